What follows belongs to an exercise in optimizing a design on an open flow for small area; a production flow would make more cautious choices.
RTL that was checked went through simulation tests only; none was proved equivalent to the original.
The runs stand in the order in which they began. Some may have run side by side, so a run need not build on the results above it, and the first need not be the original design.
Not every run is shown, and edits may drop behaviour that the tests do not exercise.
For runs 3 and 6, only the layout was checked, not whether the RTL still works.

<file path="design.v">
package sccb_pkg;
    typedef enum logic [3:0] {
        ST_IDLE,
        ST_ID,
        ST_ID_ACK,
        ST_SUB,
        ST_SUB_ACK,
        ST_WDAT,
        ST_WDAT_ACK,
        ST_RDAT,
        ST_RDAT_NA,
        ST_WAIT_STOP
    } sccb_state_t;
    localparam int         PHASE_LEN = 9;
    localparam logic [3:0] DATA_BITS = 4'(PHASE_LEN - 1);
    localparam logic [3:0] ACK_BIT   = 4'(PHASE_LEN);
    localparam logic ID_WR_LSB = 1'b0;
    localparam logic ID_RD_LSB = 1'b1;
endpackage
module sccb_line_sync
(
    input  logic Clk,
    input  logic Reset,
    input  logic sioc_in,
    input  logic siod_in,
    output logic sc_rise,
    output logic sc_fall,
    output logic start,
    output logic stop,
    output logic siod_s
);
    logic sc_p0, sc_p1, sc_p2;
    logic sd_p0, sd_p1, sd_p2;
    always_ff @(posedge Clk) begin
        if (!Reset) begin
            sc_p0   <= 1'b1;
            sc_p1   <= 1'b1;
            sc_p2   <= 1'b1;
            sd_p0   <= 1'b1;
            sd_p1   <= 1'b1;
            sd_p2   <= 1'b1;
            sc_rise <= 1'b0;
            sc_fall <= 1'b0;
            start   <= 1'b0;
            stop    <= 1'b0;
        end else begin
            sc_p0   <= sioc_in;
            sc_p1   <= sc_p0;
            sc_p2   <= sc_p1;
            sd_p0   <= siod_in;
            sd_p1   <= sd_p0;
            sd_p2   <= sd_p1;
            sc_rise <= sc_p1 & ~sc_p2;
            sc_fall <= ~sc_p1 & sc_p2;
            start   <= sc_p1 & sc_p2 & ~sd_p1 & sd_p2;
            stop    <= sc_p1 & sc_p2 & sd_p1 & ~sd_p2;
        end
    end
    assign siod_s = sd_p2;
endmodule
import sccb_pkg::*;
module sccb_responder
#(
    parameter logic [6:0] DEV_ID    = 7'h21,
    parameter int         REG_DEPTH = 256
) (
    input  logic       Clk,
    input  logic       Reset,
    input  logic       sioc_in,
    input  logic       siod_in,
    output logic       siod_oe,
    input  logic [7:0] obs_addr,
    output logic [7:0] obs_data,
    output logic       wr_valid,
    output logic [7:0] wr_addr,
    output logic [7:0] wr_data,
    output logic       busy,
    output logic       err
);
    logic        sc_rise, sc_fall, start_p, stop_p, sd_s;
    sccb_pkg::sccb_state_t state;
    logic [3:0]  bit_cnt;
    logic [7:0]  shreg;
    logic [7:0]  rd_sh;
    logic [7:0]  ptr;
    logic [REG_DEPTH-1:0][7:0] regfile;
    logic        rf_we;
    logic [7:0]  rx_byte;
    logic [7:0]  rd_byte;
    logic        ptr_ok;
    logic [3:0]  bits_done;
    sccb_line_sync u_sync (
        .Clk     (Clk),
        .Reset   (Reset),
        .sioc_in (sioc_in),
        .siod_in (siod_in),
        .sc_rise (sc_rise),
        .sc_fall (sc_fall),
        .start   (start_p),
        .stop    (stop_p),
        .siod_s  (sd_s)
    );
    always_comb begin
        rx_byte  = {shreg[6:0], sd_s};
        ptr_ok   = (32'(ptr) < REG_DEPTH);
        rd_byte  = ptr_ok ? regfile[ptr] : 8'h00;
        obs_data = (32'(obs_addr) < REG_DEPTH) ? regfile[obs_addr] : 8'h00;
        bits_done = (bit_cnt == 4'd0) ? 4'd0 : bit_cnt - 4'd1;
        rf_we     = !stop_p && !start_p && sc_rise && state == ST_WDAT
                    && bit_cnt == DATA_BITS - 4'd1 && ptr_ok;
    end
    always_ff @(posedge Clk) begin
        if (!Reset) begin
            state    <= ST_IDLE;
            bit_cnt  <= 4'd0;
            shreg    <= 8'h00;
            rd_sh    <= 8'h00;
            ptr      <= 8'h00;
            siod_oe  <= 1'b0;
            busy     <= 1'b0;
            err      <= 1'b0;
            wr_valid <= 1'b0;
            wr_addr  <= 8'h00;
            wr_data  <= 8'h00;
        end else begin
            err      <= 1'b0;
            wr_valid <= 1'b0;
            if (stop_p) begin
                if ((state == ST_ID || state == ST_SUB || state == ST_WDAT || state == ST_RDAT)
                    && (bits_done >= 4'd1) && (bits_done <= 4'd7)) begin
                    err <= 1'b1;
                end
                state   <= ST_IDLE;
                siod_oe <= 1'b0;
                busy    <= 1'b0;
                bit_cnt <= 4'd0;
            end else if (start_p) begin
                state   <= ST_ID;
                siod_oe <= 1'b0;
                busy    <= 1'b1;
                bit_cnt <= 4'd0;
            end else if (sc_rise) begin
                case (state)
                    ST_ID, ST_SUB, ST_WDAT: begin
                        if (bit_cnt < DATA_BITS) begin
                            shreg   <= rx_byte;
                            bit_cnt <= bit_cnt + 4'd1;
                            if (state == ST_WDAT && bit_cnt == DATA_BITS - 4'd1 && ptr_ok) begin
                                wr_valid     <= 1'b1;
                                wr_addr      <= ptr;
                                wr_data      <= rx_byte;
                            end
                        end
                    end
                    ST_ID_ACK, ST_SUB_ACK, ST_WDAT_ACK, ST_RDAT: begin
                        if (bit_cnt < ACK_BIT) begin
                            bit_cnt <= bit_cnt + 4'd1;
                        end
                    end
                    ST_RDAT_NA: begin
                        state <= ST_WAIT_STOP;
                    end
                    default: ;
                endcase
            end else if (sc_fall) begin
                case (state)
                    ST_ID: begin
                        if (bit_cnt == DATA_BITS) begin
                            if (shreg[7:1] == DEV_ID) begin
                                siod_oe <= 1'b1;
                                state   <= ST_ID_ACK;
                            end else begin
                                state   <= ST_WAIT_STOP;
                            end
                        end
                    end
                    ST_SUB: begin
                        if (bit_cnt == DATA_BITS) begin
                            ptr     <= shreg;
                            siod_oe <= 1'b1;
                            state   <= ST_SUB_ACK;
                        end
                    end
                    ST_WDAT: begin
                        if (bit_cnt == DATA_BITS) begin
                            siod_oe <= 1'b1;
                            state   <= ST_WDAT_ACK;
                        end
                    end
                    ST_ID_ACK: begin
                        if (bit_cnt == ACK_BIT) begin
                            bit_cnt <= 4'd0;
                            if (shreg[0] == ID_RD_LSB) begin
                                rd_sh   <= rd_byte;
                                siod_oe <= ~rd_byte[7];
                                state   <= ST_RDAT;
                            end else if (shreg[0] == ID_WR_LSB) begin
                                siod_oe <= 1'b0;
                                state   <= ST_SUB;
                            end else begin
                                siod_oe <= 1'b0;
                                state   <= ST_WAIT_STOP;
                            end
                        end
                    end
                    ST_SUB_ACK: begin
                        if (bit_cnt == ACK_BIT) begin
                            bit_cnt <= 4'd0;
                            siod_oe <= 1'b0;
                            state   <= ST_WDAT;
                        end
                    end
                    ST_WDAT_ACK: begin
                        if (bit_cnt == ACK_BIT) begin
                            siod_oe <= 1'b0;
                            state   <= ST_WAIT_STOP;
                        end
                    end
                    ST_RDAT: begin
                        if (bit_cnt == DATA_BITS) begin
                            siod_oe <= 1'b0;
                            state   <= ST_RDAT_NA;
                        end else begin
                            siod_oe <= ~rd_sh[6];
                            rd_sh   <= {rd_sh[6:0], 1'b0};
                        end
                    end
                    default: ;
                endcase
            end
        end
    end
    for (genvar g = 0; g < REG_DEPTH; g++) begin : g_rf
        always_ff @(posedge Clk) begin
            if (!Reset) begin
                regfile[g] <= 8'h00;
            end else if (rf_we && 32'(ptr) == g) begin
                regfile[g] <= rx_byte;
            end
        end
    end
endmodule
</file>
<file path="run.sh">
#!/bin/bash
# synth_recipe.tcl (not shown) runs the flow's synth.tcl, then flattens the netlist and writes it again
# the make line also repeats each setting of config.mk as NAME=value (left out here)
make -C /OpenROAD-flow-scripts/flow DESIGN_CONFIG=/design/flow/config.mk WORK_HOME=/design/flow/orfs CLKGATE_MAP_FILE= SYNTH_SCRIPT=/design/flow/synth_recipe.tcl finish
</file>
<file path="constraint.sdc">
create_clock -name core_clock -period 10.0 [get_ports {Clk}]
set_input_delay 2.0000 -clock core_clock [delete_from_list [all_inputs] [get_ports {Clk}]]
set_output_delay 2.0000 -clock core_clock [all_outputs]
set_load 0.01 [all_outputs]
</file>
<file path="config.mk">
export PLATFORM = sky130hd
export DESIGN_NAME = sccb_responder
export DESIGN_NICKNAME = sccb_responder
export VERILOG_FILES = /design/flow/design.v
export SDC_FILE = /design/flow/constraint.sdc
export NUM_CORES = 4
export LEC_CHECK = 0
export CAP_MARGIN = 20
export CORE_MARGIN = 2
export CORE_UTILIZATION = 40
export SLEW_MARGIN = 20
</file>
==> impl_metrics.ini, run 1 <==
[place]
port_buffers = 39
finalWeightedCongestion = 1.00
hpwlAfterDp_um = 284000
dpl-instance-area_um2 = 111000

[synth]
synth_fp_nets = 11300
asyncSetResetFlopFracSynth_pct = 0
ys_types = 66
synth.ff_latch_count = 2109
synth.cells.most_frequent = dfxtp_1, nand2_1, a21oi_1
netlist.area_leader.share_pct = 38.8
yosysSeqAreaShare_pct = 38.8
synth_area_um2 = 109000
synth_warnings = 2
synth.most_common_cell = dfxtp_1
synth.avg_cell_area_um2 = 9.63
synth_edf_count = 0
synth_cells = 11300
synth_area_leader_cell = dfxtp_1
synth_ff_type = dfxtp_1
synth.area.top_cells = dfxtp_1, mux4_2, a21oi_1, nand2_1, nand3_1

[timing]
period_minus_slack_ns = 8.48
setup_tns_ns = 0
rsz0062_at_grt = false
drv_slew = 0
skew_ns = 0.0712
min_period_over_period_pct = 84.8
final-setup-viol-count = 0
relSlewSlack_pct = 11.5
hold_viol_final = 0
fmax_mhz = 118
tightest_slew_ns = 1.33

[worst_setup_path]
crit_path_start_kind = input port
cp_data_required_time_ns = 8.00
r2r_setup_slack_ns = 5.26
cp_data_arrival_time_ns = 6.48
critPathCaptureType = output port
timing.rr.end = rd_sh[5]
crit_path_max_fanout = 62
reg2regPathDepth = 8
worst-setup-path-type = input port to output port
reg2reg_from = ptr[1]

[job]
max_cap_violations = 0

[clock_network]
clkTransAtPathRegs_ns = 0.06
clk_latency_ns = 0.97
cts_buffer_depth = 4
cts_setup_buffers = 0
cts_buffers = 236
tritoncts = built
cts_num_sinks = 2109
cts_max_level = 4
hold_buffers = 0
cts_resized = 0
cts_root_buffer = clkbuf_16

[detailed_routing]
drtIter0Drc = 14600
route.met2.wl_um = 193000
via_count = 95800
drt_wl_total_um = 433000
drc = 0
drt-pass1-iter-count = 9
met1Wirelength_um = 161000
avgRoutedWirePerCell_um = 30.1
viasPerCell = 6.67
detail-route-antenna-nets = 0
wl_met3_um = 49400
routed.top_layer = met5

[floorplan]
die_x_um = 526
pin_count = 40
core-area_um2 = 271000
fp.dieH_um = 526
initial_core_util_pct = 40.2
dieArea_um2 = 277000
row_count = 191

[finish]
final_nets = 10600
drive_gt1_share_pct = 18.4
fin_area_um2 = 119000
fin_util_pct = 44.1
area_growth_pct = 9.51

[global_route]
grt_pass1_wl_um = 626000
first_global_vias = 89200
antenna_found_initial = 28
grt_util_all_layers_pct = 30.1
grt_overflow = 0
grt_max_degree = 228

[worst_hold_path]
min_path_cells = 1
hp-class = flip-flop to flip-flop
hold_start = u_sync.sd_p0
hold_end = u_sync.sd_p1

[status]
outcome = finished clean
[cell usage in the layout (no fill, tap or decap), types with 58 or more instances in the layout]
cell type  instances
a21oi_1         1815
buf_4            169
clkbuf_16        236
clkbuf_8          58
dfxtp_1         2096
mux2i_1          349
mux4_2          1274
nand2_1         2016
nand3_1         1234
nor2_1           396
o21ai_0          576
[metal layers]
layer,vias up,global-route usage (%)
li1,40000,-
met1,47900,39.4
met2,6546,45.7
met3,1336,6.97
met4,26,17.4
met5,-,0
[worst max path at each step]
stage                           start           to  slack [ns]  depth (start not counted)
after detailed placement  obs_addr[0]  obs_data[1]        1.66                          9
after global placement    obs_addr[0]  obs_data[2]        1.64                          9
after global routing      obs_addr[0]  obs_data[7]        1.47                          9
after floorplan           obs_addr[1]  obs_data[0]        3.52                          8
final                     obs_addr[0]  obs_data[2]        1.52                          9
after CTS                 obs_addr[0]  obs_data[2]        1.65                          9
[logic make-up after synthesis]
| family | Yosys count | synth area share (%) |
|---|---|---|
| flip-flops | 2109 | 38.8 |
| adder cells (fa/ha/maj) | 5 | 0.0574 |
| AO/OA/AOI/OAI | 2525 | 11.9 |
| multiplexers | 1637 | 29.7 |
| buffers and inverters | 1227 | 4.64 |
| AND/OR/NAND/NOR | 3813 | 15.0 |
[sequential cells by signal, summed over array words and instances (netlist names), 4 cells and up]
| name | count |
|---|---|
| shreg | 8 |
| wr_data | 8 |
| wr_addr | 8 |
| ptr | 8 |
| rd_sh | 7 |
| regfile | 2048 |
| state | 4 |
| bit_cnt | 4 |
[per-stage QoR]
| stage | std cells | hold slack [ns] | worst slack (ns) |
|---|---|---|---|
| after global placement | 13900 | 0.410 | 1.64 |
| after CTS | 14400 | 0.425 | 1.65 |
| after floorplan | 11300 | 0.386 | 3.52 |
| after global routing | 14400 | 0.442 | 1.47 |
| final | 14400 | 0.420 | 1.52 |
| after detailed placement | 13900 | 0.407 | 1.66 |
[critical path: stages]
cell,delay (ns)
buf_8,0.56
buf_12,0.33
buf_4,0.37
mux4_2,0.55
mux4_2,0.46
mux4_2,0.49
a22oi_1,0.57
nand2_1,0.34
clkdlybuf4s50_1,0.56
[cell type report]
cell class	instances	area, µm²
flip-flops and latches	2109	42300
clock inverters	89	1110
fillers	25300	151000
inverters	10	45.0
clock buffers	338	6870
multi-input cells	7980	61900
repair buffers	254	2590
diodes	15	37.5
well taps	3570	4470
Power of run 1 is not shown: the default activity estimate is doubtful for this run.
==> inputs of run 2 (changes only) <==
--- a/design.v
+++ b/design.v
@@ -79,2 +79,4 @@
 );
+    localparam int NSEG = 16;
+    localparam int SLEN = 16;
     logic        sc_rise, sc_fall, start_p, stop_p, sd_s;
@@ -85,3 +87,2 @@
     logic [7:0]  ptr;
-    logic [REG_DEPTH-1:0][7:0] regfile;
     logic        rf_we;
@@ -89,4 +90,12 @@
     logic [7:0]  rd_byte;
-    logic        ptr_ok;
     logic [3:0]  bits_done;
+    logic [NSEG-1:0][SLEN-1:0][7:0] ring;
+    logic [NSEG-1:0][7:0]           head_in;
+    logic [3:0]  off;
+    logic [3:0]  scrub;
+    logic        pend_valid;
+    logic        commit;
+    logic        scrubbing;
+    logic [7:0]  cur_byte;
+    logic [3:0]  obs_pos;
     sccb_line_sync u_sync (
@@ -104,8 +113,50 @@
         rx_byte  = {shreg[6:0], sd_s};
-        ptr_ok   = (32'(ptr) < REG_DEPTH);
-        rd_byte  = ptr_ok ? regfile[ptr] : 8'h00;
-        obs_data = (32'(obs_addr) < REG_DEPTH) ? regfile[obs_addr] : 8'h00;
+        rd_byte  = cur_byte;
         bits_done = (bit_cnt == 4'd0) ? 4'd0 : bit_cnt - 4'd1;
         rf_we     = !stop_p && !start_p && sc_rise && state == ST_WDAT
-                    && bit_cnt == DATA_BITS - 4'd1 && ptr_ok;
+                    && bit_cnt == DATA_BITS - 4'd1;
+        scrubbing = !Reset || scrub != 4'd0;
+        commit    = pend_valid && off == wr_addr[3:0];
+        for (int s = 0; s < NSEG; s++) begin
+            if (scrubbing)
+                head_in[s] = 8'h00;
+            else if (commit && wr_addr[7:4] == 4'(s))
+                head_in[s] = wr_data;
+            else
+                head_in[s] = ring[s][0];
+        end
+        obs_pos = obs_addr[3:0] - off;
+        if (pend_valid && obs_addr == wr_addr)
+            obs_data = wr_data;
+        else if (obs_pos >= scrub)
+            obs_data = ring[obs_addr[7:4]][obs_pos];
+        else
+            obs_data = 8'h00;
+    end
+    always_ff @(posedge Clk) begin
+        for (int s = 0; s < NSEG; s++) begin
+            for (int p = 0; p < SLEN - 1; p++)
+                ring[s][p] <= ring[s][p+1];
+            ring[s][SLEN-1] <= head_in[s];
+        end
+    end
+    always_ff @(posedge Clk) begin
+        if (!Reset) begin
+            off        <= 4'd0;
+            scrub      <= 4'(SLEN - 1);
+            pend_valid <= 1'b0;
+            cur_byte   <= 8'h00;
+        end else begin
+            off <= off + 4'd1;
+            if (scrub != 4'd0)
+                scrub <= scrub - 4'd1;
+            if (rf_we)
+                pend_valid <= 1'b1;
+            else if (commit)
+                pend_valid <= 1'b0;
+            if (rf_we)
+                cur_byte <= rx_byte;
+            else if (off == ptr[3:0])
+                cur_byte <= head_in[ptr[7:4]];
+        end
     end
@@ -147,3 +198,3 @@
                             bit_cnt <= bit_cnt + 4'd1;
-                            if (state == ST_WDAT && bit_cnt == DATA_BITS - 4'd1 && ptr_ok) begin
+                            if (state == ST_WDAT && bit_cnt == DATA_BITS - 4'd1) begin
                                 wr_valid     <= 1'b1;
@@ -232,11 +283,2 @@
     end
-    for (genvar g = 0; g < REG_DEPTH; g++) begin : g_rf
-        always_ff @(posedge Clk) begin
-            if (!Reset) begin
-                regfile[g] <= 8'h00;
-            end else if (rf_we && 32'(ptr) == g) begin
-                regfile[g] <= rx_byte;
-            end
-        end
-    end
 endmodule
==> impl_metrics.ini, run 2 <==
[worst_setup_path]
reg2regPathDepth = 10
r2r_setup_slack_ns = 5.58
crit_path_max_fanout = 87
cp_data_arrival_time_ns = 7.43
timing.rr.end = cur_byte[3]
crit_path_start_kind = input port
critPathCaptureType = output port
crit_chain = clkdlybuf4s50_1 > inv_1 > ha_4 > inv_1 > fa_4 > buf_12 > mux4_2 > nor2_1 > o311ai_0 > o21ai_0 > o21ai_0 > buf_4 > or3_1 > clkdlybuf4s50_1
worst-setup-path-type = input port to output port
cp_data_required_time_ns = 8.00
cpPeakStageDelay_ns = 0.99
slowest_stage = fa_4
reg2reg_from = scrub[1]

[place]
dpl-instance-area_um2 = 68300
hpwlAfterDp_um = 109000
finalWeightedCongestion = 0.847
port_buffers = 39

[detailed_routing]
avgRoutedWirePerCell_um = 23.5
drt-pass1-iter-count = 6
viasPerCell = 5.27
drc = 0
drtIter0Drc = 2628
via_count = 37000
drt_wl_total_um = 165000
detail-route-antenna-nets = 0

[finish]
fillCellCount = 14300
largest_reg_flops = 2048
final_nets = 4723
layout_commonest_cell = dfxtp_1
area_growth_pct = 15.1
top_register = ring
layout.cells.most_common_list = dfxtp_1, mux4_2, mux2i_1
fin_area_um2 = 75000
drive_gt1_share_pct = 18.9

[global_route]
antenna_found_initial = 5
first_global_vias = 38100
grt_util_all_layers_pct = 19.7
grt_max_degree = 105
grt_overflow = 0
grt_pass1_wl_um = 248000

[timing]
skew_ns = 0.0429
tightest_slew_ns = 1.21
period_minus_slack_ns = 9.43
rsz0062_at_grt = false
min_period_over_period_pct = 94.3
relSlewSlack_pct = 19.0
fmax_mhz = 106
final-setup-viol-count = 0
setup_tns_ns = 0
drv_slew = 0
hold_viol_final = 0

[synth]
netlist.area_leader.share_pct = 65.3
synth_fp_nets = 4646
yosysSeqAreaShare_pct = 65.3
synth.ff_latch_count = 2126
synth.cells.most_frequent = dfxtp_1, mux4_2, mux2i_1
synth_edf_count = 0
synth_warnings = 2
ys_types = 76
synth_cells = 4618
synth_area_um2 = 65100
synth.most_common_cell = dfxtp_1
synth_area_leader_cell = dfxtp_1
synth.avg_cell_area_um2 = 14.1
synth.area.top_cells = dfxtp_1, mux4_2, mux2i_1, nand2_1, nor2_1
asyncSetResetFlopFracSynth_pct = 0
synth_ff_type = dfxtp_1

[clock_network]
cts_buffers = 196
cts_resized = 0
cts_setup_buffers = 0
hold_buffers = 0
cts_max_level = 4
clkTransAtPathRegs_ns = 0.06
cts_root_buffer = clkbuf_16
cts_num_sinks = 2126
cts_buffer_depth = 3
clk_latency_ns = 0.84
tritoncts = built

[worst_hold_path]
hp-class = flip-flop to flip-flop
min_path_cells = 0
hold_start = ring[1562]
hold_end = ring[1554]

[floorplan]
core-area_um2 = 162000
row_count = 148
pin_count = 40
dieArea_um2 = 166000
die_x_um = 408
fp.dieH_um = 408
initial_core_util_pct = 40.2

[status]
outcome = finished clean

[job]
max_cap_violations = 0
==> run 2: cell count changes in the layout (fill, tap and decap cells not counted), sizes merged, moves of 41 or more <==
cell / change
nor2: -258
clkbuf: -41
buf: -87
o21ai: -508
nand3: -1155
a211oi: +41
nand2: -1651
a21oi: -1741
mux4: -847
==> run 2: critical path: cells and delay by family <==
family          cells  cell delay (ns)
compound gates      3             1.70
fa+ha+maj           2             1.14
buf+inv             6             1.92
mux                 1             0.35
simple gates        2             0.28
==> run 2: per-layer routing <==
layer / wire (µm) / GRT usage, % / part of all wire (%)
met1: 76400 / 27.9 / 46
met4: 4720 / 6.95 / 2.9
met2: 75300 / 30.7 / 46
met3: 8690 / 3.12 / 5.3
met5: 0 / 0 / 0
==> run 2: how the worst max path moves through the flow <==
stage,startpoint,end,slack [ns],cells after the start
final,obs_addr[0],obs_data[4],0.57,14
after global routing,obs_addr[0],obs_data[4],0.48,14
after CTS,obs_addr[0],obs_data[4],0.55,14
after detailed placement,obs_addr[0],obs_data[4],0.58,14
after global placement,obs_addr[0],obs_data[4],0.57,14
after floorplan,obs_addr[0],obs_data[0],2.37,20
==> run 2: cell type report <==
cell class	count	area, µm²	share of cell area, %
tap	2175	2720	3.63
inverter	20	83.8	0.112
multi-input combinational	2180	21300	28.4
antenna	2	5.00	0.00668
timing repair buffer	171	1640	2.18
clock buffer	297	5880	7.84
clock inverter	62	807	1.08
sequential	2126	42600	56.8
==> run 2: kinds of logic after synthesis <==
group                    Yosys count  synth area share [%]
AO/OA/AOI/OAI                    476                  5.16
XOR/XNOR                          24                 0.346
adder cells (fa/ha/maj)           16                 0.319
flip-flops                      2126                  65.3
AND/OR/NAND/NOR                  848                  5.95
multiplexers                     816                  20.7
buffers and inverters            312                  2.14
==> run 2: metrics by stage <==
step | hold slack, ns | instances | utilization (%) | setup WS [ns]
after global routing | 0.302 | 7031 | 46.2 | 0.477
after detailed placement | 0.331 | 6672 | 42.1 | 0.576
after CTS | 0.294 | 7031 | 46.2 | 0.547
after floorplan | 0.326 | 4618 | - | 2.37
final | 0.304 | 7033 | 46.2 | 0.568
after global placement | 0.327 | 6671 | 42.1 | 0.575
Power of run 2 is not shown: the default activity estimate is doubtful for this run.
==> inputs of run 3 (changes only) <==
--- a/design.v
+++ b/design.v
@@ -79,4 +79,4 @@
 );
-    localparam int NSEG = 16;
-    localparam int SLEN = 16;
+    localparam int NSEG = 8;
+    localparam int SLEN = 32;
     logic        sc_rise, sc_fall, start_p, stop_p, sd_s;
@@ -89,3 +89,2 @@
     logic [7:0]  rx_byte;
-    logic [7:0]  rd_byte;
     logic [3:0]  bits_done;
@@ -93,9 +92,16 @@
     logic [NSEG-1:0][7:0]           head_in;
-    logic [3:0]  off;
-    logic [3:0]  scrub;
+    logic [4:0]  off;
+    logic [4:0]  scrub;
     logic        pend_valid;
-    logic        commit;
     logic        scrubbing;
-    logic [7:0]  cur_byte;
-    logic [3:0]  obs_pos;
+    logic        commit;
+    logic [NSEG-1:0] commit_seg;
+    logic [NSEG-1:0] keep;
+    logic [4:0]  ptr_pos;
+    logic        refresh;
+    logic [7:0]  refresh_val;
+    logic [4:0]  obs_pos;
+    logic        obs_hit;
+    logic [NSEG-1:0] seg_sel_n;
+    logic [SLEN-1:0] pos_sel_n;
     sccb_line_sync u_sync (
@@ -113,3 +119,2 @@
         rx_byte  = {shreg[6:0], sd_s};
-        rd_byte  = cur_byte;
         bits_done = (bit_cnt == 4'd0) ? 4'd0 : bit_cnt - 4'd1;
@@ -117,19 +122,26 @@
                     && bit_cnt == DATA_BITS - 4'd1;
-        scrubbing = !Reset || scrub != 4'd0;
-        commit    = pend_valid && off == wr_addr[3:0];
+        scrubbing = !Reset || scrub != 5'd0;
+        commit    = pend_valid && off == wr_addr[4:0] && !scrubbing;
         for (int s = 0; s < NSEG; s++) begin
-            if (scrubbing)
-                head_in[s] = 8'h00;
-            else if (commit && wr_addr[7:4] == 4'(s))
-                head_in[s] = wr_data;
-            else
-                head_in[s] = ring[s][0];
-        end
-        obs_pos = obs_addr[3:0] - off;
-        if (pend_valid && obs_addr == wr_addr)
-            obs_data = wr_data;
-        else if (obs_pos >= scrub)
-            obs_data = ring[obs_addr[7:4]][obs_pos];
+            commit_seg[s] = commit && wr_addr[7:5] == 3'(s);
+            keep[s]       = !scrubbing && !commit_seg[s];
+        end
+        ptr_pos = ptr[4:0] - off;
+        refresh = state != ST_RDAT && ptr_pos[3:0] == 4'd0;
+        if (scrubbing)
+            refresh_val = 8'h00;
+        else if (pend_valid && wr_addr == ptr)
+            refresh_val = wr_data;
         else
-            obs_data = 8'h00;
+            refresh_val = ring[ptr[7:5]][{ptr_pos[4], 4'd0}];
+        obs_pos = obs_addr[4:0] - off;
+        obs_hit = pend_valid && obs_addr == wr_addr;
+        for (int i = 0; i < NSEG; i++)
+            seg_sel_n[i] = !(obs_addr[7:5] == 3'(i) && !obs_hit);
+        for (int i = 0; i < SLEN; i++)
+            pos_sel_n[i] = !(obs_pos == 5'(i) && 5'(i) >= scrub);
+        for (int b = 0; b < 8; b++) begin
+            obs_l4[b] = {obs_l3[b][5:2] == 4'hf, obs_l3[b][1:0] == 2'h3};
+            obs_data[b] = (obs_hit & wr_data[b]) | ~&obs_l4[b];
+        end
     end
@@ -144,10 +156,9 @@
         if (!Reset) begin
-            off        <= 4'd0;
-            scrub      <= 4'(SLEN - 1);
+            off        <= 5'd0;
+            scrub      <= 5'(SLEN - 1);
             pend_valid <= 1'b0;
-            cur_byte   <= 8'h00;
         end else begin
-            off <= off + 4'd1;
-            if (scrub != 4'd0)
-                scrub <= scrub - 4'd1;
+            off <= off + 5'd1;
+            if (scrub != 5'd0)
+                scrub <= scrub - 5'd1;
             if (rf_we)
@@ -156,6 +167,2 @@
                 pend_valid <= 1'b0;
-            if (rf_we)
-                cur_byte <= rx_byte;
-            else if (off == ptr[3:0])
-                cur_byte <= head_in[ptr[7:4]];
         end
@@ -178,2 +185,4 @@
             wr_valid <= 1'b0;
+            if (refresh)
+                rd_sh <= refresh_val;
             if (stop_p) begin
@@ -199,5 +208,5 @@
                             if (state == ST_WDAT && bit_cnt == DATA_BITS - 4'd1) begin
-                                wr_valid     <= 1'b1;
-                                wr_addr      <= ptr;
-                                wr_data      <= rx_byte;
+                                wr_valid <= 1'b1;
+                                wr_addr  <= ptr;
+                                wr_data  <= rx_byte;
                             end
@@ -244,4 +253,3 @@
                             if (shreg[0] == ID_RD_LSB) begin
-                                rd_sh   <= rd_byte;
-                                siod_oe <= ~rd_byte[7];
+                                siod_oe <= ~rd_sh[7];
                                 state   <= ST_RDAT;
@@ -283,2 +291,61 @@
     end
+    for (genvar s = 0; s < NSEG; s++) begin : g_head
+        for (genvar b = 0; b < 8; b++) begin : g_bit
+            sccb_ao22 u_h (.a0(commit_seg[s]), .d0(wr_data[b]), .a1(keep[s]), .d1(ring[s][0][b]),
+                           .y(head_in[s][b]));
+        end
+    end
+    logic [255:0]        row_sel;
+    logic [255:0][7:0]   ring_flat;
+    logic [7:0][85:0]    obs_l1;
+    logic [7:0][21:0]    obs_l2;
+    logic [7:0][5:0]     obs_l3;
+    logic [7:0][1:0]     obs_l4;
+    assign ring_flat = ring;
+    for (genvar r = 0; r < 256; r++) begin : g_row
+        sccb_nor2 u_rs (.a(seg_sel_n[r / SLEN]), .b(pos_sel_n[r % SLEN]), .y(row_sel[r]));
+    end
+    for (genvar b = 0; b < 8; b++) begin : g_obs
+        for (genvar k = 0; k < 85; k++) begin : g_l1
+            sccb_aoi222 u_l1 (
+                .a0(row_sel[3*k]),   .d0(ring_flat[3*k][b]),
+                .a1(row_sel[3*k+1]), .d1(ring_flat[3*k+1][b]),
+                .a2(row_sel[3*k+2]), .d2(ring_flat[3*k+2][b]),
+                .y(obs_l1[b][k]));
+        end
+        sccb_nand2 u_l1x (.a(row_sel[255]), .b(ring_flat[255][b]), .y(obs_l1[b][85]));
+        for (genvar k = 0; k < 21; k++) begin : g_l2
+            sccb_nand4 u_l2 (.a(obs_l1[b][4*k]), .b(obs_l1[b][4*k+1]), .c(obs_l1[b][4*k+2]),
+                             .d(obs_l1[b][4*k+3]), .y(obs_l2[b][k]));
+        end
+        sccb_nand2 u_l2x (.a(obs_l1[b][84]), .b(obs_l1[b][85]), .y(obs_l2[b][21]));
+        for (genvar k = 0; k < 5; k++) begin : g_l3
+            sccb_nor4 u_l3 (.a(obs_l2[b][4*k]), .b(obs_l2[b][4*k+1]), .c(obs_l2[b][4*k+2]),
+                            .d(obs_l2[b][4*k+3]), .y(obs_l3[b][k]));
+        end
+        sccb_nor2 u_l3x (.a(obs_l2[b][20]), .b(obs_l2[b][21]), .y(obs_l3[b][5]));
+    end
+endmodule
+module sccb_nor2 (input logic a, input logic b, output logic y);
+    assign y = ~(a | b);
+endmodule
+module sccb_nand2 (input logic a, input logic b, output logic y);
+    assign y = ~(a & b);
+endmodule
+module sccb_nand4 (input logic a, input logic b, input logic c, input logic d, output logic y);
+    assign y = ~(a & b & c & d);
+endmodule
+module sccb_nor4 (input logic a, input logic b, input logic c, input logic d, output logic y);
+    assign y = ~(a | b | c | d);
+endmodule
+module sccb_ao22 (input logic a0, input logic d0, input logic a1, input logic d1, output logic y);
+    assign y = (a0 & d0) | (a1 & d1);
+endmodule
+module sccb_aoi222 (
+    input  logic a0, input logic d0,
+    input  logic a1, input logic d1,
+    input  logic a2, input logic d2,
+    output logic y
+);
+    assign y = ~((a0 & d0) | (a1 & d1) | (a2 & d2));
 endmodule
--- a/config.mk
+++ b/config.mk
@@ -10,2 +10,7 @@
 export CORE_UTILIZATION = 40
+export CTS_BUF_LIST = sky130_fd_sc_hd__clkbuf_16
+export CTS_CLUSTER_DIAMETER = 60
+export CTS_CLUSTER_SIZE = 24
 export SLEW_MARGIN = 20
+export SYNTH_HIERARCHICAL = 1
+export SYNTH_MINIMUM_KEEP_SIZE = 0
==> impl_metrics.ini, run 3 <==
[clock_network]
cts_buffer_depth = 3
cts_root_buffer = clkbuf_16
cts_buffers = 111
clkTransAtPathRegs_ns = 0.09
tritoncts = built
cts_setup_buffers = 0
clk_latency_ns = 0.77
hold_buffers = 0
cts_max_level = 3
cts_num_sinks = 2121

[synth]
netlist.area_leader.share_pct = 73.7
synth-compound-area-share_pct = 15.3
synthMuxAreaShare_pct = 1.28
synth_warnings = 8
synth.avg_cell_area_um2 = 13.9
synth_cells = 4150
synth_adder_area_share_pct = 0.404
yosys.area_share.simple_pct = 8.14
synth.ff_latch_count = 2121
asyncSetResetFlopFracSynth_pct = 0
synth_area_leader_cell = dfxtp_1
synth_comb_area_leader = compound AO/OA/AOI/OAI gates
ys_types = 85
synth_ff_type = dfxtp_1
synthXorXnorAreaFrac_pct = 0.560
yosysSeqAreaShare_pct = 73.7
synth_area_um2 = 57600
synth_fp_nets = 4180
synth.cells.most_frequent = dfxtp_1, a222oi_1, nor2_1
synth.most_common_cell = dfxtp_1
synth_edf_count = 0
synth.area.top_cells = dfxtp_1, a222oi_1, nor2_1, nand4_1, a22o_1

[timing]
setup_tns_ns = -0.0256
period_minus_slack_ns = 10.03
fmax_mhz = 99.7
relSlewSlack_pct = 24.9
setup_ws_ns = -0.0256
skew_ns = 0.0356
min_period_over_period_pct = 100
rsz0062_at_grt = true
drv_slew = 0
hold_viol_final = 0
tightest_slew_ns = 1.13
final-setup-viol-count = 1

[floorplan]
initial_core_util_pct = 40.2
row_count = 139
core-area_um2 = 143000
pin_count = 40
fp.dieH_um = 384
dieArea_um2 = 147000
die_x_um = 384

[finish]
drive_gt1_share_pct = 8.60
fin_area_um2 = 64800
area_growth_pct = 12.5
final_nets = 4418
fin_util_pct = 45.2
largest_reg_flops = 2048
layout.cells.most_common_list = dfxtp_1, a222oi_1, nor2_1
layout_commonest_cell = dfxtp_1
top_register = ring
fin_cells = 6352

[place]
dpl-instance-area_um2 = 61300
finalWeightedCongestion = 0.982
port_buffers = 39
hpwlAfterDp_um = 132000
dp.cells = 6178

[global_route]
grt_util_all_layers_pct = 23.7
grt_overflow = 0
first_global_vias = 36200
grt_pass1_wl_um = 257000
grt_max_degree = 66
antenna_found_initial = 8

[detailed_routing]
via_count = 38700
avgRoutedWirePerCell_um = 28.3
detail-route-antenna-nets = 0
drt-pass1-iter-count = 10
viasPerCell = 6.10
drtIter0Drc = 6414
drc = 0
drt_wl_total_um = 180000

[worst_hold_path]
hp-class = flip-flop to flip-flop
min_path_cells = 0
hold_start = ring[346]

[worst_setup_path]
crit_path_max_fanout = 8
reg2regPathDepth = 10
crit_start = obs_addr[0]
critPathCaptureType = output port
cp_data_required_time_ns = 8.00
slowest_stage = nor4_2
crit_path_start_kind = input port
cpPeakStageDelay_ns = 0.64
reg2reg_from = off[3]
cp_data_arrival_time_ns = 8.03
worst-setup-path-type = input port to output port
crit_chain = clkdlybuf4s50_1 > inv_1 > ha_1 > inv_1 > fa_1 > a21o_1 > a21oi_1 > xnor2_1 > nor2_1 > and3_1 > o211ai_1 > buf_4 > nor2_1 > a222oi_1 > nand4_1 > nor4_2 > nand4_1 > a211o_1 > clkdlybuf4s50_1

[status]
so_faults = setup timing
outcome = complete, but fails checks

[job]
max_cap_violations = 0
==> run 3: changes by cell type after synthesis, sizes merged, moves of 144 or more <==
cell	delta
nand2	-278
mux4	-419
nand4	+166
a222oi	+679
nor2	+149
mux2i	-340
buf	-144
==> run 3: timing repair <==
action / 4_1_cts / 5_1_grt
gates resized for setup: 3 / 1
endpoints found under the setup margin: 3 / 2
hold endpoints to repair: 0 / 0
pin swaps: 0 / 1
==> run 3: area by class of cell <==
| type | instances | area [µm²] |
|---|---|---|
| Fill cell | 12900 | 78500 |
| Tap cell | 1903 | 2380 |
| Clock buffer | 112 | 2800 |
| Timing Repair Buffer | 188 | 1540 |
| Clock inverter | 56 | 649 |
| Antenna cell | 6 | 15.0 |
| Multi-Input combinational cell | 1946 | 14900 |
| Sequential cell | 2121 | 42500 |
| Inverter | 20 | 75.1 |
==> run 3: metal layers <==
| metal | vias up | track usage [%] | wire, µm |
|---|---|---|---|
| met4 | 2 | 10.0 | 7470 |
| met3 | 325 | 4.15 | 16200 |
| met1 | 19400 | 34.5 | 79700 |
| met5 | - | 0 | 11 |
| li1 | 17100 | - | - |
| met2 | 1956 | 34.5 | 76500 |
==> run 3: path summary, 6_finish.rpt <==
path                  to  slack (ns)
min reg2reg    ring[338]        0.32
max          obs_data[3]       -0.03
min            ring[338]        0.32
max reg2reg     rd_sh[7]        5.55
==> run 3: cell families after synthesis <==
kind of cell             after synthesis
AND/OR/NAND/NOR                      877
buffers and inverters                 83
XOR/XNOR                              36
AO/OA/AOI/OAI                        952
flip-flops                          2121
multiplexers                          63
adder cells (fa/ha/maj)               18
==> run 3: modules after synthesis (local to each module, per instance) <==
| module | cell area [µm²] | cells |
|---|---|---|
| sccb_responder | 47400 | 2896 |
| sccb_nor4 | 12.5 | 1 |
| sccb_nor2 | 3.75 | 1 |
| sccb_aoi222 | 10.0 | 1 |
| sccb_nand2 | 3.75 | 1 |
| sccb_line_sync | 292 | 22 |
| sccb_nand4 | 6.26 | 1 |
| sccb_ao22 | 8.76 | 1 |
==> run 3: through the flow <==
stage,hold WS (ns),setup WS [ns]
2_1_floorplan,0.330,2.65
3_3_place_gp,0.331,-0.564
3_5_place_dp,0.335,-0.214
4_1_cts,0.328,0.130
5_1_grt,0.329,-0.0193
6_report,0.325,-0.0256
==> run 3: critical path: cells and delay by family <==
| family | cells | cell delay [ns] |
|---|---|---|
| buffers and inverters | 5 | 1.51 |
| XOR/XNOR | 1 | 0.28 |
| AND/OR/NAND/NOR | 6 | 2.03 |
| AO/OA/AOI/OAI | 5 | 1.61 |
| adder cells (fa/ha/maj) | 2 | 0.58 |
Power of run 3 is not shown: the default activity estimate is doubtful for this run.
==> inputs of run 4 (changes only) <==
--- a/design.v
+++ b/design.v
@@ -31,29 +31,29 @@
 );
-    logic sc_p0, sc_p1, sc_p2;
-    logic sd_p0, sd_p1, sd_p2;
+    logic sc_p0, sc_p1, sc_p2, sc_p3;
+    logic sd_p0, sd_p1, sd_p2, sd_p3;
     always_ff @(posedge Clk) begin
         if (!Reset) begin
-            sc_p0   <= 1'b1;
-            sc_p1   <= 1'b1;
-            sc_p2   <= 1'b1;
-            sd_p0   <= 1'b1;
-            sd_p1   <= 1'b1;
-            sd_p2   <= 1'b1;
-            sc_rise <= 1'b0;
-            sc_fall <= 1'b0;
-            start   <= 1'b0;
-            stop    <= 1'b0;
+            sc_p0 <= 1'b1;
+            sc_p1 <= 1'b1;
+            sc_p2 <= 1'b1;
+            sc_p3 <= 1'b1;
+            sd_p0 <= 1'b1;
+            sd_p1 <= 1'b1;
+            sd_p2 <= 1'b1;
+            sd_p3 <= 1'b1;
         end else begin
-            sc_p0   <= sioc_in;
-            sc_p1   <= sc_p0;
-            sc_p2   <= sc_p1;
-            sd_p0   <= siod_in;
-            sd_p1   <= sd_p0;
-            sd_p2   <= sd_p1;
-            sc_rise <= sc_p1 & ~sc_p2;
-            sc_fall <= ~sc_p1 & sc_p2;
-            start   <= sc_p1 & sc_p2 & ~sd_p1 & sd_p2;
-            stop    <= sc_p1 & sc_p2 & sd_p1 & ~sd_p2;
+            sc_p0 <= sioc_in;
+            sc_p1 <= sc_p0;
+            sc_p2 <= sc_p1;
+            sc_p3 <= sc_p2;
+            sd_p0 <= siod_in;
+            sd_p1 <= sd_p0;
+            sd_p2 <= sd_p1;
+            sd_p3 <= sd_p2;
         end
     end
+    assign sc_rise = sc_p2 & ~sc_p3;
+    assign sc_fall = ~sc_p2 & sc_p3;
+    assign start   = sc_p2 & sc_p3 & ~sd_p2 & sd_p3;
+    assign stop    = sc_p2 & sc_p3 & sd_p2 & ~sd_p3;
     assign siod_s = sd_p2;
@@ -93,3 +93,3 @@
     logic [4:0]  off;
-    logic [4:0]  scrub;
+    logic        scrub_act;
     logic        pend_valid;
@@ -99,3 +99,2 @@
     logic [NSEG-1:0] keep;
-    logic [4:0]  ptr_pos;
     logic        refresh;
@@ -103,2 +102,3 @@
     logic [4:0]  obs_pos;
+    logic        refresh_tap;
     logic        obs_hit;
@@ -122,3 +122,3 @@
                     && bit_cnt == DATA_BITS - 4'd1;
-        scrubbing = !Reset || scrub != 5'd0;
+        scrubbing = !Reset || scrub_act;
         commit    = pend_valid && off == wr_addr[4:0] && !scrubbing;
@@ -128,4 +128,4 @@
         end
-        ptr_pos = ptr[4:0] - off;
-        refresh = state != ST_RDAT && ptr_pos[3:0] == 4'd0;
+        refresh     = state != ST_RDAT && ptr[3:0] == off[3:0];
+        refresh_tap = ptr[4] ^ off[4];
         if (scrubbing)
@@ -135,13 +135,11 @@
         else
-            refresh_val = ring[ptr[7:5]][{ptr_pos[4], 4'd0}];
-        obs_pos = obs_addr[4:0] - off;
-        obs_hit = pend_valid && obs_addr == wr_addr;
+            refresh_val = ring[ptr[7:5]][{refresh_tap, 4'd0}];
+        obs_pos   = obs_addr[4:0] - off;
+        obs_hit   = pend_valid && obs_addr == wr_addr;
         for (int i = 0; i < NSEG; i++)
-            seg_sel_n[i] = !(obs_addr[7:5] == 3'(i) && !obs_hit);
+            seg_sel_n[i] = !(obs_addr[7:5] == 3'(i) && !obs_hit && !scrub_act);
         for (int i = 0; i < SLEN; i++)
-            pos_sel_n[i] = !(obs_pos == 5'(i) && 5'(i) >= scrub);
-        for (int b = 0; b < 8; b++) begin
-            obs_l4[b] = {obs_l3[b][5:2] == 4'hf, obs_l3[b][1:0] == 2'h3};
-            obs_data[b] = (obs_hit & wr_data[b]) | ~&obs_l4[b];
-        end
+            pos_sel_n[i] = obs_pos != 5'(i);
+        for (int b = 0; b < 8; b++)
+            obs_data[b] = (obs_hit & wr_data[b]) | (|obs_l3[b]);
     end
@@ -157,3 +155,3 @@
             off        <= 5'd0;
-            scrub      <= 5'(SLEN - 1);
+            scrub_act  <= 1'b1;
             pend_valid <= 1'b0;
@@ -161,4 +159,4 @@
             off <= off + 5'd1;
-            if (scrub != 5'd0)
-                scrub <= scrub - 5'd1;
+            if (off == 5'(SLEN - 2))
+                scrub_act <= 1'b0;
             if (rf_we)
@@ -297,33 +295,28 @@
     end
-    logic [255:0]        row_sel;
-    logic [255:0][7:0]   ring_flat;
-    logic [7:0][85:0]    obs_l1;
-    logic [7:0][21:0]    obs_l2;
-    logic [7:0][5:0]     obs_l3;
-    logic [7:0][1:0]     obs_l4;
-    assign ring_flat = ring;
-    for (genvar r = 0; r < 256; r++) begin : g_row
-        sccb_nor2 u_rs (.a(seg_sel_n[r / SLEN]), .b(pos_sel_n[r % SLEN]), .y(row_sel[r]));
-    end
+    logic [7:0][NSEG-1:0][11:0] obs_l1;
+    logic [7:0][NSEG-1:0][2:0]  obs_l2;
+    logic [7:0][NSEG-1:0]       obs_l3n;
+    logic [7:0][NSEG-1:0]       obs_l3;
+    logic [SLEN-1:0]            pos_sel;
+    logic [NSEG-1:0]            seg_sel;
+    assign pos_sel = ~pos_sel_n;
+    assign seg_sel = ~seg_sel_n;
     for (genvar b = 0; b < 8; b++) begin : g_obs
-        for (genvar k = 0; k < 85; k++) begin : g_l1
-            sccb_aoi222 u_l1 (
-                .a0(row_sel[3*k]),   .d0(ring_flat[3*k][b]),
-                .a1(row_sel[3*k+1]), .d1(ring_flat[3*k+1][b]),
-                .a2(row_sel[3*k+2]), .d2(ring_flat[3*k+2][b]),
-                .y(obs_l1[b][k]));
-        end
-        sccb_nand2 u_l1x (.a(row_sel[255]), .b(ring_flat[255][b]), .y(obs_l1[b][85]));
-        for (genvar k = 0; k < 21; k++) begin : g_l2
-            sccb_nand4 u_l2 (.a(obs_l1[b][4*k]), .b(obs_l1[b][4*k+1]), .c(obs_l1[b][4*k+2]),
-                             .d(obs_l1[b][4*k+3]), .y(obs_l2[b][k]));
-        end
-        sccb_nand2 u_l2x (.a(obs_l1[b][84]), .b(obs_l1[b][85]), .y(obs_l2[b][21]));
-        for (genvar k = 0; k < 5; k++) begin : g_l3
-            sccb_nor4 u_l3 (.a(obs_l2[b][4*k]), .b(obs_l2[b][4*k+1]), .c(obs_l2[b][4*k+2]),
-                            .d(obs_l2[b][4*k+3]), .y(obs_l3[b][k]));
+        for (genvar s = 0; s < NSEG; s++) begin : g_seg
+            for (genvar k = 0; k < 10; k++) begin : g_l1
+                sccb_aoi222 u_l1 (
+                    .a0(pos_sel[3*k]),   .d0(ring[s][3*k][b]),
+                    .a1(pos_sel[3*k+1]), .d1(ring[s][3*k+1][b]),
+                    .a2(pos_sel[3*k+2]), .d2(ring[s][3*k+2][b]),
+                    .y(obs_l1[b][s][k]));
+            end
+            sccb_nand2 u_l1x (.a(pos_sel[30]), .b(ring[s][30][b]), .y(obs_l1[b][s][10]));
+            sccb_nand2 u_l1y (.a(pos_sel[31]), .b(ring[s][31][b]), .y(obs_l1[b][s][11]));
+            sccb_sel12 u_l2 (.y(obs_l1[b][s]), .seg(seg_sel[s]), .w(obs_l3[b][s]));
         end
-        sccb_nor2 u_l3x (.a(obs_l2[b][20]), .b(obs_l2[b][21]), .y(obs_l3[b][5]));
     end
 endmodule
+module sccb_nand2 (input logic a, input logic b, output logic y);
+    assign y = ~(a & b);
+endmodule
 module sccb_nor2 (input logic a, input logic b, output logic y);
@@ -331,4 +324,7 @@
 endmodule
-module sccb_nand2 (input logic a, input logic b, output logic y);
-    assign y = ~(a & b);
+module sccb_nor3 (input logic a, input logic b, input logic c, output logic y);
+    assign y = ~(a | b | c);
+endmodule
+module sccb_sel12 (input logic [11:0] y, input logic seg, output logic w);
+    assign w = seg & ~&y;
 endmodule
@@ -337,5 +333,2 @@
 endmodule
-module sccb_nor4 (input logic a, input logic b, input logic c, input logic d, output logic y);
-    assign y = ~(a | b | c | d);
-endmodule
 module sccb_ao22 (input logic a0, input logic d0, input logic a1, input logic d1, output logic y);
--- a/config.mk
+++ b/config.mk
@@ -9,6 +9,7 @@
 export CORE_MARGIN = 2
-export CORE_UTILIZATION = 40
-export CTS_BUF_LIST = sky130_fd_sc_hd__clkbuf_16
-export CTS_CLUSTER_DIAMETER = 60
-export CTS_CLUSTER_SIZE = 24
+export CORE_UTILIZATION = 60
+export CTS_BUF_LIST = sky130_fd_sc_hd__clkbuf_8
+export CTS_CLUSTER_DIAMETER = 50
+export CTS_CLUSTER_SIZE = 16
+export SETUP_SLACK_MARGIN = 0.3
 export SLEW_MARGIN = 20
==> impl_metrics.ini, run 4 <==
[timing]
setup_ws_ns = 0.611
final-setup-viol-count = 0
drv_slew = 0
min_period_over_period_pct = 93.9
relSlewSlack_pct = 11.8
hold_viol_final = 0
fmax_mhz = 107
whs_ns = 0.330
skew_ns = 0.0310
setup_tns_ns = 0
rsz0062_at_grt = false
tightest_slew_ns = 1.32
period_minus_slack_ns = 9.39

[synth]
synth_warnings = 8
synth_area_leader_cell = dfxtp_1
synth_edf_count = 0
synth.avg_cell_area_um2 = 14.6
synth_fp_nets = 3802
yosysSeqAreaShare_pct = 76.8
synth_cells = 3779
synth.area.top_cells = dfxtp_1, a222oi_1, nand4_1, nand2_1, mux2i_1
synth_ff_type = dfxtp_1
synth.most_common_cell = dfxtp_1
synth.cells.most_frequent = dfxtp_1, a222oi_1, nand2_1
netlist.area_leader.share_pct = 76.8
synth.ff_latch_count = 2115
synth_area_um2 = 55100
asyncSetResetFlopFracSynth_pct = 0
ys_types = 56

[place]
hpwlAfterDp_um = 106000
place_ws_ns = 0.824
finalWeightedCongestion = 0.903
port_buffers = 39

[clock_network]
clk_latency_ns = 0.89
cts_root_buffer = clkbuf_8
clkTransAtPathRegs_ns = 0.10
cts_num_sinks = 2115
cts_buffers = 158
cts_resized = 0
cts_max_level = 4
tritoncts = built
hold_buffers = 0
cts_setup_buffers = 0
cts_buffer_depth = 3

[finish]
fin_util_pct = 67.1
final_nets = 4098
area_growth_pct = 11.3
largest_reg_flops = 2048
layout.cells.most_common_list = dfxtp_1, a222oi_1, nand2_1
layout_commonest_cell = dfxtp_1
top_register = ring
drive_gt1_share_pct = 9.69

[worst_setup_path]
crit_chain = clkdlybuf4s50_1 > inv_1 > ha_1 > inv_1 > fa_1 > a21o_1 > a21oi_1 > xor2_1 > nand2_1 > nor2_4 > buf_12 > buf_12 > a222oi_1 > nand4_1 > o31a_1 > nor4_1 > nand3_1 > clkdlybuf4s50_1
cpPeakStageDelay_ns = 0.59
crit_path_start_kind = input port
slowest_stage = clkdlybuf4s50_1
crit_path_max_fanout = 35
worst-setup-path-type = input port to output port
cp_data_arrival_time_ns = 7.39
critPathCaptureType = output port
r2r_setup_slack_ns = 5.87
cp_data_required_time_ns = 8.00

[floorplan]
die_x_um = 307
initial_core_util_pct = 60.3
core-area_um2 = 91400
row_count = 111
dieArea_um2 = 94300
fp.dieH_um = 307
pin_count = 40

[detailed_routing]
detail-route-antenna-nets = 0
viasPerCell = 6.94
drt_wl_total_um = 179000
avgRoutedWirePerCell_um = 33.6
via_count = 36900
drtIter0Drc = 6706
drc = 0
drt-pass1-iter-count = 13

[global_route]
first_global_vias = 37100
grt_util_all_layers_pct = 37.3
grt_pass1_wl_um = 255000
met2_usage_pct = 57.2
grt_overflow = 0
gr-usage-met1_pct = 49.2
grt_max_degree = 49
busiest_layer = met2
antenna_found_initial = 8
grtUsageMet3_pct = 8.99

[worst_hold_path]
hp-class = flip-flop to flip-flop

[job]
max_cap_violations = 0

[status]
outcome = finished clean
-- run 4: cell count changes in the layout (fill, tap and decap cells not counted), sizes merged, moves of 30 or more --
cell,previous run,this run
nor3,48,13
nor2b,47,11
nand2,96,205
a222oi,680,640
nor2,335,107
clkbuf,112,178
nor4,55,25
o31a,2,64
-- run 4: path summary, 6_finish.rpt --
| check | startpoint | endpoint | depth (start not counted) |
|---|---|---|---|
| min | ring[99] | ring[91] | 0 |
| min reg2reg | ring[99] | ring[91] | 0 |
| max reg2reg | ptr[4] | rd_sh[4] | 8 |
| max | obs_addr[0] | obs_data[1] | 18 |
-- run 4: worst max-delay path, delay by kind of cell --
family / cells / cell delay, ns
adder cells (fa/ha/maj): 2 / 0.63
AO/OA/AOI/OAI: 4 / 1.13
buffers and inverters: 6 / 1.76
AND/OR/NAND/NOR: 5 / 1.68
XOR/XNOR: 1 / 0.17
-- run 4: layout make-up --
| cell class | instances | area [µm²] |
|---|---|---|
| antenna | 5 | 12.5 |
| clock buffer | 178 | 2450 |
| clock inverter | 35 | 327 |
| fill | 6561 | 30100 |
| inverter | 19 | 71.3 |
| multi-input combinational | 1611 | 12900 |
| sequential | 2115 | 42300 |
| tap | 1186 | 1480 |
| timing repair buffer | 170 | 1750 |
-- run 4: per-stage QoR --
stage                     area [µm²]  instances
after detailed placement       58500       5101
after floorplan                55100       3779
after global placement         58500       5101
after CTS                      61300       5314
final                          61300       5319
after global routing           61300       5315
-- run 4: modules after synthesis (local to each module, per instance) --
module	copies in the design	flops+latches	area [µm²]
sccb_ao22	64	0	8.76
sccb_aoi222	640	0	10.0
sccb_line_sync	1	8	243
sccb_nand2	128	0	3.75
sccb_responder	1	2107	45700
sccb_sel12	64	0	27.5
-- run 4: kinds of logic after synthesis --
family / Yosys count / share of synthesized area [%]
AO/OA/AOI/OAI: 863 / 14.7
flip-flops: 2115 / 76.8
multiplexers: 72 / 1.47
XOR/XNOR: 38 / 0.618
AND/OR/NAND/NOR: 627 / 5.72
adder cells (fa/ha/maj): 11 / 0.263
buffers and inverters: 53 / 0.422
-- run 4: metal layers --
layer  routed length (µm)  vias up
met5                   55        -
met4                10200        8
met3                20800      522
met2                78600     2368
met1                68800    18400
li1                     -    15700
Power of run 4 is not shown: the default activity estimate is doubtful for this run.
==> inputs of run 5 (changes only) <==
--- a/config.mk
+++ b/config.mk
@@ -9,3 +9,3 @@
 export CORE_MARGIN = 2
-export CORE_UTILIZATION = 60
+export CORE_UTILIZATION = 40
 export CTS_BUF_LIST = sky130_fd_sc_hd__clkbuf_8
==> impl_metrics.ini, run 5 <==
[status]
outcome = finished clean

[detailed_routing]
avgRoutedWirePerCell_um = 29.5
detail-route-antenna-nets = 0
via_count = 36000
drc = 0
viasPerCell = 6.08
drt-pass1-iter-count = 8
drtIter0Drc = 6114
drt_wl_total_um = 175000

[place]
finalWeightedCongestion = 0.855
dpl-instance-area_um2 = 59200
hpwlAfterDp_um = 104000
port_buffers = 39

[worst_setup_path]
crit_path_max_fanout = 29
worst-setup-path-type = input port to output port
r2r_setup_slack_ns = 5.79
critPathCaptureType = output port
cp_data_required_time_ns = 8.00
reg2reg_from = off[4]
timing.rr.end = rd_sh[4]
crit_path_start_kind = input port
reg2regPathDepth = 8
cp_data_arrival_time_ns = 7.51

[synth]
synth-compound-area-share_pct = 14.7
synth.cells.most_frequent = dfxtp_1, a222oi_1, nand2_1
synth_comb_area_leader = compound AO/OA/AOI/OAI gates
netlist.area_leader.share_pct = 76.8
synth.ff_latch_count = 2115
yosys.area_share.simple_pct = 5.72
synth_area_leader_cell = dfxtp_1
yosysSeqAreaShare_pct = 76.8
synthXorXnorAreaFrac_pct = 0.617
synth_ff_type = dfxtp_1
synth_warnings = 8
synth.area.top_cells = dfxtp_1, a222oi_1, nand4_1, nand2_1, mux2i_1
synth.avg_cell_area_um2 = 14.6
ys_types = 56
synth_cells = 3779
synth_fp_nets = 3802
synthMuxAreaShare_pct = 1.47
synth_adder_area_share_pct = 0.263
synth_area_um2 = 55100
asyncSetResetFlopFracSynth_pct = 0
synth.most_common_cell = dfxtp_1
synth_edf_count = 0

[floorplan]
fp.dieH_um = 375
die_x_um = 375
initial_core_util_pct = 40.2
pin_count = 40
dieArea_um2 = 141000
core-area_um2 = 137000
row_count = 136

[timing]
fmax_mhz = 105
rsz0062_at_grt = false
relSlewSlack_pct = 23.3
setup_tns_ns = 0
min_period_over_period_pct = 95.1
skew_ns = 0.0483
final-setup-viol-count = 0
drv_slew = 0
period_minus_slack_ns = 9.51
hold_viol_final = 0
tightest_slew_ns = 1.14

[clock_network]
clkTransAtPathRegs_ns = 0.09
cts_buffers = 159
clk_latency_ns = 0.95
tritoncts = built
cts_buffer_depth = 3
cts_setup_buffers = 0
cts_root_buffer = clkbuf_8
cts_max_level = 4
cts_num_sinks = 2115
cts_resized = 0
hold_buffers = 0

[worst_hold_path]
min_path_cells = 0
hold_start = ring[527]
hold_end = ring[519]
hp-class = flip-flop to flip-flop

[global_route]
grt_max_degree = 65
grt_pass1_wl_um = 248000
grt_overflow = 0
antenna_found_initial = 4
first_global_vias = 35400
grt_util_all_layers_pct = 24.1

[finish]
layout.cells.most_common_list = dfxtp_1, a222oi_1, nand2_1
fillCellCount = 12300
drive_gt1_share_pct = 9.68
area_growth_pct = 12.6
fin_area_um2 = 62100
top_register = ring
final_nets = 4094
layout_commonest_cell = dfxtp_1
largest_reg_flops = 2048

[job]
max_cap_violations = 0
run 5: critical path, stage by stage:
cell and delay [ns]:
clkdlybuf4s50_1 0.46, inv_1 0.10, ha_1 0.15, inv_1 0.06
fa_1 0.42, a21o_1 0.18, a21oi_1 0.27, xnor2_1 0.19
nand2_1 0.32, nor2_4 0.27, buf_4 0.50, a222oi_1 0.43
nand4_1 0.14, o31a_1 0.34, nor4_1 0.79, nand3_1 0.28
clkdlybuf4s50_1 0.56
run 5: modules after synthesis (local to each module, per instance):
module	cells inside	area, µm²	flip-flops and latches
sccb_line_sync	20	243	8
sccb_responder	2671	45700	2107
sccb_aoi222	1	10.0	0
sccb_nand2	1	3.75	0
sccb_sel12	4	27.5	0
sccb_ao22	1	8.76	0
run 5: worst max path at each step:
stage	endpoint	startpoint	cells after the start	slack (ns)
floorplan	obs_data[0]	obs_addr[0]	14	1.75
global placement	obs_data[0]	obs_addr[0]	17	0.58
detailed placement	obs_data[0]	obs_addr[0]	17	0.59
CTS	obs_data[0]	obs_addr[0]	17	0.57
global route	obs_data[0]	obs_addr[0]	17	0.38
finish	obs_data[0]	obs_addr[0]	17	0.49
run 5: cells by family (layout without fill, tap and decap cells):
logic type      count (synthesis)  count (layout)
flops                        2115            2115
mux                            72              72
simple gates                  627             627
buf+inv                        53             394
xor+xnor                       38              38
other cells                     0               2
compound gates                863             863
fa+ha+maj                      11              11
run 5: metal layers:
metal / part of all wire, % / vias up / global-route usage [%]
met5: 0 / - / 0
met4: 4.7 / 0 / 11.3
met3: 9.5 / 417 / 5.07
met2: 44 / 1842 / 37.6
met1: 42 / 18100 / 32.2
li1: - / 15700 / -
run 5: cell type report:
class / instances / area [µm²] / area share [%]
Multi-Input combinational cell: 1611 / 12900 / 20.8
Tap cell: 1794 / 2240 / 3.62
Sequential cell: 2115 / 42300 / 68.2
Timing Repair Buffer: 165 / 1660 / 2.68
Inverter: 19 / 71.3 / 0.115
Antenna cell: 2 / 5.00 / 0.00807
Clock buffer: 171 / 2350 / 3.79
Clock inverter: 39 / 447 / 0.720
run 5: through the flow:
step	setup slack, ns	std cells	hold slack (ns)	utilization [%]
2_1_floorplan	1.75	3779	0.330	-
3_3_place_gp	0.583	5702	0.331	43.2
3_5_place_dp	0.592	5703	0.335	43.2
4_1_cts	0.568	5913	0.319	45.2
5_1_grt	0.379	5915	0.326	45.2
6_report	0.493	5916	0.318	45.2
Power of run 5 is not shown: the default activity estimate is doubtful for this run.
==> inputs of run 6 (changes only) <==
--- a/design.v
+++ b/design.v
@@ -101,3 +101,5 @@
     logic [7:0]  refresh_val;
-    logic [4:0]  obs_pos;
+    logic [1:0]  obs_lt;
+    logic [3:0]  obs_cy, obs_lm;
+    logic [7:0]  obs_hm;
     logic        refresh_tap;
@@ -136,10 +138,15 @@
             refresh_val = ring[ptr[7:5]][{refresh_tap, 4'd0}];
-        obs_pos   = obs_addr[4:0] - off;
         obs_hit   = pend_valid && obs_addr == wr_addr;
         for (int i = 0; i < NSEG; i++)
-            seg_sel_n[i] = !(obs_addr[7:5] == 3'(i) && !obs_hit && !scrub_act);
+            seg_sel_n[i] = !(obs_addr[7:5] == 3'(i) && !scrub_act);
+        for (int k = 0; k < 4; k++) begin
+            {obs_cy[k], obs_lt} = {1'b0, off[1:0]} + 3'(k);
+            obs_lm[k] = obs_addr[1:0] == obs_lt;
+        end
+        for (int k = 0; k < 8; k++)
+            obs_hm[k] = obs_addr[4:2] == 3'(off[4:2] + 3'(k));
         for (int i = 0; i < SLEN; i++)
-            pos_sel_n[i] = obs_pos != 5'(i);
+            pos_sel_n[i] = !(obs_lm[i % 4] && (obs_cy[i % 4] ? obs_hm[(i / 4 + 1) % 8] : obs_hm[i / 4]));
         for (int b = 0; b < 8; b++)
-            obs_data[b] = (obs_hit & wr_data[b]) | (|obs_l3[b]);
+            obs_data[b] = obs_hit ? wr_data[b] : (|obs_l3[b]);
     end
==> flow/run.sh (new file) <==
#!/bin/bash
set -euo pipefail
export CTS_ARGS="-sink_clustering_enable -repair_clock_nets -dont_use_dummy_load -sink_clustering_size 18 -sink_clustering_max_diameter 50 -buf_list sky130_fd_sc_hd__clkbuf_8"
export BUFFER_PORTS_ARGS="-buffer_cell sky130_fd_sc_hd__buf_2"
bash standard.sh > make.log 2>&1
==> standard.sh (new file) <==
#!/bin/bash
# synth_recipe.tcl (not shown) runs the flow's synth.tcl, then flattens the netlist and writes it again
# the make line also repeats each setting of config.mk as NAME=value (left out here)
make -C /OpenROAD-flow-scripts/flow DESIGN_CONFIG=/design/flow/config.mk WORK_HOME=/design/flow/orfs CLKGATE_MAP_FILE= SYNTH_SCRIPT=/design/flow/synth_recipe.tcl "${@:-finish}"
removed: run.sh
==> impl_metrics.ini, run 6 <==
[synth]
yosysSeqAreaShare_pct = 76.1
synth_area_um2 = 55600
synth.area.top_cells = dfxtp_1, a222oi_1, nand4_1, mux2i_1, nand2_1
synth_fp_nets = 3806
ys_types = 62
asyncSetResetFlopFracSynth_pct = 0
synth.most_common_cell = dfxtp_1
netlist.area_leader.share_pct = 76.1
synth_edf_count = 0
synth_area_leader_cell = dfxtp_1
synth.ff_latch_count = 2115
synth_warnings = 8
synth.avg_cell_area_um2 = 14.7
synth_cells = 3785
synth.cells.most_frequent = dfxtp_1, a222oi_1, nand4_1
synth_ff_type = dfxtp_1

[clock_network]
cts_setup_buffers = 0
clkTransAtPathRegs_ns = 0.10
clk_latency_ns = 0.92
cts_resized = 0
cts_buffer_depth = 3
hold_buffers = 0
cts_buffers = 153
cts_num_sinks = 2115
cts_root_buffer = clkbuf_8
tritoncts = built
cts_max_level = 4

[floorplan]
dieArea_um2 = 142000
die_x_um = 377
fp.dieH_um = 377
initial_core_util_pct = 40.4
pin_count = 40
row_count = 136
core-area_um2 = 138000

[timing]
min_period_over_period_pct = 83.9
hold_viol_final = 0
relSlewSlack_pct = 20.5
final-setup-viol-count = 0
setup_tns_ns = 0
rsz0062_at_grt = false
skew_ns = 0.0896
drv_slew = 0
tightest_slew_ns = 1.19
fmax_mhz = 119
period_minus_slack_ns = 8.39

[place]
hpwlAfterDp_um = 102000
finalWeightedCongestion = 0.862
port_buffers = 39

[worst_setup_path]
crit_start = obs_addr[2]
critPathCaptureType = output port
reg2regPathDepth = 7
r2r_setup_slack_ns = 5.77
reg2reg_from = off[4]
cp_data_required_time_ns = 8.00
timing.rr.end = rd_sh[0]
crit_path_start_kind = input port
crit_path_max_fanout = 27
worst-setup-path-type = input port to output port
cp_data_arrival_time_ns = 6.39

[global_route]
grt_util_all_layers_pct = 23.5
grt_pass1_wl_um = 243000
first_global_vias = 34700
antenna_found_initial = 8
grt_max_degree = 65
grt_overflow = 0

[worst_hold_path]
hold_end = ring[1807]
hp-class = flip-flop to flip-flop
hold_start = ring[1815]
min_path_cells = 0

[detailed_routing]
drt-pass1-iter-count = 10
drc = 0
via_count = 35600
viasPerCell = 6.08
avgRoutedWirePerCell_um = 29.2
drtIter0Drc = 5925
detail-route-antenna-nets = 0
drt_wl_total_um = 170000

[job]
max_cap_violations = 0

[finish]
largest_reg_flops = 2048
top_register = ring
layout.cells.most_common_list = dfxtp_1, a222oi_1, nand4_1
layout_commonest_cell = dfxtp_1
area_growth_pct = 10.0
fillCellCount = 12300
drive_gt1_share_pct = 9.58
final_nets = 4071

[status]
outcome = finished clean
## run 6: kinds of logic (layout without fill, tap and decap cells)
logic type | count (synthesis) | count (layout) | synth area share [%]
AO/OA/AOI/OAI | 861 | 861 | 14.6
XOR/XNOR | 42 | 42 | 0.728
other | 0 | 3 | 0
adder cells (fa/ha/maj) | 9 | 9 | 0.202
multiplexers | 93 | 93 | 2.21
AND/OR/NAND/NOR | 607 | 607 | 5.61
buffers and inverters | 58 | 321 | 0.537
flip-flops | 2115 | 2115 | 76.1
## run 6: cell type report
cell class | count | area, µm² | area share, %
Sequential cell | 2115 | 42300 | 69.2
Multi-Input combinational cell | 1612 | 13300 | 21.8
Tap cell | 1794 | 2240 | 3.67
Clock buffer | 153 | 2110 | 3.44
Timing Repair Buffer | 155 | 1140 | 1.87
Inverter | 13 | 48.8 | 0.0797
Antenna cell | 3 | 7.51 | 0.0123
## run 6: worst max-delay path: stages
cell      delay (ns)
buf_2           0.12
xor2_1          0.57
nor3b_1         0.15
nand2_1         0.23
nor2_1          0.06
a21oi_1         0.24
nor2_4          0.13
buf_4           0.39
buf_4           0.38
a222oi_1        0.39
nand4_1         0.18
o31a_1          0.36
nor4_1          0.57
nand2_1         0.11
mux2_2          0.28
buf_2           0.15
## run 6: layer usage
metal / routed length (µm) / global-route usage [%] / up-vias
met4: 6110 / 8.45 / 10
li1: - / - / 15600
met1: 74000 / 32.8 / 17900
met5: 68 / 0 / -
met3: 16300 / 5.11 / 337
met2: 74000 / 35.9 / 1655
## run 6: how the worst max path moves through the flow
stage	end	slack, ns	depth (start not counted)
6_report	obs_data[3]	1.61	16
5_1_grt	obs_data[0]	1.44	15
4_1_cts	obs_data[0]	1.71	15
3_5_place_dp	obs_data[0]	1.73	15
3_3_place_gp	obs_data[3]	1.74	16
2_1_floorplan	obs_data[0]	1.17	9
## run 6: modules after synthesis (local to each module, per instance)
| module | flip-flops and latches | times used | area [µm²] | cells inside |
|---|---|---|---|---|
| sccb_line_sync | 8 | 1 | 243 | 20 |
| sccb_responder | 2107 | 1 | 46200 | 2677 |
| sccb_ao22 | 0 | 64 | 8.76 | 1 |
| sccb_sel12 | 0 | 64 | 27.5 | 4 |
| sccb_aoi222 | 0 | 640 | 10.0 | 1 |
| sccb_nand2 | 0 | 128 | 3.75 | 1 |
## run 6: per-stage QoR
| stage | setup WS (ns) | cell area (µm²) | util, % | instances | hold slack [ns] |
|---|---|---|---|---|---|
| finish | 1.61 | 61200 | 44.4 | 5845 | 0.264 |
| floorplan | 1.17 | 55600 | - | 3785 | 0.330 |
| detailed placement | 1.73 | 59100 | 42.9 | 5689 | 0.335 |
| CTS | 1.71 | 61200 | 44.4 | 5842 | 0.252 |
| global route | 1.44 | 61200 | 44.4 | 5843 | 0.270 |
| global placement | 1.74 | 59100 | 42.9 | 5686 | 0.331 |
Power of run 6 is not shown: the default activity estimate is doubtful for this run.
==> inputs of run 7 (changes only) <==
--- a/design.v
+++ b/design.v
@@ -101,5 +101,3 @@
     logic [7:0]  refresh_val;
-    logic [1:0]  obs_lt;
-    logic [3:0]  obs_cy, obs_lm;
-    logic [7:0]  obs_hm;
+    logic [4:0]  obs_pos;
     logic        refresh_tap;
@@ -138,15 +136,10 @@
             refresh_val = ring[ptr[7:5]][{refresh_tap, 4'd0}];
+        obs_pos   = obs_addr[4:0] - off;
         obs_hit   = pend_valid && obs_addr == wr_addr;
         for (int i = 0; i < NSEG; i++)
-            seg_sel_n[i] = !(obs_addr[7:5] == 3'(i) && !scrub_act);
-        for (int k = 0; k < 4; k++) begin
-            {obs_cy[k], obs_lt} = {1'b0, off[1:0]} + 3'(k);
-            obs_lm[k] = obs_addr[1:0] == obs_lt;
-        end
-        for (int k = 0; k < 8; k++)
-            obs_hm[k] = obs_addr[4:2] == 3'(off[4:2] + 3'(k));
+            seg_sel_n[i] = !(obs_addr[7:5] == 3'(i) && !obs_hit && !scrub_act);
         for (int i = 0; i < SLEN; i++)
-            pos_sel_n[i] = !(obs_lm[i % 4] && (obs_cy[i % 4] ? obs_hm[(i / 4 + 1) % 8] : obs_hm[i / 4]));
+            pos_sel_n[i] = obs_pos != 5'(i);
         for (int b = 0; b < 8; b++)
-            obs_data[b] = obs_hit ? wr_data[b] : (|obs_l3[b]);
+            obs_data[b] = (obs_hit & wr_data[b]) | (|obs_l3[b]);
     end
==> impl_metrics.ini, run 7 <==
[synth]
synth.ff_latch_count = 2115
synth_edf_count = 0
asyncSetResetFlopFracSynth_pct = 0
ys_types = 56
synth.avg_cell_area_um2 = 14.6
synth_area_um2 = 55100
yosysSeqAreaShare_pct = 76.8
synth_cells = 3779
synth.cells.most_frequent = dfxtp_1, a222oi_1, nand2_1
synth_fp_nets = 3802
synth_ff_type = dfxtp_1
synth.most_common_cell = dfxtp_1
synth.area.top_cells = dfxtp_1, a222oi_1, nand4_1, nand2_1, mux2i_1
synth_area_leader_cell = dfxtp_1
netlist.area_leader.share_pct = 76.8
synth_warnings = 8

[worst_hold_path]
hold_end = ring[384]
hold_start = ring[392]
hp-class = flip-flop to flip-flop
min_path_cells = 0

[floorplan]
row_count = 136
dieArea_um2 = 141000
core-area_um2 = 137000
fp.dieH_um = 375
initial_core_util_pct = 40.2
pin_count = 40
die_x_um = 375

[finish]
fin_cells = 5856
layout_commonest_cell = dfxtp_1
area_growth_pct = 11.2
drive_gt1_share_pct = 9.37
layout.cells.most_common_list = dfxtp_1, a222oi_1, nand2_1
final_nets = 4081
largest_reg_flops = 2048
top_register = ring

[detailed_routing]
viasPerCell = 6.12
drtIter0Drc = 5599
drt-pass1-iter-count = 9
drc = 0
drt_wl_total_um = 176000
detail-route-antenna-nets = 0
via_count = 35900
avgRoutedWirePerCell_um = 30.1

[clock_network]
cts_buffers = 155
hold_buffers = 0
tritoncts = built
cts_setup_buffers = 0
cts_root_buffer = clkbuf_8
cts_max_level = 4
cts_num_sinks = 2115
cts_resized = 0
clk_latency_ns = 0.91
cts_buffer_depth = 3
clkTransAtPathRegs_ns = 0.11

[status]
outcome = finished clean

[worst_setup_path]
reg2reg_from = off[4]
cp_data_required_time_ns = 8.00
cp_data_arrival_time_ns = 6.48
crit_path_start_kind = input port
r2r_setup_slack_ns = 6.34
critPathCaptureType = output port
crit_path_max_fanout = 20
timing.rr.end = ring[1019]
worst-setup-path-type = input port to output port
reg2regPathDepth = 6

[timing]
fmax_mhz = 118
hold_viol_final = 0
whs_ns = 0.282
relSlewSlack_pct = 18.9
min_period_over_period_pct = 84.8
setup_ws_ns = 1.52
skew_ns = 0.0683
tightest_slew_ns = 1.21
drv_slew = 0
period_minus_slack_ns = 8.48
final-setup-viol-count = 0
rsz0062_at_grt = false
setup_tns_ns = 0

[place]
port_buffers = 39
dp.cells = 5695
hpwlAfterDp_um = 102000
place_ws_ns = 1.58
finalWeightedCongestion = 0.834

[global_route]
grt_max_degree = 65
antenna_found_initial = 5
grt_util_all_layers_pct = 24.5
grt_pass1_wl_um = 251000
grt_overflow = 0
first_global_vias = 35100

[job]
max_cap_violations = 0
## run 7: how the worst max path moves through the flow
stage                            from     endpoint  slack [ns]  depth (start not counted)
after floorplan           obs_addr[0]  obs_data[0]        1.75                         14
after detailed placement  obs_addr[0]  obs_data[5]        1.58                         17
final                     obs_addr[0]  obs_data[5]        1.52                         17
after global routing      obs_addr[0]  obs_data[5]        1.36                         17
after CTS                 obs_addr[0]  obs_data[5]        1.57                         17
after global placement    obs_addr[0]  obs_data[5]        1.53                         17
## run 7: per-module statistics from Yosys, one instance, submodules excluded
module          cells inside  copies in the design  flip-flops and latches
sccb_ao22                  1                    64                       0
sccb_responder          2671                     1                    2107
sccb_sel12                 4                    64                       0
sccb_line_sync            20                     1                       8
sccb_nand2                 1                   128                       0
sccb_aoi222                1                   640                       0
## run 7: kinds of logic after synthesis
| kind of cell | Yosys count | share of synthesized area, % |
|---|---|---|
| flip-flops | 2115 | 76.8 |
| adder cells (fa/ha/maj) | 11 | 0.263 |
| AO/OA/AOI/OAI | 863 | 14.7 |
| multiplexers | 72 | 1.47 |
| XOR/XNOR | 38 | 0.618 |
| AND/OR/NAND/NOR | 627 | 5.72 |
| buffers and inverters | 53 | 0.422 |
## run 7: metal layers
metal	wire, µm	track usage, %	up-vias
li1	-	-	15600
met1	72900	32.5	18100
met2	80400	39.5	1820
met3	16400	4.68	349
met4	6660	9.59	2
met5	8	0	-
## run 7: final cells by class
cell class,instances,area (µm²)
Antenna cell,6,15.0
Clock buffer,155,2130
Fill cell,12400,75900
Inverter,19,71.3
Multi-Input combinational cell,1611,12900
Sequential cell,2115,42300
Tap cell,1794,2240
Timing Repair Buffer,156,1540
## run 7: worst max-delay path: stages
cell	delay, ns
buf_2	0.12
inv_1	0.07
ha_1	0.14
inv_1	0.05
fa_1	0.43
a21o_1	0.18
a21oi_1	0.26
xor2_1	0.17
nand3_1	0.35
nor2_4	0.30
buf_12	0.29
a222oi_1	0.37
nand4_1	0.13
o31a_1	0.31
nor4_1	0.56
nand3_1	0.44
buf_2	0.27
## run 7: per-stage QoR
stage | cell area, µm² | utilization, %
detailed placement | 59100 | 43.1
floorplan | 55100 | -
finish | 61300 | 44.7
CTS | 61200 | 44.7
global route | 61300 | 44.7
global placement | 59100 | 43.1
Power of run 7 is not shown: the default activity estimate is doubtful for this run.
==> inputs of run 8 (changes only) <==
--- a/design.v
+++ b/design.v
@@ -86,2 +86,3 @@
     logic [7:0]  rd_sh;
+    logic        shreg_shift, rd_shift;
     logic [7:0]  ptr;
@@ -105,3 +106,6 @@
     logic [NSEG-1:0] seg_sel_n;
-    logic [SLEN-1:0] pos_sel_n;
+    logic [3:0]      pos_lo_n;
+    logic [7:0]      pos_hi_n;
+    logic [2*NSEG-1:0] tap_sel;
+    logic [7:0]      tap_or;
     sccb_line_sync u_sync (
@@ -130,8 +134,7 @@
         refresh_tap = ptr[4] ^ off[4];
-        if (scrubbing)
-            refresh_val = 8'h00;
-        else if (pend_valid && wr_addr == ptr)
-            refresh_val = wr_data;
-        else
-            refresh_val = ring[ptr[7:5]][{refresh_tap, 4'd0}];
+        for (int i = 0; i < 2 * NSEG; i++)
+            tap_sel[i] = !scrubbing && !pend_valid && ptr[7:5] == 3'(i / 2)
+                         && refresh_tap == 1'(i % 2);
+        for (int b = 0; b < 8; b++)
+            refresh_val[b] = (!scrubbing && pend_valid && wr_data[b]) | tap_or[b];
         obs_pos   = obs_addr[4:0] - off;
@@ -140,4 +143,6 @@
             seg_sel_n[i] = !(obs_addr[7:5] == 3'(i) && !obs_hit && !scrub_act);
-        for (int i = 0; i < SLEN; i++)
-            pos_sel_n[i] = obs_pos != 5'(i);
+        for (int i = 0; i < 4; i++)
+            pos_lo_n[i] = obs_pos[1:0] != 2'(i);
+        for (int i = 0; i < 8; i++)
+            pos_hi_n[i] = obs_pos[4:2] != 3'(i);
         for (int b = 0; b < 8; b++)
@@ -167,2 +172,17 @@
     end
+    always_comb begin
+        shreg_shift = !stop_p && !start_p && sc_rise && bit_cnt < DATA_BITS
+                      && (state == ST_ID || state == ST_SUB || state == ST_WDAT);
+        rd_shift    = !stop_p && !start_p && !sc_rise && sc_fall && state == ST_RDAT
+                      && bit_cnt != DATA_BITS;
+    end
+    always_ff @(posedge Clk) begin
+        if (shreg_shift)
+            shreg <= rx_byte;
+        if (rd_shift)
+            rd_sh <= {rd_sh[6:0], 1'b0};
+        else if (refresh)
+            rd_sh <= refresh_val;
+    end
+    assign busy = state != ST_IDLE;
     always_ff @(posedge Clk) begin
@@ -171,7 +191,4 @@
             bit_cnt  <= 4'd0;
-            shreg    <= 8'h00;
-            rd_sh    <= 8'h00;
             ptr      <= 8'h00;
             siod_oe  <= 1'b0;
-            busy     <= 1'b0;
             err      <= 1'b0;
@@ -183,4 +200,2 @@
             wr_valid <= 1'b0;
-            if (refresh)
-                rd_sh <= refresh_val;
             if (stop_p) begin
@@ -192,3 +207,2 @@
                 siod_oe <= 1'b0;
-                busy    <= 1'b0;
                 bit_cnt <= 4'd0;
@@ -197,3 +211,2 @@
                 siod_oe <= 1'b0;
-                busy    <= 1'b1;
                 bit_cnt <= 4'd0;
@@ -203,3 +216,2 @@
                         if (bit_cnt < DATA_BITS) begin
-                            shreg   <= rx_byte;
                             bit_cnt <= bit_cnt + 4'd1;
@@ -281,3 +293,2 @@
                             siod_oe <= ~rd_sh[6];
-                            rd_sh   <= {rd_sh[6:0], 1'b0};
                         end
@@ -295,2 +306,14 @@
     end
+    logic [7:0][5:0] tap_l1;
+    for (genvar b = 0; b < 8; b++) begin : g_tap
+        for (genvar k = 0; k < 5; k++) begin : g_l1
+            sccb_aoi222 u_l1 (
+                .a0(tap_sel[3*k]),   .d0(ring[(3*k) / 2][16 * ((3*k) % 2)][b]),
+                .a1(tap_sel[3*k+1]), .d1(ring[(3*k+1) / 2][16 * ((3*k+1) % 2)][b]),
+                .a2(tap_sel[3*k+2]), .d2(ring[(3*k+2) / 2][16 * ((3*k+2) % 2)][b]),
+                .y(tap_l1[b][k]));
+        end
+        sccb_nand2 u_l1x (.a(tap_sel[15]), .b(ring[7][16][b]), .y(tap_l1[b][5]));
+        sccb_nand6 u_l2 (.y(tap_l1[b]), .w(tap_or[b]));
+    end
     logic [7:0][NSEG-1:0][11:0] obs_l1;
@@ -301,3 +324,5 @@
     logic [NSEG-1:0]            seg_sel;
-    assign pos_sel = ~pos_sel_n;
+    for (genvar p = 0; p < SLEN; p++) begin : g_pos
+        sccb_nor2 u_ps (.a(pos_lo_n[p % 4]), .b(pos_hi_n[p / 4]), .y(pos_sel[p]));
+    end
     assign seg_sel = ~seg_sel_n;
@@ -324,5 +349,2 @@
 endmodule
-module sccb_nor3 (input logic a, input logic b, input logic c, output logic y);
-    assign y = ~(a | b | c);
-endmodule
 module sccb_sel12 (input logic [11:0] y, input logic seg, output logic w);
@@ -330,4 +352,4 @@
 endmodule
-module sccb_nand4 (input logic a, input logic b, input logic c, input logic d, output logic y);
-    assign y = ~(a & b & c & d);
+module sccb_nand6 (input logic [5:0] y, output logic w);
+    assign w = ~&y;
 endmodule
--- a/config.mk
+++ b/config.mk
@@ -10,6 +10,3 @@
 export CORE_UTILIZATION = 40
-export CTS_BUF_LIST = sky130_fd_sc_hd__clkbuf_8
-export CTS_CLUSTER_DIAMETER = 50
-export CTS_CLUSTER_SIZE = 16
-export SETUP_SLACK_MARGIN = 0.3
+export GPL_TIMING_DRIVEN = 0
 export SLEW_MARGIN = 20
==> impl_metrics.ini, run 8 <==
[status]
outcome = finished clean

[floorplan]
core-area_um2 = 136000
die_x_um = 374
fp.dieH_um = 374
row_count = 135
initial_core_util_pct = 40.4
dieArea_um2 = 140000
pin_count = 40

[synth]
synth_warnings = 8
ys_types = 61
netlist.area_leader.share_pct = 76.7
synth.avg_cell_area_um2 = 14.9
asyncSetResetFlopFracSynth_pct = 0
synth_area_um2 = 54800
synth.most_common_cell = dfxtp_1
synth_cells = 3675
synth_ff_type = dfxtp_1
synth.area.top_cells = dfxtp_1, a222oi_1, nand4_1, nand2_1, a22o_1
synth_area_leader_cell = dfxtp_1
synth_fp_nets = 3699
synth.ff_latch_count = 2114
synth_edf_count = 15
yosysSeqAreaShare_pct = 77.5
synth.cells.most_frequent = dfxtp_1, a222oi_1, nand4_1

[timing]
skew_ns = 0.0687
final-setup-viol-count = 0
hold_viol_final = 0
drv_slew = 0
tightest_slew_ns = 1.17
fmax_mhz = 111
period_minus_slack_ns = 9.04
rsz0062_at_grt = false
min_period_over_period_pct = 90.4
setup_ws_ns = 0.959
setup_tns_ns = 0
relSlewSlack_pct = 22.0

[place]
finalWeightedCongestion = 0.799
port_buffers = 37
place_ws_ns = 1.00
hpwlAfterDp_um = 120000

[worst_setup_path]
crit_path_start_kind = input port
timing.rr.end = rd_sh[4]
reg2regPathDepth = 10
cp_data_required_time_ns = 8.00
r2r_setup_slack_ns = 6.31
worst-setup-path-type = input port to output port
crit_path_max_fanout = 19
cp_data_arrival_time_ns = 7.04
critPathCaptureType = output port
reg2reg_from = scrub_act

[worst_hold_path]
hp-class = flip-flop to flip-flop
hold_end = ring[1486]
min_path_cells = 0
hold_start = ring[1494]

[detailed_routing]
via_count = 35600
drtIter0Drc = 5573
detail-route-antenna-nets = 0
avgRoutedWirePerCell_um = 29.6
drc = 0
drt-pass1-iter-count = 10
viasPerCell = 6.11
drt_wl_total_um = 172000

[clock_network]
cts_setup_buffers = 0
cts_max_level = 4
cts_resized = 0
cts_buffers = 151
cts_buffer_depth = 3
clk_latency_ns = 0.88
cts_root_buffer = clkbuf_8
clkTransAtPathRegs_ns = 0.10
tritoncts = built
hold_buffers = 0
cts_num_sinks = 2114

[job]
max_cap_violations = 0

[finish]
layout_commonest_cell = dfxtp_1
largest_reg_flops = 2048
final_nets = 4066
drive_gt1_share_pct = 11.4
top_register = ring
fin_util_pct = 46.7
layout.cells.most_common_list = dfxtp_1, a222oi_1, nand4_1
fillCellCount = 11700
area_growth_pct = 15.6

[global_route]
grt_max_degree = 21
first_global_vias = 34900
grt_util_all_layers_pct = 23.9
grt_pass1_wl_um = 245000
grt_overflow = 0
antenna_found_initial = 2
[run 8: worst max-delay path, cell delays in order]
cell      delay, ns
buf_2          0.11
inv_1          0.05
ha_1           0.15
inv_1          0.07
fa_1           0.40
a21o_1         0.18
a21oi_1        0.25
xor2_1         0.30
nor2_1         0.11
nand2_1        0.34
nor2_4         0.23
buf_16         0.26
buf_12         0.17
buf_12         0.18
a222oi_1       0.37
nand4_1        0.17
o31a_1         0.36
nor4_1         0.68
nand3_1        0.36
buf_2          0.24
[run 8: metrics by stage]
stage               area (µm²)  cells  hold WS [ns]
global route             63300   5822         0.278
CTS                      63300   5821         0.276
detailed placement       61200   5670         0.335
floorplan                54800   3675         0.330
finish                   63300   5823         0.273
global placement         57200   5493         0.331
[run 8: worst max path at each step]
| stage | cells after the start | to | slack (ns) | start |
|---|---|---|---|---|
| floorplan | 14 | obs_data[0] | 1.80 | obs_addr[0] |
| global placement | 17 | obs_data[2] | -4.65 | obs_addr[0] |
| detailed placement | 20 | obs_data[4] | 1.00 | obs_addr[0] |
| CTS | 20 | obs_data[4] | 0.99 | obs_addr[0] |
| global route | 20 | obs_data[4] | 0.70 | obs_addr[0] |
| finish | 20 | obs_data[4] | 0.96 | obs_addr[0] |
[run 8: cell families (layout without fill, tap and decap cells)]
group	count (synthesis)	after routing	share of synthesized area, %
flip-flops	2114	2114	77.5
AO/OA/AOI/OAI	864	864	15.1
AND/OR/NAND/NOR	595	595	5.81
buffers and inverters	36	401	0.322
XOR/XNOR	28	28	0.448
multiplexers	26	26	0.477
adder cells (fa/ha/maj)	12	12	0.288
other	0	2	0
[run 8: cell type report]
class                           count  area (µm²)  share of cell area, %
Multi-Input combinational cell   1525       12600                   19.9
Buffer                             23         129                  0.204
Timing Repair Buffer              214        3750                   5.93
Sequential cell                  2114       42500                   67.1
Clock buffer                      151        2080                   3.28
Antenna cell                        2        5.00                0.00791
Tap cell                         1781        2230                   3.52
Inverter                           13        48.8                 0.0771
[run 8: layer usage]
layer  global-route usage, %  wire (µm)
met5                       0         13
met1                    30.0      69400
met3                    5.20      14300
met2                    39.1      80200
met4                    11.7       8500
[run 8: per-module statistics from Yosys (local to each module, per instance)]
module | area, µm² | copies in the design
sccb_nand6 | 13.8 | 8
sccb_nor2 | 3.75 | 32
sccb_aoi222 | 10.0 | 680
sccb_responder | 44700 | 1
sccb_sel12 | 27.5 | 64
sccb_line_sync | 243 | 1
sccb_nand2 | 3.75 | 136
sccb_ao22 | 8.76 | 64
Power of run 8 is not shown: the default activity estimate is doubtful for this run.
==> inputs of run 9 (changes only) <==
--- a/config.mk
+++ b/config.mk
@@ -10,3 +10,2 @@
 export CORE_UTILIZATION = 40
-export GPL_TIMING_DRIVEN = 0
 export SLEW_MARGIN = 20
==> impl_metrics.ini, run 9 <==
[status]
outcome = finished clean

[synth]
synth_cells = 3675
synth.area.top_cells = dfxtp_1, a222oi_1, nand4_1, nand2_1, a22o_1
netlist.area_leader.share_pct = 76.7
synth_edf_count = 15
yosysSeqAreaShare_pct = 77.5
synth.most_common_cell = dfxtp_1
synth.avg_cell_area_um2 = 14.9
synth.cells.most_frequent = dfxtp_1, a222oi_1, nand4_1
synth_warnings = 8
synth_fp_nets = 3699
synth_ff_type = dfxtp_1
asyncSetResetFlopFracSynth_pct = 0
ys_types = 61
synth_area_leader_cell = dfxtp_1
synth_area_um2 = 54800
synth.ff_latch_count = 2114

[finish]
top_register = ring
fillCellCount = 12100
final_nets = 3989
fin_cells = 5748
layout.cells.most_common_list = dfxtp_1, a222oi_1, nand4_1
layout_commonest_cell = dfxtp_1
fin_util_pct = 44.8
area_growth_pct = 11.0
largest_reg_flops = 2048
drive_gt1_share_pct = 9.82

[detailed_routing]
via_count = 35700
avgRoutedWirePerCell_um = 30.8
drt-pass1-iter-count = 8
drt_wl_total_um = 177000
drtIter0Drc = 6519
drc = 0
detail-route-antenna-nets = 0
viasPerCell = 6.22

[worst_setup_path]
cp_data_arrival_time_ns = 6.88
reg2reg_from = scrub_act
worst-setup-path-type = input port to output port
crit_path_start_kind = input port
cp_data_required_time_ns = 8.00
crit_start = obs_addr[0]
crit_path_max_fanout = 21
critPathCaptureType = output port

[clock_network]
cts_buffer_depth = 3
tritoncts = built
hold_buffers = 0
cts_setup_buffers = 0
clkTransAtPathRegs_ns = 0.09
cts_max_level = 4
cts_num_sinks = 2114
cts_root_buffer = clkbuf_8
cts_buffers = 152
clk_latency_ns = 0.90
cts_resized = 0

[place]
finalWeightedCongestion = 0.869
hpwlAfterDp_um = 107000
dp.cells = 5591
port_buffers = 39

[floorplan]
pin_count = 40
row_count = 135
dieArea_um2 = 140000
die_x_um = 374
initial_core_util_pct = 40.4
fp.dieH_um = 374
core-area_um2 = 136000

[timing]
final-setup-viol-count = 0
fmax_mhz = 113
min_period_over_period_pct = 88.8
drv_slew = 0
whs_ns = 0.223
period_minus_slack_ns = 8.88
relSlewSlack_pct = 14.5
rsz0062_at_grt = false
setup_tns_ns = 0
tightest_slew_ns = 1.28
hold_viol_final = 0
skew_ns = 0.124

[global_route]
grt_pass1_wl_um = 249000
antenna_found_initial = 4
grt_overflow = 0
grt_util_all_layers_pct = 24.5
grt_max_degree = 65
first_global_vias = 35100

[job]
max_cap_violations = 0

[worst_hold_path]
hold_start = ring[981]
hp-class = flip-flop to flip-flop
## run 9: cell types whose count changed in the layout (fill, tap and decap cells not counted), moves of 3 or more
cell and delta:
buf_12 -24, nor4_2 -3, buf_4 +72, buf_6 -12
clkbuf_1 -14, nor3_4 +4, nor2_2 +5, nor2_4 -7
nor3_1 +3, nor3_2 -7, buf_2 -8, buf_8 -14
buf_16 -77, nor4_4 +3
## run 9: metrics by stage
step | worst slack [ns] | area [µm²]
6_report | 1.12 | 60800
5_1_grt | 0.933 | 60800
4_1_cts | 1.11 | 60800
3_5_place_dp | 1.12 | 58700
3_3_place_gp | 1.14 | 58700
2_1_floorplan | 1.80 | 54800
## run 9: area by class of cell
cell class / count / area [µm²] / share of cell area, %
multi-input combinational: 1525 / 12600 / 20.7
sequential: 2114 / 42500 / 69.9
timing repair buffer: 159 / 1380 / 2.27
clock buffer: 152 / 2090 / 3.44
tap: 1781 / 2230 / 3.67
inverter: 13 / 48.8 / 0.0803
antenna: 4 / 10.0 / 0.0165
## run 9: kinds of logic after synthesis
kind of cell	synth area share [%]
flip-flops	77.5
XOR/XNOR	0.448
buffers and inverters	0.322
adder cells (fa/ha/maj)	0.288
AND/OR/NAND/NOR	5.81
multiplexers	0.477
AO/OA/AOI/OAI	15.1
## run 9: metal layers
metal	global-route usage (%)	vias to the layer above	part of all wire [%]
li1	-	15400	-
met1	31.5	17900	40
met2	38.5	2043	44
met3	5.54	467	10
met4	12.8	2	5.5
met5	0.617	-	0.069
## run 9: critical path, cell delays in order
cell,delay (ns)
buf_2,0.12
inv_1,0.06
ha_1,0.17
inv_1,0.07
fa_1,0.40
a21o_1,0.17
a21oi_1,0.26
xor2_1,0.27
nor2_1,0.10
nand2_1,0.31
nor2_4,0.29
buf_4,0.34
buf_4,0.26
a222oi_1,0.38
nand4_1,0.14
o31a_1,0.32
nor4_1,0.62
nand3_1,0.32
buf_2,0.24
## run 9: worst paths after layout
| kind | cells after the start | slack [ns] | to |
|---|---|---|---|
| worst max-delay path | 19 | 1.12 | obs_data[3] |
| worst min register to register | 0 | 0.22 | ring[973] |
| worst min-delay path | 0 | 0.22 | ring[973] |
| worst max register to register | 7 | 6.21 | ring[249] |
## run 9: per-module statistics from Yosys, one instance, submodules excluded, a selection
module | cells | flip-flops and latches | area (µm²) | copies in the design
sccb_nor2 | 1 | 0 | 3.75 | 32
sccb_responder | 2471 | 2106 | 44700 | 1
sccb_nand6 | 2 | 0 | 13.8 | 8
sccb_aoi222 | 1 | 0 | 10.0 | 680
sccb_sel12 | 4 | 0 | 27.5 | 64
sccb_line_sync | 20 | 8 | 243 | 1
sccb_ao22 | 1 | 0 | 8.76 | 64
Power of run 9 is not shown: the default activity estimate is doubtful for this run.
==> inputs of run 10 (changes only) <==
--- a/config.mk
+++ b/config.mk
@@ -7,6 +7,6 @@
 export LEC_CHECK = 0
-export CAP_MARGIN = 20
+export CAP_MARGIN = 0
 export CORE_MARGIN = 2
 export CORE_UTILIZATION = 40
-export SLEW_MARGIN = 20
+export SLEW_MARGIN = 0
 export SYNTH_HIERARCHICAL = 1
==> impl_metrics.ini, run 10 <==
[status]
outcome = finished clean

[finish]
largest_reg_flops = 2048
drive_gt1_share_pct = 9.82
layout.cells.most_common_list = dfxtp_1, a222oi_1, nand4_1
area_growth_pct = 11.0
final_nets = 3989
top_register = ring
fillCellCount = 12100
layout_commonest_cell = dfxtp_1

[timing]
hold_viol_final = 0
skew_ns = 0.102
final-setup-viol-count = 0
min_period_over_period_pct = 88.5
fmax_mhz = 113
tightest_slew_ns = 1.35
relSlewSlack_pct = 10.0
drv_slew = 0
rsz0062_at_grt = false
period_minus_slack_ns = 8.85
setup_tns_ns = 0

[synth]
synth.avg_cell_area_um2 = 14.9
synth_edf_count = 15
synth.ff_latch_count = 2114
synth_cells = 3675
synth_area_leader_cell = dfxtp_1
asyncSetResetFlopFracSynth_pct = 0
yosysSeqAreaShare_pct = 77.5
synth.cells.most_frequent = dfxtp_1, a222oi_1, nand4_1
synth.area.top_cells = dfxtp_1, a222oi_1, nand4_1, nand2_1, a22o_1
synth_warnings = 8
synth_ff_type = dfxtp_1
ys_types = 61
synth_fp_nets = 3699
synth.most_common_cell = dfxtp_1
netlist.area_leader.share_pct = 76.7
synth_area_um2 = 54800

[clock_network]
cts_buffer_depth = 3
cts_setup_buffers = 0
cts_buffers = 153
cts_max_level = 4
cts_num_sinks = 2114
hold_buffers = 0
clkTransAtPathRegs_ns = 0.11
cts_root_buffer = clkbuf_8
tritoncts = built
clk_latency_ns = 0.92
cts_resized = 0

[global_route]
grt_max_degree = 65
first_global_vias = 35200
grt_util_all_layers_pct = 24.5
grt_overflow = 0
antenna_found_initial = 4
grt_pass1_wl_um = 250000

[floorplan]
dieArea_um2 = 140000
row_count = 135
initial_core_util_pct = 40.4
pin_count = 40
fp.dieH_um = 374
die_x_um = 374
core-area_um2 = 136000

[detailed_routing]
met1Wirelength_um = 70600
detail-route-antenna-nets = 0
drt_wl_total_um = 177000
avgRoutedWirePerCell_um = 30.7
drt-pass1-iter-count = 7
via_count = 35700
routed.top_layer = met5
viasPerCell = 6.22
drc = 0
drtIter0Drc = 6262
route.met2.wl_um = 78400
wl_met3_um = 17700

[job]
max_cap_violations = 0

[worst_setup_path]
cp_data_required_time_ns = 8.00
worst-setup-path-type = input port to output port
cp_data_arrival_time_ns = 6.85
r2r_setup_slack_ns = 6.20
crit_path_start_kind = input port
critPathCaptureType = output port
crit_path_max_fanout = 21

[place]
port_buffers = 39
finalWeightedCongestion = 0.869
hpwlAfterDp_um = 107000

[worst_hold_path]
hp-class = flip-flop to flip-flop
## run 10: cell count changes in the layout (fill, tap and decap cells not counted)
| cell | previous run | this run |
|---|---|---|
| nor3_2 | 2 | 3 |
| clkbuf_8 | 152 | 153 |
| nor3_4 | 4 | 3 |
| nor4_4 | 3 | 2 |
| a21oi_4 | 2 | 1 |
| nor4_2 | 0 | 1 |
| a21oi_2 | 4 | 5 |
| buf_8 | 1 | 0 |
## run 10: cell families (layout without fill, tap and decap cells)
logic type | after synthesis | in the layout | share of synthesized area, %
mux | 26 | 26 | 0.477
flops | 2114 | 2114 | 77.5
xor+xnor | 28 | 28 | 0.448
simple gates | 595 | 595 | 5.81
fa+ha+maj | 12 | 12 | 0.288
compound gates | 864 | 864 | 15.1
other cells | 0 | 4 | 0
buf+inv | 36 | 324 | 0.322
## run 10: layout make-up
cell class	count	area [µm²]	share of cell area, %
antenna	4	10.0	0.0165
clock buffer	153	2110	3.46
inverter	13	48.8	0.0803
multi-input combinational	1525	12500	20.6
sequential	2114	42500	69.9
tap	1781	2230	3.67
timing repair buffer	158	1360	2.24
## run 10: metrics by stage
| step | util (%) | setup slack (ns) | instances | hold WS (ns) | instance area, µm² |
|---|---|---|---|---|---|
| after CTS | 44.8 | 1.15 | 5744 | 0.272 | 60800 |
| after detailed placement | 43.2 | 1.16 | 5591 | 0.334 | 58700 |
| final | 44.8 | 1.15 | 5748 | 0.282 | 60800 |
| after global routing | 44.8 | 0.963 | 5745 | 0.287 | 60800 |
| after global placement | 43.2 | 1.14 | 5591 | 0.331 | 58700 |
| after floorplan | - | 1.80 | 3675 | 0.330 | 54800 |
## run 10: final timing paths
path / start / cells past startpoint / end
worst max-delay path: obs_addr[0] / 19 / obs_data[3]
worst min-delay path: ring[861] / 0 / ring[853]
worst max register to register: scrub_act / 9 / rd_sh[4]
worst min register to register: ring[861] / 0 / ring[853]
## run 10: metal layers
metal  track usage [%]  vias to the layer above
met2              38.5                     1992
met4              12.8                        4
met1              31.4                    17900
li1                  -                    15400
met5              1.37                        -
met3              5.73                      474
## run 10: per-module statistics from Yosys, one instance, submodules excluded
module | cells inside | area, µm² | flip-flops and latches
sccb_responder | 2471 | 44700 | 2106
sccb_line_sync | 20 | 243 | 8
sccb_nand6 | 2 | 13.8 | 0
sccb_nor2 | 1 | 3.75 | 0
sccb_nand2 | 1 | 3.75 | 0
sccb_aoi222 | 1 | 10.0 | 0
sccb_ao22 | 1 | 8.76 | 0
sccb_sel12 | 4 | 27.5 | 0
## run 10: worst max-delay path: stages
cell,delay [ns]
buf_2,0.11
inv_1,0.06
ha_1,0.16
inv_1,0.07
fa_1,0.41
a21o_1,0.17
a21oi_1,0.26
xor2_1,0.27
nor2_1,0.10
nand2_1,0.31
nor2_4,0.28
buf_4,0.33
buf_4,0.26
a222oi_1,0.37
nand4_1,0.13
o31a_1,0.30
nor4_1,0.66
nand3_1,0.31
buf_2,0.24
Power of run 10 is not shown: the default activity estimate is doubtful for this run.
==> inputs of run 11 (changes only) <==
==> flow/run.sh (replaced) <==
#!/bin/bash
set -euo pipefail
export CTS_ARGS="-sink_clustering_enable -repair_clock_nets -dont_use_dummy_load -sink_clustering_size 18 -sink_clustering_max_diameter 65 -buf_list sky130_fd_sc_hd__clkbuf_8"
export BUFFER_PORTS_ARGS="-buffer_cell sky130_fd_sc_hd__buf_2"
bash standard.sh > make.log 2>&1
--- a/config.mk
+++ b/config.mk
@@ -7,6 +7,7 @@
 export LEC_CHECK = 0
-export CAP_MARGIN = 0
+export CAP_MARGIN = 5
 export CORE_MARGIN = 2
-export CORE_UTILIZATION = 40
-export SLEW_MARGIN = 0
+export CORE_UTILIZATION = 80
+export PLACE_DENSITY = 0.85
+export SLEW_MARGIN = 5
 export SYNTH_HIERARCHICAL = 1
==> impl_metrics.ini, run 11 <==
[worst_setup_path]
slowest_stage = nor4_1
crit_path_max_fanout = 29
critical-path-top-delay-family = simple AND/OR/NAND/NOR gates
cp.buffers_inverters = 5
critPathCaptureType = output port
cp_data_required_time_ns = 8.00
cpPeakStageDelay_ns = 1.05
r2r_setup_slack_ns = 6.12
crit_chain = buf_2 > inv_1 > ha_1 > inv_1 > fa_1 > a21o_1 > a21oi_1 > xor2_1 > nor2_1 > nand2_1 > nor2_4 > buf_4 > a222oi_1 > nand4_1 > o31a_1 > nor4_1 > nand3_1 > buf_2
worst-setup-path-type = input port to output port
crit_path_start_kind = input port
cp_data_arrival_time_ns = 7.21

[global_route]
first_global_vias = 39200
grt_max_degree = 65
grt_pass1_wl_um = 259000
grt_overflow = 0
antenna_found_initial = 12
grt_util_all_layers_pct = 50.7

[detailed_routing]
drtIter0Drc = 9623
avgRoutedWirePerCell_um = 37.8
drc = 0
drt-pass1-iter-count = 17
detail-route-antenna-nets = 0
via_count = 39000
viasPerCell = 8.09
drt_wl_total_um = 182000

[synth]
synth_fp_nets = 3699
synth_area_um2 = 54800
synth.most_common_cell = dfxtp_1
synth_edf_count = 15
yosysSeqAreaShare_pct = 77.5
netlist.area_leader.share_pct = 76.7
synth.ff_latch_count = 2114
ys_types = 61
synth_warnings = 8
synth_area_leader_cell = dfxtp_1
synth.area.top_cells = dfxtp_1, a222oi_1, nand4_1, nand2_1, a22o_1
asyncSetResetFlopFracSynth_pct = 0
synth.avg_cell_area_um2 = 14.9
synth_ff_type = dfxtp_1
synth.cells.most_frequent = dfxtp_1, a222oi_1, nand4_1
synth_cells = 3675

[floorplan]
initial_core_util_pct = 81.1
fp.dieH_um = 266
core-area_um2 = 67500
die_x_um = 266
pin_count = 40
dieArea_um2 = 70600
row_count = 95

[clock_network]
cts_buffers = 135
cts_resized = 0
cts_buffer_depth = 3
cts_setup_buffers = 0
cts_max_level = 4
clkTransAtPathRegs_ns = 0.10
clk_latency_ns = 0.86
cts_num_sinks = 2114
tritoncts = built
hold_buffers = 0
cts_root_buffer = clkbuf_8

[timing]
rsz0062_at_grt = false
setup_tns_ns = 0
drv_slew = 29
skew_ns = 0.0451
final-setup-viol-count = 0
tightest_slew_ns = 1.50
fmax_mhz = 109
relSlewSlack_pct = -0.391
period_minus_slack_ns = 9.21
min_period_over_period_pct = 92.1
hold_viol_final = 0

[finish]
fillCellCount = 2937
area_growth_pct = 8.16
top_register = ring
layout.cells.most_common_list = dfxtp_1, a222oi_1, nand4_1
drive_gt1_share_pct = 9.15
largest_reg_flops = 2048
layout_commonest_cell = dfxtp_1
final_nets = 3959

[place]
hpwlAfterDp_um = 106000
finalWeightedCongestion = 0.959
port_buffers = 39

[job]
max_cap_violations = 1

[status]
outcome = complete, but fails checks
so_faults = capacitance limit, slew limit

[worst_hold_path]
hp-class = flip-flop to flip-flop
run 11: through the flow:
stage | hold slack [ns] | setup slack [ns] | cell area, µm² | util [%] | cells
final | 0.324 | 0.790 | 59200 | 87.8 | 4821
after global routing | 0.325 | 0.749 | 59200 | 87.7 | 4807
after CTS | 0.307 | 1.32 | 59200 | 87.7 | 4806
after detailed placement | 0.335 | 1.40 | 57400 | 84.9 | 4671
after global placement | 0.332 | 1.45 | 57400 | 84.9 | 4671
after floorplan | 0.330 | 1.80 | 54800 | - | 3675
run 11: path summary, 6_finish.rpt:
path	depth (start not counted)	to	from
setup / recovery	18	obs_data[3]	obs_addr[0]
hold / removal	0	ring[176]	ring[184]
setup reg to reg	9	rd_sh[1]	scrub_act
hold reg to reg	0	ring[176]	ring[184]
run 11: per-layer routing:
metal / vias to the layer above / track usage [%] / wire length [µm]
met5: - / 0 / 60
met4: 10 / 37.5 / 16800
met3: 1216 / 19.9 / 30800
met2: 3968 / 72.5 / 75200
met1: 18500 / 62.6 / 59400
li1: 15300 / - / -
run 11: kinds of logic after synthesis:
group,synth area share [%]
AO/OA/AOI/OAI,15.1
XOR/XNOR,0.448
adder cells (fa/ha/maj),0.288
buffers and inverters,0.322
flip-flops,77.5
multiplexers,0.477
AND/OR/NAND/NOR,5.81
run 11: cell type report:
class | instances | area [µm²] | share of cell area (%)
inverters | 13 | 48.8 | 0.0824
well taps | 873 | 1090 | 1.84
repair buffers | 146 | 1210 | 2.04
multi-input cells | 1525 | 12500 | 21.1
clock buffers | 135 | 1860 | 3.14
flip-flops and latches | 2114 | 42500 | 71.7
diodes | 15 | 37.5 | 0.0634
run 11: Yosys stat by module (local to each module, per instance):
module	cell area, µm²	cells inside
sccb_ao22	8.76	1
sccb_aoi222	10.0	1
sccb_line_sync	243	20
sccb_nand2	3.75	1
sccb_nand6	13.8	2
sccb_nor2	3.75	1
sccb_responder	44700	2471
sccb_sel12	27.5	4
Power of run 11 is not shown: the default activity estimate is doubtful for this run.
==> inputs of run 12 (changes only) <==
==> flow/run.sh (replaced) <==
#!/bin/bash
set -euo pipefail
export CTS_ARGS="-sink_clustering_enable -repair_clock_nets -dont_use_dummy_load -sink_clustering_size 18 -sink_clustering_max_diameter 50 -buf_list sky130_fd_sc_hd__clkbuf_8"
export BUFFER_PORTS_ARGS="-buffer_cell sky130_fd_sc_hd__buf_2"
bash standard.sh > make.log 2>&1
--- a/config.mk
+++ b/config.mk
@@ -9,4 +9,3 @@
 export CORE_MARGIN = 2
-export CORE_UTILIZATION = 80
-export PLACE_DENSITY = 0.85
+export CORE_UTILIZATION = 70
 export SLEW_MARGIN = 5
==> impl_metrics.ini, run 12 <==
[detailed_routing]
drtIter0Drc = 7457
drt_wl_total_um = 172000
via_count = 37100
avgRoutedWirePerCell_um = 34.3
drc = 0
viasPerCell = 7.43
detail-route-antenna-nets = 0
drt-pass1-iter-count = 14

[timing]
skew_ns = 0.104
final-setup-viol-count = 0
setup_tns_ns = 0
min_period_over_period_pct = 88.0
fmax_mhz = 114
tightest_slew_ns = 1.53
period_minus_slack_ns = 8.80
hold_viol_final = 0
drv_slew = 4
rsz0062_at_grt = false
relSlewSlack_pct = -2.70

[worst_setup_path]
cp.buffers_inverters = 6
slowest_stage = nor4_1
worst-setup-path-type = input port to output port
reg2reg_from = scrub_act
crit_path_start_kind = input port
critical-path-top-delay-family = simple AND/OR/NAND/NOR gates
cpPeakStageDelay_ns = 0.65
critPathCaptureType = output port
timing.rr.end = rd_sh[2]
crit_path_max_fanout = 36
cp_data_arrival_time_ns = 6.80
reg2regPathDepth = 9
r2r_setup_slack_ns = 6.34
crit_chain = buf_2 > inv_1 > ha_1 > inv_1 > fa_1 > a21o_1 > a21oi_1 > xor2_1 > nor2_1 > nand2_1 > nor2_4 > buf_4 > buf_4 > a222oi_1 > nand4_1 > o31a_1 > nor4_1 > nand3_1 > buf_2
cp_data_required_time_ns = 8.00

[finish]
fin_util_pct = 76.8
layout_commonest_cell = dfxtp_1
top_register = ring
final_nets = 3975
drive_gt1_share_pct = 9.57
layout.cells.most_common_list = dfxtp_1, a222oi_1, nand4_1
area_growth_pct = 8.64
largest_reg_flops = 2048

[clock_network]
tritoncts = built
cts_buffers = 142
cts_resized = 0
clk_latency_ns = 0.86
hold_buffers = 0
clkTransAtPathRegs_ns = 0.11
cts_setup_buffers = 0
cts_max_level = 4
cts_root_buffer = clkbuf_8
cts_buffer_depth = 3
cts_num_sinks = 2114

[floorplan]
fp.dieH_um = 284
row_count = 102
die_x_um = 284
pin_count = 40
dieArea_um2 = 80500
initial_core_util_pct = 70.7
core-area_um2 = 77500

[synth]
synth-compound-area-share_pct = 15.1
synth_fp_nets = 3699
ys_types = 61
synth.most_common_cell = dfxtp_1
netlist.area_leader.share_pct = 76.7
synth_area_um2 = 54800
synth_comb_area_leader = compound AO/OA/AOI/OAI gates
synth_cells = 3675
asyncSetResetFlopFracSynth_pct = 0
synth_area_leader_cell = dfxtp_1
yosysSeqAreaShare_pct = 77.5
yosys.area_share.simple_pct = 5.81
synth_adder_area_share_pct = 0.288
synth.ff_latch_count = 2114
synthXorXnorAreaFrac_pct = 0.448
synth_edf_count = 15
synth.area.top_cells = dfxtp_1, a222oi_1, nand4_1, nand2_1, a22o_1
synthMuxAreaShare_pct = 0.477
synth_warnings = 8
synth_ff_type = dfxtp_1
synth.cells.most_frequent = dfxtp_1, a222oi_1, nand4_1
synth.avg_cell_area_um2 = 14.9

[place]
hpwlAfterDp_um = 103000
port_buffers = 39
finalWeightedCongestion = 0.918

[job]
max_cap_violations = 1

[global_route]
first_global_vias = 37200
antenna_found_initial = 8
grt_overflow = 0
grt_max_degree = 65
grt_util_all_layers_pct = 41.8
grt_pass1_wl_um = 247000

[worst_hold_path]
hold_end = ring[881]
min_path_cells = 0
hp-class = flip-flop to flip-flop
hold_start = ring[889]

[status]
so_faults = capacitance limit, slew limit
outcome = complete, but fails checks
==> run 12: cell counts after synthesis <==
Identical to the previous run, type by type.
==> run 12: stage by stage <==
step           area [µm²]  cells  worst slack (ns)  hold slack [ns]
2_1_floorplan       54800   3675              1.80            0.330
3_3_place_gp        57500   4847              1.39            0.330
3_5_place_dp        57500   4847              1.39            0.335
4_1_cts             59500   4989              1.37            0.288
5_1_grt             59500   4990              1.14            0.290
6_report            59500   5001              1.20            0.289
==> run 12: worst max path at each step <==
stage,startpoint,endpoint,slack [ns],depth (start not counted)
floorplan,obs_addr[0],obs_data[0],1.80,14
global placement,obs_addr[0],obs_data[6],1.39,19
detailed placement,obs_addr[0],obs_data[6],1.39,19
CTS,obs_addr[0],obs_data[6],1.37,19
global route,obs_addr[0],obs_data[4],1.14,19
finish,obs_addr[0],obs_data[6],1.20,19
==> run 12: layout make-up <==
cell class | instances | area (µm²)
multi-input combinational | 1525 | 12600
clock buffer | 142 | 1950
sequential | 2114 | 42500
inverter | 13 | 48.8
tap | 1040 | 1300
antenna | 12 | 30.0
fill | 4805 | 18000
timing repair buffer | 155 | 1150
==> run 12: cell families after synthesis <==
| family | after synthesis |
|---|---|
| AOI/OAI and AO/OA | 864 |
| xor gates and xnor gates | 28 |
| adders and majority gates | 12 |
| buffers and inverters | 36 |
| DFF | 2114 |
| muxes | 26 |
| and+or+nand+nor | 595 |
==> run 12: per-module statistics from Yosys, one instance, submodules excluded <==
module	cells	area, µm²	copies in the design
sccb_responder	2471	44700	1
sccb_nand6	2	13.8	8
sccb_nor2	1	3.75	32
sccb_line_sync	20	243	1
sccb_sel12	4	27.5	64
sccb_aoi222	1	10.0	680
sccb_ao22	1	8.76	64
sccb_nand2	1	3.75	136
==> run 12: worst reg2reg max path, cell delays in order (launching register included) <==
cell	delay (ns)
dfxtp_1	0.33
nand2b_1	0.38
nor3_1	0.31
nand2_1	0.22
nor2_2	1.05
a222oi_1	0.41
and4_1	0.32
nand3_1	0.20
a21oi_1	0.08
o21ai_1	0.15
==> run 12: per-layer routing <==
metal	routed length, µm	vias up	GRT usage, %	share of wire (%)
li1	-	15300	-	-
met1	62600	18200	54.7	36
met2	73600	2936	61.0	43
met3	25000	682	13.4	15
met4	10500	14	24.7	6.1
met5	96	-	1.07	0.056
Power of run 12 is not shown: the default activity estimate is doubtful for this run.
==> inputs of run 13 (changes only) <==
--- a/config.mk
+++ b/config.mk
@@ -9,3 +9,3 @@
 export CORE_MARGIN = 2
-export CORE_UTILIZATION = 70
+export CORE_UTILIZATION = 65
 export SLEW_MARGIN = 5
==> impl_metrics.ini, run 13 <==
[job]
max_cap_violations = 0

[clock_network]
tritoncts = built
clkTransAtPathRegs_ns = 0.11
clk_latency_ns = 0.85
cts_buffers = 144
cts_num_sinks = 2114
cts_root_buffer = clkbuf_8
cts_setup_buffers = 0
cts_max_level = 4
cts_buffer_depth = 3
cts_resized = 0
hold_buffers = 0

[timing]
period_minus_slack_ns = 8.74
hold_viol_final = 0
fmax_mhz = 114
final-setup-viol-count = 0
skew_ns = 0.0579
drv_slew = 0
setup_tns_ns = 0
relSlewSlack_pct = 7.13
tightest_slew_ns = 1.39
rsz0062_at_grt = false
min_period_over_period_pct = 87.4

[global_route]
busiest_layer = met2
met2_usage_pct = 58.4
antenna_found_initial = 11
grtUsageMet3_pct = 11.4
grt_util_all_layers_pct = 39.6
grt_pass1_wl_um = 248000
gr-usage-met1_pct = 52.8
first_global_vias = 36500
grt_max_degree = 65
grt_overflow = 0

[detailed_routing]
avgRoutedWirePerCell_um = 34.4
drtIter0Drc = 7195
via_count = 36800
viasPerCell = 7.30
drt-pass1-iter-count = 11
detail-route-antenna-nets = 0
drc = 0
drt_wl_total_um = 174000

[worst_setup_path]
r2r_setup_slack_ns = 6.47
reg2reg_from = scrub_act
crit_path_start_kind = input port
crit_path_max_fanout = 42
cp_data_arrival_time_ns = 6.74
worst-setup-path-type = input port to output port
crit_start = obs_addr[0]
critPathCaptureType = output port
cp_data_required_time_ns = 8.00

[floorplan]
pin_count = 40
fp.dieH_um = 294
core-area_um2 = 83600
initial_core_util_pct = 65.6
row_count = 106
dieArea_um2 = 86600
die_x_um = 294

[place]
port_buffers = 39
finalWeightedCongestion = 0.888
hpwlAfterDp_um = 101000

[synth]
yosysSeqAreaShare_pct = 77.5
synth.avg_cell_area_um2 = 14.9
synth_warnings = 8
synth_area_leader_cell = dfxtp_1
synth_ff_type = dfxtp_1
synth_fp_nets = 3699
netlist.area_leader.share_pct = 76.7
synth.area.top_cells = dfxtp_1, a222oi_1, nand4_1, nand2_1, a22o_1
synth.cells.most_frequent = dfxtp_1, a222oi_1, nand4_1
synth.most_common_cell = dfxtp_1
synth.ff_latch_count = 2114
synth_cells = 3675
synth_area_um2 = 54800
ys_types = 61
asyncSetResetFlopFracSynth_pct = 0
synth_edf_count = 15

[finish]
layout.cells.most_common_list = dfxtp_1, a222oi_1, nand4_1
top_register = ring
fillCellCount = 5652
area_growth_pct = 8.94
largest_reg_flops = 2048
layout_commonest_cell = dfxtp_1
final_nets = 3972
drive_gt1_share_pct = 9.28

[status]
outcome = finished clean

[worst_hold_path]
hold_start = ring[287]
hp-class = flip-flop to flip-flop
[run 13: cell counts after synthesis]
No cell type changed its count.
[run 13: final cells by class]
class                           instances  area, µm²  area share [%]
Inverter                               13       48.8          0.0818
Antenna cell                           19       47.5          0.0797
Clock buffer                          144       1980            3.32
Multi-Input combinational cell       1525      12500            21.0
Sequential cell                      2114      42500            71.2
Timing Repair Buffer                  150       1230            2.06
Tap cell                             1080       1350            2.26
[run 13: logic make-up (layout without fill, tap and decap cells)]
| logic type | Yosys count | count (layout) | synth area share (%) |
|---|---|---|---|
| adder cells (fa/ha/maj) | 12 | 12 | 0.288 |
| AND/OR/NAND/NOR | 595 | 595 | 5.81 |
| buffers and inverters | 36 | 307 | 0.322 |
| multiplexers | 26 | 26 | 0.477 |
| other | 0 | 19 | 0 |
| XOR/XNOR | 28 | 28 | 0.448 |
| flip-flops | 2114 | 2114 | 77.5 |
| AO/OA/AOI/OAI | 864 | 864 | 15.1 |
[run 13: through the flow]
step	instances	hold slack, ns	util, %	setup slack, ns	cell area, µm²
final	5045	0.288	71.4	1.26	59700
after global routing	5031	0.292	71.4	1.24	59600
after CTS	5026	0.290	71.4	1.39	59600
after detailed placement	4882	0.335	69.0	1.44	57600
after global placement	4882	0.332	69.0	1.48	57600
after floorplan	3675	0.330	-	1.80	54800
[run 13: path summary, 6_finish.rpt]
| path | cells past startpoint | to |
|---|---|---|
| min reg2reg | 0 | ring[279] |
| max reg2reg | 7 | ring[1535] |
| min | 0 | ring[279] |
| max | 18 | obs_data[6] |
[run 13: layer usage]
| layer | wire [µm] | vias up |
|---|---|---|
| met3 | 23500 | 580 |
| met1 | 65100 | 18200 |
| met4 | 9980 | 6 |
| met2 | 75000 | 2725 |
| li1 | - | 15300 |
| met5 | 38 | - |
[run 13: critical path, stage by stage]
cell and delay [ns]:
buf_2 0.11, inv_1 0.05, ha_1 0.14, inv_1 0.07, fa_1 0.40, a21o_1 0.17, a21oi_1 0.28, xor2_1 0.30
nor2_1 0.11, nand2_1 0.33, nor2_4 0.27, buf_4 0.47, a222oi_1 0.45, nand4_1 0.13, o31a_1 0.32, nor4_1 0.60
nand3_1 0.27, buf_2 0.22
[run 13: modules after synthesis (local to each module, per instance)]
module / cell area (µm²) / cells
sccb_nand6: 13.8 / 2
sccb_ao22: 8.76 / 1
sccb_responder: 44700 / 2471
sccb_aoi222: 10.0 / 1
sccb_sel12: 27.5 / 4
sccb_nor2: 3.75 / 1
sccb_nand2: 3.75 / 1
sccb_line_sync: 243 / 20
Power of run 13 is not shown: the default activity estimate is doubtful for this run.
==> inputs of run 14 (changes only) <==
--- a/design.v
+++ b/design.v
@@ -106,6 +106,6 @@
     logic [NSEG-1:0] seg_sel_n;
-    logic [3:0]      pos_lo_n;
-    logic [7:0]      pos_hi_n;
+    logic [SLEN-1:0] pos_sel_n;
     logic [2*NSEG-1:0] tap_sel;
     logic [7:0]      tap_or;
+    logic [7:0]      obs_l3;
     sccb_line_sync u_sync (
@@ -143,8 +143,6 @@
             seg_sel_n[i] = !(obs_addr[7:5] == 3'(i) && !obs_hit && !scrub_act);
-        for (int i = 0; i < 4; i++)
-            pos_lo_n[i] = obs_pos[1:0] != 2'(i);
-        for (int i = 0; i < 8; i++)
-            pos_hi_n[i] = obs_pos[4:2] != 3'(i);
+        for (int i = 0; i < SLEN; i++)
+            pos_sel_n[i] = obs_pos != 5'(i);
         for (int b = 0; b < 8; b++)
-            obs_data[b] = (obs_hit & wr_data[b]) | (|obs_l3[b]);
+            obs_data[b] = (obs_hit & wr_data[b]) | obs_l3[b];
     end
@@ -318,27 +316,31 @@
     end
-    logic [7:0][NSEG-1:0][11:0] obs_l1;
-    logic [7:0][NSEG-1:0][2:0]  obs_l2;
-    logic [7:0][NSEG-1:0]       obs_l3n;
-    logic [7:0][NSEG-1:0]       obs_l3;
-    logic [SLEN-1:0]            pos_sel;
-    logic [NSEG-1:0]            seg_sel;
-    for (genvar p = 0; p < SLEN; p++) begin : g_pos
-        sccb_nor2 u_ps (.a(pos_lo_n[p % 4]), .b(pos_hi_n[p / 4]), .y(pos_sel[p]));
+    logic [255:0]        row_sel;
+    logic [7:0][85:0]    obs_l1;
+    logic [7:0][21:0]    obs_l2;
+    for (genvar r = 0; r < 256; r++) begin : g_row
+        sccb_nor2 u_rs (.a(seg_sel_n[r / SLEN]), .b(pos_sel_n[r % SLEN]), .y(row_sel[r]));
     end
-    assign seg_sel = ~seg_sel_n;
     for (genvar b = 0; b < 8; b++) begin : g_obs
-        for (genvar s = 0; s < NSEG; s++) begin : g_seg
-            for (genvar k = 0; k < 10; k++) begin : g_l1
-                sccb_aoi222 u_l1 (
-                    .a0(pos_sel[3*k]),   .d0(ring[s][3*k][b]),
-                    .a1(pos_sel[3*k+1]), .d1(ring[s][3*k+1][b]),
-                    .a2(pos_sel[3*k+2]), .d2(ring[s][3*k+2][b]),
-                    .y(obs_l1[b][s][k]));
-            end
-            sccb_nand2 u_l1x (.a(pos_sel[30]), .b(ring[s][30][b]), .y(obs_l1[b][s][10]));
-            sccb_nand2 u_l1y (.a(pos_sel[31]), .b(ring[s][31][b]), .y(obs_l1[b][s][11]));
-            sccb_sel12 u_l2 (.y(obs_l1[b][s]), .seg(seg_sel[s]), .w(obs_l3[b][s]));
+        for (genvar k = 0; k < 85; k++) begin : g_l1
+            sccb_aoi222 u_l1 (
+                .a0(row_sel[3*k]),   .d0(ring[(3*k) / SLEN][(3*k) % SLEN][b]),
+                .a1(row_sel[3*k+1]), .d1(ring[(3*k+1) / SLEN][(3*k+1) % SLEN][b]),
+                .a2(row_sel[3*k+2]), .d2(ring[(3*k+2) / SLEN][(3*k+2) % SLEN][b]),
+                .y(obs_l1[b][k]));
+        end
+        sccb_nand2 u_l1x (.a(row_sel[255]), .b(ring[7][31][b]), .y(obs_l1[b][85]));
+        for (genvar k = 0; k < 21; k++) begin : g_l2
+            sccb_nand4 u_l2 (.a(obs_l1[b][4*k]), .b(obs_l1[b][4*k+1]), .c(obs_l1[b][4*k+2]),
+                             .d(obs_l1[b][4*k+3]), .y(obs_l2[b][k]));
         end
+        sccb_nand2 u_l2x (.a(obs_l1[b][84]), .b(obs_l1[b][85]), .y(obs_l2[b][21]));
+        sccb_or22 u_l3 (.x(obs_l2[b]), .w(obs_l3[b]));
     end
 endmodule
+module sccb_nand4 (input logic a, input logic b, input logic c, input logic d, output logic y);
+    assign y = ~(a & b & c & d);
+endmodule
+module sccb_or22 (input logic [21:0] x, output logic w);
+    assign w = |x;
+endmodule
 module sccb_nand2 (input logic a, input logic b, output logic y);
==> impl_metrics.ini, run 14 <==
[timing]
rsz0062_at_grt = false
hold_viol_final = 0
period_minus_slack_ns = 9.78
relSlewSlack_pct = -3.85
tightest_slew_ns = 1.56
min_period_over_period_pct = 97.8
final-setup-viol-count = 0
fmax_mhz = 102
drv_slew = 1
skew_ns = 0.0763
setup_tns_ns = 0

[synth]
synth.avg_cell_area_um2 = 14.5
netlist.area_leader.share_pct = 76.0
synth_fp_nets = 3836
ys_types = 54
yosysSeqAreaShare_pct = 76.8
synth_area_leader_cell = dfxtp_1
synth_edf_count = 15
synth_cells = 3812
synth_warnings = 8
synth.most_common_cell = dfxtp_1
asyncSetResetFlopFracSynth_pct = 0
synth.area.top_cells = dfxtp_1, a222oi_1, nand4_1, nor2_1, a22o_1
synth_ff_type = dfxtp_1
synth.cells.most_frequent = dfxtp_1, a222oi_1, nor2_1
synth.ff_latch_count = 2114
synth_area_um2 = 55300

[worst_hold_path]
min_path_cells = 0
hold_start = ring[407]
hp-class = flip-flop to flip-flop
hold_end = ring[399]

[floorplan]
fp.dieH_um = 296
row_count = 106
core-area_um2 = 84000
pin_count = 40
dieArea_um2 = 87500
initial_core_util_pct = 65.9
die_x_um = 296

[finish]
layout_commonest_cell = dfxtp_1
layout.cells.most_common_list = dfxtp_1, a222oi_1, nor2_1
drive_gt1_share_pct = 7.38
largest_reg_flops = 2048
final_nets = 4105
top_register = ring
area_growth_pct = 7.81

[status]
so_faults = slew limit
outcome = complete, but fails checks

[detailed_routing]
drt-pass1-iter-count = 12
via_count = 37300
drc = 0
drtIter0Drc = 7630
viasPerCell = 7.15
drt_wl_total_um = 169000
avgRoutedWirePerCell_um = 32.4
detail-route-antenna-nets = 0

[clock_network]
clkTransAtPathRegs_ns = 0.10
cts_num_sinks = 2114
cts_buffers = 150
cts_max_level = 4
tritoncts = built
cts_root_buffer = clkbuf_8
clk_latency_ns = 0.85
cts_setup_buffers = 0
cts_buffer_depth = 3
cts_resized = 0
hold_buffers = 0

[worst_setup_path]
reg2regPathDepth = 10
r2r_setup_slack_ns = 5.37
worst-setup-path-type = input port to output port
cp_data_required_time_ns = 8.00
crit_path_max_fanout = 8
crit_path_start_kind = input port
timing.rr.end = rd_sh[4]
reg2reg_from = scrub_act
critPathCaptureType = output port
cp_data_arrival_time_ns = 7.78

[global_route]
antenna_found_initial = 6
first_global_vias = 36400
grt_util_all_layers_pct = 38.3
grt_overflow = 0
grt_pass1_wl_um = 244000
grt_max_degree = 45

[job]
max_cap_violations = 0

[place]
port_buffers = 39
hpwlAfterDp_um = 123000
finalWeightedCongestion = 0.995
[run 14: changes by cell type in the layout (fill, tap and decap cells not counted), moves of 16 or more]
cell      previous run  this run
a222oi_1           680       720
buf_12              16         0
nand2_1            177        84
nand4_1            202       180
nor2_1              22       288
nor2_4              33         0
nor4_1              16        37
o31a_1              64         0
[run 14: worst max-delay path: stages]
cell	delay, ns
buf_2	0.14
inv_1	0.07
ha_1	0.20
inv_1	0.09
fa_1	0.46
a21o_1	0.19
a21oi_1	0.29
xor2_1	0.34
nor2_1	0.17
nand2_1	0.70
nor2_1	0.35
a222oi_1	0.62
nand4_1	0.25
nor4_1	0.63
buf_4	0.22
nand4_1	0.12
buf_4	0.16
or4_1	0.41
a21o_1	0.21
buf_2	0.15
[run 14: stage by stage]
stage          utilization [%]  cells  cell area [µm²]  hold slack (ns)  setup WS (ns)
6_report                  71.0   5223            59600            0.308          0.223
2_1_floorplan                -   3812            55300            0.330           2.56
3_3_place_gp              68.6   5063            57600            0.331          0.333
4_1_cts                   71.0   5213            59600            0.294          0.425
3_5_place_dp              68.6   5063            57600            0.335          0.434
5_1_grt                   71.0   5214            59600            0.300          0.190
[run 14: worst max-delay path by stage]
stage                              to         from  slack, ns
after detailed placement  obs_data[6]  obs_addr[0]       0.43
after CTS                 obs_data[6]  obs_addr[0]       0.43
after global routing      obs_data[6]  obs_addr[0]       0.19
after floorplan           obs_data[0]  obs_addr[7]       2.56
after global placement    obs_data[6]  obs_addr[0]       0.33
final                     obs_data[6]  obs_addr[0]       0.22
[run 14: kinds of logic (layout without fill, tap and decap cells)]
kind of cell               count (synthesis)  after routing  synth area share [%]
AOI/OAI and AO/OA                        852            852                  14.8
xor gates and xnor gates                  29             29                 0.459
adders and majority gates                 12             12                 0.285
buffers and inverters                     35            302                 0.355
DFF                                     2114           2114                  76.8
muxes                                     27             27                 0.489
other                                      0             10                     0
and+or+nand+nor                          743            743                  6.88
[run 14: layer usage]
| layer | GRT usage (%) | vias up | wire length [µm] |
|---|---|---|---|
| met4 | 19.2 | 4 | 9240 |
| met1 | 51.8 | 18400 | 65300 |
| met5 | 0 | - | 29 |
| met2 | 57.1 | 2611 | 73200 |
| li1 | - | 15800 | - |
| met3 | 10.1 | 467 | 21600 |
[run 14: cell type report]
cell class              count  area, µm²
fillers                  5698      24300
multi-input cells        1663      12700
clock buffers             150       2060
well taps                1134       1420
diodes                     10       25.0
inverters                  13       48.8
repair buffers            139        946
flip-flops and latches   2114      42500
[run 14: modules after synthesis, one instance, submodules excluded]
module / flip-flops and latches / cell area (µm²) / times used
sccb_nor2: 0 / 3.75 / 256
sccb_line_sync: 8 / 243 / 1
sccb_or22: 0 / 46.3 / 8
sccb_nand2: 0 / 3.75 / 24
sccb_responder: 2106 / 44700 / 1
sccb_nand4: 0 / 6.26 / 168
sccb_ao22: 0 / 8.76 / 64
sccb_aoi222: 0 / 10.0 / 720
sccb_nand6: 0 / 13.8 / 8
Power of run 14 is not shown: the default activity estimate is doubtful for this run.
==> inputs of run 15 (changes only) <==
--- a/config.mk
+++ b/config.mk
@@ -7,6 +7,6 @@
 export LEC_CHECK = 0
-export CAP_MARGIN = 5
+export CAP_MARGIN = 10
 export CORE_MARGIN = 2
 export CORE_UTILIZATION = 65
-export SLEW_MARGIN = 5
+export SLEW_MARGIN = 10
 export SYNTH_HIERARCHICAL = 1
==> impl_metrics.ini, run 15 <==
[finish]
area_growth_pct = 7.83
largest_reg_flops = 2048
layout.cells.most_common_list = dfxtp_1, a222oi_1, nor2_1
drive_gt1_share_pct = 7.42
fillCellCount = 5697
top_register = ring
multiInputGateArea_um2 = 12700
layout_commonest_cell = dfxtp_1
regArea_um2 = 42500
final_nets = 4107

[detailed_routing]
drc = 0
detail-route-antenna-nets = 0
avgRoutedWirePerCell_um = 32.5
drt_wl_total_um = 170000
viasPerCell = 7.16
drtIter0Drc = 7754
drt-pass1-iter-count = 13
via_count = 37400

[global_route]
grt_overflow = 0
grt_max_degree = 45
antenna_found_initial = 6
grt_pass1_wl_um = 244000
grt_util_all_layers_pct = 38.3
first_global_vias = 36400

[floorplan]
dieArea_um2 = 87500
initial_core_util_pct = 65.9
core-area_um2 = 84000
pin_count = 40
die_x_um = 296
fp.dieH_um = 296
row_count = 106

[synth]
ys_types = 54
synth.area.top_cells = dfxtp_1, a222oi_1, nand4_1, nor2_1, a22o_1
synth.cells.most_frequent = dfxtp_1, a222oi_1, nor2_1
yosysSeqAreaShare_pct = 76.8
synth.ff_latch_count = 2114
synth_cells = 3812
synth_area_um2 = 55300
synth_ff_type = dfxtp_1
synth_warnings = 8
synth_fp_nets = 3836
synth_area_leader_cell = dfxtp_1
synth_edf_count = 15
netlist.area_leader.share_pct = 76.0
synth.most_common_cell = dfxtp_1
synth.avg_cell_area_um2 = 14.5
asyncSetResetFlopFracSynth_pct = 0

[place]
hpwlAfterDp_um = 123000
finalWeightedCongestion = 0.995
port_buffers = 39

[clock_network]
cts_buffers = 150
cts_resized = 0
cts_buffer_depth = 3
cts_root_buffer = clkbuf_8
cts_num_sinks = 2114
clkTransAtPathRegs_ns = 0.11
cts_max_level = 4
clk_latency_ns = 0.86
hold_buffers = 0
cts_setup_buffers = 0
tritoncts = built

[worst_setup_path]
worst-setup-path-type = input port to output port
critPathCaptureType = output port
timing.rr.end = rd_sh[6]
reg2reg_from = scrub_act
crit_path_start_kind = input port
reg2regPathDepth = 10
r2r_setup_slack_ns = 5.50
crit_path_max_fanout = 8
cp_data_arrival_time_ns = 7.78
cp_data_required_time_ns = 8.00

[timing]
min_period_over_period_pct = 97.8
hold_viol_final = 0
tightest_slew_ns = 1.41
skew_ns = 0.0712
setup_tns_ns = 0
final-setup-viol-count = 0
fmax_mhz = 102
rsz0062_at_grt = false
drv_slew = 0
relSlewSlack_pct = 6.23
period_minus_slack_ns = 9.78

[worst_hold_path]
hp-class = flip-flop to flip-flop
hold_end = ring[239]
hold_start = ring[247]
min_path_cells = 0

[job]
max_cap_violations = 0

[status]
outcome = finished clean
-- run 15: cell counts after synthesis --
No cell type changed its count.
-- run 15: worst max-delay path, stage by stage --
cell and delay [ns]:
buf_2 0.14, inv_1 0.07, ha_1 0.19, inv_1 0.09, fa_1 0.46, a21o_1 0.19
a21oi_1 0.29, xor2_1 0.33, nor2_1 0.16, nand2_1 0.71, nor2_1 0.35, a222oi_1 0.66
nand4_1 0.25, nor4_1 0.63, buf_4 0.22, nand4_1 0.12, buf_4 0.16, or4_1 0.41
a21o_1 0.21, buf_2 0.15
-- run 15: worst max path at each step --
stage | to | start | slack [ns] | depth (start not counted)
6_report | obs_data[6] | obs_addr[0] | 0.22 | 20
5_1_grt | obs_data[6] | obs_addr[0] | 0.19 | 21
4_1_cts | obs_data[6] | obs_addr[0] | 0.43 | 20
3_5_place_dp | obs_data[6] | obs_addr[0] | 0.43 | 20
3_3_place_gp | obs_data[6] | obs_addr[0] | 0.33 | 20
2_1_floorplan | obs_data[0] | obs_addr[7] | 2.56 | 12
-- run 15: cells by family after synthesis --
logic type | count (synthesis) | share of synthesized area (%)
and+or+nand+nor | 743 | 6.88
muxes | 27 | 0.489
xor gates and xnor gates | 29 | 0.459
AOI/OAI and AO/OA | 852 | 14.8
buffers and inverters | 35 | 0.355
adders and majority gates | 12 | 0.285
DFF | 2114 | 76.8
-- run 15: layer usage --
layer  vias up  wire, µm  part of all wire (%)  track usage [%]
met4         2      9210                   5.4             19.2
met5         -        13                0.0077                0
met1     18500     65900                    39             51.8
li1      15800         -                     -                -
met2      2597     73400                    43             57.1
met3       465     21200                    13             10.1
-- run 15: final cells by class --
type                       instances  area share (%)
timing repair buffer             141            1.61
multi-input combinational       1663            21.2
inverter                          13          0.0818
tap                             1134            2.38
clock buffer                     150            3.46
sequential                      2114            71.2
antenna                           10          0.0419
-- run 15: per-stage QoR --
step,hold WS (ns),utilization (%),instances,worst slack (ns),area [µm²]
finish,0.306,71.1,5225,0.218,59700
global placement,0.331,68.6,5063,0.333,57600
CTS,0.294,71.0,5213,0.425,59600
global route,0.300,71.0,5216,0.190,59600
floorplan,0.330,-,3812,2.56,55300
detailed placement,0.335,68.6,5063,0.434,57600
-- run 15: Yosys stat by module (local to each module, per instance) --
module	cell area, µm²	cells inside
sccb_responder	44700	2488
sccb_ao22	8.76	1
sccb_or22	46.3	7
sccb_nand4	6.26	1
sccb_aoi222	10.0	1
sccb_line_sync	243	20
sccb_nand2	3.75	1
sccb_nand6	13.8	2
sccb_nor2	3.75	1
Power of run 15 is not shown: the default activity estimate is doubtful for this run.
==> inputs of run 16 (changes only) <==
==> design.v: back to that of run 8 <==
==> flow/run.sh (replaced) <==
#!/bin/bash
set -euo pipefail
export CTS_ARGS="-sink_clustering_enable -repair_clock_nets -dont_use_dummy_load -sink_clustering_size 20 -sink_clustering_max_diameter 50 -buf_list sky130_fd_sc_hd__clkbuf_8"
export BUFFER_PORTS_ARGS="-buffer_cell sky130_fd_sc_hd__buf_2"
bash standard.sh > make.log 2>&1
--- a/config.mk
+++ b/config.mk
@@ -7,6 +7,6 @@
 export LEC_CHECK = 0
-export CAP_MARGIN = 10
+export CAP_MARGIN = 5
 export CORE_MARGIN = 2
 export CORE_UTILIZATION = 65
-export SLEW_MARGIN = 10
+export SLEW_MARGIN = 5
 export SYNTH_HIERARCHICAL = 1
==> impl_metrics.ini, run 16 <==
[status]
outcome = finished clean

[synth]
synth_area_leader_cell = dfxtp_1
synth.avg_cell_area_um2 = 14.9
synth.ff_latch_count = 2114
synth_warnings = 8
netlist.area_leader.share_pct = 76.7
synth_edf_count = 15
synth.most_common_cell = dfxtp_1
synth_area_um2 = 54800
synth_ff_type = dfxtp_1
ys_types = 61
synth_fp_nets = 3699
synth.area.top_cells = dfxtp_1, a222oi_1, nand4_1, nand2_1, a22o_1
yosysSeqAreaShare_pct = 77.5
synth.cells.most_frequent = dfxtp_1, a222oi_1, nand4_1
synth_cells = 3675
asyncSetResetFlopFracSynth_pct = 0

[worst_setup_path]
cpPeakStageDelay_ns = 0.58
cp_data_arrival_time_ns = 6.69
crit_chain = buf_2 > inv_1 > ha_1 > inv_1 > fa_1 > a21o_1 > a21oi_1 > xor2_1 > nor2_1 > nand2_1 > nor2_4 > buf_4 > a222oi_1 > nand4_1 > o31a_1 > nor4_1 > nand3_1 > buf_2
crit_path_start_kind = input port
critPathCaptureType = output port
slowest_stage = nor4_1
worst-setup-path-type = input port to output port
cp_data_required_time_ns = 8.00
crit_path_max_fanout = 42

[detailed_routing]
drtIter0Drc = 7340
via_count = 36900
avgRoutedWirePerCell_um = 34.4
viasPerCell = 7.33
drc = 0
drt-pass1-iter-count = 11
detail-route-antenna-nets = 0
drt_wl_total_um = 173000

[finish]
final_nets = 3970
area_growth_pct = 8.84
layout.cells.most_common_list = dfxtp_1, a222oi_1, nand4_1
regArea_um2 = 42500
top_register = ring
layout_commonest_cell = dfxtp_1
drive_gt1_share_pct = 9.23
fillCellCount = 5681
multiInputGateArea_um2 = 12500
largest_reg_flops = 2048
fin_util_pct = 71.4

[floorplan]
fp.dieH_um = 294
pin_count = 40
initial_core_util_pct = 65.6
row_count = 106
core-area_um2 = 83600
die_x_um = 294
dieArea_um2 = 86600

[timing]
final-setup-viol-count = 0
drv_slew = 0
hold_viol_final = 0
whs_ns = 0.289
skew_ns = 0.0542
rsz0062_at_grt = false
fmax_mhz = 115
tightest_slew_ns = 1.32
relSlewSlack_pct = 11.6
period_minus_slack_ns = 8.69
setup_tns_ns = 0
min_period_over_period_pct = 86.9

[global_route]
first_global_vias = 36300
antenna_found_initial = 8
grt_max_degree = 65
grt_util_all_layers_pct = 39.4
grt_pass1_wl_um = 247000
grt_overflow = 0

[clock_network]
cts_resized = 0
cts_num_sinks = 2114
cts_buffers = 142
clkTransAtPathRegs_ns = 0.11
cts_buffer_depth = 3
cts_setup_buffers = 0
clk_latency_ns = 0.85
hold_buffers = 0
cts_max_level = 4
tritoncts = built
cts_root_buffer = clkbuf_8

[place]
port_buffers = 39
finalWeightedCongestion = 0.888
hpwlAfterDp_um = 101000

[worst_hold_path]
hp-class = flip-flop to flip-flop

[job]
max_cap_violations = 0
## run 16: changes by cell type after synthesis, moves of 6 or more
cell / previous run / this run
a21o_1: 9 / 3
a222oi_1: 720 / 680
and2_1: 9 / 3
clkbuf_1: 9 / 15
nand2_1: 84 / 177
nand3_1: 20 / 27
nand4_1: 180 / 202
nor2_1: 288 / 67
nor2b_1: 38 / 32
nor4_1: 38 / 18
o21ai_0: 15 / 0
o21ai_1: 0 / 9
o31a_1: 0 / 64
or4_1: 16 / 1
## run 16: cell families after synthesis
logic type,count (synthesis),synth area share [%]
and+or+nand+nor,595,5.81
muxes,26,0.477
adders and majority gates,12,0.288
AOI/OAI and AO/OA,864,15.1
buffers and inverters,36,0.322
xor gates and xnor gates,28,0.448
DFF,2114,77.5
## run 16: layout make-up
type | count | area share, %
repair buffers | 150 | 2.06
inverters | 13 | 0.0818
well taps | 1080 | 2.27
diodes | 10 | 0.0420
flip-flops and latches | 2114 | 71.2
multi-input cells | 1525 | 21.0
clock buffers | 142 | 3.28
## run 16: metrics by stage
step	setup WS (ns)	std cells	cell area, µm²
CTS	1.39	5024	59600
global placement	1.48	4882	57600
detailed placement	1.44	4882	57600
finish	1.31	5034	59600
floorplan	1.80	3675	54800
global route	1.24	5025	59600
## run 16: per-layer routing
layer  global-route usage, %  vias up  share of wire (%)
met4                    20.8        7                5.6
met5                   0.964        -              0.093
met1                    52.8    18300                 38
met3                    11.3      524                 13
li1                        -    15300                  -
met2                    58.3     2746                 43
## run 16: worst paths after layout
path                             startpoint           to  cells after the start  slack (ns)
worst max-delay path            obs_addr[0]  obs_data[6]                     18        1.31
worst min-delay path              ring[287]    ring[279]                      0        0.29
worst max register to register    scrub_act   ring[1535]                      7        6.42
worst min register to register    ring[287]    ring[279]                      0        0.29
## run 16: per-module statistics from Yosys (local to each module, per instance)
module	flip-flops and latches	cell area [µm²]	cells inside	copies in the design
sccb_line_sync	8	243	20	1
sccb_aoi222	0	10.0	1	680
sccb_nand6	0	13.8	2	8
sccb_responder	2106	44700	2471	1
sccb_ao22	0	8.76	1	64
sccb_nand2	0	3.75	1	136
sccb_nor2	0	3.75	1	32
sccb_sel12	0	27.5	4	64
## run 16: critical path, delay by kind of cell
kind	cells	cell delay [ns]
AOI/OAI and AO/OA	4	1.18
xor gates and xnor gates	1	0.29
adders and majority gates	2	0.55
buffers and inverters	5	0.96
and+or+nand+nor	6	1.69
Power of run 16 is not shown: the default activity estimate is doubtful for this run.
==> inputs of run 17 (changes only) <==
--- a/design.v
+++ b/design.v
@@ -187,2 +187,4 @@
     assign busy = state != ST_IDLE;
+    assign siod_oe = state == ST_ID_ACK || state == ST_SUB_ACK || state == ST_WDAT_ACK
+                     || (state == ST_RDAT && !rd_sh[7]);
     always_ff @(posedge Clk) begin
@@ -192,3 +194,2 @@
             ptr      <= 8'h00;
-            siod_oe  <= 1'b0;
             err      <= 1'b0;
@@ -206,3 +207,2 @@
                 state   <= ST_IDLE;
-                siod_oe <= 1'b0;
                 bit_cnt <= 4'd0;
@@ -210,3 +210,2 @@
                 state   <= ST_ID;
-                siod_oe <= 1'b0;
                 bit_cnt <= 4'd0;
@@ -239,3 +238,2 @@
                             if (shreg[7:1] == DEV_ID) begin
-                                siod_oe <= 1'b1;
                                 state   <= ST_ID_ACK;
@@ -249,3 +247,2 @@
                             ptr     <= shreg;
-                            siod_oe <= 1'b1;
                             state   <= ST_SUB_ACK;
@@ -255,3 +252,2 @@
                         if (bit_cnt == DATA_BITS) begin
-                            siod_oe <= 1'b1;
                             state   <= ST_WDAT_ACK;
@@ -263,9 +259,6 @@
                             if (shreg[0] == ID_RD_LSB) begin
-                                siod_oe <= ~rd_sh[7];
                                 state   <= ST_RDAT;
                             end else if (shreg[0] == ID_WR_LSB) begin
-                                siod_oe <= 1'b0;
                                 state   <= ST_SUB;
                             end else begin
-                                siod_oe <= 1'b0;
                                 state   <= ST_WAIT_STOP;
@@ -277,3 +270,2 @@
                             bit_cnt <= 4'd0;
-                            siod_oe <= 1'b0;
                             state   <= ST_WDAT;
@@ -283,3 +275,2 @@
                         if (bit_cnt == ACK_BIT) begin
-                            siod_oe <= 1'b0;
                             state   <= ST_WAIT_STOP;
@@ -289,6 +280,3 @@
                         if (bit_cnt == DATA_BITS) begin
-                            siod_oe <= 1'b0;
                             state   <= ST_RDAT_NA;
-                        end else begin
-                            siod_oe <= ~rd_sh[6];
                         end
==> flow/run.sh (replaced) <==
#!/bin/bash
set -euo pipefail
export CTS_ARGS="-sink_clustering_enable -repair_clock_nets -dont_use_dummy_load -sink_clustering_size 18 -sink_clustering_max_diameter 50 -buf_list sky130_fd_sc_hd__clkbuf_8"
export BUFFER_PORTS_ARGS="-buffer_cell sky130_fd_sc_hd__buf_2"
bash standard.sh > make.log 2>&1
--- a/config.mk
+++ b/config.mk
@@ -7,6 +7,6 @@
 export LEC_CHECK = 0
-export CAP_MARGIN = 5
+export CAP_MARGIN = 15
 export CORE_MARGIN = 2
-export CORE_UTILIZATION = 65
-export SLEW_MARGIN = 5
+export CORE_UTILIZATION = 70
+export SLEW_MARGIN = 15
 export SYNTH_HIERARCHICAL = 1
==> impl_metrics.ini, run 17 <==
[place]
hpwlAfterDp_um = 106000
finalWeightedCongestion = 0.939
port_buffers = 39
place_ws_ns = 1.40

[synth]
synth_adder_area_share_pct = 0.288
synth-compound-area-share_pct = 15.5
asyncSetResetFlopFracSynth_pct = 0
synth.ff_latch_count = 2113
synth.cells.most_frequent = dfxtp_1, a222oi_1, nand4_1
yosys.area_share.simple_pct = 5.51
synth.most_common_cell = dfxtp_1
ys_types = 58
netlist.area_leader.share_pct = 76.8
synth_area_um2 = 54700
synth_fp_nets = 3699
synth_comb_area_leader = compound AO/OA/AOI/OAI gates
yosysSeqAreaShare_pct = 77.6
synth_cells = 3675
synth_edf_count = 15
synthXorXnorAreaFrac_pct = 0.432
synth.area.top_cells = dfxtp_1, a222oi_1, nand4_1, nand2_1, a22o_1
synth.avg_cell_area_um2 = 14.9
synth_area_leader_cell = dfxtp_1
synth_warnings = 8
synthMuxAreaShare_pct = 0.457
synth_ff_type = dfxtp_1

[clock_network]
cts_setup_buffers = 0
cts_root_buffer = clkbuf_8
clk_latency_ns = 0.88
clkTransAtPathRegs_ns = 0.10
tritoncts = built
hold_buffers = 0
cts_buffer_depth = 3
cts_max_level = 4
cts_resized = 0
cts_num_sinks = 2113
cts_buffers = 143

[worst_setup_path]
crit_path_max_fanout = 32
worst-setup-path-type = input port to output port
cp_data_arrival_time_ns = 6.84
crit_path_start_kind = input port
cpPeakStageDelay_ns = 0.72
crit_chain = buf_2 > inv_1 > ha_1 > inv_1 > fa_1 > a21o_1 > a21oi_1 > xnor2_1 > o211ai_1 > nor2_4 > buf_12 > a222oi_1 > nand4_1 > o31a_1 > nor4_1 > nand2_1 > a21o_1 > buf_2
cp_data_required_time_ns = 8.00
critPathCaptureType = output port
critical-path-top-delay-family = compound AO/OA/AOI/OAI gates
cp.buffers_inverters = 5
slowest_stage = a222oi_1

[status]
outcome = finished clean

[timing]
skew_ns = 0.122
min_period_over_period_pct = 88.5
hold_viol_final = 0
rsz0062_at_grt = false
drv_slew = 0
setup_tns_ns = 0
fmax_mhz = 113
final-setup-viol-count = 0
period_minus_slack_ns = 8.85
tightest_slew_ns = 1.34
setup_ws_ns = 1.16
relSlewSlack_pct = 10.8

[global_route]
grt_util_all_layers_pct = 42.3
grt_overflow = 0
first_global_vias = 37000
antenna_found_initial = 8
grt_pass1_wl_um = 250000
grt_max_degree = 65

[finish]
layout_commonest_cell = dfxtp_1
largest_reg_flops = 2048
top_register = ring
drive_gt1_share_pct = 9.03
area_growth_pct = 8.82
final_nets = 3970
layout.cells.most_common_list = dfxtp_1, a222oi_1, nand4_1
fillCellCount = 4750

[detailed_routing]
drt-pass1-iter-count = 13
drtIter0Drc = 8040
via_count = 37300
drc = 0
detail-route-antenna-nets = 0
viasPerCell = 7.47
drt_wl_total_um = 172000
avgRoutedWirePerCell_um = 34.5

[worst_hold_path]
hp-class = flip-flop to flip-flop

[floorplan]
row_count = 102
fp.dieH_um = 284
core-area_um2 = 77500
die_x_um = 284
dieArea_um2 = 80400
pin_count = 40
initial_core_util_pct = 70.6

[job]
max_cap_violations = 0
## run 17: cell types whose count changed after synthesis, moves of 6 or more
| cell | delta |
|---|---|
| nor2_1 | +18 |
| nor2b_1 | -22 |
| o2bb2ai_1 | +7 |
| nor3_1 | +7 |
| nand3_1 | -12 |
| nand2_1 | -14 |
| o21ai_1 | -9 |
| a21o_1 | +6 |
## run 17: per-layer routing
metal  GRT usage (%)  share of wire [%]
met1            55.4                 37
met2            62.6                 42
met3            13.1                 14
met4            24.0                6.6
met5               0              0.033
## run 17: cells by family after synthesis
group	after synthesis
flops	2113
buf+inv	38
simple gates	576
xor+xnor	27
fa+ha+maj	12
compound gates	884
mux	25
## run 17: final cells by class
| class | count | area, µm² | share of cell area, % |
|---|---|---|---|
| Timing Repair Buffer | 149 | 1240 | 2.08 |
| Multi-Input combinational cell | 1524 | 12500 | 21.0 |
| Antenna cell | 9 | 22.5 | 0.0378 |
| Inverter | 15 | 56.3 | 0.0946 |
| Clock buffer | 143 | 1970 | 3.31 |
| Sequential cell | 2113 | 42500 | 71.3 |
| Tap cell | 1040 | 1300 | 2.19 |
## run 17: path summary, 6_finish.rpt
check                                 start          end  slack (ns)  depth (start not counted)
worst max register to register    scrub_act     rd_sh[6]        6.17                         10
worst min register to register   ring[1008]   ring[1000]        0.29                          0
worst max-delay path            obs_addr[0]  obs_data[2]        1.16                         18
worst min-delay path             ring[1008]   ring[1000]        0.29                          0
## run 17: stage by stage
stage	hold slack, ns	instance area (µm²)	utilization, %	std cells
6_report	0.289	59500	76.9	4993
5_1_grt	0.286	59500	76.8	4988
4_1_cts	0.286	59500	76.8	4984
3_5_place_dp	0.334	57600	74.3	4841
3_3_place_gp	0.332	57500	74.3	4840
2_1_floorplan	0.330	54700	-	3675
## run 17: per-module statistics from Yosys, one instance, submodules excluded
module | cells inside | copies in the design | cell area [µm²] | flops+latches
sccb_ao22 | 1 | 64 | 8.76 | 0
sccb_aoi222 | 1 | 680 | 10.0 | 0
sccb_line_sync | 20 | 1 | 243 | 8
sccb_nand2 | 1 | 136 | 3.75 | 0
sccb_nand6 | 2 | 8 | 13.8 | 0
sccb_nor2 | 1 | 32 | 3.75 | 0
sccb_responder | 2471 | 1 | 44600 | 2105
sccb_sel12 | 4 | 64 | 27.5 | 0
Power of run 17 is not shown: the default activity estimate is doubtful for this run.
==> inputs of run 18 (changes only) <==
--- a/design.v
+++ b/design.v
@@ -310,6 +310,8 @@
     logic [7:0][NSEG-1:0]       obs_l3;
-    logic [SLEN-1:0]            pos_sel;
+    logic [3:0][SLEN-1:0]       pos_sel;
     logic [NSEG-1:0]            seg_sel;
-    for (genvar p = 0; p < SLEN; p++) begin : g_pos
-        sccb_nor2 u_ps (.a(pos_lo_n[p % 4]), .b(pos_hi_n[p / 4]), .y(pos_sel[p]));
+    for (genvar q = 0; q < 4; q++) begin : g_posq
+        for (genvar p = 0; p < SLEN; p++) begin : g_pos
+            sccb_nor2 u_ps (.a(pos_lo_n[p % 4]), .b(pos_hi_n[p / 4]), .y(pos_sel[q][p]));
+        end
     end
@@ -320,9 +322,9 @@
                 sccb_aoi222 u_l1 (
-                    .a0(pos_sel[3*k]),   .d0(ring[s][3*k][b]),
-                    .a1(pos_sel[3*k+1]), .d1(ring[s][3*k+1][b]),
-                    .a2(pos_sel[3*k+2]), .d2(ring[s][3*k+2][b]),
+                    .a0(pos_sel[s / 2][3*k]),   .d0(ring[s][3*k][b]),
+                    .a1(pos_sel[s / 2][3*k+1]), .d1(ring[s][3*k+1][b]),
+                    .a2(pos_sel[s / 2][3*k+2]), .d2(ring[s][3*k+2][b]),
                     .y(obs_l1[b][s][k]));
             end
-            sccb_nand2 u_l1x (.a(pos_sel[30]), .b(ring[s][30][b]), .y(obs_l1[b][s][10]));
-            sccb_nand2 u_l1y (.a(pos_sel[31]), .b(ring[s][31][b]), .y(obs_l1[b][s][11]));
+            sccb_nand2 u_l1x (.a(pos_sel[s / 2][30]), .b(ring[s][30][b]), .y(obs_l1[b][s][10]));
+            sccb_nand2 u_l1y (.a(pos_sel[s / 2][31]), .b(ring[s][31][b]), .y(obs_l1[b][s][11]));
             sccb_sel12 u_l2 (.y(obs_l1[b][s]), .seg(seg_sel[s]), .w(obs_l3[b][s]));
--- a/config.mk
+++ b/config.mk
@@ -7,6 +7,6 @@
 export LEC_CHECK = 0
-export CAP_MARGIN = 15
+export CAP_MARGIN = 10
 export CORE_MARGIN = 2
-export CORE_UTILIZATION = 70
-export SLEW_MARGIN = 15
+export CORE_UTILIZATION = 65
+export SLEW_MARGIN = 10
 export SYNTH_HIERARCHICAL = 1
==> impl_metrics.ini, run 18 <==
[status]
outcome = complete, but fails checks
so_faults = capacitance limit, slew limit

[timing]
hold_viol_final = 0
rsz0062_at_grt = false
period_minus_slack_ns = 9.74
final-setup-viol-count = 0
relSlewSlack_pct = -1.28
drv_slew = 9
fmax_mhz = 103
setup_tns_ns = 0
tightest_slew_ns = 1.51
skew_ns = 0.0913
min_period_over_period_pct = 97.4

[synth]
synth_area_leader_cell = dfxtp_1
synth_fp_nets = 3795
synth.cells.most_frequent = dfxtp_1, a222oi_1, nand4_1
asyncSetResetFlopFracSynth_pct = 0
ys_types = 58
synth.most_common_cell = dfxtp_1
synth_warnings = 8
synth_edf_count = 15
synth.avg_cell_area_um2 = 14.6
synth_area_um2 = 55100
netlist.area_leader.share_pct = 76.3
synth_ff_type = dfxtp_1
synth.ff_latch_count = 2113
synth_cells = 3771
yosysSeqAreaShare_pct = 77.1
synth.area.top_cells = dfxtp_1, a222oi_1, nand4_1, nor2_1, nand2_1

[worst_setup_path]
cp_data_arrival_time_ns = 7.74
slowest_stage = nor2_1
critPathCaptureType = output port
crit_path_start_kind = input port
critical-path-top-delay-family = simple AND/OR/NAND/NOR gates
worst-setup-path-type = input port to output port
cp_data_required_time_ns = 8.00
crit_path_max_fanout = 16
crit_chain = buf_2 > inv_1 > ha_1 > inv_1 > fa_1 > a21o_1 > a21oi_1 > xor2_1 > nand4_1 > nor2_1 > buf_4 > a222oi_1 > nand4_1 > o31a_1 > nor4_1 > nand2_1 > a21o_1 > buf_2
cpPeakStageDelay_ns = 1.09
cp.buffers_inverters = 5

[detailed_routing]
drtIter0Drc = 7497
detail-route-antenna-nets = 0
drc = 0
avgRoutedWirePerCell_um = 32.8
via_count = 37100
viasPerCell = 7.10
drt_wl_total_um = 171000
drt-pass1-iter-count = 11

[global_route]
grt_util_all_layers_pct = 38.9
grt_overflow = 0
grt_pass1_wl_um = 244000
grt_max_degree = 32
antenna_found_initial = 13
first_global_vias = 36100

[floorplan]
fp.dieH_um = 295
die_x_um = 295
initial_core_util_pct = 65.7
core-area_um2 = 83800
dieArea_um2 = 87100
pin_count = 40
row_count = 106

[clock_network]
tritoncts = built
cts_num_sinks = 2113
cts_buffer_depth = 3
cts_setup_buffers = 0
cts_resized = 0
cts_buffers = 146
hold_buffers = 0
clk_latency_ns = 0.86
cts_max_level = 4
cts_root_buffer = clkbuf_8
clkTransAtPathRegs_ns = 0.11

[job]
max_cap_violations = 1

[place]
finalWeightedCongestion = 1.00
hpwlAfterDp_um = 116000
port_buffers = 39

[finish]
layout.cells.most_common_list = dfxtp_1, a222oi_1, nand4_1
drive_gt1_share_pct = 9.86
layout_commonest_cell = dfxtp_1
area_growth_pct = 8.96
largest_reg_flops = 2048
final_nets = 4114
fillCellCount = 5788
top_register = ring

[worst_hold_path]
hp-class = flip-flop to flip-flop
[run 18: cell types whose count changed after synthesis]
| cell | previous run | this run |
|---|---|---|
| nor2_1 | 85 | 181 |
[run 18: routing by layer]
metal	up-vias	part of all wire (%)	routed length (µm)	global-route usage, %
met1	18200	40	68000	54.5
met3	535	14	23500	11.9
met5	-	0.039	67	0
met4	10	4.8	8260	17.7
li1	15700	-	-	-
met2	2642	42	71500	55.6
[run 18: area by class of cell]
type                    instances  area (µm²)  area share [%]
multi-input cells            1620       12600            21.0
inverters                      15        56.3          0.0938
flip-flops and latches       2113       42500            70.7
well taps                    1134        1420            2.36
diodes                          9        22.5          0.0375
repair buffers                194        1420            2.37
clock buffers                 146        2010            3.35
[run 18: path summary, 6_finish.rpt]
kind / from / endpoint / slack, ns / depth (start not counted)
hold reg to reg: ring[751] / ring[743] / 0.28 / 0
hold / removal: ring[751] / ring[743] / 0.28 / 0
setup reg to reg: scrub_act / rd_sh[2] / 5.78 / 9
setup / recovery: obs_addr[0] / obs_data[5] / 0.26 / 18
[run 18: kinds of logic after synthesis]
kind of cell / after synthesis / synth area share [%]
compound gates: 884 / 15.4
xor+xnor: 27 / 0.429
fa+ha+maj: 12 / 0.286
buf+inv: 38 / 0.273
flops: 2113 / 77.1
mux: 25 / 0.454
simple gates: 672 / 6.12
[run 18: worst register-to-register path, stage by stage (launching register included)]
cell and delay, ns:
dfxtp_1 0.36, nand2b_1 0.56, nor3b_1 0.46, nand2_1 0.19, nor3_1 1.17, a222oi_1 0.53, and4_1 0.47, nand3_1 0.14
a21oi_1 0.05, o2bb2ai_1 0.17
[run 18: Yosys stat by module, one instance, submodules excluded]
| module | cells | area [µm²] | flip-flops and latches |
|---|---|---|---|
| sccb_line_sync | 20 | 243 | 8 |
| sccb_responder | 2471 | 44600 | 2105 |
| sccb_ao22 | 1 | 8.76 | 0 |
| sccb_nand6 | 2 | 13.8 | 0 |
| sccb_nor2 | 1 | 3.75 | 0 |
| sccb_aoi222 | 1 | 10.0 | 0 |
| sccb_nand2 | 1 | 3.75 | 0 |
| sccb_sel12 | 4 | 27.5 | 0 |
[run 18: metrics by stage]
stage | setup slack (ns) | cells | instance area, µm² | hold WS (ns) | utilization [%]
after global routing | 0.139 | 5223 | 60000 | 0.292 | 71.6
after CTS | 0.567 | 5220 | 60000 | 0.285 | 71.5
final | 0.257 | 5231 | 60000 | 0.285 | 71.6
after global placement | 0.625 | 5073 | 57900 | 0.331 | 69.1
after floorplan | 2.72 | 3771 | 55100 | 0.330 | -
after detailed placement | 0.565 | 5074 | 58000 | 0.335 | 69.1
Power of run 18 is not shown: the default activity estimate is doubtful for this run.
==> inputs of run 19 (changes only) <==
--- a/design.v
+++ b/design.v
@@ -310,5 +310,5 @@
     logic [7:0][NSEG-1:0]       obs_l3;
-    logic [3:0][SLEN-1:0]       pos_sel;
+    logic [1:0][SLEN-1:0]       pos_sel;
     logic [NSEG-1:0]            seg_sel;
-    for (genvar q = 0; q < 4; q++) begin : g_posq
+    for (genvar q = 0; q < 2; q++) begin : g_posq
         for (genvar p = 0; p < SLEN; p++) begin : g_pos
@@ -322,9 +322,9 @@
                 sccb_aoi222 u_l1 (
-                    .a0(pos_sel[s / 2][3*k]),   .d0(ring[s][3*k][b]),
-                    .a1(pos_sel[s / 2][3*k+1]), .d1(ring[s][3*k+1][b]),
-                    .a2(pos_sel[s / 2][3*k+2]), .d2(ring[s][3*k+2][b]),
+                    .a0(pos_sel[s / 4][3*k]),   .d0(ring[s][3*k][b]),
+                    .a1(pos_sel[s / 4][3*k+1]), .d1(ring[s][3*k+1][b]),
+                    .a2(pos_sel[s / 4][3*k+2]), .d2(ring[s][3*k+2][b]),
                     .y(obs_l1[b][s][k]));
             end
-            sccb_nand2 u_l1x (.a(pos_sel[s / 2][30]), .b(ring[s][30][b]), .y(obs_l1[b][s][10]));
-            sccb_nand2 u_l1y (.a(pos_sel[s / 2][31]), .b(ring[s][31][b]), .y(obs_l1[b][s][11]));
+            sccb_nand2 u_l1x (.a(pos_sel[s / 4][30]), .b(ring[s][30][b]), .y(obs_l1[b][s][10]));
+            sccb_nand2 u_l1y (.a(pos_sel[s / 4][31]), .b(ring[s][31][b]), .y(obs_l1[b][s][11]));
             sccb_sel12 u_l2 (.y(obs_l1[b][s]), .seg(seg_sel[s]), .w(obs_l3[b][s]));
==> impl_metrics.ini, run 19 <==
[status]
outcome = finished clean

[timing]
drv_slew = 0
period_minus_slack_ns = 9.34
skew_ns = 0.0607
relSlewSlack_pct = 9.16
fmax_mhz = 107
final-setup-viol-count = 0
hold_viol_final = 0
whs_ns = 0.296
rsz0062_at_grt = false
setup_tns_ns = 0
min_period_over_period_pct = 93.4
tightest_slew_ns = 1.36

[synth]
synth_fp_nets = 3731
synth.avg_cell_area_um2 = 14.8
synth.ff_latch_count = 2113
asyncSetResetFlopFracSynth_pct = 0
netlist.area_leader.share_pct = 76.6
synth_area_um2 = 54800
ys_types = 58
synth_cells = 3707
synth.area.top_cells = dfxtp_1, a222oi_1, nand4_1, nand2_1, a22o_1
synth.cells.most_frequent = dfxtp_1, a222oi_1, nand4_1
synth_edf_count = 15
yosysSeqAreaShare_pct = 77.4
synth.most_common_cell = dfxtp_1
synth_area_leader_cell = dfxtp_1
synth_ff_type = dfxtp_1
synth_warnings = 8

[finish]
drive_gt1_share_pct = 9.61
final_nets = 4012
layout_commonest_cell = dfxtp_1
largest_reg_flops = 2048
area_growth_pct = 8.84
top_register = ring
layout.cells.most_common_list = dfxtp_1, a222oi_1, nand4_1
fin_util_pct = 71.4
fin_area_um2 = 59700

[global_route]
first_global_vias = 36400
grt_pass1_wl_um = 237000
grt_overflow = 0
grt_util_all_layers_pct = 37.5
antenna_found_initial = 2
grt_max_degree = 33

[floorplan]
pin_count = 40
die_x_um = 294
core-area_um2 = 83600
dieArea_um2 = 86700
initial_core_util_pct = 65.6
row_count = 106
fp.dieH_um = 294

[worst_setup_path]
worst-setup-path-type = input port to output port
reg2regPathDepth = 10
crit_path_start_kind = input port
critPathCaptureType = output port
crit_path_max_fanout = 20
cp_data_required_time_ns = 8.00
cp_data_arrival_time_ns = 7.34

[clock_network]
cts_num_sinks = 2113
cts_resized = 0
cts_buffers = 144
clkTransAtPathRegs_ns = 0.10
cts_setup_buffers = 0
tritoncts = built
clk_latency_ns = 0.86
cts_buffer_depth = 3
cts_root_buffer = clkbuf_8
hold_buffers = 0
cts_max_level = 4

[detailed_routing]
drtIter0Drc = 6478
drt-pass1-iter-count = 10
via_count = 36400
detail-route-antenna-nets = 0
viasPerCell = 7.17
drt_wl_total_um = 165000
drc = 0
avgRoutedWirePerCell_um = 32.5

[job]
max_cap_violations = 0

[worst_hold_path]
hp-class = flip-flop to flip-flop
min_path_cells = 0

[place]
dpl-instance-area_um2 = 57700
finalWeightedCongestion = 0.943
port_buffers = 39
hpwlAfterDp_um = 104000
-- run 19: final timing paths --
| check | start | endpoint | slack, ns |
|---|---|---|---|
| worst min register to register | ring[983] | ring[975] | 0.30 |
| worst min-delay path | ring[983] | ring[975] | 0.30 |
| worst max-delay path | obs_addr[0] | obs_data[6] | 0.66 |
| worst max register to register | scrub_act | rd_sh[2] | 6.31 |
-- run 19: layout make-up --
class	count	area, µm²
Sequential cell	2113	42500
Inverter	15	56.3
Tap cell	1080	1350
Multi-Input combinational cell	1556	12700
Clock buffer	144	1980
Fill cell	5604	23900
Antenna cell	2	5.00
Timing Repair Buffer	158	1130
-- run 19: per-layer routing --
metal,vias up,track usage (%),wire [µm]
li1,15500,-,-
met1,18000,49.9,64400
met3,532,8.26,18300
met2,2312,57.9,73400
met5,-,0,0
met4,0,19.0,8810
-- run 19: per-stage QoR --
step,instances,worst slack (ns)
after floorplan,3707,2.60
after global placement,4922,0.863
after detailed placement,4922,0.956
after CTS,5066,0.943
after global routing,5067,0.638
final,5068,0.658
-- run 19: critical path, cell delays in order --
cell      delay [ns]
buf_2           0.12
inv_1           0.05
ha_1            0.16
inv_1           0.05
fa_1            0.43
a21o_1          0.18
a21oi_1         0.24
xnor2_1         0.18
o211ai_1        0.59
nor2_4          0.42
buf_4           0.36
a222oi_1        0.32
nand4_1         0.16
o31a_1          0.42
nor4_1          1.14
nand2_1         0.11
a21o_1          0.24
buf_2           0.14
-- run 19: kinds of logic (layout without fill, tap and decap cells) --
logic type / count (synthesis) / count (layout) / share of synthesized area, %
compound gates: 884 / 884 / 15.4
xor+xnor: 27 / 27 / 0.431
fa+ha+maj: 12 / 12 / 0.287
buf+inv: 38 / 317 / 0.274
flops: 2113 / 2113 / 77.4
mux: 25 / 25 / 0.456
other cells: 0 / 2 / 0
simple gates: 608 / 608 / 5.71
-- run 19: Yosys stat by module, one instance, submodules excluded --
module / area, µm² / flops+latches
sccb_responder: 44600 / 2105
sccb_sel12: 27.5 / 0
sccb_nor2: 3.75 / 0
sccb_nand2: 3.75 / 0
sccb_nand6: 13.8 / 0
sccb_aoi222: 10.0 / 0
sccb_ao22: 8.76 / 0
sccb_line_sync: 243 / 8
Power of run 19 is not shown: the default activity estimate is doubtful for this run.

afterwards: timing with drivers on the ports:
In the flow no input, the clock included, has a driving cell. The finished layouts below were timed again as built, in two steps. Step 1 (the two cells are an assumption about what drives the block):
set clk [get_ports {Clk}]
set_driving_cell -lib_cell sky130_fd_sc_hd__clkbuf_16 $clk
set_driving_cell -lib_cell sky130_fd_sc_hd__buf_2 [delete_from_list [all_inputs] $clk]
Step 2 adds t to the input delays and takes it off the output delays; t is the mean of the earliest and latest rising clock arrival at the registers after step 1. Input paths then give back, and output paths get back, about the clock's delay inside the block. Three values: no drivers, after step 1, after step 2; two values: the first two.
| run | shift t [ns] | slack for setup (ns) | hold slack, ns | worst register clock-pin slew, ns |
|---|---|---|---|---|
| run 1 | 1.024 | 1.518 / 1.471 / 1.471 | 0.420 / 0.420 / 0.420 | 0.07 / 0.07 |
| run 2 | 0.903 | 0.568 / 0.538 / 0.538 | 0.304 / 0.304 / 0.304 | 0.07 / 0.07 |
| run 3 | 0.835 | -0.026 / -0.046 / -0.046 | 0.325 / 0.325 / 0.325 | 0.09 / 0.09 |
| run 4 | 0.933 | 0.611 / 0.582 / 0.582 | 0.330 / 0.330 / 0.330 | 0.10 / 0.10 |
| run 5 | 0.999 | 0.493 / 0.471 / 0.471 | 0.318 / 0.318 / 0.318 | 0.10 / 0.10 |
| run 6 | 0.939 | 1.614 / 1.586 / 1.586 | 0.264 / 0.264 / 0.264 | 0.11 / 0.11 |
| run 7 | 0.940 | 1.518 / 1.500 / 1.500 | 0.282 / 0.282 / 0.282 | 0.11 / 0.11 |
| run 8 | 0.901 | 0.959 / 0.930 / 0.930 | 0.273 / 0.273 / 0.273 | 0.11 / 0.11 |
| run 9 | 0.932 | 1.119 / 1.098 / 1.098 | 0.223 / 0.223 / 0.223 | 0.11 / 0.11 |
| run 10 | 0.946 | 1.150 / 1.130 / 1.130 | 0.282 / 0.282 / 0.282 | 0.11 / 0.11 |
| run 11 | 0.912 | 0.790 / 0.770 / 0.770 | 0.324 / 0.324 / 0.324 | 0.12 / 0.12 |
| run 12 | 0.869 | 1.198 / 1.179 / 1.179 | 0.289 / 0.289 / 0.289 | 0.11 / 0.11 |
| run 13 | 0.891 | 1.260 / 1.234 / 1.234 | 0.288 / 0.288 / 0.288 | 0.11 / 0.11 |
| run 14 | 0.880 | 0.223 / 0.204 / 0.204 | 0.308 / 0.308 / 0.308 | 0.11 / 0.11 |
| run 15 | 0.889 | 0.218 / 0.199 / 0.199 | 0.306 / 0.306 / 0.306 | 0.11 / 0.11 |
| run 16 | 0.889 | 1.307 / 1.281 / 1.281 | 0.289 / 0.289 / 0.289 | 0.12 / 0.12 |
| run 17 | 0.886 | 1.155 / 1.135 / 1.135 | 0.289 / 0.289 / 0.289 | 0.11 / 0.11 |
| run 18 | 0.878 | 0.257 / 0.234 / 0.234 | 0.285 / 0.285 / 0.285 | 0.11 / 0.11 |
| run 19 | 0.881 | 0.658 / 0.637 / 0.637 | 0.296 / 0.296 / 0.296 | 0.11 / 0.11 |
For run 1, which loses most, drivers alone change the setup slack by -0.047 ns; drivers and shift together by -0.047 ns.
